From an optimization exercise on the open Yosys and OpenROAD flow, aimed at small area and a short achievable clock period; shortcuts taken in it are not production practice. Where RTL was checked, it was by simulation tests only, not by an equivalence proof against the original. Order is by start time. A run may have started before the one above it ended, and the first run may already hold edits. Some runs may be left out. An edit can pass the tests and still lose a function that they never use. Function not checked in runs 16, 23 and 24: the RTL went through the layout flow alone. Power and IR drop assume default switching activity.

--- design.v ---
`default_nettype none
package bombPkg;
	typedef logic [10-1:0] coordT;
	function automatic logic inRange(input coordT v, input coordT lo, input coordT hi);
		inRange = (v >= lo) && (v <= hi);
	endfunction
	function automatic logic inOpen(input coordT v, input coordT lo, input coordT hi);
		inOpen = (v > lo) && (v < hi);
	endfunction
endpackage
`default_nettype wire
`default_nettype none
module joystickDecoder (
	input logic [9:0] stickX,
	input logic [9:0] stickY,
	output logic up,
	output logic down,
	output logic left,
	output logic right
);
	logic xCentred;
	logic yCentred;
	assign xCentred = (stickX >= 10'd300) && (stickX <= 10'd700);
	assign yCentred = (stickY >= 10'd300) && (stickY <= 10'd700);
	assign up = (stickY > 10'd700) && xCentred;
	assign down = (stickY < 10'd300) && xCentred;
	assign left = (stickX < 10'd300) && yCentred;
	assign right = (stickX > 10'd700) && yCentred;
endmodule
`default_nettype wire
`default_nettype none
module bombFuse (
	input logic DIV_CLK,
	input logic reset,
	input logic gameTick,
	input logic dropBomb,
	input logic [9:0] posX,
	input logic [8:0] posY,
	input logic [9:0] pixelX,
	input logic [9:0] pixelY,
	output logic bombHit,
	output logic blastHit
);
	logic [6:0] count;
	logic [9:0] bombX;
	logic [8:0] bombY;
	logic [9:0] by;
	logic idle;
	logic fuse;
	logic blast;
	assign idle = (count == 7'd0);
	assign blast = count[6] && count[5] && (count[4:0] != 5'd0);
	assign fuse = !idle && !blast;
	always_ff @(posedge DIV_CLK or posedge reset)
	begin
		if (reset)
			count <= 7'd0;
		else if (gameTick)
		begin
			if (idle)
				count <= dropBomb ? 7'd96 : 7'd0;
			else if (count == 7'd1)
				count <= 7'd96 + 7'd24;
			else if (count == 7'd96 + 7'd1)
				count <= 7'd0;
			else
				count <= count - 7'd1;
		end
	end
	always_ff @(posedge DIV_CLK)
	begin
		if (gameTick && idle && dropBomb)
		begin
			bombX <= posX;
			bombY <= posY;
		end
	end
	assign by = {1'b0, bombY};
	logic [10:0] dx;
	logic [10:0] dy;
	logic nearX;
	logic nearY;
	logic disc;
	assign dx = {1'b0, pixelX} - {1'b0, bombX};
	assign dy = {1'b0, pixelY} - {1'b0, by};
	assign nearX = (dx[10:4] == 7'h00) || (dx[10:4] == 7'h7f);
	assign nearY = (dy[10:4] == 7'h00) || (dy[10:4] == 7'h7f);
	function automatic logic [3:0] halfWidth(input logic [3:0] a);
		case (a)
			4'd0, 4'd1, 4'd2, 4'd3, 4'd4, 4'd5: halfWidth = 4'd14;
			4'd6, 4'd7: halfWidth = 4'd13;
			4'd8: halfWidth = 4'd12;
			4'd9, 4'd10: halfWidth = 4'd11;
			4'd11: halfWidth = 4'd10;
			4'd12: halfWidth = 4'd8;
			4'd13: halfWidth = 4'd7;
			4'd14: halfWidth = 4'd5;
			default: halfWidth = 4'd0;
		endcase
	endfunction
	function automatic logic [4:0] mag(input logic [4:0] v);
		mag = v[4] ? 5'd0 - v : v;
	endfunction
	logic [4:0] adx;
	logic [4:0] ady;
	assign adx = mag(dx[4:0]);
	assign ady = mag(dy[4:0]);
	assign disc = nearX && nearY && !adx[4] && !ady[4] && (ady[3:0] != 4'd15)
		&& (adx[3:0] <= halfWidth(ady[3:0]));
	assign bombHit = fuse && !count[3] && disc;
	logic [4:0] rowOn;
	logic [4:0] colOn;
	assign rowOn[0] = bombPkg::inRange(by, 10'd6, 10'd58);
	assign rowOn[1] = bombPkg::inRange(by, 10'd110, 10'd162);
	assign rowOn[2] = bombPkg::inRange(by, 10'd214, 10'd266);
	assign rowOn[3] = bombPkg::inRange(by, 10'd318, 10'd370);
	assign rowOn[4] = bombPkg::inRange(by, 10'd422, 10'd474);
	assign colOn[0] = bombPkg::inRange(bombX, 10'd5, 10'd75);
	assign colOn[1] = bombPkg::inRange(bombX, 10'd145, 10'd215);
	assign colOn[2] = bombPkg::inRange(bombX, 10'd285, 10'd355);
	assign colOn[3] = bombPkg::inRange(bombX, 10'd425, 10'd495);
	assign colOn[4] = bombPkg::inRange(bombX, 10'd565, 10'd635);
	logic [4:0] rowPix;
	logic [4:0] colPix;
	logic rowSpan;
	logic colSpan;
	assign rowPix[0] = bombPkg::inRange(pixelY, 10'd10, 10'd54);
	assign rowPix[1] = bombPkg::inRange(pixelY, 10'd114, 10'd158);
	assign rowPix[2] = bombPkg::inRange(pixelY, 10'd218, 10'd262);
	assign rowPix[3] = bombPkg::inRange(pixelY, 10'd322, 10'd366);
	assign rowPix[4] = bombPkg::inRange(pixelY, 10'd426, 10'd470);
	assign colPix[0] = bombPkg::inRange(pixelX, 10'd9, 10'd69);
	assign colPix[1] = bombPkg::inRange(pixelX, 10'd149, 10'd211);
	assign colPix[2] = bombPkg::inRange(pixelX, 10'd289, 10'd351);
	assign colPix[3] = bombPkg::inRange(pixelX, 10'd429, 10'd491);
	assign colPix[4] = bombPkg::inRange(pixelX, 10'd569, 10'd631);
	assign rowSpan = bombPkg::inRange(pixelX, 10'd9, 10'd631);
	assign colSpan = bombPkg::inRange(pixelY, 10'd6, 10'd474);
	assign blastHit = blast
		&& ((rowSpan && |(rowOn & rowPix)) || (colSpan && |(colOn & colPix)));
endmodule
`default_nettype wire
`default_nettype none
module playerUnit #(
	parameter int playerIndex = 0
) (
	input logic DIV_CLK,
	input logic reset,
	input logic gameTick,
	input logic up,
	input logic down,
	input logic left,
	input logic right,
	input logic dropBomb,
	input logic [9:0] pixelX,
	input logic [9:0] pixelY,
	output logic avatarHit,
	output logic bombHit,
	output logic blastHit
);
	localparam logic [9:0] START_X = (playerIndex == 0) ? 10'd10 : 10'd600;
	localparam logic [8:0] START_Y = (playerIndex == 0) ? 9'(10'd10) : 9'(10'd450);
	logic [9:0] posX;
	logic [8:0] posY;
	logic [9:0] py;
	assign py = {1'b0, posY};
	logic colAny;
	logic rowAny;
	assign colAny = bombPkg::inOpen(posX, 10'd55, 10'd165)
		|| bombPkg::inOpen(posX, 10'd195, 10'd305)
		|| bombPkg::inOpen(posX, 10'd335, 10'd445)
		|| bombPkg::inOpen(posX, 10'd475, 10'd585);
	assign rowAny = bombPkg::inOpen(py, 10'd38, 10'd130)
		|| bombPkg::inOpen(py, 10'd142, 10'd234)
		|| bombPkg::inOpen(py, 10'd246, 10'd338)
		|| bombPkg::inOpen(py, 10'd350, 10'd442);
	logic [3:0] rowUp;
	logic [3:0] rowDown;
	logic [3:0] colLeft;
	logic [3:0] colRight;
	assign rowUp[0] = bombPkg::inOpen(py, 10'd38 + 10'd3, 10'd130 + 10'd3);
	assign rowUp[1] = bombPkg::inOpen(py, 10'd142 + 10'd3, 10'd234 + 10'd3);
	assign rowUp[2] = bombPkg::inOpen(py, 10'd246 + 10'd3, 10'd338 + 10'd3);
	assign rowUp[3] = bombPkg::inOpen(py, 10'd350 + 10'd3, 10'd442 + 10'd3);
	assign rowDown[0] = bombPkg::inOpen(py, 10'd38 - 10'd3, 10'd130 - 10'd3);
	assign rowDown[1] = bombPkg::inOpen(py, 10'd142 - 10'd3, 10'd234 - 10'd3);
	assign rowDown[2] = bombPkg::inOpen(py, 10'd246 - 10'd3, 10'd338 - 10'd3);
	assign rowDown[3] = bombPkg::inOpen(py, 10'd350 - 10'd3, 10'd442 - 10'd3);
	assign colLeft[0] = bombPkg::inOpen(posX, 10'd55 + 10'd3, 10'd165 + 10'd3);
	assign colLeft[1] = bombPkg::inOpen(posX, 10'd195 + 10'd3, 10'd305 + 10'd3);
	assign colLeft[2] = bombPkg::inOpen(posX, 10'd335 + 10'd3, 10'd445 + 10'd3);
	assign colLeft[3] = bombPkg::inOpen(posX, 10'd475 + 10'd3, 10'd585 + 10'd3);
	assign colRight[0] = bombPkg::inOpen(posX, 10'd55 - 10'd3, 10'd165 - 10'd3);
	assign colRight[1] = bombPkg::inOpen(posX, 10'd195 - 10'd3, 10'd305 - 10'd3);
	assign colRight[2] = bombPkg::inOpen(posX, 10'd335 - 10'd3, 10'd445 - 10'd3);
	assign colRight[3] = bombPkg::inOpen(posX, 10'd475 - 10'd3, 10'd585 - 10'd3);
	logic [8:0] candUp;
	logic [8:0] candDown;
	logic [9:0] candLeft;
	logic [9:0] candRight;
	always_comb
	begin
		candUp = posY - 9'd3;
		if (colAny)
		begin
			if (rowUp[0]) candUp = 9'(10'd131);
			if (rowUp[1]) candUp = 9'(10'd235);
			if (rowUp[2]) candUp = 9'(10'd339);
			if (rowUp[3]) candUp = 9'(10'd443);
		end
		candDown = posY + 9'd3;
		if (colAny)
		begin
			if (rowDown[0]) candDown = 9'(10'd37);
			if (rowDown[1]) candDown = 9'(10'd141);
			if (rowDown[2]) candDown = 9'(10'd245);
			if (rowDown[3]) candDown = 9'(10'd349);
		end
		candLeft = posX - 10'd3;
		if (rowAny)
		begin
			if (colLeft[0]) candLeft = 10'd166;
			if (colLeft[1]) candLeft = 10'd306;
			if (colLeft[2]) candLeft = 10'd446;
			if (colLeft[3]) candLeft = 10'd586;
		end
		candRight = posX + 10'd3;
		if (rowAny)
		begin
			if (colRight[0]) candRight = 10'd54;
			if (colRight[1]) candRight = 10'd194;
			if (colRight[2]) candRight = 10'd334;
			if (colRight[3]) candRight = 10'd474;
		end
	end
	logic xLow;
	logic xHigh;
	logic yLow;
	logic yHigh;
	logic outOfArena;
	logic [9:0] holdX;
	logic [8:0] holdY;
	assign xLow = posX < 10'd26;
	assign xHigh = posX > 10'd614;
	assign yLow = py < 10'd27;
	assign yHigh = py > 10'd453;
	assign outOfArena = xLow || xHigh || yLow || yHigh;
	assign holdX = xLow ? 10'd26 : xHigh ? 10'd614 : posX;
	assign holdY = yLow ? 9'(10'd27) : yHigh ? 9'(10'd453) : posY;
	logic [9:0] nextX;
	logic [8:0] nextY;
	assign nextX = (left && !outOfArena) ? candLeft
		: (right && !outOfArena) ? candRight : holdX;
	assign nextY = (up && !outOfArena) ? candUp
		: (down && !outOfArena) ? candDown : holdY;
	always_ff @(posedge DIV_CLK or posedge reset)
	begin
		if (reset)
		begin
			posX <= START_X;
			posY <= START_Y;
		end
		else if (gameTick)
		begin
			posX <= nextX;
			posY <= nextY;
		end
	end
	logic [10:0] ax;
	logic [10:0] ay;
	logic axIn;
	logic ayIn;
	logic noWrap;
	assign ax = {1'b0, pixelX} - {1'b0, posX};
	assign ay = {1'b0, pixelY} - {2'b0, posY};
	assign axIn = (ax[10:5] == 6'h00 && ax[4:0] <= 5'd20) || (ax[10:5] == 6'h3f && ax[4:0] >= 5'd12);
	assign ayIn = (ay[10:5] == 6'h00 && ay[4:0] <= 5'd20) || (ay[10:5] == 6'h3f && ay[4:0] >= 5'd12);
	assign noWrap = (posX >= 10'd20) && (py >= 10'd20);
	assign avatarHit = noWrap && axIn && ayIn;
	bombFuse bombFuse_i (
		.DIV_CLK(DIV_CLK),
		.reset(reset),
		.gameTick(gameTick),
		.dropBomb(dropBomb),
		.posX(posX),
		.posY(posY),
		.pixelX(pixelX),
		.pixelY(pixelY),
		.bombHit(bombHit),
		.blastHit(blastHit)
	);
endmodule
`default_nettype wire
`default_nettype none
module pixelMixer (
	input logic DIV_CLK,
	input logic reset,
	input logic [9:0] pixelX,
	input logic [9:0] pixelY,
	input logic pixelActive,
	input logic avatar0,
	input logic bomb0,
	input logic blast0,
	input logic avatar1,
	input logic bomb1,
	input logic blast1,
	output logic vgaR,
	output logic vgaG,
	output logic vgaB
);
	logic wall;
	logic blockCol;
	logic blockRow;
	logic red;
	logic green;
	logic blue;
	assign wall = (pixelX <= 10'd5) || (pixelX >= 10'd640 - 10'd5)
		|| (pixelY <= 10'd6) || (pixelY >= 10'd480 - 10'd6);
	assign blockCol = bombPkg::inRange(pixelX, 10'd75, 10'd145)
		|| bombPkg::inRange(pixelX, 10'd215, 10'd285)
		|| bombPkg::inRange(pixelX, 10'd355, 10'd425)
		|| bombPkg::inRange(pixelX, 10'd495, 10'd565);
	assign blockRow = bombPkg::inRange(pixelY, 10'd58, 10'd110)
		|| bombPkg::inRange(pixelY, 10'd162, 10'd214)
		|| bombPkg::inRange(pixelY, 10'd266, 10'd318)
		|| bombPkg::inRange(pixelY, 10'd370, 10'd422);
	assign red = avatar0 || avatar1 || bomb0 || blast0;
	assign green = avatar1 || wall || (blockCol && blockRow);
	assign blue = bomb0 || blast0 || bomb1 || blast1;
	always_ff @(posedge DIV_CLK or posedge reset)
	begin
		if (reset)
		begin
			vgaR <= 1'b0;
			vgaG <= 1'b0;
			vgaB <= 1'b0;
		end
		else
		begin
			vgaR <= red && pixelActive;
			vgaG <= green && pixelActive;
			vgaB <= blue && pixelActive;
		end
	end
endmodule
`default_nettype wire
`default_nettype none
module bombGameTop (
	input logic DIV_CLK,
	input logic reset,
	input logic gameTick,
	input logic [9:0] stick0X,
	input logic [9:0] stick0Y,
	input logic bomb0,
	input logic [9:0] stick1X,
	input logic [9:0] stick1Y,
	input logic bomb1,
	input logic [9:0] pixelX,
	input logic [9:0] pixelY,
	input logic pixelActive,
	output logic vgaR,
	output logic vgaG,
	output logic vgaB
);
	logic up0, down0, left0, right0;
	logic up1, down1, left1, right1;
	logic avatar0, bombHit0, blastHit0;
	logic avatar1, bombHit1, blastHit1;
	joystickDecoder joystickDecoder0_i (
		.stickX(stick0X),
		.stickY(stick0Y),
		.up(up0),
		.down(down0),
		.left(left0),
		.right(right0)
	);
	joystickDecoder joystickDecoder1_i (
		.stickX(stick1X),
		.stickY(stick1Y),
		.up(up1),
		.down(down1),
		.left(left1),
		.right(right1)
	);
	playerUnit #(
		.playerIndex(0)
	) playerUnit0_i (
		.DIV_CLK(DIV_CLK),
		.reset(reset),
		.gameTick(gameTick),
		.up(up0),
		.down(down0),
		.left(left0),
		.right(right0),
		.dropBomb(bomb0),
		.pixelX(pixelX),
		.pixelY(pixelY),
		.avatarHit(avatar0),
		.bombHit(bombHit0),
		.blastHit(blastHit0)
	);
	playerUnit #(
		.playerIndex(1)
	) playerUnit1_i (
		.DIV_CLK(DIV_CLK),
		.reset(reset),
		.gameTick(gameTick),
		.up(up1),
		.down(down1),
		.left(left1),
		.right(right1),
		.dropBomb(bomb1),
		.pixelX(pixelX),
		.pixelY(pixelY),
		.avatarHit(avatar1),
		.bombHit(bombHit1),
		.blastHit(blastHit1)
	);
	pixelMixer pixelMixer_i (
		.DIV_CLK(DIV_CLK),
		.reset(reset),
		.pixelX(pixelX),
		.pixelY(pixelY),
		.pixelActive(pixelActive),
		.avatar0(avatar0),
		.bomb0(bombHit0),
		.blast0(blastHit0),
		.avatar1(avatar1),
		.bomb1(bombHit1),
		.blast1(blastHit1),
		.vgaR(vgaR),
		.vgaG(vgaG),
		.vgaB(vgaB)
	);
endmodule
`default_nettype wire
--- run.sh ---
#!/bin/bash
# synth_recipe.tcl (not shown) runs the flow's synth.tcl, then flattens the netlist and writes it again
# the make line also repeats each setting of config.mk as NAME=value (left out here)
make -C /OpenROAD-flow-scripts/flow DESIGN_CONFIG=/design/flow/config.mk WORK_HOME=/design/flow/orfs CLKGATE_MAP_FILE= SYNTH_SCRIPT=/design/flow/synth_recipe.tcl finish
--- config.mk ---
export PLATFORM = sky130hd
export DESIGN_NAME = bombGameTop
export DESIGN_NICKNAME = bombGameTop
export VERILOG_FILES = /design/flow/design.v
export SDC_FILE = /design/flow/constraint.sdc
export NUM_CORES = 4
export LEC_CHECK = 0
export CAP_MARGIN = 20
export CORE_MARGIN = 2
export CORE_UTILIZATION = 40
export SLEW_MARGIN = 20
--- constraint.sdc ---
create_clock -name core_clock -period 14.0 [get_ports {DIV_CLK}]
set_input_delay 2.8000 -clock core_clock [delete_from_list [all_inputs] [get_ports {DIV_CLK}]]
set_output_delay 2.8000 -clock core_clock [all_outputs]
set_load 0.01 [all_outputs]
==> reports/metrics.csv, run 1 <==
metric,value,unit
finalHoldViolCount,0,
fmax,131.9,MHz
regArea,0.002532,mm2
via_count,15606,
yosysSeqAreaShare,17.46,%
synth_seq_cells,93,
multi_input_area,0.01110,mm2
final_layout_size_suffix_gt1_share,5.213,%
drc,0,
syn_area,0.01451,mm2
status,timing/DRC/antenna clean,
cts_made_buffers,9,
relSlewSlack,31.80,%
cts_resized,0,
r2r_start,playerUnit0_i.bombFuse_i.bombY[0]$_DFFE_PP_,
p_leak,5.910,nW
cts_tree,done,
viasPerCell,6.354,
yosysMostFrequentCell,nor2_1,
worst_path_largest_cell_delay,490,ps
crit_start,pixelY[0],
clock_sinks,93,
path_class,primary input to register,
row_count,69,
nets,2173,
min_path_cells,1,
synthCells,2004,
ys_top_cells_by_area,"ha_1 9.4%, edfxtp_1 7.9%, dfrtp_1 7.4%",
cts-root-buf,clkbuf_16,
routabilityCongestion,0.9771,
io_pins,69,
rrSetupSlack,9310,ps
path_buf_inv,4,
yosys.area.top_type_share,9.401,%
cp.required,14280,ps
yosys_warnings,4,
r2r_end,pixelMixer_i.vgaB$_DFF_PP0_,
n_antenna_cell,0,
drt-initial-drc-count,2014,
dieArea,0.03781,mm2
fin_setup_tns,0,ps
syn_nets,2187,
synth_edf_count,38,
clk_pin_slew,80,ps
hold_start,playerUnit0_i.bombFuse_i.count[4]$_DFFE_PP0P_,
end_kind,register,
drt_first_pass_iters,20,
overflow,0,
fillerInstances,3609,
reg2reg_depth,20,
power_density,145.6,mW/mm2
crit_slowest_cell,clkdlybuf4s50_1,
die_w,194.4,um
async_flop_share,59.14,%
layout_setup_ws,6421,ps
min_path_type,register to register,
ctsHoldBuffers,0,
synth.distinct_cells,97,
initial_core_util,40.68,%
postCtsSetupRepairBufs,0,
grt_pass1_vias,14392,
grt_max_degree,56,
post-route-period-util,54.14,%
p_total,2.288,mW
startpoint_type,primary input,
post_drt_wl_per_cell,19.52,um
setup_viol,0,
die_h,194.4,um
cp_max_fo,7,
grt_usage,24.79,%
min_to,playerUnit0_i.bombFuse_i.count[4]$_DFFE_PP0P_,
areaGrowthSynthToFinish,8.367,%
cp.arrival,7860,ps
drt_wl_total,47940,um
clock_latency,360,ps
syn_area_per_cell,7.239,um2
finalClockSkew,11.07,ps
antenna_found_initial,0,
cp_cell_sequence,clkdlybuf4s50_1 > inv_1 > ha_1 > inv_1 > fa_1 > a211oi_1 > nor2_1 > xnor2_1 > mux2i_1 > inv_1 > ha_1 > mux2_2 > nor2_1 > ha_1 > o21ai_0 > nand2b_1 > a21oi_1 > a41oi_1 > or4_1 > a41oi_1 > a41oi_1 > o2111ai_1,
post-place-ws,6075,ps
clockBufferDepth,2,
ys.flop_type,dfrtp_1,
core_area,0.03566,mm2
tightest_slew,1023,ps
ant_nets,0,
dp_hpwl,36280,um
htreeDepth,3,
critPathTopFamily,compound AO/OA/AOI/OAI gates,
netlist_top_cells_count,"195 x nor2_1, 166 x o21ai_0, 157 x nand2_1",
period_minus_slack,7579,ps
drv_cap,0,
grt_first_pass_wirelength,76670,um
grt_setup_unrepaired,false,
synth_top_area_cell,ha_1,
portBuffers,68,
peakVddDrop,90.36,uV
final_max_slew_viol_count,0,
[area by class of cell]
type / instances / area share (%)
Clock inverter: 5 / 0.2706
Multi-Input combinational cell: 1686 / 70.59
Clock buffer: 11 / 1.616
Tap cell: 461 / 3.669
Sequential cell: 93 / 16.11
Timing Repair Buffer: 79 / 4.855
Inverter: 121 / 2.889
[cells in the final DEF (no fill, tap or decap), types with 49 or more instances in the layout]
cell,synthesis,routed
nor2_1,195,195
o21ai_0,166,166
nand2_1,157,157
a21oi_1,152,152
inv_1,111,110
ha_1,109,109
xnor2_1,90,90
nor3_1,70,70
nand3_1,70,70
clkdlybuf4s50_1,0,68
a31oi_1,49,49
[power by group]
part	switching [mW]	total [mW]	internal, mW
logic	0.899	1.47	0.567
registers	0.210	0.568	0.358
clock network	0.121	0.255	0.134
[worst max-delay path by stage]
stage                                  end  slack [ps]  cells past startpoint
3_3_place_gp   pixelMixer_i.vgaB$_DFF_PP0_        6210                     22
6_report       pixelMixer_i.vgaB$_DFF_PP0_        6420                     22
5_1_grt        pixelMixer_i.vgaB$_DFF_PP0_        5930                     22
2_1_floorplan  pixelMixer_i.vgaB$_DFF_PP0_        7160                     21
4_1_cts        pixelMixer_i.vgaB$_DFF_PP0_        6440                     22
3_5_place_dp   pixelMixer_i.vgaB$_DFF_PP0_        6070                     22
[logic make-up (layout without fill, tap and decap cells)]
family          Yosys count  after routing  synth area share [%]
compound gates          699            699                 32.13
xor+xnor                110            110                 6.641
fa+ha+maj               117            117                 10.51
buf+inv                 225            216                 6.055
flops                    93             93                 17.46
mux                      19             19                 1.406
simple gates            741            741                 25.81
[sequential cells by signal, summed over array words and instances, names as in the netlist]
| signal | flops |
|---|---|
| playerUnit0_i.posY | 9 |
| playerUnit0_i.bombFuse_i.count | 7 |
| pixelMixer_i.vgaG | 1 |
| playerUnit0_i.bombFuse_i.bombX | 10 |
| playerUnit1_i.bombFuse_i.bombX | 10 |
| pixelMixer_i.vgaR | 1 |
| playerUnit1_i.bombFuse_i.count | 7 |
| playerUnit0_i.posX | 10 |
| playerUnit1_i.posX | 10 |
| playerUnit1_i.posY | 9 |
| playerUnit0_i.bombFuse_i.bombY | 9 |
| playerUnit1_i.bombFuse_i.bombY | 9 |
| pixelMixer_i.vgaB | 1 |
[metal layers]
| layer | global-route usage [%] | routed length (um) |
|---|---|---|
| met4 | 8.689 | 1385 |
| met3 | 4.407 | 4280 |
| met1 | 34.44 | 21480 |
| met5 | 0 | 0 |
| met2 | 38.55 | 20790 |
[per-stage QoR]
stage	cells	cell area, um2	hold slack, ps	util (%)
after floorplan	2004	14510	419.6	-
after global placement	2440	15420	517.3	43.25
after detailed placement	2440	15420	520.3	43.25
after CTS	2456	15720	540.1	44.09
after global routing	2456	15720	585.7	44.09
final	2456	15720	541.4	44.09
==> run 2: changes to the inputs <==
==> design.v (replaced) <==
`default_nettype none
package bombPkg;
	typedef logic [10-1:0] coordT;
	function automatic logic geq(input coordT v, input coordT c);
		logic r;
		r = 1'b1;
		for (int i = 0; i < 10; i++)
			r = (v[i] & ~c[i]) | ((v[i] | ~c[i]) & r);
		geq = r;
	endfunction
	function automatic logic gt(input coordT v, input coordT c);
		logic r;
		r = 1'b0;
		for (int i = 0; i < 10; i++)
			r = (v[i] & ~c[i]) | ((v[i] | ~c[i]) & r);
		gt = r;
	endfunction
	function automatic logic inRange(input coordT v, input coordT lo, input coordT hi);
		inRange = geq(v, lo) && !gt(v, hi);
	endfunction
	function automatic logic inOpen(input coordT v, input coordT lo, input coordT hi);
		inOpen = gt(v, lo) && !geq(v, hi);
	endfunction
endpackage
`default_nettype wire
`default_nettype none
module joystickDecoder (
	input logic [9:0] stickX,
	input logic [9:0] stickY,
	output logic up,
	output logic down,
	output logic left,
	output logic right
);
	logic xCentred;
	logic yCentred;
	assign xCentred = bombPkg::inRange(stickX, 10'd300, 10'd700);
	assign yCentred = bombPkg::inRange(stickY, 10'd300, 10'd700);
	assign up = bombPkg::gt(stickY, 10'd700) && xCentred;
	assign down = !bombPkg::geq(stickY, 10'd300) && xCentred;
	assign left = !bombPkg::geq(stickX, 10'd300) && yCentred;
	assign right = bombPkg::gt(stickX, 10'd700) && yCentred;
endmodule
`default_nettype wire
`default_nettype none
module nearDiff #(
	parameter int K = 5
) (
	input logic [9:0] p,
	input logic [9:0] s,
	output logic near,
	output logic [K-1:0] d
);
	localparam int H = 10 - K;
	logic [H-1:0] pHi;
	logic [H-1:0] sHi;
	logic [H-1:0] pHiDec;
	logic [H-1:0] pHiInc;
	logic [K:0] low;
	assign pHi = p[9:K];
	assign sHi = s[9:K];
	assign pHiDec = pHi - 1'b1;
	assign pHiInc = pHi + 1'b1;
	assign low = {1'b0, p[K-1:0]} - {1'b0, s[K-1:0]};
	assign near = ((sHi == pHi) && (low[K] == low[K-1]))
		|| ((pHi != '0) && (sHi == pHiDec) && low[K] && !low[K-1])
		|| ((pHi != '1) && (sHi == pHiInc) && !low[K] && low[K-1]);
	assign d = low[K-1:0];
endmodule
module bombFuse (
	input logic DIV_CLK,
	input logic reset,
	input logic gameTick,
	input logic dropBomb,
	input logic [9:0] posX,
	input logic [8:0] posY,
	input logic [9:0] pixelX,
	input logic [9:0] pixelY,
	input logic [4:0] rowPix,
	input logic [4:0] colPix,
	input logic rowSpan,
	input logic colSpan,
	output logic bombHit,
	output logic blastHit
);
	logic [6:0] count;
	logic [9:0] bombX;
	logic [8:0] bombY;
	logic [9:0] by;
	logic idle;
	logic fuse;
	logic blast;
	assign idle = (count == 7'd0);
	assign blast = count[6] && count[5] && (count[4:0] != 5'd0);
	assign fuse = !idle && !blast;
	always_ff @(posedge DIV_CLK or posedge reset)
	begin
		if (reset)
			count <= 7'd0;
		else if (gameTick)
		begin
			if (idle)
				count <= dropBomb ? 7'd96 : 7'd0;
			else if (count == 7'd1)
				count <= 7'd96 + 7'd24;
			else if (count == 7'd96 + 7'd1)
				count <= 7'd0;
			else
				count <= count - 7'd1;
		end
	end
	always_ff @(posedge DIV_CLK)
	begin
		if (gameTick && idle && dropBomb)
		begin
			bombX <= posX;
			bombY <= posY;
		end
	end
	assign by = {1'b0, bombY};
	logic nearX;
	logic nearY;
	logic [4:0] dx;
	logic [4:0] dy;
	nearDiff #(.K(5)) nearDiffX_i (.p(pixelX), .s(bombX), .near(nearX), .d(dx));
	nearDiff #(.K(5)) nearDiffY_i (.p(pixelY), .s(by), .near(nearY), .d(dy));
	function automatic logic absLe(input logic [4:0] v, input int t);
		absLe = v[4] ? (v >= 5'(32 - t)) : (v <= 5'(t));
	endfunction
	logic disc;
	assign disc = nearX && nearY && (
		(absLe(dx, 14) && absLe(dy, 5))
		|| (absLe(dx, 13) && absLe(dy, 7))
		|| (absLe(dx, 12) && absLe(dy, 8))
		|| (absLe(dx, 11) && absLe(dy, 10))
		|| (absLe(dx, 10) && absLe(dy, 11))
		|| (absLe(dx, 8) && absLe(dy, 12))
		|| (absLe(dx, 7) && absLe(dy, 13))
		|| (absLe(dx, 5) && absLe(dy, 14)));
	assign bombHit = fuse && !count[3] && disc;
	logic [4:0] rowOn;
	logic [4:0] colOn;
	assign rowOn[0] = bombPkg::inRange(by, 10'd6, 10'd58);
	assign rowOn[1] = bombPkg::inRange(by, 10'd110, 10'd162);
	assign rowOn[2] = bombPkg::inRange(by, 10'd214, 10'd266);
	assign rowOn[3] = bombPkg::inRange(by, 10'd318, 10'd370);
	assign rowOn[4] = bombPkg::inRange(by, 10'd422, 10'd474);
	assign colOn[0] = bombPkg::inRange(bombX, 10'd5, 10'd75);
	assign colOn[1] = bombPkg::inRange(bombX, 10'd145, 10'd215);
	assign colOn[2] = bombPkg::inRange(bombX, 10'd285, 10'd355);
	assign colOn[3] = bombPkg::inRange(bombX, 10'd425, 10'd495);
	assign colOn[4] = bombPkg::inRange(bombX, 10'd565, 10'd635);
	assign blastHit = blast
		&& ((rowSpan && |(rowOn & rowPix)) || (colSpan && |(colOn & colPix)));
endmodule
`default_nettype wire
`default_nettype none
module playerUnit #(
	parameter int playerIndex = 0
) (
	input logic DIV_CLK,
	input logic reset,
	input logic gameTick,
	input logic up,
	input logic down,
	input logic left,
	input logic right,
	input logic dropBomb,
	input logic [9:0] pixelX,
	input logic [9:0] pixelY,
	input logic [4:0] rowPix,
	input logic [4:0] colPix,
	input logic rowSpan,
	input logic colSpan,
	output logic avatarHit,
	output logic bombHit,
	output logic blastHit
);
	localparam logic [9:0] START_X = (playerIndex == 0) ? 10'd10 : 10'd600;
	localparam logic [8:0] START_Y = (playerIndex == 0) ? 9'(10'd10) : 9'(10'd450);
	logic [9:0] posX;
	logic [8:0] posY;
	logic [9:0] py;
	assign py = {1'b0, posY};
	function automatic logic in3(input logic [9:0] v, input logic [9:0] lo);
		in3 = bombPkg::inRange(v, lo, lo + 10'd2);
	endfunction
	logic colAny;
	logic rowAny;
	assign colAny = bombPkg::inOpen(posX, 10'd55, 10'd165)
		|| bombPkg::inOpen(posX, 10'd195, 10'd305)
		|| bombPkg::inOpen(posX, 10'd335, 10'd445)
		|| bombPkg::inOpen(posX, 10'd475, 10'd585);
	assign rowAny = bombPkg::inOpen(py, 10'd38, 10'd130)
		|| bombPkg::inOpen(py, 10'd142, 10'd234)
		|| bombPkg::inOpen(py, 10'd246, 10'd338)
		|| bombPkg::inOpen(py, 10'd350, 10'd442);
	logic [8:0] candUp;
	logic [8:0] candDown;
	logic [9:0] candLeft;
	logic [9:0] candRight;
	always_comb
	begin
		candUp = posY - 9'd3;
		if (colAny)
		begin
			if (in3(py, 10'd131 - 10'd1)) candUp = 9'(10'd131);
			if (in3(py, 10'd235 - 10'd1)) candUp = 9'(10'd235);
			if (in3(py, 10'd339 - 10'd1)) candUp = 9'(10'd339);
			if (in3(py, 10'd443 - 10'd1)) candUp = 9'(10'd443);
		end
		candDown = posY + 9'd3;
		if (colAny)
		begin
			if (in3(py, 10'd37 - 10'd1)) candDown = 9'(10'd37);
			if (in3(py, 10'd141 - 10'd1)) candDown = 9'(10'd141);
			if (in3(py, 10'd245 - 10'd1)) candDown = 9'(10'd245);
			if (in3(py, 10'd349 - 10'd1)) candDown = 9'(10'd349);
		end
		candLeft = posX - 10'd3;
		if (rowAny)
		begin
			if (in3(posX, 10'd166 - 10'd1)) candLeft = 10'd166;
			if (in3(posX, 10'd306 - 10'd1)) candLeft = 10'd306;
			if (in3(posX, 10'd446 - 10'd1)) candLeft = 10'd446;
			if (in3(posX, 10'd586 - 10'd1)) candLeft = 10'd586;
		end
		candRight = posX + 10'd3;
		if (rowAny)
		begin
			if (in3(posX, 10'd54 - 10'd1)) candRight = 10'd54;
			if (in3(posX, 10'd194 - 10'd1)) candRight = 10'd194;
			if (in3(posX, 10'd334 - 10'd1)) candRight = 10'd334;
			if (in3(posX, 10'd474 - 10'd1)) candRight = 10'd474;
		end
	end
	logic xLow;
	logic xHigh;
	logic yLow;
	logic yHigh;
	logic outOfArena;
	logic [9:0] holdX;
	logic [8:0] holdY;
	assign xLow = !bombPkg::geq(posX, 10'd26);
	assign xHigh = bombPkg::gt(posX, 10'd614);
	assign yLow = !bombPkg::geq(py, 10'd27);
	assign yHigh = bombPkg::gt(py, 10'd453);
	assign outOfArena = xLow || xHigh || yLow || yHigh;
	assign holdX = xLow ? 10'd26 : xHigh ? 10'd614 : posX;
	assign holdY = yLow ? 9'(10'd27) : yHigh ? 9'(10'd453) : posY;
	logic [9:0] nextX;
	logic [8:0] nextY;
	assign nextX = (left && !outOfArena) ? candLeft
		: (right && !outOfArena) ? candRight : holdX;
	assign nextY = (up && !outOfArena) ? candUp
		: (down && !outOfArena) ? candDown : holdY;
	always_ff @(posedge DIV_CLK or posedge reset)
	begin
		if (reset)
		begin
			posX <= START_X;
			posY <= START_Y;
		end
		else if (gameTick)
		begin
			posX <= nextX;
			posY <= nextY;
		end
	end
	logic nearAX;
	logic nearAY;
	logic [5:0] ax;
	logic [5:0] ay;
	logic noWrap;
	nearDiff #(.K(6)) nearDiffX_i (.p(pixelX), .s(posX), .near(nearAX), .d(ax));
	nearDiff #(.K(6)) nearDiffY_i (.p(pixelY), .s(py), .near(nearAY), .d(ay));
	function automatic logic within20(input logic [5:0] v);
		within20 = v[5] ? (v >= 6'd44) : (v <= 6'd20);
	endfunction
	assign noWrap = (playerIndex != 0) || bombPkg::geq(posX, 10'd20);
	assign avatarHit = noWrap && nearAX && nearAY && within20(ax) && within20(ay);
	bombFuse bombFuse_i (
		.DIV_CLK(DIV_CLK),
		.reset(reset),
		.gameTick(gameTick),
		.dropBomb(dropBomb),
		.posX(posX),
		.posY(posY),
		.pixelX(pixelX),
		.pixelY(pixelY),
		.rowPix(rowPix),
		.colPix(colPix),
		.rowSpan(rowSpan),
		.colSpan(colSpan),
		.bombHit(bombHit),
		.blastHit(blastHit)
	);
endmodule
`default_nettype wire
`default_nettype none
module pixelMixer (
	input logic DIV_CLK,
	input logic reset,
	input logic [9:0] pixelX,
	input logic [9:0] pixelY,
	input logic pixelActive,
	input logic avatar0,
	input logic bomb0,
	input logic blast0,
	input logic avatar1,
	input logic bomb1,
	input logic blast1,
	output logic vgaR,
	output logic vgaG,
	output logic vgaB
);
	logic wall;
	logic blockCol;
	logic blockRow;
	logic red;
	logic green;
	logic blue;
	assign wall = !bombPkg::gt(pixelX, 10'd5) || bombPkg::geq(pixelX, 10'd640 - 10'd5)
		|| !bombPkg::gt(pixelY, 10'd6) || bombPkg::geq(pixelY, 10'd480 - 10'd6);
	assign blockCol = bombPkg::inRange(pixelX, 10'd75, 10'd145)
		|| bombPkg::inRange(pixelX, 10'd215, 10'd285)
		|| bombPkg::inRange(pixelX, 10'd355, 10'd425)
		|| bombPkg::inRange(pixelX, 10'd495, 10'd565);
	assign blockRow = bombPkg::inRange(pixelY, 10'd58, 10'd110)
		|| bombPkg::inRange(pixelY, 10'd162, 10'd214)
		|| bombPkg::inRange(pixelY, 10'd266, 10'd318)
		|| bombPkg::inRange(pixelY, 10'd370, 10'd422);
	assign red = avatar0 || avatar1 || bomb0 || blast0;
	assign green = avatar1 || wall || (blockCol && blockRow);
	assign blue = bomb0 || blast0 || bomb1 || blast1;
	always_ff @(posedge DIV_CLK or posedge reset)
	begin
		if (reset)
		begin
			vgaR <= 1'b0;
			vgaG <= 1'b0;
			vgaB <= 1'b0;
		end
		else
		begin
			vgaR <= red && pixelActive;
			vgaG <= green && pixelActive;
			vgaB <= blue && pixelActive;
		end
	end
endmodule
`default_nettype wire
`default_nettype none
module bombGameTop (
	input logic DIV_CLK,
	input logic reset,
	input logic gameTick,
	input logic [9:0] stick0X,
	input logic [9:0] stick0Y,
	input logic bomb0,
	input logic [9:0] stick1X,
	input logic [9:0] stick1Y,
	input logic bomb1,
	input logic [9:0] pixelX,
	input logic [9:0] pixelY,
	input logic pixelActive,
	output logic vgaR,
	output logic vgaG,
	output logic vgaB
);
	logic up0, down0, left0, right0;
	logic up1, down1, left1, right1;
	logic avatar0, bombHit0, blastHit0;
	logic avatar1, bombHit1, blastHit1;
	logic [4:0] rowPix;
	logic [4:0] colPix;
	logic rowSpan;
	logic colSpan;
	assign rowPix[0] = bombPkg::inRange(pixelY, 10'd10, 10'd54);
	assign rowPix[1] = bombPkg::inRange(pixelY, 10'd114, 10'd158);
	assign rowPix[2] = bombPkg::inRange(pixelY, 10'd218, 10'd262);
	assign rowPix[3] = bombPkg::inRange(pixelY, 10'd322, 10'd366);
	assign rowPix[4] = bombPkg::inRange(pixelY, 10'd426, 10'd470);
	assign colPix[0] = bombPkg::inRange(pixelX, 10'd9, 10'd69);
	assign colPix[1] = bombPkg::inRange(pixelX, 10'd149, 10'd211);
	assign colPix[2] = bombPkg::inRange(pixelX, 10'd289, 10'd351);
	assign colPix[3] = bombPkg::inRange(pixelX, 10'd429, 10'd491);
	assign colPix[4] = bombPkg::inRange(pixelX, 10'd569, 10'd631);
	assign rowSpan = bombPkg::inRange(pixelX, 10'd9, 10'd631);
	assign colSpan = bombPkg::inRange(pixelY, 10'd6, 10'd474);
	joystickDecoder joystickDecoder0_i (
		.stickX(stick0X),
		.stickY(stick0Y),
		.up(up0),
		.down(down0),
		.left(left0),
		.right(right0)
	);
	joystickDecoder joystickDecoder1_i (
		.stickX(stick1X),
		.stickY(stick1Y),
		.up(up1),
		.down(down1),
		.left(left1),
		.right(right1)
	);
	playerUnit #(
		.playerIndex(0)
	) playerUnit0_i (
		.DIV_CLK(DIV_CLK),
		.reset(reset),
		.gameTick(gameTick),
		.up(up0),
		.down(down0),
		.left(left0),
		.right(right0),
		.dropBomb(bomb0),
		.pixelX(pixelX),
		.pixelY(pixelY),
		.rowPix(rowPix),
		.colPix(colPix),
		.rowSpan(rowSpan),
		.colSpan(colSpan),
		.avatarHit(avatar0),
		.bombHit(bombHit0),
		.blastHit(blastHit0)
	);
	playerUnit #(
		.playerIndex(1)
	) playerUnit1_i (
		.DIV_CLK(DIV_CLK),
		.reset(reset),
		.gameTick(gameTick),
		.up(up1),
		.down(down1),
		.left(left1),
		.right(right1),
		.dropBomb(bomb1),
		.pixelX(pixelX),
		.pixelY(pixelY),
		.rowPix(rowPix),
		.colPix(colPix),
		.rowSpan(rowSpan),
		.colSpan(colSpan),
		.avatarHit(avatar1),
		.bombHit(bombHit1),
		.blastHit(blastHit1)
	);
	pixelMixer pixelMixer_i (
		.DIV_CLK(DIV_CLK),
		.reset(reset),
		.pixelX(pixelX),
		.pixelY(pixelY),
		.pixelActive(pixelActive),
		.avatar0(avatar0),
		.bomb0(bombHit0),
		.blast0(blastHit0),
		.avatar1(avatar1),
		.bomb1(bombHit1),
		.blast1(blastHit1),
		.vgaR(vgaR),
		.vgaG(vgaG),
		.vgaB(vgaB)
	);
endmodule
`default_nettype wire
==> flow/run.sh (new file) <==
#!/bin/bash
# Own layout flow: the standard ORFS flow (standard synthesis, floorplan,
# power grid and tap cells unchanged), with repair_timing aiming for a setup
# slack well above zero so that it speeds up the paths from the input ports.
set -euo pipefail
MARGIN=$(cat flow/margin.txt 2>/dev/null || echo 8)
bash standard.sh SETUP_SLACK_MARGIN=$MARGIN finish > standard_flow.log 2>&1
==> flow/margin.txt (new file) <==
8
==> standard.sh (new file) <==
#!/bin/bash
# synth_recipe.tcl (not shown) runs the flow's synth.tcl, then flattens the netlist and writes it again
# the make line also repeats each setting of config.mk as NAME=value (left out here)
make -C /OpenROAD-flow-scripts/flow DESIGN_CONFIG=/design/flow/config.mk WORK_HOME=/design/flow/orfs CLKGATE_MAP_FILE= SYNTH_SCRIPT=/design/flow/synth_recipe.tcl "${@:-finish}"
removed: run.sh
==> run 2 against run 1 <==
- sequential share of layout area rose by 1.4 points
- sequential power barely moved
- routed wire length fell by 13%
- non-clock buffer count fell by 2
- worst setup slack improved by 1700 ps
- flip-flop and latch count did not move
- via count fell by 12%
- clock skew fell by 0.85 ps
- critical path type unchanged
- critical endpoint is now pixelMixer_i.vgaR$_DFF_PP0_
- largest power group unchanged
==> reports/metrics.csv, run 2 <==
metric,value,unit,change
clockPowerShare,14.4,%,+3.3 points
drv_cap,0,,unchanged
synth_seq_cells,93,,unchanged
wirelength_met1,18860,um,-12%
cp_cell_sequence,clkdlybuf4s50_1 > inv_2 > ha_1 > inv_1 > fa_1 > a21o_1 > a21oi_4 > xor2_4 > nand3_1 > a21oi_1 > o22ai_1 > nor4_2 > o31ai_2 > o31a_1,,
crit_slowest_cell,clkdlybuf4s50_1,,
postPlaceCellArea,0.01396,mm2,-9.5%
yosysSeqAreaShare,19.20,%,+1.7 points
critPathTopFamily,compound AO/OA/AOI/OAI gates,,
grt_max_degree,56,,unchanged
synth_edf_count,38,,unchanged
ctsHoldBuffers,0,,unchanged
cts_made_buffers,9,,unchanged
drt_wl_total,41840,um,-13%
syn_area_per_cell,7.352,um2,+1.6%
nets,1921,,-12%
finalHoldViolCount,0,,unchanged
clockBufferDepth,2,,unchanged
fin_setup_tns,0,ps,unchanged
drt_first_pass_iters,5,,-75%
dp_hpwl,30830,um,-15%
p_leak,5.475,nW,-7.4%
cp_max_fo,8,,+1
holdWs,561.1,ps,+19.61 ps
initial_core_util,40.54,%,-0.15 points
final_cell_area,0.01443,mm2,-8.2%
cp.required,14260,ps,-20 ps
clk_pin_slew,80,ps,about the same
synth_top_area_cell,edfxtp_1,,
period_minus_slack,5843,ps,-1736 ps
overflow,0,,unchanged
cp.arrival,6100,ps,-1760 ps
grt_first_pass_wirelength,67550,um,-12%
n_antenna_cell,0,,unchanged
row_count,66,,-4.3%
cts_tree,done,,
dr_wl_met2,19250,um,-7.4%
post-route-period-util,41.74,%,-12 points
yosys_warnings,6,,+2
peakVddDrop,67.55,uV,-25%
dieArea,0.03444,mm2,-8.9%
grt_setup_unrepaired,true,,
final_cells,2215,,-9.8%
end_kind,register,,
portBuffers,68,,unchanged
startpoint_type,primary input,,
cts-root-buf,clkbuf_16,,
relSlewSlack,29.17,%,-2.6 points
highest_layer,met4,,
synth.distinct_cells,100,,+3.1%
ys.flop_type,dfrtp_1,,
path_buf_inv,3,,-1
grt_pass1_vias,13078,,-9.1%
dp.cells,2195,,-10%
async_flop_share,59.14,%,unchanged
netlist_top_cells_count,"149 x nand2_1, 149 x nor2_1, 125 x o21ai_0",,
clock_sinks,93,,unchanged
status,timing/DRC/antenna clean,,
areaGrowthSynthToFinish,9.382,%,
io_pins,69,,unchanged
routabilityCongestion,0.9189,,-6.0%
min_path_type,register to register,,
via_count,13771,,-12%
utilization,44.34,%,+0.25 points
syn_area,0.01319,mm2,-9.1%
power.share.switching,49.57,%,-4.2 points
die_h,185.6,um,-4.5%
grt_usage,24.29,%,-0.50 points
p_int,0.9708,mW,-8.2%
seqPwrFrac,29.7,%,+4.9 points
core_area,0.03254,mm2,-8.7%
synthCells,1794,,-10%
drc,0,,unchanged
worst_path_largest_cell_delay,480,ps,about the same
htreeDepth,3,,unchanged
antenna_found_initial,0,,unchanged
fmax,171.1,MHz,+30%
final_layout_size_suffix_gt1_share,5.358,%,+0.15 points
die_w,185.6,um,-4.5%
final_max_slew_viol_count,0,,unchanged
fillerInstances,3329,,-7.8%
tightest_slew,1062,ps,+39.40 ps
yosys.area.top_type_share,8.651,%,-0.75 points
clock_latency,370,ps,about the same
post_drt_wl_per_cell,18.89,um,-3.2%
setup_viol,0,,unchanged
ant_nets,0,,unchanged
layout_common_cells,"149 x nor2_1, 149 x nand2_1, 125 x o21ai_0, 112 x a21oi_1, 96 x inv_1",,
combPwrFrac,56.0,%,-8.1 points
wl_met3,2312,um,-46%
syn_nets,1947,,-11%
ys_top_cells_by_area,"edfxtp_1 8.7%, dfrtp_1 8.2%, ha_1 7.5%",,
power_density,133.4,mW/mm2,-8.4%
path_class,primary input to register,,
finalClockSkew,10.22,ps,-0.8489 ps
p_sw,0.9541,mW,-22%
viasPerCell,6.217,,-2.2%
drt-initial-drc-count,1217,,-40%
==> run 2: worst reg2reg max path: cells and delay by family, from the launching register on <==
kind	cells	cell delay, ps
buf+inv	1	70
simple gates	4	1230
flops	1	680
compound gates	5	1050
fa+ha+maj	2	400
==> run 2: final cells by class <==
type	instances	area (um2)	area share, %
clock inverter	6	87.58	0.6071
clock buffer	10	229.0	1.587
multi-input combinational	1484	9881	68.48
sequential	93	2532	17.55
timing repair buffer	77	758.2	5.255
inverter	103	386.6	2.680
tap	442	553.0	3.833
==> run 2: through the flow <==
step	worst slack, ps	total power, mW
after floorplan	8452	1.348
after global placement	7520	1.609
after detailed placement	7455	1.623
after CTS	8001	1.910
after global routing	7873	2.090
final	8157	1.925
==> run 2: routing by layer <==
layer | global-route usage (%) | up-vias
li1 | - | 6598
met1 | 32.67 | 6527
met2 | 40.21 | 551
met3 | 2.172 | 95
met4 | 9.638 | 0
met5 | 0 | -
==> run 2: power groups by stage <==
stage               clock, mW  combinational, mW  sequential [mW]
detailed placement          0               1.05            0.570
global placement            0               1.04            0.568
global route            0.294               1.21            0.588
finish                  0.277               1.08            0.571
CTS                     0.284               1.06            0.565
floorplan                   0              0.929            0.419
==> run 2: final timing paths <==
check / start / endpoint / slack [ps] / depth (start not counted)
max reg2reg: playerUnit0_i.posY[1]$_DFFE_PP1P_ / playerUnit0_i.posX[2]$_DFFE_PP0P_ / 10430 / 12
max in group asynchronous: reset / playerUnit1_i.posY[0]$_DFFE_PP0P_ / 10470 / 3
min in group asynchronous: reset / pixelMixer_i.vgaG$_DFF_PP0_ / 3000 / 3
max: pixelY[0] / pixelMixer_i.vgaR$_DFF_PP0_ / 8160 / 14
min: playerUnit1_i.bombFuse_i.count[2]$_DFFE_PP0P_ / playerUnit1_i.bombFuse_i.count[2]$_DFFE_PP0P_ / 560 / 1
min reg2reg: playerUnit1_i.bombFuse_i.count[2]$_DFFE_PP0P_ / playerUnit1_i.bombFuse_i.count[2]$_DFFE_PP0P_ / 560 / 1
==> run 2: kinds of logic (layout without fill, tap and decap cells) <==
| family | Yosys count | after routing | share of synthesized area, % |
|---|---|---|---|
| adders and majority gates | 87 | 87 | 8.708 |
| muxes | 16 | 16 | 1.252 |
| AOI/OAI and AO/OA | 577 | 577 | 29.54 |
| and+or+nand+nor | 676 | 676 | 25.96 |
| DFF | 93 | 93 | 19.20 |
| buffers and inverters | 217 | 196 | 6.782 |
| xor gates and xnor gates | 128 | 128 | 8.556 |
==> run 2: timing repair <==
item                                    CTS  global route
endpoints found under the setup margin    2             3
pin swaps                                 0             3
setup buffers                             0             4
resized for setup                         6            19
==> run 3: changes to the inputs <==
==> flow/run.sh (replaced) <==
#!/bin/bash
# Own layout flow: the standard ORFS flow (standard synthesis, floorplan,
# power grid and tap cells unchanged), with repair_timing aiming for a setup
# slack well above zero so that it speeds up the paths from the input ports.
# flow/vars.txt holds the extra make variables, one per line.
set -euo pipefail
VARS=()
if [[ -f flow/vars.txt ]]; then
	while read -r line; do
		[[ -n "$line" ]] && VARS+=("$line")
	done < flow/vars.txt
fi
bash standard.sh "${VARS[@]}" finish > standard_flow.log 2>&1
==> flow/vars.txt (new file) <==
SETUP_SLACK_MARGIN=10
MATCH_CELL_FOOTPRINT=0
removed: flow/margin.txt
==> run 3 against run 2 <==
- routed wire length rose by 7.6%
- sequential power down 0.7%
- flip-flop and latch count is the same
- sequential share of layout area fell by 2.3 points
- die area unchanged
- largest power group unchanged
- non-clock buffer count grew 103
- still clean
- clock power is about 10% lower
- area after synthesis did not move
- worst setup slack better by 740 ps
- combinational power up 31%
- utilization rose by 6.6 points
- synthesized cell count did not move
==> reports/metrics.csv, run 3 <==
metric,value,unit,change
synthCells,1794,,unchanged
syn_area,0.01319,mm2,unchanged
p_int,1.116,mW,+15%
synth_top_area_cell,edfxtp_1,,
grt_pass1_vias,13674,,+4.6%
tightest_slew,939.9,ps,-122.5 ps
synth.distinct_cells,100,,unchanged
holdWs,546.6,ps,-14.50 ps
viasPerCell,6.186,,-0.50%
power.share.switching,49.75,%,+0.18 points
nets,2026,,+5.5%
core_area,0.03254,mm2,unchanged
cts-root-buf,clkbuf_16,,
drc,0,,unchanged
p_sw,1.105,mW,+16%
utilization,50.93,%,+6.6 points
r2r_start,playerUnit1_i.posY[1]$_DFFE_PP1P_,,
drt_first_pass_iters,7,,+2
grt_first_pass_wirelength,71730,um,+6.2%
clk_pin_slew,80,ps,about the same
overflow,0,,unchanged
io_pins,69,,unchanged
synth_seq_cells,93,,unchanged
ys_top_cells_by_area,"edfxtp_1 8.7%, dfrtp_1 8.2%, ha_1 7.5%",,
die_w,185.6,um,unchanged
final_max_slew_viol_count,0,,unchanged
post-route-period-util,36.42,%,-5.3 points
portBuffers,68,,unchanged
crit_end,pixelMixer_i.vgaR$_DFF_PP0_,,
drv_cap,0,,unchanged
yosysSeqAreaShare,19.20,%,unchanged
grt_usage,25.94,%,+1.6 points
fin_setup_tns,0,ps,unchanged
yosys_warnings,6,,unchanged
drt-initial-drc-count,1287,,+5.8%
dieArea,0.03444,mm2,unchanged
rrSetupSlack,10670,ps,+240 ps
clock_latency,360,ps,about the same
syn_area_per_cell,7.352,um2,unchanged
fmax,196.1,MHz,+15%
crit_start,pixelY[0],,
clock_sinks,93,,unchanged
ant_nets,0,,unchanged
end_kind,register,,
finalClockSkew,13.09,ps,+2.870 ps
cp.required,14310,ps,+50 ps
routabilityCongestion,0.9190,,about the same
initial_core_util,40.54,%,unchanged
layout_common_cells,"139 x nand2_1, 133 x nor2_1, 93 x o21ai_0, 90 x a21oi_1, 90 x inv_1",,
clockBufferDepth,2,,unchanged
clockPowerShare,11.2,%,-3.2 points
antenna_found_initial,2,,+2
via_count,14358,,+4.3%
r2r_end,playerUnit1_i.posX[3]$_DFFE_PP1P_,,
cts_tree,done,,
final_layout_size_suffix_gt1_share,22.36,%,+17 points
min_path_type,register to register,,
finalHoldViolCount,0,,unchanged
final_common_cell,nand2_1,,
cts_made_buffers,9,,unchanged
startpoint_type,primary input,,
cp_max_fo,5,,-3
power_density,134.0,mW/mm2,+0.44%
relSlewSlack,36.86,%,+7.7 points
status,timing/DRC/antenna clean,,
period_minus_slack,5098,ps,-744.8 ps
grt_max_degree,56,,unchanged
ctsHoldBuffers,0,,unchanged
async_flop_share,59.14,%,unchanged
row_count,66,,unchanged
ys.flop_type,dfrtp_1,,
syn_nets,1947,,unchanged
grt_setup_unrepaired,true,,
die_h,185.6,um,unchanged
setup_viol,0,,unchanged
reg2reg_depth,11,,-1
path_class,primary input to register,,
dp_hpwl,31880,um,+3.4%
htreeDepth,3,,unchanged
post_drt_wl_per_cell,19.40,um,+2.7%
seqPwrFrac,25.5,%,-4.2 points
synth_edf_count,38,,unchanged
areaGrowthSynthToFinish,25.63,%,
drt_wl_total,45030,um,+7.6%
yosys.area.top_type_share,8.651,%,unchanged
cp.arrival,5410,ps,-690 ps
netlist_top_cells_count,"149 x nand2_1, 149 x nor2_1, 125 x o21ai_0",,
peakVddDrop,103.2,uV,+53%
combPwrFrac,63.3,%,+7.3 points
p_leak,6.433,nW,+18%
-- run 3: cell counts after synthesis --
Identical to the previous run, type by type.
-- run 3: worst min path at each step --
stage | from | to | slack [ps] | cells after the start
2_1_floorplan | playerUnit0_i.posY[7]$_DFFE_PP0P_ | playerUnit0_i.bombFuse_i.bombY[7]$_DFFE_PP_ | 420 | 0
3_3_place_gp | playerUnit1_i.bombFuse_i.count[2]$_DFFE_PP0P_ | playerUnit1_i.bombFuse_i.count[2]$_DFFE_PP0P_ | 540 | 1
3_5_place_dp | playerUnit1_i.bombFuse_i.count[2]$_DFFE_PP0P_ | playerUnit1_i.bombFuse_i.count[2]$_DFFE_PP0P_ | 540 | 1
4_1_cts | playerUnit1_i.bombFuse_i.count[2]$_DFFE_PP0P_ | playerUnit1_i.bombFuse_i.count[2]$_DFFE_PP0P_ | 550 | 1
5_1_grt | playerUnit1_i.bombFuse_i.count[2]$_DFFE_PP0P_ | playerUnit1_i.bombFuse_i.count[2]$_DFFE_PP0P_ | 590 | 1
6_report | playerUnit1_i.bombFuse_i.count[2]$_DFFE_PP0P_ | playerUnit1_i.bombFuse_i.count[2]$_DFFE_PP0P_ | 550 | 1
-- run 3: kinds of logic after synthesis --
kind of cell / Yosys count / share of synthesized area, %
compound gates: 577 / 29.54
xor+xnor: 128 / 8.556
fa+ha+maj: 87 / 8.708
buf+inv: 217 / 6.782
flops: 93 / 19.20
mux: 16 / 1.252
simple gates: 676 / 25.96
-- run 3: per-stage QoR --
step / power (mW) / setup slack (ps) / cells / cell area, um2
after floorplan: 1.387 / 8736 / 1794 / 13590
after global placement: 1.651 / 7673 / 2199 / 14330
after detailed placement: 1.656 / 7578 / 2199 / 14330
after CTS: 2.130 / 8964 / 2306 / 16140
after global routing: 2.392 / 8775 / 2320 / 16570
final: 2.221 / 8902 / 2321 / 16570
-- run 3: what timing repair did --
action / CTS / global route
pin swaps: 110 / 72
gates cloned: 3 / 0
setup buffers: 88 / 14
resized for setup: 309 / 75
endpoints found under the setup margin: 48 / 80
-- run 3: layout make-up --
class,instances,area [um2]
Clock inverter,6,46.29
Timing Repair Buffer,180,1692
Inverter,103,430.4
Multi-Input combinational cell,1486,11080
Clock buffer,10,239.0
Antenna cell,1,2.502
Tap cell,442,553.0
Fill cell,3137,15970
Sequential cell,93,2532
-- run 3: metal layers --
| layer | global-route usage [%] | vias up | part of all wire, % |
|---|---|---|---|
| met5 | 0 | - | 0.027 |
| met4 | 7.780 | 2 | 2.7 |
| met3 | 2.915 | 95 | 6.0 |
| met2 | 43.39 | 574 | 48 |
| met1 | 35.15 | 6867 | 44 |
| li1 | - | 6820 | - |
-- run 3: worst max-delay path, cell delays in order --
cell,delay (ps)
buf_12,120
clkinv_16,50
ha_4,120
inv_2,40
fa_2,400
a21o_1,210
a21oi_4,230
xor2_4,270
buf_6,140
nand3_2,50
a21o_1,180
a221oi_2,280
nor4_2,90
o31ai_2,240
o31a_1,180
-- run 3: power groups by stage --
stage	clock network (mW)	registers (mW)	logic (mW)
floorplan	0	0.419	0.968
global placement	0	0.561	1.09
detailed placement	0	0.560	1.10
CTS	0.252	0.557	1.32
global route	0.263	0.585	1.54
finish	0.248	0.567	1.41
==> run 4: changes to the inputs <==
==> flow/vars.txt (replaced) <==
SETUP_SLACK_MARGIN=11
MATCH_CELL_FOOTPRINT=0
==> run 4 against run 3 <==
- still clean on timing, DRC and antenna
- combinational power barely moved
- utilization is 0.78 points higher
- total power is 0.69% higher
- die area unchanged
==> reports/metrics.csv, run 4 <==
metric,value,unit,change
status,timing/DRC/antenna clean,,
n_antenna_cell,0,,-1
clk_pin_slew,70,ps,about the same
p_leak,6.522,nW,+1.4%
crit_slowest_cell,fa_2,,
drc,0,,unchanged
cp_cell_sequence,buf_12 > clkinv_16 > ha_4 > inv_2 > fa_2 > a21o_1 > a21oi_4 > xor2_2 > buf_4 > nor2_1 > a21oi_1 > a211oi_2 > nor4_2 > o31ai_2 > o21a_1,,
peakVddDrop,91.48,uV,-11%
post-route-period-util,36.41,%,about the same
viasPerCell,6.142,,-0.72%
cp.required,14250,ps,-60 ps
grt_first_pass_wirelength,71940,um,+0.30%
worst_path_largest_cell_delay,410,ps,about the same
yosys.area.top_type_share,8.651,%,unchanged
htreeDepth,3,,unchanged
utilization,51.71,%,+0.78 points
cp.arrival,5350,ps,-60 ps
overflow,0,,unchanged
period_minus_slack,5097,ps,-1.750 ps
clock_sinks,93,,unchanged
layout_common_cells,"139 x nand2_1, 134 x nor2_1, 89 x a21oi_1, 88 x inv_1, 86 x o21ai_0",,
synth_top_area_cell,edfxtp_1,,
via_count,14273,,-0.59%
crit_start,pixelY[0],,
cp_max_fo,4,,-1
synthCells,1794,,unchanged
drt-initial-drc-count,1316,,+2.3%
die_h,185.6,um,unchanged
nets,2030,,+0.20%
routabilityCongestion,0.9426,,+2.6%
grt_usage,26.24,%,+0.30 points
ys.flop_type,dfrtp_1,,
tightest_slew,1180,ps,+239.8 ps
synth_edf_count,38,,unchanged
drt_wl_total,45690,um,+1.5%
finalClockSkew,13.32,ps,+0.2357 ps
row_count,66,,unchanged
dp_hpwl,31910,um,about the same
startpoint_type,primary input,,
grt_pass1_vias,13508,,-1.2%
clock_latency,360,ps,about the same
final_common_cell,nand2_1,,
yosys_warnings,6,,unchanged
final_max_slew_viol_count,0,,unchanged
crit_end,pixelMixer_i.vgaB$_DFF_PP0_,,
end_kind,register,,
synth_seq_cells,93,,unchanged
syn_nets,1947,,unchanged
areaGrowthSynthToFinish,27.55,%,
yosysSeqAreaShare,19.20,%,unchanged
io_pins,69,,unchanged
cts-root-buf,clkbuf_16,,
r2r_end,playerUnit1_i.posX[2]$_DFFE_PP0P_,,
drt_first_pass_iters,6,,-1
syn_area_per_cell,7.352,um2,unchanged
dieArea,0.03444,mm2,unchanged
reg2reg_depth,12,,+1
cts_made_buffers,9,,unchanged
relSlewSlack,20.75,%,-16 points
clockBufferDepth,2,,unchanged
drv_cap,0,,unchanged
power_density,132.9,mW/mm2,-0.82%
core_area,0.03254,mm2,unchanged
syn_area,0.01319,mm2,unchanged
grt_max_degree,28,,-50%
rrSetupSlack,10610,ps,-60 ps
setup_viol,0,,unchanged
synth.distinct_cells,100,,unchanged
ctsHoldBuffers,0,,unchanged
async_flop_share,59.14,%,unchanged
path_class,primary input to register,,
finalHoldViolCount,0,,unchanged
final_layout_size_suffix_gt1_share,23.38,%,+1.0 points
r2r_start,playerUnit1_i.posX[1]$_DFFE_PP0P_,,
min_path_type,register to register,,
cts_tree,done,,
die_w,185.6,um,unchanged
post_drt_wl_per_cell,19.66,um,+1.4%
portBuffers,68,,unchanged
ant_nets,0,,unchanged
grt_setup_unrepaired,true,,
initial_core_util,40.54,%,unchanged
antenna_found_initial,1,,-1
fin_setup_tns,0,ps,unchanged
netlist_top_cells_count,"149 x nand2_1, 149 x nor2_1, 125 x o21ai_0",,
ys_top_cells_by_area,"edfxtp_1 8.7%, dfrtp_1 8.2%, ha_1 7.5%",,
fmax,196.2,MHz,about the same
-- run 4: changes by cell type in the layout (fill, tap and decap cells not counted), moves of 3 or more --
cell / previous run / this run
clkbuf_16: 9 / 15
ha_2: 7 / 4
o21ai_1: 27 / 33
o41ai_2: 3 / 6
o41ai_1: 4 / 1
clkinv_4: 3 / 0
buf_6: 42 / 46
o21ai_0: 93 / 86
clkdlybuf4s50_1: 6 / 3
buf_4: 72 / 66
-- run 4: stage by stage --
step | std cells | total power, mW | area [um2] | setup WS (ps) | hold slack (ps)
after floorplan | 1794 | 1.398 | 13690 | 8736 | 419.6
after global routing | 2324 | 2.398 | 16820 | 8773 | 621.4
after detailed placement | 2198 | 1.664 | 14370 | 7622 | 551.6
after global placement | 2198 | 1.657 | 14370 | 7711 | 547.6
after CTS | 2310 | 2.144 | 16430 | 8976 | 566.7
final | 2324 | 2.236 | 16820 | 8903 | 585.3
-- run 4: layout make-up --
type | count | area (um2)
fillers | 3111 | 15710
multi-input cells | 1485 | 11080
flip-flops and latches | 93 | 2532
repair buffers | 185 | 1894
well taps | 442 | 553.0
inverters | 103 | 456.7
clock buffers | 12 | 247.7
clock inverters | 4 | 55.05
-- run 4: timing repair --
item,4_1_cts,5_1_grt
gates resized for setup,353,65
setup buffers,85,14
cloned,11,0
endpoints found under the setup margin,151,96
pin swaps,113,63
-- run 4: critical path, delay by kind of cell --
family          cells  cell delay [ps]
compound gates      6             1070
xor+xnor            1              200
simple gates        2              370
buf+inv             4              360
fa+ha+maj           2              530
-- run 4: worst min-delay path by stage --
stage / start / end / cells after the start
floorplan: playerUnit0_i.posY[7]$_DFFE_PP0P_ / playerUnit0_i.bombFuse_i.bombY[7]$_DFFE_PP_ / 0
global placement: playerUnit1_i.bombFuse_i.count[2]$_DFFE_PP0P_ / playerUnit1_i.bombFuse_i.count[2]$_DFFE_PP0P_ / 1
detailed placement: playerUnit1_i.bombFuse_i.count[2]$_DFFE_PP0P_ / playerUnit1_i.bombFuse_i.count[2]$_DFFE_PP0P_ / 1
CTS: playerUnit0_i.bombFuse_i.count[4]$_DFFE_PP0P_ / playerUnit0_i.bombFuse_i.count[4]$_DFFE_PP0P_ / 1
global route: playerUnit0_i.bombFuse_i.count[2]$_DFFE_PP0P_ / playerUnit0_i.bombFuse_i.count[2]$_DFFE_PP0P_ / 1
finish: playerUnit0_i.bombFuse_i.count[2]$_DFFE_PP0P_ / playerUnit0_i.bombFuse_i.count[2]$_DFFE_PP0P_ / 1
-- run 4: report_power, final --
part | internal (mW) | switching (mW)
registers | 0.363 | 0.218
clock network | 0.146 | 0.119
logic | 0.624 | 0.766
-- run 4: cells by family after synthesis --
family	count (synthesis)	synth area share [%]
xor+xnor	128	8.556
flops	93	19.20
mux	16	1.252
simple gates	676	25.96
compound gates	577	29.54
buf+inv	217	6.782
fa+ha+maj	87	8.708
-- run 4: metal layers --
metal / up-vias / global-route usage [%] / share of wire (%)
li1: 6819 / - / -
met1: 6812 / 34.69 / 43
met2: 526 / 42.87 / 47
met3: 116 / 3.894 / 6.1
met4: 0 / 10.68 / 3.7
met5: - / 0 / 0
==> run 5: changes to the inputs <==
==> flow/run.sh (replaced) <==
#!/bin/bash
# Own layout flow. Synthesis is the standard synthesis script, run with
# an area-recovering ABC script (flow/abc.script in place of ORFS's
# abc_speed.script, in a private copy of ORFS's scripts folder), adders left
# to ABC (no Kogge-Stone map, no full-adder cells). Registers are mapped
# before ABC runs, so they are the standard synthesis's. Floorplan, power
# grid, tap cells, placement, CTS and routing are the standard flow,
# with the extra make variables in flow/vars.txt (one per line).
set -euo pipefail
WORK=$PWD
rm -rf "$WORK/synth_scripts"
cp -r "$FLOW_HOME/scripts" "$WORK/synth_scripts"
cp flow/abc.script "$WORK/synth_scripts/abc_speed.script"
bash standard.sh SCRIPTS_DIR="$WORK/synth_scripts" SYNTH_OPERATIONS_ARGS=-booth ADDER_MAP_FILE= synth > synth_flow.log 2>&1
VARS=()
if [[ -f flow/vars.txt ]]; then
	while read -r line; do
		[[ -n "$line" ]] && VARS+=("$line")
	done < flow/vars.txt
fi
bash standard.sh "${VARS[@]}" finish > layout_flow.log 2>&1
==> flow/abc.script (new file) <==
strash
&get -n
&fraig -x
&put
scorr
dc2
strash
&get -n
&dch -f
&nf -R 1000
&put
removed: flow/vars.txt
==> run 5 against run 4 <==
- area after synthesis is 21% lower
- flip-flop and latch count stayed put
- critical path depth is 1 higher
- clock power is 5% lower
- critical path type unchanged
- critical endpoint unchanged
- largest power group unchanged
==> reports/metrics.csv, run 5 <==
metric,value,unit,change
status,timing/DRC/antenna clean,,
period_minus_slack,6261,ps,+1164 ps
fillerInstances,2557,,-18%
grt_setup_unrepaired,false,,
die_h,165.1,um,-11%
drt_wl_total,34390,um,-25%
cts-root-buf,clkbuf_16,,
core_area,0.02533,mm2,-22%
yosysSeqAreaShare,24.41,%,+5.2 points
tightest_slew,941.8,ps,-237.9 ps
async_flop_share,59.14,%,unchanged
synth_top_area_cell,edfxtp_1,,
yosys_warnings,6,,unchanged
row_count,58,,-12%
clock_sinks,93,,unchanged
initial_core_util,40.97,%,+0.43 points
post-route-period-util,44.72,%,+8.3 points
peakVddDrop,85.84,uV,-6.2%
cp_cell_sequence,clkdlybuf4s50_1 > xnor2_1 > nand2_1 > o21ai_0 > maj3_1 > nand2_1 > o21ai_0 > xnor2_1 > nor2_1 > nor4_1 > a21oi_1 > nand4_1 > nor3_1 > a211oi_1 > a21oi_1 > a21oi_1,,
finalHoldViolCount,0,,unchanged
final_common_cell,nand2_1,,
finalClockSkew,11.70,ps,-1.619 ps
syn_area_per_cell,7.039,um2,-4.3%
dieArea,0.02724,mm2,-21%
p_int,0.9393,mW,-17%
drt-initial-drc-count,1327,,+0.84%
cpMostUsedCell,a21oi_1,,
power.share.switching,52.09,%,+2.8 points
post_drt_wl_per_cell,18.09,um,-8.0%
crit_slowest_cell,clkdlybuf4s50_1,,
htreeDepth,3,,unchanged
via_count,11824,,-17%
grt_max_degree,56,,+100%
yosysMostFrequentCell,nand2_1,,
cts_resized,0,,-100%
clk_pin_slew,80,ps,about the same
p_total,1.961,mW,-12%
fin_setup_tns,0,ps,unchanged
grt_usage,25.39,%,-0.85 points
syn_nets,1540,,-21%
drc,0,,unchanged
seqPwrFrac,33.1,%,+7.1 points
synth_seq_cells,93,,unchanged
n_antenna_cell,0,,unchanged
p_sw,1.021,mW,-7.4%
final_layout_size_suffix_gt1_share,2.737,%,-21 points
overflow,0,,unchanged
final_max_slew_viol_count,0,,unchanged
portBuffers,68,,unchanged
drt_first_pass_iters,6,,unchanged
postCtsSetupRepairBufs,0,,-100%
cp.arrival,6540,ps,+1190 ps
min_path_cells,2,,+1
dp_hpwl,25720,um,-19%
synth.distinct_cells,56,,-44%
grt_pass1_vias,10697,,-21%
synthCells,1474,,-18%
reg2reg_depth,15,,+3
combPwrFrac,54.2,%,-8.0 points
path_class,primary input to register,,
cts_tree,done,,
relSlewSlack,36.63,%,+16 points
min_path_type,register to register,,
clockBufferDepth,2,,unchanged
cp.required,14280,ps,+30 ps
clock_latency,360,ps,about the same
netlist_top_cells_count,"208 x nand2_1, 155 x nor2_1, 150 x o21ai_0",,
ant_nets,0,,unchanged
viasPerCell,6.220,,+1.3%
ys.flop_type,dfrtp_1,,
antenna_found_initial,1,,unchanged
routabilityCongestion,0.9361,,-0.69%
syn_area,0.01038,mm2,-21%
ctsHoldBuffers,0,,unchanged
yosys.area.top_type_share,11.00,%,+2.3 points
startpoint_type,primary input,,
setup_viol,0,,unchanged
layout_common_cells,"208 x nand2_1, 155 x nor2_1, 150 x o21ai_0, 133 x a21oi_1, 105 x xnor2_1",,
io_pins,69,,unchanged
layout_setup_ws,7739,ps,-1164 ps
cp_max_fo,14,,+10
areaGrowthSynthToFinish,14.33,%,
clockPowerShare,12.7,%,+0.9 points
cts_made_buffers,9,,unchanged
drv_cap,0,,unchanged
grt_first_pass_wirelength,55630,um,-23%
ys_top_cells_by_area,"edfxtp_1 11%, dfrtp_1 10%, xnor2_1 8.9%",,
end_kind,register,,
nets,1632,,-20%
power_density,165.3,mW/mm2,+24%
synth_edf_count,38,,unchanged
worst_path_largest_cell_delay,870,ps,+460 ps
post-place-ws,7397,ps,-225.2 ps
p_leak,4.007,nW,-39%
fmax,159.7,MHz,-19%
die_w,165.1,um,-11%
==> run 5: cell types whose count changed after synthesis, sizes merged, moves of 16 or more <==
cell    previous run  this run
clkbuf            79         0
xnor2             78       105
a21oi            115       133
buf               35         0
clkinv             2        45
nand2            150       208
o31ai             32        12
a21o              27        11
ha                79         0
inv              101         0
==> run 5: per-layer routing <==
metal	vias up	track usage (%)	part of all wire, %
met5	-	0	0
met4	0	8.379	2.3
met3	60	2.348	7.3
met2	567	40.49	45
met1	5499	36.10	45
li1	5698	-	-
==> run 5: area by class of cell <==
class / count / area, um2 / area share, %
Sequential cell: 93 / 2532 / 21.35
Multi-Input combinational cell: 1336 / 7680 / 64.74
Tap cell: 330 / 412.9 / 3.481
Clock inverter: 7 / 65.06 / 0.5485
Inverter: 45 / 168.9 / 1.424
Clock buffer: 9 / 225.2 / 1.899
Timing Repair Buffer: 81 / 778.2 / 6.561
==> run 5: through the flow <==
stage | hold slack (ps) | cells | cell area, um2 | util (%)
floorplan | 472.6 | 1474 | 10380 | -
global placement | 513.3 | 1885 | 11570 | 45.69
detailed placement | 508.1 | 1885 | 11570 | 45.69
CTS | 530.6 | 1901 | 11860 | 46.84
global route | 567.2 | 1901 | 11860 | 46.84
finish | 537.0 | 1901 | 11860 | 46.84
==> run 5: path summary, 6_finish.rpt <==
path                                                               start  slack [ps]                                             to
max in group asynchronous                                          reset       10500                    pixelMixer_i.vgaB$_DFF_PP0_
min reg2reg                playerUnit0_i.bombFuse_i.count[4]$_DFFE_PP0P_         540  playerUnit0_i.bombFuse_i.count[4]$_DFFE_PP0P_
min                        playerUnit0_i.bombFuse_i.count[4]$_DFFE_PP0P_         540  playerUnit0_i.bombFuse_i.count[4]$_DFFE_PP0P_
max                                                            pixelX[1]        7740                    pixelMixer_i.vgaB$_DFF_PP0_
max reg2reg                            playerUnit0_i.posY[1]$_DFFE_PP1P_       10090              playerUnit0_i.posY[3]$_DFFE_PP1P_
min in group asynchronous                                          reset        2990              playerUnit0_i.posX[9]$_DFFE_PP0P_
==> run 5: logic make-up after synthesis <==
logic type / after synthesis / share of synthesized area, %
compound gates: 468 / 27.23
xor+xnor: 164 / 13.84
fa+ha+maj: 6 / 0.5788
buf+inv: 45 / 1.628
flops: 93 / 24.41
mux: 1 / 0.09647
simple gates: 697 / 32.22
==> run 5: critical path, delay by kind of cell <==
kind                       cells  cell delay, ps
buffers and inverters          1             870
AOI/OAI and AO/OA              6             870
and+or+nand+nor                6             860
xor gates and xnor gates       2             700
adders and majority gates      1             430
==> run 5: power groups by stage <==
stage | Clock (mW) | Combinational [mW] | Sequential [mW]
finish | 0.250 | 1.06 | 0.648
floorplan | 0 | 0.809 | 0.543
global route | 0.265 | 1.19 | 0.669
detailed placement | 0 | 1.04 | 0.643
CTS | 0.258 | 1.05 | 0.638
global placement | 0 | 1.04 | 0.646
==> run 6: changes to the inputs <==
==> flow/vars.txt (new file) <==
SETUP_SLACK_MARGIN=8
==> run 6 against run 5 <==
- still clean
- area after synthesis unchanged
- final cell count up 0.11%
- hold slack about the same
- largest cell class unchanged
==> reports/metrics.csv, run 6 <==
metric,value,unit,change
grt_pass1_vias,10691,,-0.056%
initial_core_util,40.97,%,unchanged
io_pins,69,,unchanged
overflow,0,,unchanged
synthCells,1474,,unchanged
synthMuxAreaShare,0.09647,%,unchanged
core_area,0.02533,mm2,unchanged
crit_start,pixelY[7],,
peakVddDrop,86.60,uV,+0.88%
drv_cap,0,,unchanged
nets,1634,,+0.12%
cp_cell_sequence,clkdlybuf4s50_1 > and3_1 > o21bai_1 > a2111oi_1 > o21ai_0 > o31ai_1 > nand3_1 > nand3_1 > a32o_1 > a21oi_1 > a21oi_1,,
cp_max_fo,18,,+4
synth_compound_area_share,27.23,%,unchanged
synth_seq_cells,93,,unchanged
die_w,165.1,um,unchanged
crit_slowest_cell,clkdlybuf4s50_1,,
finalHoldViolCount,0,,unchanged
yosys.area.top_type_share,11.00,%,unchanged
cp.required,14280,ps,about the same
synth.distinct_cells,56,,unchanged
grt_max_degree,56,,unchanged
dp_hpwl,25720,um,unchanged
drt_first_pass_iters,6,,unchanged
yosys_warnings,6,,unchanged
ant_nets,0,,unchanged
synthXorXnorAreaFrac,13.84,%,unchanged
power_density,165.0,mW/mm2,-0.14%
htreeDepth,3,,unchanged
final_common_cell,nand2_1,,
end_kind,register,,
path_class,primary input to register,,
post_drt_wl_per_cell,18.11,um,about the same
layout_common_cells,"208 x nand2_1, 155 x nor2_1, 144 x o21ai_0, 133 x a21oi_1, 104 x xnor2_1",,
startpoint_type,primary input,,
clock_latency,360,ps,about the same
async_flop_share,59.14,%,unchanged
synth_fa_ha_area_share,0.5788,%,unchanged
grt_setup_unrepaired,false,,
layout_setup_ws,8279,ps,+540.0 ps
clk_pin_slew,80,ps,about the same
ctsHoldBuffers,0,,unchanged
hold_start,playerUnit0_i.bombFuse_i.count[4]$_DFFE_PP0P_,,
status,timing/DRC/antenna clean,,
dieArea,0.02724,mm2,unchanged
synth_top_area_cell,edfxtp_1,,
final_max_slew_viol_count,0,,unchanged
cts_made_buffers,9,,unchanged
holdWs,537.0,ps,-0.006000 ps
synth-simple-area-share,32.22,%,unchanged
fin_setup_tns,0,ps,unchanged
row_count,58,,unchanged
grt_usage,25.38,%,about the same
setup_viol,0,,unchanged
syn_area,0.01038,mm2,unchanged
syn_nets,1540,,unchanged
portBuffers,68,,unchanged
cp.arrival,6000,ps,-540 ps
viasPerCell,6.207,,-0.21%
post-place-ws,7397,ps,unchanged
r2r_start,playerUnit0_i.posY[1]$_DFFE_PP1P_,,
antenna_found_initial,1,,unchanged
grt_first_pass_wirelength,55610,um,about the same
synth_comb_area_leader,simple AND/OR/NAND/NOR gates,,
areaGrowthSynthToFinish,14.67,%,
drc,0,,unchanged
die_h,165.1,um,unchanged
post-route-period-util,40.87,%,-3.9 points
clockBufferDepth,2,,unchanged
worst_path_largest_cell_delay,810,ps,-60 ps
final_layout_size_suffix_gt1_share,3.306,%,+0.57 points
ys_top_cells_by_area,"edfxtp_1 11%, dfrtp_1 10%, xnor2_1 8.9%",,
cts_tree,done,,
netlist_top_cells_count,"208 x nand2_1, 155 x nor2_1, 150 x o21ai_0",,
fmax,174.8,MHz,+9.4%
finalClockSkew,11.48,ps,-0.2220 ps
clock_sinks,93,,unchanged
fillerInstances,2559,,+0.078%
min_path_type,register to register,,
syn_area_per_cell,7.039,um2,unchanged
relSlewSlack,40.91,%,+4.3 points
drt_wl_total,34460,um,+0.20%
yosysSeqAreaShare,24.41,%,unchanged
tightest_slew,875.2,ps,-66.61 ps
n_antenna_cell,0,,unchanged
routabilityCongestion,0.9361,,unchanged
period_minus_slack,5721,ps,-540.0 ps
ys.flop_type,dfrtp_1,,
synth_edf_count,38,,unchanged
p_leak,4.048,nW,+1.0%
yosysMostFrequentCell,nand2_1,,
cts-root-buf,clkbuf_16,,
via_count,11812,,-0.10%
drt-initial-drc-count,1377,,+3.8%
run 6: cell counts after synthesis:
No cell type changed its count.
run 6: worst paths after layout:
| kind | cells after the start | endpoint | slack, ps |
|---|---|---|---|
| max in group asynchronous | 3 | pixelMixer_i.vgaB$_DFF_PP0_ | 10500 |
| hold / removal | 2 | playerUnit0_i.bombFuse_i.count[4]$_DFFE_PP0P_ | 540 |
| hold reg to reg | 2 | playerUnit0_i.bombFuse_i.count[4]$_DFFE_PP0P_ | 540 |
| setup reg to reg | 15 | playerUnit0_i.posY[3]$_DFFE_PP1P_ | 10120 |
| min in group asynchronous | 3 | playerUnit0_i.posX[9]$_DFFE_PP0P_ | 2990 |
| setup / recovery | 11 | pixelMixer_i.vgaB$_DFF_PP0_ | 8280 |
run 6: routing by layer:
layer  share of wire [%]  up-vias  GRT usage, %
li1                    -     5696             -
met1                  45     5509         36.10
met2                  45      552         40.47
met3                 7.4       55         2.348
met4                 2.3        0         8.379
met5                   0        -             0
run 6: kinds of logic after synthesis:
family,count (synthesis)
compound gates,468
xor+xnor,164
fa+ha+maj,6
buf+inv,45
flops,93
mux,1
simple gates,697
run 6: timing repair:
item / CTS / global route
setup buffers: 0 / 2
pin swaps: 0 / 1
setup endpoints to repair: 3 / 3
resized for setup: 2 / 18
run 6: cell type report:
| class | instances | area, um2 | share of cell area [%] |
|---|---|---|---|
| Tap cell | 330 | 412.9 | 3.470 |
| Sequential cell | 93 | 2532 | 21.28 |
| Multi-Input combinational cell | 1336 | 7699 | 64.70 |
| Timing Repair Buffer | 83 | 792.0 | 6.656 |
| Clock buffer | 9 | 225.2 | 1.893 |
| Clock inverter | 7 | 65.06 | 0.5468 |
| Inverter | 45 | 172.7 | 1.451 |
run 6: power breakdown:
group          internal [mW]  switching [mW]
combinational          0.434           0.633
sequential             0.382           0.265
clock                  0.125           0.125
total                  0.941            1.02
run 6: stage by stage:
step                utilization (%)  total power [mW]  cell area (um2)  cells
floorplan                         -             1.352            10380   1474
global placement              45.69             1.691            11570   1885
CTS                           46.83             1.947            11860   1901
global route                  46.98             2.131            11900   1903
detailed placement            45.69             1.686            11570   1885
finish                        46.98             1.964            11900   1903
run 6: worst max-delay path: cells and delay by family:
family	cells	cell delay [ps]
AO/OA/AOI/OAI	7	1690
buffers and inverters	1	810
AND/OR/NAND/NOR	3	690
==> run 7: changes to the inputs <==
==> flow/vars.txt (replaced) <==
SETUP_SLACK_MARGIN=8
BUFFER_PORTS_ARGS=-buffer_cell sky130_fd_sc_hd__buf_2
==> run 7 against run 6 <==
- die area unchanged
- sequential share of layout area up 0.72 points
- count of clock-buffer cells in the layout unchanged
- flip-flop and latch count unchanged
- via count down 0.66%
- first-iteration DRC count down 5.7%
- area after synthesis unchanged
- global-route usage down 0.35 points
- critical path depth up 6
- largest cell class unchanged
==> reports/metrics.csv, run 7 <==
metric,value,unit,change
synthCells,1474,,unchanged
clock_sinks,93,,unchanged
synth_comb_area_leader,simple AND/OR/NAND/NOR gates,,
reg2reg_depth,14,,-1
fin_setup_tns,0,ps,unchanged
p_total,1.981,mW,+0.86%
synth-simple-area-share,32.22,%,unchanged
multi_input_area,0.007680,mm2,-0.24%
dieArea,0.02724,mm2,unchanged
grt_usage,25.03,%,-0.35 points
row_count,58,,unchanged
drc,0,,unchanged
final_max_slew_viol_count,0,,unchanged
async_flop_share,59.14,%,unchanged
initial_core_util,40.97,%,unchanged
netlist_top_cells_count,"208 x nand2_1, 155 x nor2_1, 150 x o21ai_0",,
dp.cells,1879,,-0.32%
worst_path_largest_cell_delay,470,ps,-340 ps
tightest_slew,940.7,ps,+65.47 ps
period_minus_slack,5589,ps,-132.4 ps
cts_made_buffers,9,,unchanged
cp.arrival,5870,ps,-130 ps
path_buf_inv,1,,unchanged
min_path_cells,1,,-1
clk_pin_slew,70,ps,about the same
grt_setup_unrepaired,false,,
drv_cap,0,,unchanged
r2r_end,playerUnit0_i.posY[3]$_DFFE_PP1P_,,
drt_first_pass_iters,6,,unchanged
cp.required,14280,ps,about the same
overflow,0,,unchanged
syn_area_per_cell,7.039,um2,unchanged
synth_top_area_cell,edfxtp_1,,
yosysMostFrequentCell,nand2_1,,
yosys_warnings,6,,unchanged
ant_nets,0,,unchanged
final_common_cell,nand2_1,,
via_count,11734,,-0.66%
finalClockSkew,10.74,ps,-0.7423 ps
cp_cell_sequence,buf_2 > xnor2_1 > nand2_1 > o21ai_0 > maj3_1 > nand2_1 > o21ai_0 > xnor2_1 > nor2_1 > a21o_1 > o21ai_0 > nand2_1 > nand4_1 > nor3_1 > a211oi_1 > a21oi_1 > a21oi_1,,
crit_start,pixelX[1],,
fmax,178.9,MHz,+2.4%
yosys.area.top_type_share,11.00,%,unchanged
post-place-ws,8055,ps,+658.3 ps
drt-initial-drc-count,1299,,-5.7%
grt_max_degree,56,,unchanged
fillerInstances,2560,,+0.039%
clock_latency,360,ps,about the same
n_antenna_cell,0,,unchanged
synthMuxAreaShare,0.09647,%,unchanged
portBuffers,68,,unchanged
grt_pass1_vias,10422,,-2.5%
relSlewSlack,36.49,%,-4.4 points
r2r_start,playerUnit0_i.posY[1]$_DFFE_PP1P_,,
die_h,165.1,um,unchanged
status,timing/DRC/antenna clean,,
min_to,playerUnit0_i.bombFuse_i.count[0]$_DFFE_PP0P_,,
layout_setup_ws,8411,ps,+132.4 ps
grt_first_pass_wirelength,54620,um,-1.8%
startpoint_type,primary input,,
clockBufferDepth,2,,unchanged
regArea,0.002532,mm2,unchanged
p_leak,3.998,nW,-1.2%
cts_resized,0,,-2
cts-root-buf,clkbuf_16,,
rrSetupSlack,10060,ps,-60 ps
hold_start,playerUnit0_i.bombFuse_i.count[0]$_DFFE_PP0P_,,
synth_fa_ha_area_share,0.5788,%,unchanged
synth_seq_cells,93,,unchanged
synth_compound_area_share,27.23,%,unchanged
cts_tree,done,,
ys_top_cells_by_area,"edfxtp_1 11%, dfrtp_1 10%, xnor2_1 8.9%",,
power_density,172.1,mW/mm2,+4.3%
ctsHoldBuffers,0,,unchanged
end_kind,register,,
critPathTopFamily,compound AO/OA/AOI/OAI gates,,
final_layout_size_suffix_gt1_share,6.645,%,+3.3 points
setup_viol,0,,unchanged
post-route-period-util,39.92,%,-0.95 points
finalHoldViolCount,0,,unchanged
io_pins,69,,unchanged
synth_edf_count,38,,unchanged
routabilityCongestion,0.9239,,-1.3%
ys.flop_type,dfrtp_1,,
crit_slowest_cell,xnor2_1,,
die_w,165.1,um,unchanged
cp_max_fo,14,,-4
areaGrowthSynthToFinish,10.92,%,
synthXorXnorAreaFrac,13.84,%,unchanged
antenna_found_initial,0,,-1
path_class,primary input to register,,
htreeDepth,3,,unchanged
nets,1626,,-0.49%
viasPerCell,6.192,,-0.24%
syn_nets,1540,,unchanged
min_path_type,register to register,,
drt_wl_total,34440,um,about the same
holdWs,534.4,ps,-2.566 ps
synth.distinct_cells,56,,unchanged
dp_hpwl,25740,um,about the same
core_area,0.02533,mm2,unchanged
postCtsSetupRepairBufs,0,,unchanged
yosysSeqAreaShare,24.41,%,unchanged
peakVddDrop,84.96,uV,-1.9%
syn_area,0.01038,mm2,unchanged
layout_common_cells,"208 x nand2_1, 155 x nor2_1, 150 x o21ai_0, 133 x a21oi_1, 105 x xnor2_1",,
post_drt_wl_per_cell,18.17,um,+0.37%
final_cells,1895,,-0.42%
run 7: through the flow:
stage / util [%] / instance area, um2
final: 45.45 / 11510
after global routing: 45.45 / 11510
after detailed placement: 44.17 / 11190
after floorplan: - / 10380
after global placement: 44.17 / 11190
after CTS: 45.45 / 11510
run 7: report_power, final:
group,switching (mW),internal (mW),total [mW]
clock,0.121,0.158,0.279
sequential,0.265,0.382,0.647
combinational,0.634,0.421,1.05
total,1.02,0.961,1.98
run 7: worst max path at each step:
| stage | endpoint | cells past startpoint |
|---|---|---|
| after CTS | pixelMixer_i.vgaB$_DFF_PP0_ | 17 |
| after global routing | pixelMixer_i.vgaB$_DFF_PP0_ | 16 |
| after floorplan | playerUnit0_i.posX[5]$_DFFE_PP0P_ | 10 |
| after global placement | pixelMixer_i.vgaB$_DFF_PP0_ | 16 |
| after detailed placement | pixelMixer_i.vgaB$_DFF_PP0_ | 17 |
| final | pixelMixer_i.vgaB$_DFF_PP0_ | 17 |
run 7: cell families after synthesis:
group                      after synthesis
and+or+nand+nor                        697
AOI/OAI and AO/OA                      468
xor gates and xnor gates               164
DFF                                     93
buffers and inverters                   45
adders and majority gates                6
muxes                                    1
run 7: layout make-up:
cell class	instances	share of cell area (%)
Clock inverter	7	0.8479
Tap cell	330	3.587
Sequential cell	93	22.00
Inverter	45	1.468
Timing Repair Buffer	75	3.413
Multi-Input combinational cell	1336	66.72
Clock buffer	9	1.957
run 7: metal layers:
layer	vias to the layer above	track usage, %	share of wire [%]
li1	5699	-	-
met5	-	0	0
met4	0	7.233	1.9
met2	522	39.68	45
met3	48	2.772	7.3
met1	5465	35.93	45
==> run 8: changes to the inputs <==
==> flow/vars.txt (replaced) <==
SETUP_SLACK_MARGIN=9.5
BUFFER_PORTS_ARGS=-buffer_cell sky130_fd_sc_hd__buf_2
==> run 8 against run 7 <==
- still clean
- register-to-register slack gained 370 ps
- combinational power grew 13%
- flip-flop and latch count is the same
- utilization grew 4.4 points
- critical path depth grew 1
- clock skew is essentially flat
- synthesized cell count is the same
- hold slack lost 4.7 ps
- die area is the same
- clock power shrank 3%
- global-route usage grew 1.2 points
- critical endpoint unchanged
- highest routed layer unchanged
==> reports/metrics.csv, run 8 <==
metric,value,unit,change
crit_start,pixelY[1],,
synth_comb_area_leader,simple AND/OR/NAND/NOR gates,,
overflow,0,,unchanged
antenna_found_initial,0,,unchanged
drv_cap,0,,unchanged
holdWs,529.7,ps,-4.713 ps
fin_setup_tns,0,ps,unchanged
finalHoldViolCount,0,,unchanged
syn_area,0.01038,mm2,unchanged
ant_nets,0,,unchanged
finalClockSkew,11.22,ps,+0.4861 ps
yosys.area.top_type_share,11.00,%,unchanged
power_density,167.8,mW/mm2,-2.5%
core_area,0.02533,mm2,unchanged
fmax,201.0,MHz,+12%
post-place-ws,8233,ps,+177.4 ps
grt_usage,26.25,%,+1.2 points
post_drt_wl_per_cell,18.60,um,+2.3%
grt_setup_unrepaired,true,,
layout_setup_ws,9026,ps,+614.7 ps
startpoint_type,primary input,,
synth-simple-area-share,32.22,%,unchanged
peakVddDrop,85.33,uV,+0.43%
die_w,165.1,um,unchanged
clk_pin_slew,70,ps,about the same
syn_area_per_cell,7.039,um2,unchanged
synth_compound_area_share,27.23,%,unchanged
yosysSeqAreaShare,24.41,%,unchanged
ys.flop_type,dfrtp_1,,
drt-initial-drc-count,1357,,+4.5%
htreeDepth,3,,unchanged
routabilityCongestion,0.9546,,+3.3%
final_max_slew_viol_count,0,,unchanged
yosysMostFrequentCell,nand2_1,,
dieArea,0.02724,mm2,unchanged
io_pins,69,,unchanged
netlist_top_cells_count,"208 x nand2_1, 155 x nor2_1, 150 x o21ai_0",,
clockBufferDepth,2,,unchanged
row_count,58,,unchanged
layout_common_cells,"195 x nand2_1, 151 x nor2_1, 128 x a21oi_1, 123 x o21ai_0, 92 x xnor2_1",,
end_kind,register,,
tightest_slew,832.1,ps,-108.6 ps
drt_first_pass_iters,6,,unchanged
async_flop_share,59.14,%,unchanged
rrSetupSlack,10430,ps,+370 ps
final_common_cell,nand2_1,,
r2r_start,playerUnit1_i.posY[5]$_DFFE_PP0P_,,
cp.arrival,5220,ps,-650 ps
final_cell_area,0.01262,mm2,+9.6%
synth_seq_cells,93,,unchanged
cp_cell_sequence,buf_12 > xnor2_4 > nand2_1 > o21ai_2 > maj3_2 > o21ai_2 > o21ai_4 > xnor2_2 > and2_4 > nand2_2 > nor2_1 > nor4_1 > a21oi_1 > nand4_1 > nor3_2 > a211oi_4 > a21oi_2 > a21oi_1,,
cp.required,14250,ps,-30 ps
via_count,11970,,+2.0%
crit_slowest_cell,maj3_2,,
drc,0,,unchanged
cp.depth,18,,+1
clock_sinks,93,,unchanged
portBuffers,68,,unchanged
clock_latency,370,ps,about the same
synth_edf_count,38,,unchanged
post-route-period-util,35.53,%,-4.4 points
cts_made_buffers,9,,unchanged
grt_max_degree,56,,unchanged
reg2reg_depth,10,,-4
r2r_end,playerUnit1_i.posX[1]$_DFFE_PP0P_,,
areaGrowthSynthToFinish,21.61,%,
cts_tree,done,,
worst_path_largest_cell_delay,320,ps,-150 ps
min_path_cells,2,,+1
drt_wl_total,36080,um,+4.8%
p_total,2.117,mW,+6.9%
status,timing/DRC/antenna clean,,
final_layout_size_suffix_gt1_share,16.52,%,+9.9 points
relSlewSlack,44.19,%,+7.7 points
grt_first_pass_wirelength,57190,um,+4.7%
postPlaceCellArea,0.01137,mm2,+1.6%
utilization,49.82,%,+4.4 points
yosys_warnings,6,,unchanged
viasPerCell,6.170,,-0.35%
synthXorXnorAreaFrac,13.84,%,unchanged
synth.distinct_cells,56,,unchanged
crit_end,pixelMixer_i.vgaB$_DFF_PP0_,,
initial_core_util,40.97,%,unchanged
synth_fa_ha_area_share,0.5788,%,unchanged
n_antenna_cell,0,,unchanged
grt_pass1_vias,10937,,+4.9%
cp_max_fo,6,,-8
nets,1671,,+2.8%
final_cells,1940,,+2.4%
path_buf_inv,1,,unchanged
die_h,165.1,um,unchanged
dp_hpwl,26190,um,+1.7%
dp.cells,1875,,-0.21%
setup_viol,0,,unchanged
min_path_type,register to register,,
cts-root-buf,clkbuf_16,,
p_leak,4.508,nW,+13%
critPathTopFamily,simple AND/OR/NAND/NOR gates,,
ctsHoldBuffers,0,,unchanged
synth_top_area_cell,edfxtp_1,,
syn_nets,1540,,unchanged
period_minus_slack,4974,ps,-614.7 ps
ys_top_cells_by_area,"edfxtp_1 11%, dfrtp_1 10%, xnor2_1 8.9%",,
synthMuxAreaShare,0.09647,%,unchanged
path_class,primary input to register,,
synthCells,1474,,unchanged
run 8: cell count changes in the layout (fill, tap and decap cells not counted), sizes merged:
| cell | previous run | this run |
|---|---|---|
| inv | 3 | 8 |
| clkinv | 46 | 42 |
| o31ai | 12 | 13 |
| clkbuf | 9 | 10 |
| bufinv | 2 | 1 |
| buf | 75 | 118 |
run 8: repair_timing:
action / in CTS / in global routing
setup buffers: 35 / 13
setup endpoints to repair: 25 / 28
resized for setup: 90 / 46
cloned: 1 / 0
pin swaps: 34 / 24
run 8: layout make-up:
class                           count  area, um2
Fill cell                        2578      12710
Multi-Input combinational cell   1337       8332
Sequential cell                    93       2532
Timing Repair Buffer              119      823.3
Tap cell                          330      412.9
Clock buffer                        9      225.2
Inverter                           45      203.9
Clock inverter                      7      88.84
run 8: worst min path at each step:
stage                                                        from                                       endpoint  slack (ps)
global route        playerUnit0_i.bombFuse_i.count[4]$_DFFE_PP0P_  playerUnit0_i.bombFuse_i.count[4]$_DFFE_PP0P_         560
detailed placement  playerUnit0_i.bombFuse_i.count[4]$_DFFE_PP0P_  playerUnit0_i.bombFuse_i.count[4]$_DFFE_PP0P_         510
finish              playerUnit0_i.bombFuse_i.count[4]$_DFFE_PP0P_  playerUnit0_i.bombFuse_i.count[4]$_DFFE_PP0P_         530
floorplan           playerUnit0_i.bombFuse_i.count[4]$_DFFE_PP0P_  playerUnit0_i.bombFuse_i.count[4]$_DFFE_PP0P_         470
CTS                 playerUnit0_i.bombFuse_i.count[4]$_DFFE_PP0P_  playerUnit0_i.bombFuse_i.count[4]$_DFFE_PP0P_         530
global placement    playerUnit0_i.bombFuse_i.count[4]$_DFFE_PP0P_  playerUnit0_i.bombFuse_i.count[4]$_DFFE_PP0P_         500
run 8: report_power, final:
group	switching [mW]	internal [mW]
Sequential	0.270	0.382
Combinational	0.685	0.509
Clock	0.127	0.144
Total	1.08	1.03
run 8: worst min-delay path, delay by kind of cell, from the launching register on:
| family | cells | cell delay (ps) |
|---|---|---|
| flops | 1 | 390 |
| simple gates | 2 | 100 |
run 8: layer usage:
layer / GRT usage, % / part of all wire (%) / up-vias
met5: 0 / 0 / -
met4: 8.933 / 2.7 / 0
met3: 2.597 / 5.9 / 71
met2: 42.77 / 46 / 465
met1: 36.42 / 45 / 5666
li1: - / - / 5768
run 8: cell families after synthesis:
kind of cell	count (synthesis)
adder cells (fa/ha/maj)	6
AO/OA/AOI/OAI	468
AND/OR/NAND/NOR	697
multiplexers	1
buffers and inverters	45
flip-flops	93
XOR/XNOR	164
==> run 9: changes to the inputs <==
==> flow/vars.txt (replaced) <==
SETUP_SLACK_MARGIN=10.5
BUFFER_PORTS_ARGS=-buffer_cell sky130_fd_sc_hd__buf_2
==> run 9 against run 8 <==
- flip-flop and latch count did not move
- utilization is 5.9 points higher
- critical path type unchanged
- die area unchanged
- clock power shrank 11%
- count of clock-buffer cells in the layout up 1
- critical path depth unchanged
- combinational power rose by 24%
- routed wire length is 3.8% higher
- clock skew grew 0.72 ps
- still clean
==> reports/metrics.csv, run 9 <==
metric,value,unit,change
status,timing/DRC/antenna clean,,
n_antenna_cell,0,,unchanged
finalHoldViolCount,0,,unchanged
drc,0,,unchanged
setup_viol,0,,unchanged
combPwrFrac,62.0,%,+5.6 points
min_path_type,register to register,,
final_cells,2005,,+3.4%
finalClockSkew,11.94,ps,+0.7180 ps
yosysSeqAreaShare,24.41,%,unchanged
core_area,0.02533,mm2,unchanged
tightest_slew,1066,ps,+234.4 ps
path_class,primary input to register,,
die_w,165.1,um,unchanged
antenna_found_initial,0,,unchanged
grt_usage,26.83,%,+0.58 points
cp_max_fo,10,,+4
portBuffers,68,,unchanged
clockBufferDepth,2,,unchanged
layout_common_cells,"177 x nand2_1, 138 x nor2_1, 107 x a21oi_1, 92 x o21ai_0, 90 x buf_4",,
end_kind,register,,
overflow,0,,unchanged
clockPowerShare,10.1,%,-2.7 points
drv_cap,0,,unchanged
drt-initial-drc-count,1328,,-2.1%
fin_setup_tns,0,ps,unchanged
cp.required,14240,ps,about the same
htreeDepth,3,,unchanged
synth.distinct_cells,56,,unchanged
grt_first_pass_wirelength,58480,um,+2.3%
ys.flop_type,dfrtp_1,,
netlist_top_cells_count,"208 x nand2_1, 155 x nor2_1, 150 x o21ai_0",,
utilization,55.77,%,+5.9 points
die_h,165.1,um,unchanged
syn_area_per_cell,7.039,um2,unchanged
viasPerCell,6.270,,+1.6%
yosys.area.top_type_share,11.00,%,unchanged
grt_pass1_vias,11241,,+2.8%
drt_wl_total,37450,um,+3.8%
final_max_slew_viol_count,0,,unchanged
ant_nets,0,,unchanged
synth_edf_count,38,,unchanged
initial_core_util,40.97,%,unchanged
fmax,208.2,MHz,+3.6%
yosys_warnings,6,,unchanged
routabilityCongestion,0.9550,,about the same
final_layout_size_suffix_gt1_share,26.69,%,+10 points
via_count,12572,,+5.0%
clock_latency,360,ps,about the same
final_common_cell,nand2_1,,
clk_pin_slew,70,ps,about the same
yosysMostFrequentCell,nand2_1,,
holdWs,520.0,ps,-9.734 ps
dp.cells,1875,,unchanged
period_minus_slack,4802,ps,-172.1 ps
dp_hpwl,25380,um,-3.1%
startpoint_type,primary input,,
post-route-period-util,34.30,%,-1.2 points
grt_max_degree,56,,unchanged
syn_area,0.01038,mm2,unchanged
synth_seq_cells,93,,unchanged
cts_tree,done,,
cp.arrival,5040,ps,-180 ps
nets,1736,,+3.9%
clock_sinks,93,,unchanged
areaGrowthSynthToFinish,36.11,%,
ys_top_cells_by_area,"edfxtp_1 11%, dfrtp_1 10%, xnor2_1 8.9%",,
synth_top_area_cell,edfxtp_1,,
syn_nets,1540,,unchanged
relSlewSlack,28.15,%,-16 points
peakVddDrop,86.94,uV,+1.9%
cts-root-buf,clkbuf_16,,
row_count,58,,unchanged
drt_first_pass_iters,6,,unchanged
power_density,168.4,mW/mm2,+0.37%
io_pins,69,,unchanged
p_leak,5.052,nW,+12%
post_drt_wl_per_cell,18.68,um,+0.43%
seqPwrFrac,27.9,%,-2.9 points
power.share.switching,50.92,%,-0.20 points
dieArea,0.02724,mm2,unchanged
p_sw,1.211,mW,+12%
grt_setup_unrepaired,true,,
cts_made_buffers,9,,unchanged
async_flop_share,59.14,%,unchanged
p_int,1.167,mW,+13%
synthCells,1474,,unchanged
==> run 9: kinds of logic (layout without fill, tap and decap cells) <==
group           after synthesis  in the layout  share of synthesized area, %
simple gates                697            698                         32.22
mux                           1              1                       0.09647
buf+inv                      45            244                         1.628
flops                        93             93                         24.41
compound gates              468            469                         27.23
xor+xnor                    164            164                         13.84
fa+ha+maj                     6              6                        0.5788
==> run 9: layout make-up <==
| class | instances | area (um2) |
|---|---|---|
| clock buffers | 10 | 229.0 |
| clock inverters | 6 | 47.55 |
| fillers | 2308 | 11200 |
| inverters | 45 | 256.5 |
| multi-input cells | 1338 | 9105 |
| flip-flops and latches | 93 | 2532 |
| well taps | 330 | 412.9 |
| repair buffers | 182 | 1535 |
| repair inverters | 1 | 5.005 |
==> run 9: power by group through the flow <==
stage / logic, mW / registers (mW) / clock network [mW]
floorplan: 0.867 / 0.545 / 0
CTS: 1.29 / 0.642 / 0.243
global route: 1.60 / 0.683 / 0.255
detailed placement: 1.08 / 0.645 / 0
global placement: 1.08 / 0.645 / 0
finish: 1.48 / 0.663 / 0.240
==> run 9: repair_timing <==
action | 4_1_cts | 5_1_grt
hold buffers | 0 | 0
setup buffers | 72 | 38
gates cloned | 4 | 0
resized for setup | 204 | 136
endpoints found under the setup margin | 95 | 46
pin swaps | 77 | 101
==> run 9: path summary, 6_finish.rpt <==
check / from / end / cells after the start / slack (ps)
max: pixelX[0] / pixelMixer_i.vgaR$_DFF_PP0_ / 18 / 9200
min: playerUnit0_i.bombFuse_i.count[4]$_DFFE_PP0P_ / playerUnit0_i.bombFuse_i.count[4]$_DFFE_PP0P_ / 2 / 520
max reg2reg: playerUnit1_i.posY[1]$_DFFE_PP1P_ / playerUnit1_i.posX[0]$_DFFE_PP0P_ / 13 / 10300
min reg2reg: playerUnit0_i.bombFuse_i.count[4]$_DFFE_PP0P_ / playerUnit0_i.bombFuse_i.count[4]$_DFFE_PP0P_ / 2 / 520
max in group asynchronous: reset / playerUnit0_i.bombFuse_i.count[2]$_DFFE_PP0P_ / 3 / 10840
min in group asynchronous: reset / playerUnit0_i.posX[5]$_DFFE_PP0P_ / 3 / 2650
==> run 9: metal layers <==
layer	vias to the layer above	GRT usage [%]	part of all wire, %
met3	82	2.922	7.5
met2	653	42.97	47
met5	-	0	0
li1	5918	-	-
met1	5919	37.31	43
met4	0	10.00	2.8
==> run 9: worst max-delay path, stage by stage <==
cell and delay (ps):
buf_12 130, clkinv_4 50, buf_6 110, nand2_2 60, nand2_2 90, o21ai_2 70
nand2_2 90, o21ai_4 80, a21oi_4 210, xnor2_2 160, nand2b_1 150, buf_4 170
o22ai_2 140, nor2_1 60, a21oi_1 130, nand4_1 170, a31oi_2 250, a31oi_1 100
==> run 9: per-stage QoR <==
stage	area [um2]	setup slack [ps]	power, mW
5_1_grt	14120	9069	2.541
3_5_place_dp	11550	8184	1.726
4_1_cts	13220	9044	2.177
6_report	14120	9198	2.378
3_3_place_gp	11550	8194	1.723
2_1_floorplan	10770	9154	1.412
==> run 10: changes to the inputs <==
--- a/design.v
+++ b/design.v
@@ -182,19 +182,39 @@
 	logic [8:0] posY;
 	logic [9:0] py;
 	assign py = {1'b0, posY};
-	function automatic logic in3(input logic [9:0] v, input logic [9:0] lo);
-		in3 = bombPkg::inRange(v, lo, lo + 10'd2);
+	function automatic logic ge(input logic [9:0] v, input logic [9:0] c);
+		ge = bombPkg::geq(v, c);
 	endfunction
 	logic colAny;
 	logic rowAny;
-	assign colAny = bombPkg::inOpen(posX, 10'd55, 10'd165)
-		|| bombPkg::inOpen(posX, 10'd195, 10'd305)
-		|| bombPkg::inOpen(posX, 10'd335, 10'd445)
-		|| bombPkg::inOpen(posX, 10'd475, 10'd585);
-	assign rowAny = bombPkg::inOpen(py, 10'd38, 10'd130)
-		|| bombPkg::inOpen(py, 10'd142, 10'd234)
-		|| bombPkg::inOpen(py, 10'd246, 10'd338)
-		|| bombPkg::inOpen(py, 10'd350, 10'd442);
+	assign colAny = (ge(posX, 10'd55 + 10'd1) && !ge(posX, 10'd165))
+		|| (ge(posX, 10'd195 + 10'd1) && !ge(posX, 10'd305))
+		|| (ge(posX, 10'd335 + 10'd1) && !ge(posX, 10'd445))
+		|| (ge(posX, 10'd475 + 10'd1) && !ge(posX, 10'd585));
+	assign rowAny = (ge(py, 10'd38 + 10'd1) && !ge(py, 10'd130))
+		|| (ge(py, 10'd142 + 10'd1) && !ge(py, 10'd234))
+		|| (ge(py, 10'd246 + 10'd1) && !ge(py, 10'd338))
+		|| (ge(py, 10'd350 + 10'd1) && !ge(py, 10'd442));
+	logic [3:0] winLeft;
+	logic [3:0] winRight;
+	logic [3:0] winUp;
+	logic [3:0] winDown;
+	assign winLeft[0] = ge(posX, 10'd165) && !ge(posX, 10'd165 + 10'd3);
+	assign winLeft[1] = ge(posX, 10'd305) && !ge(posX, 10'd305 + 10'd3);
+	assign winLeft[2] = ge(posX, 10'd445) && !ge(posX, 10'd445 + 10'd3);
+	assign winLeft[3] = ge(posX, 10'd585) && !ge(posX, 10'd585 + 10'd3);
+	assign winRight[0] = ge(posX, 10'd55 - 10'd2) && !ge(posX, 10'd55 + 10'd1);
+	assign winRight[1] = ge(posX, 10'd195 - 10'd2) && !ge(posX, 10'd195 + 10'd1);
+	assign winRight[2] = ge(posX, 10'd335 - 10'd2) && !ge(posX, 10'd335 + 10'd1);
+	assign winRight[3] = ge(posX, 10'd475 - 10'd2) && !ge(posX, 10'd475 + 10'd1);
+	assign winUp[0] = ge(py, 10'd130) && !ge(py, 10'd130 + 10'd3);
+	assign winUp[1] = ge(py, 10'd234) && !ge(py, 10'd234 + 10'd3);
+	assign winUp[2] = ge(py, 10'd338) && !ge(py, 10'd338 + 10'd3);
+	assign winUp[3] = ge(py, 10'd442) && !ge(py, 10'd442 + 10'd3);
+	assign winDown[0] = ge(py, 10'd38 - 10'd2) && !ge(py, 10'd38 + 10'd1);
+	assign winDown[1] = ge(py, 10'd142 - 10'd2) && !ge(py, 10'd142 + 10'd1);
+	assign winDown[2] = ge(py, 10'd246 - 10'd2) && !ge(py, 10'd246 + 10'd1);
+	assign winDown[3] = ge(py, 10'd350 - 10'd2) && !ge(py, 10'd350 + 10'd1);
 	logic [8:0] candUp;
 	logic [8:0] candDown;
 	logic [9:0] candLeft;
@@ -204,34 +224,34 @@
 		candUp = posY - 9'd3;
 		if (colAny)
 		begin
-			if (in3(py, 10'd131 - 10'd1)) candUp = 9'(10'd131);
-			if (in3(py, 10'd235 - 10'd1)) candUp = 9'(10'd235);
-			if (in3(py, 10'd339 - 10'd1)) candUp = 9'(10'd339);
-			if (in3(py, 10'd443 - 10'd1)) candUp = 9'(10'd443);
+			if (winUp[0]) candUp = 9'(10'd131);
+			if (winUp[1]) candUp = 9'(10'd235);
+			if (winUp[2]) candUp = 9'(10'd339);
+			if (winUp[3]) candUp = 9'(10'd443);
 		end
 		candDown = posY + 9'd3;
 		if (colAny)
 		begin
-			if (in3(py, 10'd37 - 10'd1)) candDown = 9'(10'd37);
-			if (in3(py, 10'd141 - 10'd1)) candDown = 9'(10'd141);
-			if (in3(py, 10'd245 - 10'd1)) candDown = 9'(10'd245);
-			if (in3(py, 10'd349 - 10'd1)) candDown = 9'(10'd349);
+			if (winDown[0]) candDown = 9'(10'd37);
+			if (winDown[1]) candDown = 9'(10'd141);
+			if (winDown[2]) candDown = 9'(10'd245);
+			if (winDown[3]) candDown = 9'(10'd349);
 		end
 		candLeft = posX - 10'd3;
 		if (rowAny)
 		begin
-			if (in3(posX, 10'd166 - 10'd1)) candLeft = 10'd166;
-			if (in3(posX, 10'd306 - 10'd1)) candLeft = 10'd306;
-			if (in3(posX, 10'd446 - 10'd1)) candLeft = 10'd446;
-			if (in3(posX, 10'd586 - 10'd1)) candLeft = 10'd586;
+			if (winLeft[0]) candLeft = 10'd166;
+			if (winLeft[1]) candLeft = 10'd306;
+			if (winLeft[2]) candLeft = 10'd446;
+			if (winLeft[3]) candLeft = 10'd586;
 		end
 		candRight = posX + 10'd3;
 		if (rowAny)
 		begin
-			if (in3(posX, 10'd54 - 10'd1)) candRight = 10'd54;
-			if (in3(posX, 10'd194 - 10'd1)) candRight = 10'd194;
-			if (in3(posX, 10'd334 - 10'd1)) candRight = 10'd334;
-			if (in3(posX, 10'd474 - 10'd1)) candRight = 10'd474;
+			if (winRight[0]) candRight = 10'd54;
+			if (winRight[1]) candRight = 10'd194;
+			if (winRight[2]) candRight = 10'd334;
+			if (winRight[3]) candRight = 10'd474;
 		end
 	end
 	logic xLow;
@@ -241,10 +261,10 @@
 	logic outOfArena;
 	logic [9:0] holdX;
 	logic [8:0] holdY;
-	assign xLow = !bombPkg::geq(posX, 10'd26);
-	assign xHigh = bombPkg::gt(posX, 10'd614);
-	assign yLow = !bombPkg::geq(py, 10'd27);
-	assign yHigh = bombPkg::gt(py, 10'd453);
+	assign xLow = !ge(posX, 10'd26);
+	assign xHigh = ge(posX, 10'd614 + 10'd1);
+	assign yLow = !ge(py, 10'd27);
+	assign yHigh = ge(py, 10'd453 + 10'd1);
 	assign outOfArena = xLow || xHigh || yLow || yHigh;
 	assign holdX = xLow ? 10'd26 : xHigh ? 10'd614 : posX;
 	assign holdY = yLow ? 9'(10'd27) : yHigh ? 9'(10'd453) : posY;
==> flow/vars.txt (replaced) <==
SETUP_SLACK_MARGIN=9.5
BUFFER_PORTS_ARGS=-buffer_cell sky130_fd_sc_hd__buf_2
==> run 10 against run 9 <==
- still clean
- global-route usage shrank 0.33 points
- synthesized cell count shrank 1.8%
- combinational power shrank about 20%
- sequential share of layout area grew 1.8 points
- die area shrank 0.31%
- utilization shrank 4.9 points
- first-iteration DRC count shrank 13%
- critical endpoint unchanged
- largest power group unchanged
==> reports/metrics.csv, run 10 <==
metric,value,unit,change
status,timing/DRC/antenna clean,,
dp_hpwl,26090,um,+2.8%
post-route-period-util,34.30,%,about the same
syn_nets,1513,,-1.8%
synthCells,1447,,-1.8%
drc,0,,unchanged
cp.required,14280,ps,+40 ps
tightest_slew,1081,ps,+14.95 ps
gr-usage-met3,3.365,%,+0.44 points
p_sw,1.066,mW,-12%
setup_viol,0,,unchanged
synth.distinct_cells,65,,+16%
layout_setup_ws,9198,ps,+0.2200 ps
clock_latency,360,ps,about the same
yosys.area.top_type_share,11.03,%,+0.036 points
p_int,1.009,mW,-14%
clockBufferDepth,2,,unchanged
cp_max_fo,5,,-5
via_count,12021,,-4.4%
synth_fa_ha_area_share,0.3871,%,-0.19 points
cts-root-buf,clkbuf_16,,
yosysMostFrequentCell,nand2_1,,
cts_made_buffers,9,,unchanged
io_pins,69,,unchanged
core_area,0.02525,mm2,-0.29%
ctsHoldBuffers,0,,unchanged
postPlaceCellArea,0.01142,mm2,-1.1%
r2r_start,playerUnit0_i.posX[1]$_DFFE_PP1P_,,
min_path_type,register to register,,
grt_util_met1,35.64,%,-1.7 points
yosysSeqAreaShare,24.49,%,+0.080 points
cts_tree,done,,
final_max_slew_viol_count,0,,unchanged
end_kind,register,,
synth_comb_area_leader,simple AND/OR/NAND/NOR gates,,
met2_usage,43.13,%,+0.16 points
fin_setup_tns,0,ps,unchanged
cp_cell_sequence,buf_16 > clkinv_8 > nor2_4 > o21bai_4 > nand2_2 > o21ai_2 > o21ai_2 > maj3_2 > nand3_2 > o41ai_2 > a41oi_2 > a2111oi_2 > a21oi_1 > a21oi_1,,
fmax,208.3,MHz,about the same
dieArea,0.02716,mm2,-0.31%
nets,1652,,-4.8%
seqPwrFrac,30.8,%,+2.9 points
viasPerCell,6.258,,-0.20%
layout_common_cells,"182 x nand2_1, 164 x nor2_1, 112 x o21ai_0, 98 x a21oi_1, 87 x xnor2_1",,
grt_max_degree,56,,unchanged
finalClockSkew,7.168,ps,-4.775 ps
cp.arrival,5090,ps,+50 ps
drv_cap,0,,unchanged
synth_top_area_cell,edfxtp_1,,
syn_area,0.01034,mm2,-0.33%
row_count,58,,unchanged
critPathTopFamily,compound AO/OA/AOI/OAI gates,,
final_cell_area,0.01285,mm2,-9.0%
ys.flop_type,dfrtp_1,,
final_common_cell,nand2_1,,
post_drt_wl_per_cell,18.85,um,+0.93%
busiest_layer,met2,,
drt_first_pass_iters,5,,-1
initial_core_util,40.95,%,about the same
portBuffers,68,,unchanged
synth_compound_area_share,28.36,%,+1.1 points
crit_slowest_cell,o41ai_2,,
die_h,164.8,um,-0.16%
grt_setup_unrepaired,true,,
die_w,164.8,um,-0.16%
combPwrFrac,57.2,%,-4.8 points
post-place-ws,8459,ps,+275.5 ps
power.share.switching,51.36,%,+0.44 points
n_antenna_cell,0,,unchanged
htreeDepth,3,,unchanged
grt_pass1_vias,11015,,-2.0%
final_layout_size_suffix_gt1_share,18.35,%,-8.3 points
overflow,0,,unchanged
grt_first_pass_wirelength,57170,um,-2.3%
crit_end,pixelMixer_i.vgaR$_DFF_PP0_,,
cp.depth,14,,-4
period_minus_slack,4802,ps,-0.2200 ps
synth-simple-area-share,32.02,%,-0.20 points
path_buf_inv,2,,-2
utilization,50.90,%,-4.9 points
areaGrowthSynthToFinish,24.29,%,
clk_pin_slew,70,ps,about the same
p_leak,4.554,nW,-9.9%
drt_wl_total,36210,um,-3.3%
ant_nets,0,,unchanged
path_class,primary input to register,,
reg2reg_depth,15,,+2
relSlewSlack,27.26,%,-0.89 points
drt-initial-drc-count,1154,,-13%
yosys_warnings,6,,unchanged
syn_area_per_cell,7.147,um2,+1.5%
ys_top_cells_by_area,"edfxtp_1 11%, dfrtp_1 10%, xnor2_1 9.0%",,
finalHoldViolCount,0,,unchanged
synthMuxAreaShare,0.1936,%,+0.097 points
synth_edf_count,38,,unchanged
synthXorXnorAreaFrac,13.46,%,-0.38 points
power_density,161.4,mW/mm2,-4.2%
crit_start,pixelY[1],,
rrSetupSlack,10250,ps,-50 ps
routabilityCongestion,0.9774,,+2.3%
synth_seq_cells,93,,unchanged
clockPowerShare,12.0,%,+1.9 points
async_flop_share,59.14,%,unchanged
antenna_found_initial,1,,+1
worst_path_largest_cell_delay,410,ps,+160 ps
clock_sinks,93,,unchanged
netlist_top_cells_count,"194 x nand2_1, 174 x nor2_1, 143 x o21ai_0",,
peakVddDrop,97.20,uV,+12%
r2r_end,playerUnit0_i.posY[2]$_DFFE_PP0P_,,
startpoint_type,primary input,,
grt_usage,26.50,%,-0.33 points
==> run 10: changes by cell type in the layout (fill, tap and decap cells not counted), sizes merged, moves of 6 or more <==
cell	change
nand2b	+7
a21oi	-27
o21a	+6
nand4	-7
a31oi	+9
nor3	-16
o31ai	+10
clkinv	-14
a211oi	-8
nand2	-14
buf	-59
nor2	+19
xor2	-6
==> run 10: final cells by class <==
cell class / count / area (um2)
multi-input combinational: 1328 / 8578
sequential: 93 / 2532
clock buffer: 9 / 225.2
inverter: 30 / 143.9
tap: 330 / 412.9
clock inverter: 7 / 65.06
fill: 2533 / 12400
timing repair buffer: 124 / 897.1
==> run 10: layer usage <==
metal  part of all wire (%)  vias to the layer above
li1                       -                     5756
met1                     44                     5670
met2                     46                      515
met3                    7.0                       80
met4                    2.9                        0
met5                      0                        -
==> run 10: per-stage QoR <==
step | cells | power, mW | hold WS [ps]
global placement | 1846 | 1.638 | 504.9
finish | 1921 | 2.075 | 517.7
global route | 1921 | 2.233 | 571.9
floorplan | 1447 | 1.336 | 479.7
detailed placement | 1846 | 1.637 | 506.3
CTS | 1893 | 1.973 | 524.9
==> run 10: what timing repair did <==
action	CTS	global route
setup endpoints to repair	27	33
cloned	2	3
setup buffers	29	25
resized for setup	95	54
pin swaps	35	30
==> run 10: how the worst min path moves through the flow <==
stage / startpoint / end / cells after the start
after CTS: playerUnit0_i.bombFuse_i.count[4]$_DFFE_PP0P_ / playerUnit0_i.bombFuse_i.count[4]$_DFFE_PP0P_ / 2
after global placement: playerUnit0_i.bombFuse_i.count[4]$_DFFE_PP0P_ / playerUnit0_i.bombFuse_i.count[4]$_DFFE_PP0P_ / 2
final: playerUnit0_i.bombFuse_i.count[4]$_DFFE_PP0P_ / playerUnit0_i.bombFuse_i.count[4]$_DFFE_PP0P_ / 2
after floorplan: playerUnit0_i.bombFuse_i.count[4]$_DFFE_PP0P_ / playerUnit0_i.bombFuse_i.count[4]$_DFFE_PP0P_ / 2
after global routing: playerUnit0_i.bombFuse_i.count[4]$_DFFE_PP0P_ / playerUnit0_i.bombFuse_i.count[4]$_DFFE_PP0P_ / 2
after detailed placement: playerUnit0_i.bombFuse_i.count[4]$_DFFE_PP0P_ / playerUnit0_i.bombFuse_i.count[4]$_DFFE_PP0P_ / 2
==> run 10: cells by family after synthesis <==
logic type               Yosys count
adder cells (fa/ha/maj)            4
buffers and inverters             30
flip-flops                        93
XOR/XNOR                         159
AND/OR/NAND/NOR                  689
multiplexers                       2
AO/OA/AOI/OAI                    470
==> run 10: power groups by stage <==
| stage | combinational [mW] | clock, mW | sequential, mW |
|---|---|---|---|
| after floorplan | 0.809 | 0 | 0.527 |
| after global placement | 1.01 | 0 | 0.626 |
| after detailed placement | 1.01 | 0 | 0.625 |
| after CTS | 1.10 | 0.255 | 0.622 |
| after global routing | 1.31 | 0.266 | 0.653 |
| final | 1.19 | 0.249 | 0.638 |
==> run 10: worst reg2reg max path, cell delays in order (launching register included) <==
cell and delay [ps]:
dfstp_2 660, or2_0 260, nand2_1 250, nor2_1 360, nor2_1 100, nor2_1 180, nor3_1 80, a31oi_1 150
o32a_1 170, o21ai_0 340, nand4_1 300, nand3_1 160, nor2_1 120, o21ai_0 80, a221oi_1 300, a21oi_1 100
==> run 11: changes to the inputs <==
==> flow/vars.txt (replaced) <==
SETUP_SLACK_MARGIN=9.25
BUFFER_PORTS_ARGS=-buffer_cell sky130_fd_sc_hd__buf_2
==> run 11 against run 10 <==
- first-iteration DRC count decreased by 7.1%
- routed wire length shrank 3.5%
- final cell count shrank 0.47%
- clock power up about 10%
==> reports/metrics.csv, run 11 <==
metric,value,unit,change
status,timing/DRC/antenna clean,,
period_minus_slack,4877,ps,+75.58 ps
syn_nets,1513,,unchanged
die_h,164.8,um,unchanged
grt_setup_unrepaired,true,,
initial_core_util,40.95,%,unchanged
yosys_warnings,6,,unchanged
synth_top_area_cell,edfxtp_1,,
r2r_start,playerUnit1_i.posY[1]$_DFFE_PP1P_,,
ctsHoldBuffers,0,,unchanged
cp_max_fo,11,,+6
io_pins,69,,unchanged
peakVddDrop,108.1,uV,+11%
final_layout_size_suffix_gt1_share,15.55,%,-2.8 points
synth_compound_area_share,28.36,%,unchanged
ys.flop_type,dfrtp_1,,
synthXorXnorAreaFrac,13.46,%,unchanged
ys_top_cells_by_area,"edfxtp_1 11%, dfrtp_1 10%, xnor2_1 9.0%",,
syn_area,0.01034,mm2,unchanged
portBuffers,68,,unchanged
fmax,205.0,MHz,-1.5%
layout_common_cells,"189 x nand2_1, 166 x nor2_1, 113 x o21ai_0, 100 x a21oi_1, 91 x xnor2_1",,
post-place-ws,8204,ps,-254.9 ps
synth_fa_ha_area_share,0.3871,%,unchanged
routabilityCongestion,0.9547,,-2.3%
async_flop_share,59.14,%,unchanged
yosys.area.top_type_share,11.03,%,unchanged
synthCells,1447,,unchanged
synth-simple-area-share,32.02,%,unchanged
drv_cap,0,,unchanged
grt_max_degree,56,,unchanged
grt_pass1_vias,10750,,-2.4%
synth_comb_area_leader,simple AND/OR/NAND/NOR gates,,
synth_seq_cells,93,,unchanged
clock_sinks,93,,unchanged
cts_tree,done,,
cts_made_buffers,9,,unchanged
path_class,primary input to register,,
antenna_found_initial,0,,-1
min_path_type,register to register,,
final_common_cell,nand2_1,,
startpoint_type,primary input,,
yosysSeqAreaShare,24.49,%,unchanged
ant_nets,0,,unchanged
hold_start,playerUnit0_i.bombFuse_i.count[4]$_DFFE_PP0P_,,
core_area,0.02525,mm2,unchanged
clock_latency,360,ps,about the same
row_count,58,,unchanged
dp_hpwl,25310,um,-3.0%
crit_start,pixelY[2],,
drt_wl_total,34950,um,-3.5%
synth_edf_count,38,,unchanged
syn_area_per_cell,7.147,um2,unchanged
p_total,2.072,mW,-0.15%
dieArea,0.02716,mm2,unchanged
cp.arrival,5120,ps,+30 ps
grt_first_pass_wirelength,55190,um,-3.5%
synthMuxAreaShare,0.1936,%,unchanged
setup_viol,0,,unchanged
power_density,166.0,mW/mm2,+2.9%
cp.required,14240,ps,-40 ps
cts-root-buf,clkbuf_16,,
layout_setup_ws,9123,ps,-75.58 ps
clockBufferDepth,2,,unchanged
areaGrowthSynthToFinish,20.65,%,
grt_usage,25.37,%,-1.1 points
finalClockSkew,13.13,ps,+5.967 ps
relSlewSlack,30.42,%,+3.2 points
drc,0,,unchanged
nets,1643,,-0.54%
n_antenna_cell,0,,unchanged
end_kind,register,,
tightest_slew,1033,ps,-48.65 ps
post_drt_wl_per_cell,18.28,um,-3.0%
utilization,49.41,%,-1.5 points
synth.distinct_cells,65,,unchanged
netlist_top_cells_count,"194 x nand2_1, 174 x nor2_1, 143 x o21ai_0",,
clk_pin_slew,80,ps,about the same
final_max_slew_viol_count,0,,unchanged
drt-initial-drc-count,1072,,-7.1%
post-route-period-util,34.84,%,+0.54 points
viasPerCell,6.186,,-1.2%
p_leak,4.421,nW,-2.9%
fin_setup_tns,0,ps,unchanged
yosysMostFrequentCell,nand2_1,,
drt_first_pass_iters,5,,unchanged
via_count,11827,,-1.6%
overflow,0,,unchanged
die_w,164.8,um,unchanged
htreeDepth,3,,unchanged
finalHoldViolCount,0,,unchanged
[run 11: cell counts after synthesis]
Identical to the previous run, type by type.
[run 11: kinds of logic (layout without fill, tap and decap cells)]
| logic type | after synthesis | count (layout) |
|---|---|---|
| buf+inv | 30 | 164 |
| compound gates | 470 | 471 |
| simple gates | 689 | 689 |
| mux | 2 | 2 |
| flops | 93 | 93 |
| xor+xnor | 159 | 159 |
| fa+ha+maj | 4 | 4 |
[run 11: path summary, 6_finish.rpt]
| kind | endpoint | slack [ps] | cells past startpoint |
|---|---|---|---|
| max in group asynchronous | playerUnit0_i.posX[2]$_DFFE_PP0P_ | 10820 | 3 |
| hold / removal | playerUnit0_i.bombFuse_i.count[4]$_DFFE_PP0P_ | 530 | 2 |
| setup reg to reg | playerUnit1_i.posX[0]$_DFFE_PP0P_ | 10270 | 13 |
| setup / recovery | pixelMixer_i.vgaB$_DFF_PP0_ | 9120 | 12 |
| min in group asynchronous | playerUnit0_i.posY[5]$_DFFE_PP0P_ | 2660 | 3 |
| hold reg to reg | playerUnit0_i.bombFuse_i.count[4]$_DFFE_PP0P_ | 530 | 2 |
[run 11: routing by layer]
metal | vias up | global-route usage [%] | share of wire [%]
met5 | - | 0 | 0
met4 | 0 | 9.684 | 3.0
met3 | 84 | 4.395 | 7.2
met2 | 469 | 40.59 | 46
met1 | 5566 | 34.22 | 44
li1 | 5708 | - | -
[run 11: final cells by class]
type / count / area, um2
sequential: 93 / 2532
clock buffer: 9 / 225.2
clock inverter: 7 / 103.9
inverter: 30 / 130.1
timing repair buffer: 118 / 798.3
tap: 330 / 412.9
fill: 2513 / 12780
multi-input combinational: 1325 / 8275
[run 11: report_power, final]
group          internal (mW)  total [mW]  switching, mW
combinational          0.506        1.17          0.667
sequential             0.377       0.623          0.246
clock                  0.159       0.275          0.116
[run 11: worst max-delay path, cell delays in order]
cell,delay [ps]
buf_6,130
o21ai_0,460
nor2_1,190
nor2_1,130
nor2_1,70
a22oi_1,340
o22ai_1,150
nor4_2,300
nor2_1,70
o21a_1,210
a31oi_2,160
a31oi_1,100
[run 11: per-stage QoR]
step                      hold WS [ps]  cell area (um2)  cells
after global placement           507.2            11210   1847
after global routing             578.3            12480   1912
after CTS                        534.7            12160   1895
final                            529.2            12480   1912
after floorplan                  479.7            10440   1447
after detailed placement         517.0            11210   1847
[run 11: timing repair]
action                                  in CTS  in global routing
endpoints found under the setup margin      25                 24
pin swaps                                   34                 24
resized for setup                           97                 44
gates cloned                                 0                  2
setup buffers                               32                 15
==> run 12: changes to the inputs <==
==> flow/vars.txt (replaced) <==
SETUP_SLACK_MARGIN=8.5
BUFFER_PORTS_ARGS=-buffer_cell sky130_fd_sc_hd__buf_2
==> run 12 against run 11 <==
- register-to-register slack got worse by 390 ps
- combinational power decreased by 15%
- die area is the same
- count of clock-buffer cells in the layout did not move
- final cell count fell by 2.2%
- global-route usage down 0.99 points
- clock power is 13% lower
- critical path type unchanged
- critical endpoint is now pixelMixer_i.vgaG$_DFF_PP0_
- largest cell class unchanged
- highest routed layer unchanged
==> reports/metrics.csv, run 12 <==
metric,value,unit,change
synth_edf_count,38,,unchanged
holdWs,541.2,ps,+12.04 ps
post_drt_wl_per_cell,17.63,um,-3.5%
ctsHoldBuffers,0,,unchanged
yosys.area.top_type_share,11.03,%,unchanged
ys_top_cells_by_area,"edfxtp_1 11%, dfrtp_1 10%, xnor2_1 9.0%",,
cp_max_fo,15,,+4
grt_max_degree,56,,unchanged
dp_hpwl,24180,um,-4.5%
yosysMostFrequentCell,nand2_1,,
drv_cap,0,,unchanged
yosysSeqAreaShare,24.49,%,unchanged
cp.required,14270,ps,+30 ps
status,timing/DRC/antenna clean,,
grt_pass1_vias,10400,,-3.3%
dieArea,0.02716,mm2,unchanged
clockPowerShare,12.9,%,-0.4 points
min_path_type,register to register,,
cts_tree,done,,
overflow,0,,unchanged
netlist_top_cells_count,"194 x nand2_1, 174 x nor2_1, 143 x o21ai_0",,
clock_latency,350,ps,about the same
grt_usage,24.38,%,-0.99 points
peakVddDrop,70.50,uV,-35%
p_int,0.9037,mW,-13%
clock_sinks,93,,unchanged
synth_seq_cells,93,,unchanged
portBuffers,68,,unchanged
setup_viol,0,,unchanged
power_density,160.5,mW/mm2,-3.3%
die_h,164.8,um,unchanged
core_area,0.02525,mm2,unchanged
finalClockSkew,12.72,ps,-0.4105 ps
drt-initial-drc-count,1369,,+28%
end_kind,register,,
startpoint_type,primary input,,
final_common_cell,nand2_1,,
grt_setup_unrepaired,true,,
initial_core_util,40.95,%,unchanged
syn_nets,1513,,unchanged
relSlewSlack,26.56,%,-3.9 points
post-route-period-util,37.69,%,+2.9 points
drt_first_pass_iters,6,,+1
async_flop_share,59.14,%,unchanged
final_max_slew_viol_count,0,,unchanged
synth_top_area_cell,edfxtp_1,,
routabilityCongestion,0.9279,,-2.8%
nets,1601,,-2.6%
cp.arrival,5550,ps,+430 ps
antenna_found_initial,0,,unchanged
ant_nets,0,,unchanged
via_count,11627,,-1.7%
period_minus_slack,5277,ps,+399.7 ps
cts_made_buffers,9,,unchanged
grt_first_pass_wirelength,53810,um,-2.5%
drt_wl_total,32970,um,-5.7%
viasPerCell,6.218,,+0.52%
crit_slowest_cell,maj3_1,,
row_count,58,,unchanged
drc,0,,unchanged
power.share.switching,51.05,%,+1.4 points
n_antenna_cell,0,,unchanged
ys.flop_type,dfrtp_1,,
fmax,189.5,MHz,-7.6%
clockBufferDepth,2,,unchanged
finalHoldViolCount,0,,unchanged
cp_cell_sequence,buf_2 > clkinv_1 > o21ai_0 > o21ai_0 > maj3_1 > nor3b_1 > mux2i_1 > nor2_1 > nor4_2 > a211oi_1 > a41oi_1,,
fin_setup_tns,0,ps,unchanged
layout_common_cells,"194 x nand2_1, 173 x nor2_1, 139 x o21ai_0, 105 x a21oi_1, 101 x xnor2_1",,
htreeDepth,3,,unchanged
areaGrowthSynthToFinish,11.23,%,
combPwrFrac,54.2,%,-2.4 points
die_w,164.8,um,unchanged
p_leak,3.987,nW,-9.8%
path_class,primary input to register,,
yosys_warnings,6,,unchanged
synthCells,1447,,unchanged
cpMostUsedCell,o21ai_0,,
synth.distinct_cells,65,,unchanged
cts-root-buf,clkbuf_16,,
tightest_slew,1090,ps,+57.35 ps
p_sw,0.9423,mW,-8.4%
syn_area_per_cell,7.147,um2,unchanged
clk_pin_slew,70,ps,about the same
seqPwrFrac,32.9,%,+2.8 points
worst_path_largest_cell_delay,430,ps,-30 ps
syn_area,0.01034,mm2,unchanged
io_pins,69,,unchanged
final_layout_size_suffix_gt1_share,7.662,%,-7.9 points
[run 12: metrics by stage]
step	power [mW]	cells	area, um2	setup WS (ps)	util, %
global route	2.010	1870	11500	8484	45.55
floorplan	1.291	1447	10340	8747	-
finish	1.846	1870	11500	8723	45.55
CTS	1.821	1865	11420	8532	45.22
global placement	1.573	1849	11130	8208	44.07
detailed placement	1.578	1849	11130	8049	44.07
[run 12: final timing paths]
path / start / endpoint / slack (ps) / cells past startpoint
worst min register to register: playerUnit0_i.bombFuse_i.count[4]$_DFFE_PP0P_ / playerUnit0_i.bombFuse_i.count[4]$_DFFE_PP0P_ / 540 / 2
worst max register to register: playerUnit0_i.posY[2]$_DFFE_PP0P_ / playerUnit0_i.posY[4]$_DFFE_PP0P_ / 9880 / 15
min in group asynchronous: reset / playerUnit1_i.posX[5]$_DFFE_PP0P_ / 2680 / 3
worst min-delay path: playerUnit0_i.bombFuse_i.count[4]$_DFFE_PP0P_ / playerUnit0_i.bombFuse_i.count[4]$_DFFE_PP0P_ / 540 / 2
max in group asynchronous: reset / playerUnit0_i.posX[4]$_DFFE_PP0P_ / 10760 / 3
worst max-delay path: pixelX[2] / pixelMixer_i.vgaG$_DFF_PP0_ / 8720 / 11
[run 12: layout make-up]
| class | instances | area [um2] |
|---|---|---|
| timing repair buffer | 77 | 407.9 |
| tap | 330 | 412.9 |
| sequential | 93 | 2532 |
| fill | 2554 | 13750 |
| clock buffer | 9 | 225.2 |
| inverter | 30 | 112.6 |
| clock inverter | 7 | 48.80 |
| multi-input combinational | 1324 | 7764 |
[run 12: worst max-delay path: cells and delay by family]
family                   cells  cell delay (ps)
AND/OR/NAND/NOR              3              730
buffers and inverters        2              530
adder cells (fa/ha/maj)      1              430
AO/OA/AOI/OAI                4              840
multiplexers                 1              210
[run 12: logic make-up (layout without fill, tap and decap cells)]
logic type / count (synthesis) / in the layout / synth area share [%]
XOR/XNOR: 159 / 159 / 13.46
multiplexers: 2 / 2 / 0.1936
AND/OR/NAND/NOR: 689 / 689 / 32.02
AO/OA/AOI/OAI: 470 / 470 / 28.36
adder cells (fa/ha/maj): 4 / 4 / 0.3871
flip-flops: 93 / 93 / 24.49
buffers and inverters: 30 / 123 / 1.089
[run 12: repair_timing]
item                                   4_1_cts  5_1_grt
setup buffers                                0        5
gates resized for setup                      2       14
endpoints found under the hold margin        0        0
pin swaps                                    0        3
setup endpoints to repair                    2        3
cloned                                       0        0
[run 12: power groups by stage]
| stage | clock network (mW) | registers (mW) | logic (mW) |
|---|---|---|---|
| after floorplan | 0 | 0.524 | 0.767 |
| after global placement | 0 | 0.605 | 0.969 |
| after detailed placement | 0 | 0.607 | 0.971 |
| after CTS | 0.244 | 0.600 | 0.976 |
| after global routing | 0.255 | 0.627 | 1.13 |
| final | 0.238 | 0.607 | 1.00 |
[run 12: routing by layer]
layer / track usage (%) / vias up / wire length (um)
met1: 34.99 / 5470 / 15310
met5: 0 / - / 0
li1: - / 5634 / -
met3: 4.520 / 40 / 2658
met4: 5.534 / 0 / 495
met2: 37.94 / 483 / 14510
==> run 13: changes to the inputs <==
==> flow/vars.txt (replaced) <==
SETUP_SLACK_MARGIN=9
BUFFER_PORTS_ARGS=-buffer_cell sky130_fd_sc_hd__buf_2
CORE_UTILIZATION=60
PLACE_DENSITY=0.7
==> run 13 against run 12 <==
- still clean on timing, DRC and antenna
- clock skew is 2.9 ps lower
- combinational power is 6% higher
- via count is 3.4% higher
- first-iteration DRC count is 3.9% lower
- critical path depth is 3 higher
- total power is 6.4% higher
- critical endpoint is now pixelMixer_i.vgaR$_DFF_PP0_
==> reports/metrics.csv, run 13 <==
metric,value,unit,change
drt_wl_total,33250,um,+0.84%
period_minus_slack,4971,ps,-305.6 ps
tightest_slew,1137,ps,+46.67 ps
finalHoldViolCount,0,,unchanged
antenna_found_initial,0,,unchanged
syn_area,0.01034,mm2,unchanged
ctsHoldBuffers,0,,unchanged
dieArea,0.01830,mm2,-33%
grt_max_degree,56,,unchanged
syn_nets,1513,,unchanged
fin_setup_tns,0,ps,unchanged
highest_layer,met4,,
status,timing/DRC/antenna clean,,
p_leak,4.167,nW,+4.5%
cpMostUsedCell,o21ai_1,,
synthMuxAreaShare,0.1936,%,unchanged
setup_viol,0,,unchanged
ys_top_cells_by_area,"edfxtp_1 11%, dfrtp_1 10%, xnor2_1 9.0%",,
synth_fa_ha_area_share,0.3871,%,unchanged
clockBufferDepth,2,,unchanged
synth_top_area_cell,edfxtp_1,,
nets,1611,,+0.62%
path_class,primary input to register,,
cts_made_buffers,9,,unchanged
drc,0,,unchanged
initial_core_util,60.64,%,+20 points
routabilityCongestion,0.9571,,+3.1%
clk_pin_slew,70,ps,about the same
cp.arrival,5260,ps,-290 ps
utilization,69.40,%,+24 points
die_h,135.3,um,-18%
path_buf_inv,2,,unchanged
relSlewSlack,24.22,%,-2.3 points
drv_cap,0,,unchanged
ant_nets,0,,unchanged
yosysMostFrequentCell,nand2_1,,
grt_setup_unrepaired,true,,
overflow,0,,unchanged
dr_wl_met2,15100,um,+4.1%
synth_comb_area_leader,simple AND/OR/NAND/NOR gates,,
drt_first_pass_iters,8,,+2
wirelength_met1,13990,um,-8.6%
layout_common_cells,"191 x nand2_1, 168 x nor2_1, 120 x o21ai_0, 100 x a21oi_1, 94 x xnor2_1",,
netlist_top_cells_count,"194 x nand2_1, 174 x nor2_1, 143 x o21ai_0",,
post-route-period-util,35.51,%,-2.2 points
viasPerCell,6.771,,+8.9%
post_drt_wl_per_cell,18.73,um,+6.2%
final_max_slew_viol_count,0,,unchanged
portBuffers,68,,unchanged
cp.required,14290,ps,+20 ps
critPathTopFamily,compound AO/OA/AOI/OAI gates,,
via_count,12018,,+3.4%
syn_area_per_cell,7.147,um2,unchanged
clock_sinks,93,,unchanged
grt_first_pass_wirelength,52140,um,-3.1%
fmax,201.1,MHz,+6.1%
cp_max_fo,9,,-6
synth.distinct_cells,65,,unchanged
worst_path_largest_cell_delay,440,ps,about the same
io_pins,69,,unchanged
end_kind,register,,
ys.flop_type,dfrtp_1,,
peakVddDrop,116.4,uV,+65%
final_common_cell,nand2_1,,
htreeDepth,3,,unchanged
clock_latency,360,ps,about the same
synth_edf_count,38,,unchanged
wl_met3,3058,um,+15%
yosys.area.top_type_share,11.03,%,unchanged
final_layout_size_suffix_gt1_share,11.74,%,+4.1 points
p_total,1.963,mW,+6.4%
grt_pass1_vias,10595,,+1.9%
cts-root-buf,clkbuf_16,,
n_antenna_cell,0,,unchanged
async_flop_share,59.14,%,unchanged
min_path_type,register to register,,
core_area,0.01706,mm2,-32%
grt_usage,34.94,%,+11 points
drt-initial-drc-count,1315,,-3.9%
synth_seq_cells,93,,unchanged
holdWs,530.9,ps,-10.36 ps
cp_cell_sequence,buf_8 > inv_4 > nor2_1 > o21bai_1 > nand2_1 > o21ai_1 > o21ai_1 > maj3_2 > nand3_1 > o41ai_2 > a41oi_2 > a2111oi_4 > a21oi_2 > a21oi_1,,
startpoint_type,primary input,,
dp_hpwl,23650,um,-2.2%
synthCells,1447,,unchanged
yosys_warnings,6,,unchanged
yosysSeqAreaShare,24.49,%,unchanged
cts_tree,done,,
synth_compound_area_share,28.36,%,unchanged
crit_slowest_cell,a2111oi_4,,
finalClockSkew,9.822,ps,-2.903 ps
die_w,135.3,um,-18%
power_density,165.9,mW/mm2,+3.4%
areaGrowthSynthToFinish,14.45,%,
row_count,48,,-17%
synth-simple-area-share,32.02,%,unchanged
synthXorXnorAreaFrac,13.46,%,unchanged
## run 13: cell types whose count changed in the layout (fill, tap and decap cells not counted), sizes merged
cell / change
clkinv: -8
buf: +6
clkbuf: +5
bufinv: +3
clkinvlp: +3
o31ai: +1
## run 13: cell type report
| cell class | instances | area (um2) |
|---|---|---|
| multi-input combinational | 1325 | 8040 |
| fill | 1443 | 5220 |
| sequential | 93 | 2532 |
| timing repair buffer | 86 | 508.0 |
| tap | 225 | 281.5 |
| clock buffer | 11 | 232.7 |
| inverter | 30 | 133.9 |
| clock inverter | 5 | 107.6 |
## run 13: cell families (layout without fill, tap and decap cells)
family | after synthesis | in the layout
simple gates | 689 | 689
buf+inv | 30 | 132
xor+xnor | 159 | 159
fa+ha+maj | 4 | 4
flops | 93 | 93
compound gates | 470 | 471
mux | 2 | 2
## run 13: report_power, final
group          total [mW]  internal (mW)  leakage (nW)  switching (mW)
registers           0.615          0.377         0.984           0.238
clock network       0.291          0.176         0.164           0.115
logic                1.06          0.432          3.02           0.625
## run 13: tightest hold or removal path: stages (launching register included)
cell and delay, ps:
dfrtp_1 400, nand2_1 60, nand2_1 40
## run 13: worst paths after layout
kind / startpoint / endpoint / slack, ps / cells past startpoint
max: pixelY[1] / pixelMixer_i.vgaR$_DFF_PP0_ / 9030 / 14
min: playerUnit0_i.bombFuse_i.count[4]$_DFFE_PP0P_ / playerUnit0_i.bombFuse_i.count[4]$_DFFE_PP0P_ / 530 / 2
max reg2reg: playerUnit0_i.posY[2]$_DFFE_PP0P_ / playerUnit0_i.posY[4]$_DFFE_PP0P_ / 10150 / 15
min reg2reg: playerUnit0_i.bombFuse_i.count[4]$_DFFE_PP0P_ / playerUnit0_i.bombFuse_i.count[4]$_DFFE_PP0P_ / 530 / 2
max in group asynchronous: reset / playerUnit0_i.posX[2]$_DFFE_PP0P_ / 10800 / 3
min in group asynchronous: reset / playerUnit1_i.posY[5]$_DFFE_PP0P_ / 2660 / 3
## run 13: repair_timing
item | CTS | global route
pin swaps | 6 | 21
resized for setup | 18 | 87
endpoints found under the setup margin | 11 | 17
setup buffers | 5 | 11
cloned | 0 | 1
## run 13: metrics by stage
stage	setup WS, ps	instance area (um2)	instances
6_report	9029	11840	1775
2_1_floorplan	9000	10370	1447
5_1_grt	8860	11840	1775
4_1_cts	8806	11430	1763
3_3_place_gp	7969	11000	1742
3_5_place_dp	7964	11010	1742
## run 13: layer usage
layer | up-vias | track usage (%)
li1 | 5668 | -
met1 | 5547 | 48.90
met2 | 710 | 55.92
met3 | 93 | 3.554
met4 | 0 | 13.43
met5 | - | 0
==> run 14: changes to the inputs <==
==> flow/vars.txt (replaced) <==
SETUP_SLACK_MARGIN=9
BUFFER_PORTS_ARGS=-buffer_cell sky130_fd_sc_hd__buf_2
==> run 14 against run 13 <==
- synthesized cell count did not move
- final cell count increased by 6.2%
- sequential power up 1%
- critical path depth shrank 2
- area after synthesis is the same
- worst setup slack improved by 23 ps
- fmax increased by 0.47%
- cell area is 0.52% higher
- clock power is 11% lower
- flip-flop and latch count unchanged
- global-route usage decreased by 9.5 points
- critical path type unchanged
- largest cell class unchanged
==> reports/metrics.csv, run 14 <==
metric,value,unit,change
status,timing/DRC/antenna clean,,
synth_seq_cells,93,,unchanged
ant_nets,0,,unchanged
antenna_found_initial,0,,unchanged
dieArea,0.02716,mm2,+48%
dp.cells,1851,,+6.3%
layout_common_cells,"192 x nand2_1, 170 x nor2_1, 123 x o21ai_0, 101 x a21oi_1, 98 x xnor2_1",,
yosys.area.top_type_share,11.03,%,unchanged
wirelength_met1,15450,um,+10%
core_area,0.02525,mm2,+48%
clock_latency,370,ps,about the same
utilization,47.11,%,-22 points
relSlewSlack,29.40,%,+5.2 points
syn_nets,1513,,unchanged
nets,1616,,+0.31%
critPathTopFamily,compound AO/OA/AOI/OAI gates,,
final_cells,1885,,+6.2%
synthCells,1447,,unchanged
async_flop_share,59.14,%,unchanged
grt_setup_unrepaired,true,,
period_minus_slack,4948,ps,-23.05 ps
dp_hpwl,25450,um,+7.6%
grt_first_pass_wirelength,55180,um,+5.8%
synth_top_area_cell,edfxtp_1,,
cpMostUsedCell,nor2_1,,
io_pins,69,,unchanged
cts_made_buffers,9,,unchanged
fmax,202.1,MHz,+0.47%
synth.distinct_cells,65,,unchanged
ys_top_cells_by_area,"edfxtp_1 11%, dfrtp_1 10%, xnor2_1 9.0%",,
power_density,162.4,mW/mm2,-2.1%
startpoint_type,primary input,,
peakVddDrop,97.03,uV,-17%
cp_cell_sequence,buf_2 > o21ai_0 > nor2_1 > nor2_1 > nor2_1 > a22oi_1 > o22ai_1 > nor4_1 > nor2_1 > o21a_1 > a31oi_2 > a31oi_1,,
worst_path_largest_cell_delay,380,ps,-60 ps
post-place-ws,8017,ps,+52.99 ps
ys.flop_type,dfrtp_1,,
holdWs,530.7,ps,-0.1280 ps
n_antenna_cell,0,,unchanged
fin_setup_tns,0,ps,unchanged
layout_setup_ws,9052,ps,+23.05 ps
drt_wl_total,34640,um,+4.2%
path_buf_inv,1,,-1
final_cell_area,0.01190,mm2,+0.52%
syn_area_per_cell,7.147,um2,unchanged
drt_first_pass_iters,6,,-2
initial_core_util,40.95,%,-20 points
drv_cap,0,,unchanged
final_layout_size_suffix_gt1_share,11.64,%,-0.10 points
cts-root-buf,clkbuf_16,,
drt-initial-drc-count,1202,,-8.6%
reg2reg_depth,15,,unchanged
post_drt_wl_per_cell,18.37,um,-1.9%
viasPerCell,6.192,,-8.5%
wl_met3,2392,um,-22%
dr_wl_met2,15600,um,+3.3%
p_total,1.932,mW,-1.6%
grt_max_degree,56,,unchanged
highest_layer,met4,,
finalClockSkew,15.79,ps,+5.966 ps
yosysSeqAreaShare,24.49,%,unchanged
min_path_cells,2,,unchanged
routabilityCongestion,0.9531,,-0.42%
htreeDepth,3,,unchanged
post-route-period-util,35.35,%,-0.16 points
finalHoldViolCount,0,,unchanged
clock_sinks,93,,unchanged
cp.required,14240,ps,-50 ps
p_leak,4.147,nW,-0.48%
via_count,11672,,-2.9%
overflow,0,,unchanged
die_h,164.8,um,+22%
path_class,primary input to register,,
grt_usage,25.46,%,-9.5 points
end_kind,register,,
synth_edf_count,38,,unchanged
yosysMostFrequentCell,nand2_1,,
clockBufferDepth,2,,unchanged
areaGrowthSynthToFinish,15.04,%,
die_w,164.8,um,+22%
netlist_top_cells_count,"194 x nand2_1, 174 x nor2_1, 143 x o21ai_0",,
clk_pin_slew,80,ps,about the same
syn_area,0.01034,mm2,unchanged
cp_max_fo,11,,+2
drc,0,,unchanged
cts_tree,done,,
cp.depth,12,,-2
cp.arrival,5190,ps,-70 ps
final_max_slew_viol_count,0,,unchanged
crit_slowest_cell,o21ai_0,,
grt_pass1_vias,10594,,-0.0094%
postPlaceCellArea,0.01116,mm2,+1.4%
tightest_slew,1048,ps,-88.87 ps
min_path_type,register to register,,
portBuffers,68,,unchanged
final_common_cell,nand2_1,,
setup_viol,0,,unchanged
row_count,58,,+21%
yosys_warnings,6,,unchanged
-- run 14: cells by family after synthesis --
kind of cell | Yosys count | share of synthesized area [%]
AND/OR/NAND/NOR | 689 | 32.02
AO/OA/AOI/OAI | 470 | 28.36
XOR/XNOR | 159 | 13.46
flip-flops | 93 | 24.49
buffers and inverters | 30 | 1.089
adder cells (fa/ha/maj) | 4 | 0.3871
multiplexers | 2 | 0.1936
-- run 14: timing repair --
item                                    CTS  global route
hold buffers                              0             0
pin swaps                                 9            19
hold endpoints to repair                  0             0
setup buffers                             9             9
resized for setup                        22            65
endpoints found under the setup margin    4            17
-- run 14: power breakdown --
| group | total [mW] | leakage [nW] | internal [mW] | switching, mW |
|---|---|---|---|---|
| clock | 0.258 | 0.148 | 0.141 | 0.117 |
| combinational | 1.05 | 3.01 | 0.436 | 0.616 |
| sequential | 0.623 | 0.984 | 0.377 | 0.246 |
-- run 14: area by class of cell --
cell class,instances,area (um2)
clock buffer,10,229.0
clock inverter,6,70.07
fill,2534,13360
inverter,30,128.9
multi-input combinational,1324,7975
sequential,93,2532
tap,330,412.9
timing repair buffer,92,549.3
-- run 14: layer usage --
metal	up-vias	global-route usage, %
met2	494	40.49
li1	5677	-
met3	64	2.838
met5	-	0
met4	0	10.99
met1	5437	34.94
-- run 14: worst reg2reg max path, stage by stage, from the launching register on --
cell and delay, ps:
dfrtp_1 740, clkinv_1 230, nand2_1 270, nand3_1 110, nand2_1 90, nor2_1 50
o21bai_1 260, or3_1 450, nor3_2 300, nand2_2 210, nand2_1 160, nor2_1 60
nor2_2 350, nand2b_1 200, a221o_1 300, o22a_1 160
-- run 14: final timing paths --
path	start	to	slack (ps)
hold / removal	playerUnit0_i.bombFuse_i.count[0]$_DFFE_PP0P_	playerUnit0_i.bombFuse_i.count[0]$_DFFE_PP0P_	530
min in group asynchronous	reset	playerUnit1_i.posY[4]$_DFFE_PP0P_	2660
setup reg to reg	playerUnit0_i.posY[2]$_DFFE_PP0P_	playerUnit0_i.posY[4]$_DFFE_PP0P_	9950
max in group asynchronous	reset	playerUnit0_i.posY[4]$_DFFE_PP0P_	10820
setup / recovery	pixelY[2]	pixelMixer_i.vgaB$_DFF_PP0_	9050
hold reg to reg	playerUnit0_i.bombFuse_i.count[0]$_DFFE_PP0P_	playerUnit0_i.bombFuse_i.count[0]$_DFFE_PP0P_	530
==> run 15: changes to the inputs <==
==> flow/vars.txt (replaced) <==
SETUP_SLACK_MARGIN=9
BUFFER_PORTS_ARGS=-buffer_cell sky130_fd_sc_hd__buf_2
CTS_BUF_LIST=sky130_fd_sc_hd__clkbuf_8
==> run 15 against run 14 <==
- largest cell class unchanged
- die area unchanged
- synthesized cell count unchanged
- sequential power about the same
- count of clock-buffer cells in the layout down 1
- worst setup slack worse by 29 ps
- area after synthesis unchanged
- clock power down 26%
==> reports/metrics.csv, run 15 <==
metric,value,unit,change
postPlaceCellArea,0.01116,mm2,unchanged
core_area,0.02525,mm2,unchanged
grt_setup_unrepaired,true,,
r2r_end,playerUnit0_i.posY[4]$_DFFE_PP0P_,,
routabilityCongestion,0.9531,,unchanged
status,timing/DRC/antenna clean,,
syn_area_per_cell,7.147,um2,unchanged
finalHoldViolCount,0,,unchanged
post-route-period-util,35.55,%,+0.20 points
drv_cap,0,,unchanged
areaGrowthSynthToFinish,13.37,%,
ys_top_cells_by_area,"edfxtp_1 11%, dfrtp_1 10%, xnor2_1 9.0%",,
yosysSeqAreaShare,24.49,%,unchanged
synthXorXnorAreaFrac,13.46,%,unchanged
grt_usage,25.36,%,-0.096 points
yosys.area.top_type_share,11.03,%,unchanged
finalClockSkew,20.40,ps,+4.613 ps
htreeDepth,3,,unchanged
synth.distinct_cells,65,,unchanged
reg2reg_depth,15,,unchanged
cp_max_fo,17,,+6
drc,0,,unchanged
netlist_top_cells_count,"194 x nand2_1, 174 x nor2_1, 143 x o21ai_0",,
startpoint_type,primary input,,
die_w,164.8,um,unchanged
dieArea,0.02716,mm2,unchanged
worst_path_largest_cell_delay,400,ps,+20 ps
dp_hpwl,25450,um,unchanged
drt_wl_total,34610,um,about the same
ant_nets,0,,unchanged
antenna_found_initial,0,,unchanged
async_flop_share,59.14,%,unchanged
post_drt_wl_per_cell,18.41,um,+0.19%
dp.cells,1851,,unchanged
final_cell_area,0.01173,mm2,-1.5%
synthCells,1447,,unchanged
synthMuxAreaShare,0.1936,%,unchanged
hold_start,playerUnit0_i.bombFuse_i.count[4]$_DFFE_PP0P_,,
multi_input_area,0.007948,mm2,-0.35%
synth_seq_cells,93,,unchanged
ys.flop_type,dfrtp_1,,
setup_viol,0,,unchanged
fin_setup_tns,0,ps,unchanged
synth_top_area_cell,edfxtp_1,,
cts-root-buf,clkbuf_8,,
overflow,0,,unchanged
ctsHoldBuffers,0,,unchanged
syn_nets,1513,,unchanged
period_minus_slack,4977,ps,+28.68 ps
path_class,primary input to register,,
cts_tree,done,,
viasPerCell,6.200,,+0.13%
grt_util_met1,34.91,%,about the same
synth_edf_count,38,,unchanged
drt_first_pass_iters,8,,+2
min_path_cells,2,,unchanged
tightest_slew,1065,ps,+17.35 ps
portBuffers,68,,unchanged
fmax,200.9,MHz,-0.58%
clockBufferDepth,2,,unchanged
synth_fa_ha_area_share,0.3871,%,unchanged
clock_latency,400,ps,+30 ps
nets,1611,,-0.31%
relSlewSlack,28.23,%,-1.2 points
min_to,playerUnit0_i.bombFuse_i.count[4]$_DFFE_PP0P_,,
synth-simple-area-share,32.02,%,unchanged
die_h,164.8,um,unchanged
min_path_type,register to register,,
yosys_warnings,6,,unchanged
clock_sinks,93,,unchanged
io_pins,69,,unchanged
grt_max_degree,56,,unchanged
met2_usage,40.36,%,-0.13 points
regArea,0.002532,mm2,unchanged
layout_setup_ws,9023,ps,-28.68 ps
post-place-ws,8017,ps,unchanged
n_antenna_cell,0,,unchanged
crit_slowest_cell,a22oi_1,,
end_kind,register,,
rrSetupSlack,9980,ps,+30 ps
grt_pass1_vias,10585,,-0.085%
synth_comb_area_leader,simple AND/OR/NAND/NOR gates,,
final_common_cell,nand2_1,,
r2r_start,playerUnit0_i.posY[2]$_DFFE_PP0P_,,
clk_pin_slew,110,ps,+30 ps
layout_common_cells,"192 x nand2_1, 170 x nor2_1, 123 x o21ai_0, 101 x a21oi_1, 98 x xnor2_1",,
drt-initial-drc-count,1269,,+5.6%
final_layout_size_suffix_gt1_share,10.84,%,-0.80 points
p_leak,4.075,nW,-1.7%
row_count,58,,unchanged
busiest_layer,met2,,
peakVddDrop,97.81,uV,+0.80%
cp.required,14270,ps,+30 ps
fillerInstances,2535,,+0.039%
yosysMostFrequentCell,nand2_1,,
synth_compound_area_share,28.36,%,unchanged
via_count,11656,,-0.14%
cts_made_buffers,9,,unchanged
final_max_slew_viol_count,0,,unchanged
power_density,158.4,mW/mm2,-2.5%
syn_area,0.01034,mm2,unchanged
final_cells,1880,,-0.27%
cp.arrival,5250,ps,+60 ps
grt_first_pass_wirelength,55100,um,-0.15%
initial_core_util,40.95,%,unchanged
holdWs,549.1,ps,+18.33 ps
cp_cell_sequence,buf_2 > clkinvlp_4 > nand2_1 > nor2_1 > a22oi_1 > o22ai_1 > nor4_1 > nor2_1 > o21a_1 > a31oi_1 > a31oi_1,,
gr-usage-met3,3.064,%,+0.23 points
[run 15: worst max-delay path by stage]
stage	depth (start not counted)	endpoint	startpoint	slack [ps]
finish	11	pixelMixer_i.vgaB$_DFF_PP0_	pixelY[5]	9020
global route	15	pixelMixer_i.vgaB$_DFF_PP0_	pixelX[1]	8900
CTS	15	pixelMixer_i.vgaB$_DFF_PP0_	pixelX[1]	8940
detailed placement	14	pixelMixer_i.vgaR$_DFF_PP0_	pixelY[1]	8020
global placement	14	pixelMixer_i.vgaR$_DFF_PP0_	pixelY[1]	8050
floorplan	16	pixelMixer_i.vgaB$_DFF_PP0_	pixelY[1]	9000
[run 15: area by class of cell]
class                      count  share of cell area [%]
multi-input combinational   1324                   67.78
tap                          330                   3.522
clock inverter                 7                  0.6296
inverter                      30                   1.067
clock buffer                   9                   1.056
timing repair buffer          87                   4.343
sequential                    93                   21.60
[run 15: through the flow]
step	total power, mW	utilization, %
after floorplan	1.295	-
after global placement	1.582	44.21
after detailed placement	1.587	44.21
after CTS	1.810	45.48
after global routing	2.011	46.43
final	1.857	46.43
[run 15: kinds of logic (layout without fill, tap and decap cells)]
kind of cell | count (synthesis) | in the layout
simple gates | 689 | 689
compound gates | 470 | 470
xor+xnor | 159 | 159
flops | 93 | 93
buf+inv | 30 | 133
fa+ha+maj | 4 | 4
mux | 2 | 2
[run 15: power breakdown]
group,internal (mW),switching [mW],leakage (nW)
Sequential,0.377,0.245,0.984
Combinational,0.429,0.613,2.99
Clock,0.0840,0.108,0.106
[run 15: critical path, delay by kind of cell]
kind            cells  cell delay (ps)
compound gates      5             1020
buf+inv             2              630
simple gates        4              790
[run 15: layer usage]
layer | share of wire (%) | wire length (um) | vias up
met5 | 0 | 0 | -
met4 | 3.6 | 1251 | 0
met3 | 6.5 | 2242 | 72
met2 | 45 | 15510 | 476
met1 | 45 | 15600 | 5454
li1 | - | - | 5654
[run 15: repair_timing]
item                                    4_1_cts  5_1_grt
endpoints found under the setup margin        4       11
pin swaps                                     8       14
setup buffers                                 8        5
gates resized for setup                      20       58
==> run 16: changes to the inputs <==
--- a/design.v
+++ b/design.v
@@ -140,16 +140,16 @@
 	assign bombHit = fuse && !count[3] && disc;
 	logic [4:0] rowOn;
 	logic [4:0] colOn;
-	assign rowOn[0] = bombPkg::inRange(by, 10'd6, 10'd58);
+	assign rowOn[0] = !bombPkg::gt(by, 10'd58);
 	assign rowOn[1] = bombPkg::inRange(by, 10'd110, 10'd162);
 	assign rowOn[2] = bombPkg::inRange(by, 10'd214, 10'd266);
 	assign rowOn[3] = bombPkg::inRange(by, 10'd318, 10'd370);
-	assign rowOn[4] = bombPkg::inRange(by, 10'd422, 10'd474);
-	assign colOn[0] = bombPkg::inRange(bombX, 10'd5, 10'd75);
+	assign rowOn[4] = bombPkg::geq(by, 10'd422);
+	assign colOn[0] = !bombPkg::gt(bombX, 10'd75);
 	assign colOn[1] = bombPkg::inRange(bombX, 10'd145, 10'd215);
 	assign colOn[2] = bombPkg::inRange(bombX, 10'd285, 10'd355);
 	assign colOn[3] = bombPkg::inRange(bombX, 10'd425, 10'd495);
-	assign colOn[4] = bombPkg::inRange(bombX, 10'd565, 10'd635);
+	assign colOn[4] = bombPkg::geq(bombX, 10'd565);
 	assign blastHit = blast
 		&& ((rowSpan && |(rowOn & rowPix)) || (colSpan && |(colOn & colPix)));
 endmodule
==> flow/vars.txt (replaced) <==
SETUP_SLACK_MARGIN=9
BUFFER_PORTS_ARGS=-buffer_cell sky130_fd_sc_hd__buf_2
==> run 16 against run 15 <==
- combinational power increased by 4%
- worst setup slack worse by 250 ps
- sequential power increased by 1%
- synthesized cell count down 0.97%
- global-route usage up 0.49 points
- largest cell class unchanged
- largest power group unchanged
==> reports/metrics.csv, run 16 <==
metric,value,unit,change
status,timing/DRC/antenna clean,,
yosys.area.top_type_share,11.06,%,+0.023 points
post-route-period-util,37.31,%,+1.8 points
finalHoldViolCount,0,,unchanged
drt_wl_total,35440,um,+2.4%
power_density,158.1,mW/mm2,-0.17%
ant_nets,0,,unchanged
synthCells,1433,,-0.97%
synth_edf_count,38,,unchanged
dp.cells,1837,,-0.76%
netlist_top_cells_count,"184 x nand2_1, 161 x nor2_1, 137 x o21ai_0",,
clock_latency,360,ps,-40 ps
htreeDepth,3,,unchanged
areaGrowthSynthToFinish,19.78,%,
syn_area,0.01032,mm2,-0.21%
startpoint_type,primary input,,
min_path_type,register to register,,
final_cells,1888,,+0.43%
reg2reg_depth,12,,-3
ys.flop_type,dfrtp_1,,
min_to,playerUnit0_i.bombFuse_i.count[4]$_DFFE_PP0P_,,
r2r_end,playerUnit0_i.posY[4]$_DFFE_PP0P_,,
cp_max_fo,5,,-12
n_antenna_cell,0,,unchanged
dp_hpwl,25900,um,+1.7%
synth.distinct_cells,61,,-6.2%
grt_pass1_vias,10782,,+1.9%
tightest_slew,1113,ps,+47.51 ps
final_common_cell,nand2_1,,
routabilityCongestion,0.9746,,+2.3%
setup_viol,0,,unchanged
syn_area_per_cell,7.202,um2,+0.77%
peakVddDrop,80.60,uV,-18%
hold_start,playerUnit0_i.bombFuse_i.count[4]$_DFFE_PP0P_,,
async_flop_share,59.14,%,unchanged
fmax,191.4,MHz,-4.7%
p_leak,4.316,nW,+5.9%
cp.arrival,5460,ps,+210 ps
clock_sinks,93,,unchanged
core_area,0.02525,mm2,unchanged
overflow,0,,unchanged
synth_top_area_cell,edfxtp_1,,
path_class,primary input to register,,
fin_setup_tns,0,ps,unchanged
yosysMostFrequentCell,nand2_1,,
antenna_found_initial,0,,unchanged
clockBufferDepth,2,,unchanged
holdWs,528.9,ps,-20.20 ps
grt_first_pass_wirelength,56370,um,+2.3%
r2r_start,playerUnit0_i.posY[2]$_DFFE_PP0P_,,
nets,1619,,+0.50%
cts_made_buffers,9,,unchanged
grt_setup_unrepaired,true,,
grt_max_degree,56,,unchanged
yosysSeqAreaShare,24.54,%,+0.050 points
drt-initial-drc-count,1064,,-16%
final_max_slew_viol_count,0,,unchanged
row_count,58,,unchanged
grt_usage,25.86,%,+0.49 points
yosys_warnings,6,,unchanged
relSlewSlack,25.31,%,-2.9 points
syn_nets,1499,,-0.93%
min_path_cells,2,,unchanged
die_h,164.6,um,-0.10%
p_total,1.955,mW,+5.3%
die_w,164.6,um,-0.10%
cts_tree,done,,
via_count,11791,,+1.2%
drt_first_pass_iters,5,,-3
drv_cap,0,,unchanged
portBuffers,68,,unchanged
post_drt_wl_per_cell,18.77,um,+2.0%
synth_seq_cells,93,,unchanged
clk_pin_slew,70,ps,-40 ps
dieArea,0.02710,mm2,-0.21%
drc,0,,unchanged
finalClockSkew,10.33,ps,-10.07 ps
layout_common_cells,"177 x nand2_1, 151 x nor2_1, 119 x a21oi_1, 117 x o21ai_0, 92 x xnor2_1",,
final_layout_size_suffix_gt1_share,15.28,%,+4.4 points
io_pins,69,,unchanged
viasPerCell,6.245,,+0.73%
initial_core_util,40.87,%,-0.084 points
ys_top_cells_by_area,"edfxtp_1 11%, dfrtp_1 10%, xnor2_1 8.8%",,
period_minus_slack,5223,ps,+246.2 ps
rrSetupSlack,10050,ps,+70 ps
cp.required,14240,ps,-30 ps
end_kind,register,,
cts-root-buf,clkbuf_16,,
## run 16: layer usage
metal  up-vias  GRT usage, %  wire length, um
met4         0         8.617              981
met3        58         2.336             2349
li1       5644             -                -
met1      5606         35.91            15780
met5         -             0                0
met2       483         42.30            16330
## run 16: kinds of logic (layout without fill, tap and decap cells)
logic type | count (synthesis) | count (layout) | share of synthesized area (%)
simple gates | 649 | 649 | 30.23
flops | 93 | 93 | 24.54
compound gates | 480 | 480 | 29.09
xor+xnor | 162 | 162 | 13.75
buf+inv | 39 | 164 | 1.418
fa+ha+maj | 10 | 10 | 0.9699
## run 16: power by group
group	switching, mW	internal, mW
sequential	0.249	0.381
clock	0.117	0.127
combinational	0.632	0.449
total	0.998	0.957
## run 16: layout make-up
class | count | area, um2
clock buffers | 10 | 239.0
clock inverters | 6 | 46.29
fillers | 2510 | 12890
inverters | 39 | 165.2
multi-input cells | 1301 | 8255
flip-flops and latches | 93 | 2532
well taps | 330 | 412.9
repair buffers | 109 | 711.9
## run 16: how the worst max path moves through the flow
stage / cells after the start / from / slack, ps / end
6_report: 14 / pixelY[0] / 8780 / pixelMixer_i.vgaB$_DFF_PP0_
5_1_grt: 15 / pixelY[0] / 8650 / pixelMixer_i.vgaB$_DFF_PP0_
4_1_cts: 15 / pixelY[1] / 8740 / pixelMixer_i.vgaB$_DFF_PP0_
3_5_place_dp: 13 / pixelX[1] / 8060 / pixelMixer_i.vgaB$_DFF_PP0_
3_3_place_gp: 13 / pixelX[1] / 8110 / pixelMixer_i.vgaB$_DFF_PP0_
2_1_floorplan: 14 / pixelY[1] / 8710 / pixelMixer_i.vgaB$_DFF_PP0_
## run 16: what timing repair did
item / 4_1_cts / 5_1_grt
endpoints found under the setup margin: 6 / 10
hold buffers: 0 / 0
setup buffers: 14 / 21
hold endpoints to repair: 0 / 0
pin swaps: 20 / 39
gates resized for setup: 49 / 82
## run 16: worst max-delay path, stage by stage
cell and delay, ps:
buf_12 110, nand2b_4 130, nand2_2 70, o21ai_2 70
maj3_2 330, maj3_2 360, xnor2_4 180, inv_4 110
nand3_2 130, a21oi_1 290, o41ai_2 110, or4_4 550
a31oi_4 140, a21boi_1 80
## run 16: stage by stage
stage                     cell area [um2]  setup WS (ps)  utilization [%]
after floorplan                     10450           8711                -
after global placement              11250           8110            44.56
after detailed placement            11250           8063            44.56
after CTS                           11860           8743            46.96
after global routing                12360           8652            48.95
final                               12360           8777            48.95
==> run 17: changes to the inputs <==
--- a/design.v
+++ b/design.v
@@ -140,16 +140,16 @@
 	assign bombHit = fuse && !count[3] && disc;
 	logic [4:0] rowOn;
 	logic [4:0] colOn;
-	assign rowOn[0] = !bombPkg::gt(by, 10'd58);
+	assign rowOn[0] = bombPkg::inRange(by, 10'd6, 10'd58);
 	assign rowOn[1] = bombPkg::inRange(by, 10'd110, 10'd162);
 	assign rowOn[2] = bombPkg::inRange(by, 10'd214, 10'd266);
 	assign rowOn[3] = bombPkg::inRange(by, 10'd318, 10'd370);
-	assign rowOn[4] = bombPkg::geq(by, 10'd422);
-	assign colOn[0] = !bombPkg::gt(bombX, 10'd75);
+	assign rowOn[4] = bombPkg::inRange(by, 10'd422, 10'd474);
+	assign colOn[0] = bombPkg::inRange(bombX, 10'd5, 10'd75);
 	assign colOn[1] = bombPkg::inRange(bombX, 10'd145, 10'd215);
 	assign colOn[2] = bombPkg::inRange(bombX, 10'd285, 10'd355);
 	assign colOn[3] = bombPkg::inRange(bombX, 10'd425, 10'd495);
-	assign colOn[4] = bombPkg::geq(bombX, 10'd565);
+	assign colOn[4] = bombPkg::inRange(bombX, 10'd565, 10'd635);
 	assign blastHit = blast
 		&& ((rowSpan && |(rowOn & rowPix)) || (colSpan && |(colOn & colPix)));
 endmodule
==> flow/vars.txt (replaced) <==
SETUP_SLACK_MARGIN=9
BUFFER_PORTS_ARGS=-buffer_cell sky130_fd_sc_hd__buf_2
CAP_MARGIN=0
SLEW_MARGIN=0
==> run 17 against run 16 <==
- still clean on timing, DRC and antenna
- via count down 1.0%
- fmax is 5.6% higher
- global-route usage shrank 0.40 points
- routed wire length fell by 2.3%
- critical path type unchanged
- largest power group unchanged
==> reports/metrics.csv, run 17 <==
metric,value,unit,change
clock_latency,370,ps,about the same
grt_setup_unrepaired,true,,
cp.arrival,5190,ps,-270 ps
min_path_cells,2,,unchanged
p_leak,4.147,nW,-3.9%
crit_end,pixelMixer_i.vgaB$_DFF_PP0_,,
power.share.switching,50.64,%,-0.43 points
final_cells,1885,,-0.16%
fillerInstances,2534,,+0.96%
ant_nets,0,,unchanged
areaGrowthSynthToFinish,15.04,%,
grt_pass1_vias,10594,,-1.7%
dp_hpwl,25450,um,-1.7%
r2r_start,playerUnit0_i.posY[2]$_DFFE_PP0P_,,
ys_top_cells_by_area,"edfxtp_1 11%, dfrtp_1 10%, xnor2_1 9.0%",,
power_density,162.4,mW/mm2,+2.7%
htreeDepth,3,,unchanged
clk_pin_slew,80,ps,about the same
r2r_end,playerUnit0_i.posY[4]$_DFFE_PP0P_,,
die_w,164.8,um,+0.10%
dp.cells,1851,,+0.76%
yosysMostFrequentCell,nand2_1,,
drt-initial-drc-count,1202,,+13%
drv_cap,0,,unchanged
period_minus_slack,4948,ps,-274.9 ps
finalClockSkew,15.79,ps,+5.462 ps
finalHoldViolCount,0,,unchanged
final_max_slew_viol_count,0,,unchanged
antenna_found_initial,0,,unchanged
synth_seq_cells,93,,unchanged
ctsHoldBuffers,0,,unchanged
layout_common_cells,"192 x nand2_1, 170 x nor2_1, 123 x o21ai_0, 101 x a21oi_1, 98 x xnor2_1",,
dieArea,0.02716,mm2,+0.21%
cts_tree,done,,
p_sw,0.9785,mW,-2.0%
rrSetupSlack,9950,ps,-100 ps
ys.flop_type,dfrtp_1,,
hold_start,playerUnit0_i.bombFuse_i.count[0]$_DFFE_PP0P_,,
regArea,0.002532,mm2,unchanged
grt_max_degree,56,,unchanged
peakVddDrop,97.03,uV,+20%
startpoint_type,primary input,,
nets,1616,,-0.19%
fin_setup_tns,0,ps,unchanged
netlist_top_cells_count,"194 x nand2_1, 174 x nor2_1, 143 x o21ai_0",,
path_class,primary input to register,,
viasPerCell,6.192,,-0.85%
clock_sinks,93,,unchanged
clockPowerShare,13.3,%,+0.8 points
fmax,202.1,MHz,+5.6%
min_path_type,register to register,,
yosys.area.top_type_share,11.03,%,-0.023 points
io_pins,69,,unchanged
reg2reg_depth,15,,+3
row_count,58,,unchanged
status,timing/DRC/antenna clean,,
final_layout_size_suffix_gt1_share,11.64,%,-3.6 points
post_drt_wl_per_cell,18.37,um,-2.1%
cts_made_buffers,9,,unchanged
syn_nets,1513,,+0.93%
p_int,0.9539,mW,-0.27%
synth_top_area_cell,edfxtp_1,,
synthCells,1447,,+0.98%
die_h,164.8,um,+0.10%
drc,0,,unchanged
setup_viol,0,,unchanged
cp.required,14240,ps,about the same
yosys_warnings,6,,unchanged
crit_start,pixelY[2],,
via_count,11672,,-1.0%
portBuffers,68,,unchanged
multi_input_area,0.007975,mm2,-3.4%
yosysSeqAreaShare,24.49,%,-0.050 points
cp_max_fo,11,,+6
seqPwrFrac,32.2,%,about the same
relSlewSlack,29.40,%,+4.1 points
async_flop_share,59.14,%,unchanged
overflow,0,,unchanged
end_kind,register,,
grt_usage,25.46,%,-0.40 points
cts-root-buf,clkbuf_16,,
routabilityCongestion,0.9531,,-2.2%
initial_core_util,40.95,%,+0.084 points
post-route-period-util,35.35,%,-2.0 points
clockBufferDepth,2,,unchanged
final_common_cell,nand2_1,,
core_area,0.02525,mm2,unchanged
drt_wl_total,34640,um,-2.3%
grt_first_pass_wirelength,55180,um,-2.1%
tightest_slew,1048,ps,-64.86 ps
syn_area_per_cell,7.147,um2,-0.76%
synth.distinct_cells,65,,+6.6%
synth_edf_count,38,,unchanged
combPwrFrac,54.4,%,-0.9 points
drt_first_pass_iters,6,,+1
syn_area,0.01034,mm2,+0.21%
n_antenna_cell,0,,unchanged
## run 17: cell types whose count changed after synthesis, sizes merged, moves of 9 or more
cell,delta
a211oi,-10
a21oi,-20
a31oi,+13
clkinv,-9
nand2,+10
nand4,+10
nor2,+13
## run 17: through the flow
step | hold slack (ps) | worst slack, ps | instance area (um2) | power [mW] | util (%)
6_report | 530.7 | 9052 | 11900 | 1.932 | 47.11
5_1_grt | 557.1 | 8856 | 11900 | 2.087 | 47.11
4_1_cts | 533.7 | 8904 | 11600 | 1.877 | 45.93
3_5_place_dp | 514.2 | 8017 | 11160 | 1.587 | 44.21
3_3_place_gp | 506.3 | 8051 | 11160 | 1.582 | 44.21
2_1_floorplan | 479.7 | 9000 | 10370 | 1.295 | -
## run 17: cell type report
cell class	count	area share, %
clock buffer	10	1.924
clock inverter	6	0.5889
inverter	30	1.083
multi-input combinational	1324	67.03
sequential	93	21.29
tap	330	3.470
timing repair buffer	92	4.617
## run 17: timing repair
action	CTS	global route
resized for setup	22	65
pin swaps	9	19
endpoints found under the setup margin	4	17
setup buffers	9	9
## run 17: power by group through the flow
stage	sequential (mW)	combinational, mW	clock (mW)
floorplan	0.524	0.771	0
global placement	0.616	0.966	0
detailed placement	0.617	0.970	0
CTS	0.612	1.00	0.264
global route	0.638	1.17	0.276
finish	0.623	1.05	0.258
## run 17: worst min-delay path by stage
stage                                                         end
detailed placement  playerUnit0_i.bombFuse_i.count[0]$_DFFE_PP0P_
global route        playerUnit0_i.bombFuse_i.count[4]$_DFFE_PP0P_
floorplan           playerUnit0_i.bombFuse_i.count[4]$_DFFE_PP0P_
finish              playerUnit0_i.bombFuse_i.count[0]$_DFFE_PP0P_
global placement    playerUnit0_i.bombFuse_i.count[0]$_DFFE_PP0P_
CTS                 playerUnit0_i.bombFuse_i.count[0]$_DFFE_PP0P_
## run 17: logic make-up after synthesis
| kind of cell | Yosys count | synth area share (%) |
|---|---|---|
| mux | 2 | 0.1936 |
| simple gates | 689 | 32.02 |
| compound gates | 470 | 28.36 |
| buf+inv | 30 | 1.089 |
| fa+ha+maj | 4 | 0.3871 |
| xor+xnor | 159 | 13.46 |
| flops | 93 | 24.49 |
## run 17: critical path, cell delays in order
cell and delay (ps):
buf_2 180, o21ai_0 380, nor2_1 140, nor2_1 130
nor2_1 80, a22oi_1 360, o22ai_1 130, nor4_1 380
nor2_1 140, o21a_1 220, a31oi_2 160, a31oi_1 90
## run 17: routing by layer
layer / track usage, % / part of all wire (%) / vias up
met5: 0 / 0 / -
met1: 34.94 / 45 / 5437
li1: - / - / 5677
met4: 10.99 / 3.4 / 0
met3: 2.838 / 6.9 / 64
met2: 40.49 / 45 / 494
==> run 18: changes to the inputs <==
==> flow/abc.script (replaced) <==
strash
dch -f
map -a
==> flow/vars.txt (replaced) <==
SETUP_SLACK_MARGIN=9
BUFFER_PORTS_ARGS=-buffer_cell sky130_fd_sc_hd__buf_2
==> run 18 against run 17 <==
- clock power increased by 16%
- clock skew down 5.5 ps
- routed wire length grew 17%
- flip-flop and latch count unchanged
- combinational power increased by 17%
- count of clock-buffer cells in the layout stayed put
- utilization up 1.0 points
- still clean
- sequential power fell by 13%
- critical path type unchanged
==> reports/metrics.csv, run 18 <==
metric,value,unit,change
status,timing/DRC/antenna clean,,
netlist_top_cells_count,"447 x nor2_1, 315 x clkinv_1, 252 x nand2_1",,
ys.flop_type,dfrtp_1,,
fillerInstances,2850,,+12%
clk_pin_slew,70,ps,about the same
synthCells,1864,,+29%
synth_seq_cells,93,,unchanged
areaGrowthSynthToFinish,17.82,%,
nets,2047,,+27%
synth_edf_count,38,,unchanged
post-route-period-util,36.25,%,+0.90 points
cp.arrival,5360,ps,+170 ps
post-place-ws,8021,ps,+3.410 ps
post_drt_wl_per_cell,17.42,um,-5.2%
layout_common_cells,"404 x nor2_1, 282 x clkinv_1, 240 x nand2_1, 138 x a21oi_1, 121 x o21ai_0",,
cts_tree,done,,
routabilityCongestion,0.9781,,+2.6%
clock_sinks,93,,unchanged
drt_wl_total,40530,um,+17%
die_w,170.1,um,+3.2%
cts_made_buffers,9,,unchanged
ctsHoldBuffers,0,,unchanged
ys_top_cells_by_area,"nor2_1 15%, clkinv_1 11%, edfxtp_1 10%",,
yosys_warnings,6,,unchanged
tightest_slew,1023,ps,-24.65 ps
grt_first_pass_wirelength,64820,um,+17%
busiest_layer,met2,,
power_density,158.9,mW/mm2,-2.2%
yosys.area.top_type_share,15.20,%,+4.2 points
core_area,0.02703,mm2,+7.0%
via_count,13666,,+17%
cp_max_fo,4,,-7
final_layout_size_suffix_gt1_share,12.79,%,+1.1 points
period_minus_slack,5075,ps,+126.5 ps
reg2reg_depth,19,,+4
r2r_end,playerUnit0_i.posX[6]$_DFFE_PP0P_,,
crit_start,pixelY[1],,
crit_end,pixelMixer_i.vgaB$_DFF_PP0_,,
fin_setup_tns,0,ps,unchanged
end_kind,register,,
htreeDepth,3,,unchanged
row_count,60,,+3.4%
dieArea,0.02894,mm2,+6.6%
grt_pass1_vias,12431,,+17%
initial_core_util,40.85,%,-0.11 points
min_path_type,register to register,,
viasPerCell,5.873,,-5.2%
finalClockSkew,10.33,ps,-5.459 ps
fmax,197.0,MHz,-2.5%
synth_top_area_cell,nor2_1,,
met2_usage,45.95,%,+5.5 points
cp.required,14280,ps,+40 ps
finalHoldViolCount,0,,unchanged
portBuffers,68,,unchanged
drv_cap,0,,unchanged
yosysMostFrequentCell,nor2_1,,
async_flop_share,59.14,%,unchanged
setup_viol,0,,unchanged
yosysSeqAreaShare,22.94,%,-1.5 points
postPlaceCellArea,0.01195,mm2,+7.1%
syn_nets,1930,,+28%
layout_setup_ws,8925,ps,-126.5 ps
r2r_start,playerUnit0_i.posY[1]$_DFFE_PP1P_,,
syn_area,0.01104,mm2,+6.7%
drc,0,,unchanged
p_total,2.066,mW,+6.9%
rrSetupSlack,10140,ps,+190 ps
grt_max_degree,56,,unchanged
peakVddDrop,70.69,uV,-27%
final_max_slew_viol_count,0,,unchanged
clock_latency,360,ps,about the same
n_antenna_cell,0,,unchanged
dp_hpwl,31030,um,+22%
gr-usage-met3,2.930,%,+0.092 points
synth.distinct_cells,40,,-38%
clockBufferDepth,2,,unchanged
startpoint_type,primary input,,
ant_nets,0,,unchanged
grt_util_met1,38.75,%,+3.8 points
antenna_found_initial,0,,unchanged
drt_first_pass_iters,5,,-1
path_class,primary input to register,,
io_pins,69,,unchanged
syn_area_per_cell,5.922,um2,-17%
final_cell_area,0.01301,mm2,+9.3%
drt-initial-drc-count,1422,,+18%
cts-root-buf,clkbuf_16,,
utilization,48.13,%,+1.0 points
relSlewSlack,30.02,%,+0.62 points
overflow,0,,unchanged
grt_usage,28.13,%,+2.7 points
grt_setup_unrepaired,true,,
p_leak,4.738,nW,+14%
final_common_cell,nor2_1,,
die_h,170.1,um,+3.2%
## run 18: worst max-delay path, stage by stage
cell and delay (ps):
buf_12 120, clkinv_16 50, nor2_4 40, nor2_4 130
clkinv_2 90, nor2_4 100, nor2_2 50, or2_4 240
nand2_4 100, a21oi_4 70, o21ai_1 110, nand2_2 120
inv_4 80, nor2_4 30, buf_4 130, a22oi_1 150
nand2_1 70, nand4_1 100, o311ai_1 110, o41a_2 520
a31oi_1 130
## run 18: worst min path at each step
stage | startpoint | slack, ps | to | depth (start not counted)
6_report | playerUnit0_i.posY[0]$_DFFE_PP0P_ | 500 | playerUnit0_i.bombFuse_i.bombY[0]$_DFFE_PP_ | 0
3_5_place_dp | playerUnit0_i.posY[0]$_DFFE_PP0P_ | 480 | playerUnit0_i.bombFuse_i.bombY[0]$_DFFE_PP_ | 0
2_1_floorplan | playerUnit0_i.posY[0]$_DFFE_PP0P_ | 460 | playerUnit0_i.bombFuse_i.bombY[0]$_DFFE_PP_ | 0
4_1_cts | playerUnit0_i.posY[0]$_DFFE_PP0P_ | 500 | playerUnit0_i.bombFuse_i.bombY[0]$_DFFE_PP_ | 0
3_3_place_gp | playerUnit0_i.posY[0]$_DFFE_PP0P_ | 470 | playerUnit0_i.bombFuse_i.bombY[0]$_DFFE_PP_ | 0
5_1_grt | playerUnit0_i.posY[0]$_DFFE_PP0P_ | 530 | playerUnit0_i.bombFuse_i.bombY[0]$_DFFE_PP_ | 0
## run 18: routing by layer
layer	vias up	wire, um
met5	-	0
met4	0	1273
met3	92	2965
met2	650	18370
met1	6263	17910
li1	6661	-
## run 18: kinds of logic (layout without fill, tap and decap cells)
logic type             after synthesis  after routing  share of synthesized area, %
buffers and inverters              315            437                         10.71
flip-flops                          93             93                         22.94
AND/OR/NAND/NOR                    906            906                         33.98
XOR/XNOR                            88             88                         6.982
AO/OA/AOI/OAI                      462            462                         25.39
## run 18: final cells by class
class,instances,area (um2),share of cell area [%]
multi-input combinational,1456,7764,59.69
sequential,93,2532,19.47
inverter,315,1276,9.812
timing repair buffer,106,666.9,5.127
tap,341,426.7,3.280
clock buffer,10,229.0,1.760
clock inverter,6,111.4,0.8562
## run 18: power breakdown
| part | total, mW | leakage, nW | internal [mW] | switching, mW |
|---|---|---|---|---|
| Sequential | 0.541 | 0.963 | 0.379 | 0.162 |
| Combinational | 1.23 | 3.61 | 0.388 | 0.839 |
| Clock | 0.299 | 0.165 | 0.176 | 0.123 |
| Total | 2.07 | 4.74 | 0.943 | 1.12 |
## run 18: what timing repair did
action / 4_1_cts / 5_1_grt
pin swaps: 32 / 25
endpoints found under the setup margin: 19 / 16
gates resized for setup: 100 / 42
setup buffers: 23 / 12
## run 18: stage by stage
| step | hold WS [ps] | instances |
|---|---|---|
| CTS | 502.4 | 2315 |
| global placement | 469.4 | 2276 |
| global route | 532.8 | 2327 |
| finish | 501.2 | 2327 |
| floorplan | 455.1 | 1864 |
| detailed placement | 484.8 | 2276 |
==> run 19: changes to the inputs <==
==> flow/abc.script (replaced) <==
strash
&get -n
&fraig -x
&put
scorr
dc2
strash
&get -n
&dch -f
&nf -R 1000
&put
==> flow/vars.txt (replaced) <==
SETUP_SLACK_MARGIN=9
BUFFER_PORTS_ARGS=-buffer_cell sky130_fd_sc_hd__buf_2
MATCH_CELL_FOOTPRINT=0
==> run 19 against run 18 <==
- total power fell by 6.8%
- still clean
- final cell count shrank 19%
- die area shrank 6.2%
- cell area is 8.6% lower
- largest cell class unchanged
- highest routed layer unchanged
- critical path type unchanged
- critical path depth shrank 10
==> reports/metrics.csv, run 19 <==
metric,value,unit,change
finalClockSkew,13.73,ps,+3.401 ps
crit_slowest_cell,a22oi_1,,
initial_core_util,40.95,%,+0.11 points
drc,0,,unchanged
synth.distinct_cells,65,,+63%
async_flop_share,59.14,%,unchanged
die_h,164.8,um,-3.1%
synth_seq_cells,93,,unchanged
grt_max_degree,56,,unchanged
utilization,47.08,%,-1.0 points
clockBufferDepth,2,,unchanged
io_pins,69,,unchanged
routabilityCongestion,0.9531,,-2.6%
ys.flop_type,dfrtp_1,,
ctsHoldBuffers,0,,unchanged
setup_viol,0,,unchanged
peakVddDrop,96.77,uV,+37%
clock_sinks,93,,unchanged
drt_first_pass_iters,6,,+1
end_kind,register,,
drt_wl_total,34560,um,-15%
fmax,202.1,MHz,+2.6%
cp_max_fo,17,,+13
cts-root-buf,clkbuf_16,,
layout_common_cells,"192 x nand2_1, 170 x nor2_1, 121 x o21ai_0, 102 x a21oi_1, 98 x xnor2_1",,
syn_area_per_cell,7.147,um2,+21%
period_minus_slack,4948,ps,-127.2 ps
fin_setup_tns,0,ps,unchanged
drv_cap,0,,unchanged
critPathTopFamily,compound AO/OA/AOI/OAI gates,,
nets,1616,,-21%
dp_hpwl,25450,um,-18%
cp.required,14240,ps,-40 ps
cp_cell_sequence,buf_2 > clkinvlp_4 > nand2_1 > nor2_1 > a22oi_1 > o22ai_1 > nor4_1 > nor2_1 > o21a_1 > a31oi_2 > a31oi_1,,
tightest_slew,1035,ps,+11.47 ps
path_class,primary input to register,,
yosys_warnings,6,,unchanged
min_path_type,register to register,,
netlist_top_cells_count,"194 x nand2_1, 174 x nor2_1, 143 x o21ai_0",,
post_drt_wl_per_cell,18.34,um,+5.3%
grt_usage,25.45,%,-2.7 points
yosys.area.top_type_share,11.03,%,-4.2 points
worst_path_largest_cell_delay,410,ps,-110 ps
via_count,11607,,-15%
cp.arrival,5180,ps,-180 ps
status,timing/DRC/antenna clean,,
finalHoldViolCount,0,,unchanged
yosysMostFrequentCell,nand2_1,,
overflow,0,,unchanged
final_cell_area,0.01189,mm2,-8.6%
path_buf_inv,2,,-3
p_leak,4.132,nW,-13%
final_max_slew_viol_count,0,,unchanged
ant_nets,0,,unchanged
die_w,164.8,um,-3.1%
htreeDepth,3,,unchanged
portBuffers,68,,unchanged
synth_top_area_cell,edfxtp_1,,
grt_first_pass_wirelength,55210,um,-15%
cts_made_buffers,9,,unchanged
core_area,0.02525,mm2,-6.6%
row_count,58,,-3.3%
startpoint_type,primary input,,
final_layout_size_suffix_gt1_share,11.32,%,-1.5 points
clk_pin_slew,80,ps,about the same
synthCells,1447,,-22%
synth_edf_count,38,,unchanged
syn_area,0.01034,mm2,-6.3%
clock_latency,370,ps,about the same
antenna_found_initial,0,,unchanged
n_antenna_cell,0,,unchanged
areaGrowthSynthToFinish,14.95,%,
ys_top_cells_by_area,"edfxtp_1 11%, dfrtp_1 10%, xnor2_1 9.0%",,
yosysSeqAreaShare,24.49,%,+1.5 points
relSlewSlack,30.29,%,+0.27 points
grt_pass1_vias,10593,,-15%
holdWs,536.9,ps,+35.71 ps
final_common_cell,nand2_1,,
postPlaceCellArea,0.01116,mm2,-6.6%
viasPerCell,6.158,,+4.8%
power_density,161.9,mW/mm2,+1.9%
post-route-period-util,35.34,%,-0.91 points
grt_setup_unrepaired,true,,
syn_nets,1513,,-22%
p_total,1.925,mW,-6.8%
cpMostUsedCell,nor2_1,,
dieArea,0.02716,mm2,-6.2%
drt-initial-drc-count,1266,,-11%
cts_tree,done,,
## run 19: cell types whose count changed after synthesis, moves of 15 or more
cell,change
xnor2_1,+82
a31oi_1,+19
or3_1,+19
nor2b_1,+27
a21oi_1,-39
nand2_1,-58
clkinv_1,-285
nand2b_1,+37
nor2_1,-273
a21o_1,+15
## run 19: worst paths after layout
path | startpoint | endpoint | depth (start not counted) | slack, ps
max | pixelY[5] | pixelMixer_i.vgaB$_DFF_PP0_ | 11 | 9050
min reg2reg | playerUnit0_i.bombFuse_i.count[0]$_DFFE_PP0P_ | playerUnit0_i.bombFuse_i.count[0]$_DFFE_PP0P_ | 2 | 540
max in group asynchronous | reset | playerUnit0_i.posY[4]$_DFFE_PP0P_ | 3 | 10820
max reg2reg | playerUnit0_i.posY[2]$_DFFE_PP0P_ | playerUnit0_i.posY[4]$_DFFE_PP0P_ | 15 | 10000
min | playerUnit0_i.bombFuse_i.count[0]$_DFFE_PP0P_ | playerUnit0_i.bombFuse_i.count[0]$_DFFE_PP0P_ | 2 | 540
min in group asynchronous | reset | playerUnit1_i.posY[4]$_DFFE_PP0P_ | 3 | 2670
## run 19: layout make-up
cell class	instances	area, um2
Inverter	30	135.1
Clock buffer	10	229.0
Fill cell	2535	13370
Tap cell	330	412.9
Sequential cell	93	2532
Clock inverter	6	70.07
Timing Repair Buffer	92	550.5
Multi-Input combinational cell	1324	7959
## run 19: through the flow
step	setup slack, ps	std cells
2_1_floorplan	9000	1447
3_5_place_dp	8017	1851
6_report	9052	1885
3_3_place_gp	8051	1851
5_1_grt	8895	1885
4_1_cts	8927	1875
## run 19: what timing repair did
| item | in CTS | in global routing |
|---|---|---|
| setup buffers | 8 | 10 |
| endpoints found under the setup margin | 4 | 17 |
| pin swaps | 10 | 16 |
| gates resized for setup | 23 | 63 |
| cloned | 0 | 0 |
## run 19: power breakdown
group / internal (mW) / switching, mW
Combinational: 0.432 / 0.614
Clock: 0.141 / 0.116
Sequential: 0.377 / 0.245
## run 19: cell families after synthesis
logic type | synth area share (%)
adders and majority gates | 0.3871
DFF | 24.49
muxes | 0.1936
AOI/OAI and AO/OA | 28.36
and+or+nand+nor | 32.02
xor gates and xnor gates | 13.46
buffers and inverters | 1.089
## run 19: per-layer routing
metal | vias up | global-route usage (%) | share of wire (%) | routed length (um)
met5 | - | 0 | 0 | 0
met4 | 0 | 10.79 | 3.3 | 1146
met3 | 72 | 2.813 | 6.6 | 2284
met2 | 473 | 40.55 | 45 | 15640
met1 | 5382 | 34.97 | 45 | 15490
li1 | 5680 | - | - | -
## run 19: worst min-delay path, stage by stage (launching register included)
cell     delay, ps
dfrtp_1        380
nand2_1         60
o21ai_0         60
==> run 20: changes to the inputs <==
==> flow/abc.script (replaced) <==
strash
&get -n
&fraig -x
&put
scorr
dc2
strash
&get -n
&dch -f
&nf -R 1000
&put
buffer -c
topo
stime -c
upsize -c
dnsize -c
==> flow/vars.txt (replaced) <==
SETUP_SLACK_MARGIN=9.25
BUFFER_PORTS_ARGS=-buffer_cell sky130_fd_sc_hd__buf_2
==> run 20 against run 19 <==
- critical endpoint is now pixelMixer_i.vgaR$_DFF_PP0_
- combinational power increased by 9%
- register-to-register slack improved by 430 ps
- cell area increased by 5.8%
- sequential share of layout area decreased by 1.2 points
- via count increased by 1.6%
- sequential power about the same
- clock power decreased by 2%
- first-iteration DRC count increased by 0.47%
- synthesized cell count increased by 7.0%
- highest routed layer is now met5
- count of clock-buffer cells in the layout unchanged
==> reports/metrics.csv, run 20 <==
metric,value,unit,change
grt_first_pass_wirelength,55410,um,+0.36%
nets,1636,,+1.2%
startpoint_type,primary input,,
portBuffers,68,,unchanged
synth_seq_cells,93,,unchanged
final_common_cell,nand2_1,,
final_max_slew_viol_count,0,,unchanged
clk_pin_slew,70,ps,about the same
cts_tree,done,,
yosys_warnings,6,,unchanged
cp.arrival,5130,ps,-50 ps
dieArea,0.02851,mm2,+5.0%
cp_cell_sequence,buf_12 > clkinv_8 > nor2_1 > o21bai_4 > nand2_2 > o21ai_4 > o21ai_2 > maj3_2 > nand3_2 > o41ai_2 > a41oi_2 > a2111oi_4 > a21oi_1 > a21oi_1,,
critPathTopFamily,compound AO/OA/AOI/OAI gates,,
p_leak,4.513,nW,+9.2%
relSlewSlack,29.09,%,-1.2 points
synth_top_area_cell,edfxtp_1,,
synth_comb_area_leader,simple AND/OR/NAND/NOR gates,,
grt_pass1_vias,10873,,+2.6%
end_kind,register,,
post_drt_wl_per_cell,18.14,um,-1.1%
fmax,205.9,MHz,+1.9%
die_w,168.9,um,+2.5%
drc,0,,unchanged
layout_common_cells,"183 x nand2_1, 165 x nor2_1, 110 x o21ai_0, 99 x a21oi_1, 93 x xnor2_1",,
setup_viol,0,,unchanged
crit_slowest_cell,o41ai_2,,
final_layout_size_suffix_gt1_share,17.52,%,+6.2 points
n_antenna_cell,0,,unchanged
yosys.area.top_type_share,10.50,%,-0.54 points
ctsHoldBuffers,0,,unchanged
synth_edf_count,38,,unchanged
core_area,0.02680,mm2,+6.1%
overflow,0,,unchanged
antenna_found_initial,1,,+1
routabilityCongestion,0.9527,,about the same
clockBufferDepth,2,,unchanged
finalHoldViolCount,0,,unchanged
cts-root-buf,clkbuf_16,,
utilization,46.95,%,-0.13 points
io_pins,69,,unchanged
drt_wl_total,34750,um,+0.55%
synthMuxAreaShare,0.1842,%,-0.0094 points
htreeDepth,3,,unchanged
status,timing/DRC/antenna clean,,
yosysMostFrequentCell,nand2_1,,
tightest_slew,1064,ps,+28.86 ps
synth.distinct_cells,93,,+43%
synth-simple-area-share,31.12,%,-0.90 points
ys_top_cells_by_area,"edfxtp_1 10%, dfrtp_1 9.9%, xnor2_1 8.4%",,
cts_made_buffers,9,,unchanged
cpMostUsedCell,a21oi_1,,
dp_hpwl,25060,um,-1.5%
rrSetupSlack,10430,ps,+430 ps
finalClockSkew,7.956,ps,-5.773 ps
path_buf_inv,2,,unchanged
synth_compound_area_share,27.15,%,-1.2 points
ant_nets,0,,unchanged
power_density,159.6,mW/mm2,-1.4%
cp_max_fo,9,,-8
drt_first_pass_iters,6,,unchanged
via_count,11791,,+1.6%
period_minus_slack,4857,ps,-90.54 ps
syn_nets,1614,,+6.7%
min_path_type,register to register,,
async_flop_share,59.14,%,unchanged
viasPerCell,6.154,,about the same
grt_usage,23.91,%,-1.5 points
syn_area,0.01087,mm2,+5.1%
die_h,168.9,um,+2.5%
netlist_top_cells_count,"188 x nand2_1, 172 x nor2_1, 117 x o21ai_0",,
synth_fa_ha_area_share,0.3913,%,+0.0042 points
path_class,primary input to register,,
clock_sinks,93,,unchanged
ys.flop_type,dfrtp_1,,
cp.required,14270,ps,+30 ps
worst_path_largest_cell_delay,400,ps,about the same
post-route-period-util,34.69,%,-0.65 points
grt_setup_unrepaired,true,,
yosysSeqAreaShare,23.30,%,-1.2 points
synthXorXnorAreaFrac,12.95,%,-0.52 points
drv_cap,0,,unchanged
grt_max_degree,56,,unchanged
row_count,60,,+3.4%
peakVddDrop,73.93,uV,-24%
fin_setup_tns,0,ps,unchanged
synthCells,1548,,+7.0%
clock_latency,360,ps,about the same
drt-initial-drc-count,1272,,+0.47%
areaGrowthSynthToFinish,15.76,%,
syn_area_per_cell,7.022,um2,-1.8%
initial_core_util,40.56,%,-0.39 points
[run 20: layout make-up]
type / instances / area (um2)
Timing Repair Buffer: 112 / 760.7
Fill cell: 2657 / 14220
Inverter: 30 / 141.4
Tap cell: 341 / 426.7
Sequential cell: 93 / 2532
Clock inverter: 6 / 62.56
Clock buffer: 10 / 229.0
Multi-Input combinational cell: 1324 / 8431
[run 20: report_power, final]
part / leakage, nW / internal (mW) / switching [mW]
combinational: 3.38 / 0.488 / 0.650
clock: 0.147 / 0.139 / 0.112
sequential: 0.984 / 0.377 / 0.242
[run 20: through the flow]
step	cells	power, mW	area [um2]	hold WS [ps]	setup slack (ps)
2_1_floorplan	1548	1.393	11030	419.6	9097
3_3_place_gp	1861	1.623	11390	506.0	8307
3_5_place_dp	1861	1.627	11390	519.8	8251
4_1_cts	1893	1.935	12080	537.0	9227
5_1_grt	1916	2.177	12580	568.0	9013
6_report	1916	2.008	12580	536.7	9143
[run 20: metal layers]
layer / track usage (%) / part of all wire, %
met1: 31.37 / 43
met4: 9.370 / 3.1
met2: 39.54 / 47
met3: 3.741 / 7.3
met5: 0 / 0.035
[run 20: worst paths after layout]
path	endpoint	cells past startpoint	start
worst max-delay path	pixelMixer_i.vgaR$_DFF_PP0_	14	pixelY[1]
worst min-delay path	playerUnit0_i.bombFuse_i.count[0]$_DFFE_PP0P_	2	playerUnit0_i.bombFuse_i.count[0]$_DFFE_PP0P_
worst max register to register	playerUnit1_i.posX[6]$_DFFE_PP1P_	13	playerUnit1_i.posY[1]$_DFFE_PP1P_
worst min register to register	playerUnit0_i.bombFuse_i.count[0]$_DFFE_PP0P_	2	playerUnit0_i.bombFuse_i.count[0]$_DFFE_PP0P_
max in group asynchronous	playerUnit0_i.posX[2]$_DFFE_PP0P_	3	reset
min in group asynchronous	playerUnit1_i.bombFuse_i.count[2]$_DFFE_PP0P_	3	reset
[run 20: cells by family after synthesis]
logic type	Yosys count
xor gates and xnor gates	159
adders and majority gates	4
DFF	93
AOI/OAI and AO/OA	470
muxes	2
buffers and inverters	131
and+or+nand+nor	689
[run 20: worst register-to-register path, stage by stage (launching register included)]
cell and delay, ps:
dfstp_2 680, nand2_1 180, nand2b_1 180, nand3_1 90
nand2_1 80, nor2_1 90, a41oi_1 350, nand3_1 320
nor3_1 350, and2_1 420, o21ai_1 210, buf_4 230
a31oi_1 160, a22o_1 140
[run 20: timing repair]
item | in CTS | in global routing
hold endpoints to repair | 0 | 0
setup endpoints to repair | 10 | 6
pin swaps | 20 | 45
setup buffers | 16 | 23
resized for setup | 64 | 78
==> run 21: changes to the inputs <==
==> flow/vars.txt (replaced) <==
SETUP_SLACK_MARGIN=9
BUFFER_PORTS_ARGS=-buffer_cell sky130_fd_sc_hd__buf_2
==> run 21 against run 20 <==
- cell area fell by 5.1%
- global-route usage decreased by 0.36 points
- critical endpoint unchanged
- largest cell class unchanged
- routed wire length shrank 2.5%
- non-clock buffer count down 33
- utilization fell by 2.4 points
- sequential power barely moved
- first-iteration DRC count shrank 10%
- total power shrank 3.2%
- critical path depth stayed put
- die area did not move
- sequential share of layout area up 1.1 points
- area after synthesis unchanged
==> reports/metrics.csv, run 21 <==
metric,value,unit,change
status,timing/DRC/antenna clean,,
cp.required,14280,ps,about the same
dp_hpwl,25150,um,+0.35%
die_w,168.9,um,unchanged
yosysMostFrequentCell,nand2_1,,
synthCells,1548,,unchanged
routabilityCongestion,0.9285,,-2.5%
post_drt_wl_per_cell,17.99,um,-0.81%
path_class,primary input to register,,
grt_max_degree,56,,unchanged
end_kind,register,,
synth.distinct_cells,93,,unchanged
synth_top_area_cell,edfxtp_1,,
synth_comb_area_leader,simple AND/OR/NAND/NOR gates,,
fin_setup_tns,0,ps,unchanged
path_buf_inv,2,,unchanged
finalHoldViolCount,0,,unchanged
row_count,60,,unchanged
ctsHoldBuffers,0,,unchanged
period_minus_slack,4888,ps,+30.58 ps
min_path_cells,2,,unchanged
die_h,168.9,um,unchanged
areaGrowthSynthToFinish,9.864,%,
finalClockSkew,11.61,ps,+3.650 ps
cp_cell_sequence,buf_6 > inv_4 > nor2_1 > o21bai_1 > nand2_1 > o21ai_1 > o21ai_2 > maj3_2 > nand3_1 > o41ai_2 > a41oi_2 > a2111oi_4 > a21oi_1 > a21oi_1,,
synth-simple-area-share,31.12,%,unchanged
clock_sinks,93,,unchanged
synthMuxAreaShare,0.1842,%,unchanged
fmax,204.6,MHz,-0.63%
r2r_start,playerUnit0_i.posY[2]$_DFFE_PP0P_,,
ys.flop_type,dfrtp_1,,
layout_setup_ws,9112,ps,-30.58 ps
drv_cap,0,,unchanged
drt-initial-drc-count,1144,,-10%
yosysSeqAreaShare,23.30,%,unchanged
p_leak,4.237,nW,-6.1%
synth_compound_area_share,27.15,%,unchanged
peakVddDrop,75.08,uV,+1.6%
ys_top_cells_by_area,"edfxtp_1 10%, dfrtp_1 9.9%, xnor2_1 8.4%",,
min_path_type,register to register,,
drt_first_pass_iters,8,,+2
crit_slowest_cell,a2111oi_4,,
synth_fa_ha_area_share,0.3913,%,unchanged
cts_made_buffers,9,,unchanged
startpoint_type,primary input,,
syn_nets,1614,,unchanged
clockBufferDepth,2,,unchanged
cp_max_fo,9,,unchanged
reg2reg_depth,14,,+1
relSlewSlack,46.39,%,+17 points
ant_nets,0,,unchanged
synth_seq_cells,93,,unchanged
setup_viol,0,,unchanged
clk_pin_slew,70,ps,about the same
grt_usage,23.55,%,-0.36 points
layout_common_cells,"187 x nand2_1, 167 x nor2_1, 115 x o21ai_0, 101 x a21oi_1, 96 x xnor2_1",,
antenna_found_initial,0,,-1
portBuffers,68,,unchanged
clock_latency,350,ps,about the same
yosys_warnings,6,,unchanged
grt_first_pass_wirelength,55070,um,-0.61%
critPathTopFamily,compound AO/OA/AOI/OAI gates,,
fillerInstances,2672,,+0.56%
drt_wl_total,33880,um,-2.5%
yosys.area.top_type_share,10.50,%,unchanged
cts_tree,done,,
r2r_end,playerUnit0_i.posX[3]$_DFFE_PP1P_,,
rrSetupSlack,10520,ps,+90 ps
hold_start,playerUnit0_i.bombFuse_i.count[0]$_DFFE_PP0P_,,
syn_area_per_cell,7.022,um2,unchanged
core_area,0.02680,mm2,unchanged
initial_core_util,40.56,%,unchanged
drc,0,,unchanged
cp.arrival,5170,ps,+40 ps
netlist_top_cells_count,"188 x nand2_1, 172 x nor2_1, 117 x o21ai_0",,
synthXorXnorAreaFrac,12.95,%,unchanged
min_to,playerUnit0_i.bombFuse_i.count[0]$_DFFE_PP0P_,,
dieArea,0.02851,mm2,unchanged
worst_path_largest_cell_delay,380,ps,-20 ps
power_density,162.9,mW/mm2,+2.0%
grt_setup_unrepaired,true,,
syn_area,0.01087,mm2,unchanged
final_max_slew_viol_count,0,,unchanged
cpMostUsedCell,a21oi_1,,
tightest_slew,793.7,ps,-269.8 ps
htreeDepth,3,,unchanged
async_flop_share,59.14,%,unchanged
grt_pass1_vias,10574,,-2.7%
io_pins,69,,unchanged
nets,1603,,-2.0%
viasPerCell,6.109,,-0.73%
final_layout_size_suffix_gt1_share,12.52,%,-5.0 points
post-route-period-util,34.91,%,+0.22 points
final_common_cell,nand2_1,,
synth_edf_count,38,,unchanged
via_count,11503,,-2.4%
cts-root-buf,clkbuf_16,,
overflow,0,,unchanged
n_antenna_cell,0,,unchanged
post-place-ws,8139,ps,-111.5 ps
[run 21: cell counts after synthesis]
No cell type changed its count.
[run 21: kinds of logic after synthesis]
group,after synthesis
simple gates,689
mux,2
buf+inv,131
flops,93
fa+ha+maj,4
xor+xnor,159
compound gates,470
[run 21: final cells by class]
| class | count | area, um2 | share of cell area (%) |
|---|---|---|---|
| sequential | 93 | 2532 | 21.20 |
| inverter | 30 | 120.1 | 1.006 |
| multi-input combinational | 1324 | 8097 | 67.79 |
| clock inverter | 4 | 72.57 | 0.6076 |
| clock buffer | 12 | 236.5 | 1.980 |
| tap | 341 | 426.7 | 3.573 |
| timing repair buffer | 79 | 457.9 | 3.834 |
[run 21: worst max path at each step]
| stage | startpoint | end | slack, ps | cells past startpoint |
|---|---|---|---|---|
| floorplan | pixelY[1] | pixelMixer_i.vgaR$_DFF_PP0_ | 9000 | 14 |
| global placement | pixelX[1] | pixelMixer_i.vgaB$_DFF_PP0_ | 8250 | 18 |
| detailed placement | pixelX[1] | pixelMixer_i.vgaB$_DFF_PP0_ | 8140 | 18 |
| CTS | pixelX[0] | pixelMixer_i.vgaB$_DFF_PP0_ | 8870 | 18 |
| global route | pixelY[1] | pixelMixer_i.vgaB$_DFF_PP0_ | 8970 | 17 |
| finish | pixelY[1] | pixelMixer_i.vgaR$_DFF_PP0_ | 9110 | 14 |
[run 21: stage by stage]
stage	cells	hold slack [ps]	cell area, um2	total power, mW	utilization (%)
floorplan	1548	419.6	10900	1.377	-
detailed placement	1858	515.8	11270	1.611	42.04
CTS	1877	530.1	11690	1.901	43.61
finish	1883	528.3	11940	1.945	44.56
global route	1883	565.4	11940	2.107	44.56
global placement	1858	500.5	11260	1.604	42.02
[run 21: layer usage]
metal  share of wire, %  up-vias  track usage (%)
met3                5.7       43            2.291
met4                2.2        0            7.459
met1                 46     5409            33.04
li1                   -     5622                -
met2                 46      429            38.24
met5                  0        -                0
[run 21: where the power goes]
part | internal, mW | switching (mW)
Combinational | 0.439 | 0.626
Clock | 0.157 | 0.107
Sequential | 0.377 | 0.239
[run 21: repair_timing]
action,in CTS,in global routing
gates cloned,0,0
setup endpoints to repair,12,11
setup buffers,3,6
pin swaps,2,13
resized for setup,18,50
[run 21: worst reg2reg max path, stage by stage, from the launching register on]
cell and delay, ps:
dfrtp_1 670, inv_1 190, nand2_4 140, nand3_2 70, nand2_1 90, nor2_1 50, o21bai_1 280, or3_4 460
nor3_2 340, nand2_2 200, nand2b_2 210, o31ai_2 80, buf_4 220, a2111oi_2 310, a21oi_1 80
==> run 22: changes to the inputs <==
==> flow/vars.txt (replaced) <==
SETUP_SLACK_MARGIN=9
BUFFER_PORTS_ARGS=-buffer_cell sky130_fd_sc_hd__buf_2
CELL_PAD_IN_SITES_GLOBAL_PLACEMENT=0
CELL_PAD_IN_SITES_DETAIL_PLACEMENT=0
==> run 22 against run 21 <==
- still clean on timing, DRC and antenna
- first-iteration DRC count is the same
- register-to-register slack barely moved
- die area unchanged
- global-route usage unchanged
- critical path depth stayed put
- sequential power about the same
- total power unchanged
- critical endpoint unchanged
- highest routed layer unchanged
==> reports/metrics.csv, run 22 <==
metric,value,unit,change
routabilityCongestion,0.9285,,unchanged
fillerInstances,2672,,unchanged
drc,0,,unchanged
dieArea,0.02851,mm2,unchanged
fmax,204.6,MHz,unchanged
status,timing/DRC/antenna clean,,
setup_viol,0,,unchanged
clockPowerShare,13.6,%,about the same
synth_top_area_cell,edfxtp_1,,
multi_input_area,0.008097,mm2,unchanged
syn_area_per_cell,7.022,um2,unchanged
dp_hpwl,25150,um,unchanged
initial_core_util,40.56,%,unchanged
post_drt_wl_per_cell,17.99,um,unchanged
path_class,primary input to register,,
finalClockSkew,11.61,ps,unchanged
antenna_found_initial,0,,unchanged
drt-initial-drc-count,1144,,unchanged
critPathTopFamily,compound AO/OA/AOI/OAI gates,,
p_int,0.9726,mW,unchanged
ant_nets,0,,unchanged
yosys.area.top_type_share,10.50,%,unchanged
final_common_cell,nand2_1,,
fin_setup_tns,0,ps,unchanged
cts_made_buffers,9,,unchanged
grt_pass1_vias,10574,,unchanged
yosysSeqAreaShare,23.30,%,unchanged
die_w,168.9,um,unchanged
finalHoldViolCount,0,,unchanged
ys_top_cells_by_area,"edfxtp_1 10%, dfrtp_1 9.9%, xnor2_1 8.4%",,
p_leak,4.237,nW,unchanged
n_antenna_cell,0,,unchanged
clock_latency,350,ps,about the same
cts-root-buf,clkbuf_16,,
clk_pin_slew,70,ps,about the same
nets,1603,,unchanged
synth.distinct_cells,93,,unchanged
cp.arrival,5170,ps,about the same
cp.required,14280,ps,about the same
syn_area,0.01087,mm2,unchanged
p_sw,0.9724,mW,unchanged
grt_usage,23.55,%,unchanged
grt_setup_unrepaired,true,,
ctsHoldBuffers,0,,unchanged
clockBufferDepth,2,,unchanged
final_cell_area,0.01194,mm2,unchanged
worst_path_largest_cell_delay,380,ps,about the same
crit_slowest_cell,a2111oi_4,,
viasPerCell,6.109,,unchanged
startpoint_type,primary input,,
synthCells,1548,,unchanged
peakVddDrop,75.08,uV,unchanged
power_density,162.9,mW/mm2,unchanged
post-route-period-util,34.91,%,unchanged
portBuffers,68,,unchanged
final_max_slew_viol_count,0,,unchanged
drv_cap,0,,unchanged
period_minus_slack,4888,ps,unchanged
tightest_slew,793.7,ps,unchanged
layout_common_cells,"187 x nand2_1, 167 x nor2_1, 115 x o21ai_0, 101 x a21oi_1, 96 x xnor2_1",,
via_count,11503,,unchanged
syn_nets,1614,,unchanged
netlist_top_cells_count,"188 x nand2_1, 172 x nor2_1, 117 x o21ai_0",,
grt_max_degree,56,,unchanged
final_layout_size_suffix_gt1_share,12.52,%,unchanged
core_area,0.02680,mm2,unchanged
regArea,0.002532,mm2,unchanged
yosys_warnings,6,,unchanged
end_kind,register,,
drt_first_pass_iters,8,,unchanged
io_pins,69,,unchanged
async_flop_share,59.14,%,unchanged
synth_edf_count,38,,unchanged
cp_cell_sequence,buf_6 > inv_4 > nor2_1 > o21bai_1 > nand2_1 > o21ai_1 > o21ai_2 > maj3_2 > nand3_1 > o41ai_2 > a41oi_2 > a2111oi_4 > a21oi_1 > a21oi_1,,
p_total,1.945,mW,unchanged
holdWs,528.3,ps,unchanged
cpMostUsedCell,a21oi_1,,
drt_wl_total,33880,um,unchanged
min_path_type,register to register,,
ys.flop_type,dfrtp_1,,
row_count,60,,unchanged
die_h,168.9,um,unchanged
postPlaceCellArea,0.01127,mm2,unchanged
relSlewSlack,46.39,%,unchanged
clock_sinks,93,,unchanged
htreeDepth,3,,unchanged
path_buf_inv,2,,unchanged
cp_max_fo,9,,unchanged
synth_seq_cells,93,,unchanged
cts_tree,done,,
power.share.switching,50.00,%,unchanged
seqPwrFrac,31.7,%,about the same
yosysMostFrequentCell,nand2_1,,
grt_first_pass_wirelength,55070,um,unchanged
overflow,0,,unchanged
combPwrFrac,54.7,%,about the same
areaGrowthSynthToFinish,9.864,%,unchanged
-- run 22: cell counts in the layout (fill, tap and decap cells not counted) --
Identical to the previous run, type by type.
-- run 22: kinds of logic (layout without fill, tap and decap cells) --
logic type                 after synthesis  after routing  share of synthesized area [%]
and+or+nand+nor                        689            689                          31.12
AOI/OAI and AO/OA                      470            470                          27.15
xor gates and xnor gates               159            159                          12.95
buffers and inverters                  131            125                          4.903
DFF                                     93             93                          23.30
adders and majority gates                4              4                         0.3913
muxes                                    2              2                         0.1842
-- run 22: final cells by class --
type / instances / area share, %
well taps: 341 / 3.573
clock inverters: 4 / 0.6076
repair buffers: 79 / 3.834
inverters: 30 / 1.006
flip-flops and latches: 93 / 21.20
clock buffers: 12 / 1.980
multi-input cells: 1324 / 67.79
-- run 22: what timing repair did --
action | CTS | global route
endpoints found under the hold margin | 0 | 0
gates resized for setup | 18 | 50
endpoints found under the setup margin | 12 | 11
setup buffers | 3 | 6
gates cloned | 0 | 0
pin swaps | 2 | 13
-- run 22: worst register-to-register path: cells and delay by family, from the launching register on --
family,cells,cell delay [ps]
flops,1,670
compound gates,4,750
buf+inv,2,410
simple gates,8,1560
-- run 22: final timing paths --
| kind | startpoint | to | slack (ps) | depth (start not counted) |
|---|---|---|---|---|
| max | pixelY[1] | pixelMixer_i.vgaR$_DFF_PP0_ | 9110 | 14 |
| min | playerUnit0_i.bombFuse_i.count[0]$_DFFE_PP0P_ | playerUnit0_i.bombFuse_i.count[0]$_DFFE_PP0P_ | 530 | 2 |
| max reg2reg | playerUnit0_i.posY[2]$_DFFE_PP0P_ | playerUnit0_i.posX[3]$_DFFE_PP1P_ | 10520 | 14 |
| min reg2reg | playerUnit0_i.bombFuse_i.count[0]$_DFFE_PP0P_ | playerUnit0_i.bombFuse_i.count[0]$_DFFE_PP0P_ | 530 | 2 |
| max in group asynchronous | reset | playerUnit1_i.bombFuse_i.count[2]$_DFFE_PP0P_ | 10820 | 3 |
| min in group asynchronous | reset | pixelMixer_i.vgaR$_DFF_PP0_ | 2670 | 3 |
-- run 22: per-layer routing --
metal  part of all wire [%]  vias to the layer above  wire, um  track usage (%)
met1                     46                     5409     15520            33.04
met4                    2.2                        0       741            7.459
met3                    5.7                       43      1939            2.291
met2                     46                      429     15680            38.24
li1                       -                     5622         -                -
met5                      0                        -         0                0
-- run 22: power groups by stage --
stage | Clock (mW) | Sequential, mW | Combinational (mW)
finish | 0.264 | 0.617 | 1.06
global route | 0.282 | 0.637 | 1.19
CTS | 0.272 | 0.606 | 1.02
detailed placement | 0 | 0.612 | 0.999
global placement | 0 | 0.610 | 0.993
floorplan | 0 | 0.432 | 0.944
-- run 22: stage by stage --
step | setup WS, ps | util (%) | cells
floorplan | 9003 | - | 1548
global placement | 8248 | 42.02 | 1858
detailed placement | 8139 | 42.04 | 1858
CTS | 8873 | 43.61 | 1877
global route | 8967 | 44.56 | 1883
finish | 9112 | 44.56 | 1883
==> run 23: changes to the inputs <==
--- a/design.v
+++ b/design.v
@@ -182,98 +182,119 @@
 	logic [8:0] posY;
 	logic [9:0] py;
 	assign py = {1'b0, posY};
-	function automatic logic ge(input logic [9:0] v, input logic [9:0] c);
-		ge = bombPkg::geq(v, c);
-	endfunction
 	logic colAny;
 	logic rowAny;
-	assign colAny = (ge(posX, 10'd55 + 10'd1) && !ge(posX, 10'd165))
-		|| (ge(posX, 10'd195 + 10'd1) && !ge(posX, 10'd305))
-		|| (ge(posX, 10'd335 + 10'd1) && !ge(posX, 10'd445))
-		|| (ge(posX, 10'd475 + 10'd1) && !ge(posX, 10'd585));
-	assign rowAny = (ge(py, 10'd38 + 10'd1) && !ge(py, 10'd130))
-		|| (ge(py, 10'd142 + 10'd1) && !ge(py, 10'd234))
-		|| (ge(py, 10'd246 + 10'd1) && !ge(py, 10'd338))
-		|| (ge(py, 10'd350 + 10'd1) && !ge(py, 10'd442));
-	logic [3:0] winLeft;
-	logic [3:0] winRight;
-	logic [3:0] winUp;
-	logic [3:0] winDown;
-	assign winLeft[0] = ge(posX, 10'd165) && !ge(posX, 10'd165 + 10'd3);
-	assign winLeft[1] = ge(posX, 10'd305) && !ge(posX, 10'd305 + 10'd3);
-	assign winLeft[2] = ge(posX, 10'd445) && !ge(posX, 10'd445 + 10'd3);
-	assign winLeft[3] = ge(posX, 10'd585) && !ge(posX, 10'd585 + 10'd3);
-	assign winRight[0] = ge(posX, 10'd55 - 10'd2) && !ge(posX, 10'd55 + 10'd1);
-	assign winRight[1] = ge(posX, 10'd195 - 10'd2) && !ge(posX, 10'd195 + 10'd1);
-	assign winRight[2] = ge(posX, 10'd335 - 10'd2) && !ge(posX, 10'd335 + 10'd1);
-	assign winRight[3] = ge(posX, 10'd475 - 10'd2) && !ge(posX, 10'd475 + 10'd1);
-	assign winUp[0] = ge(py, 10'd130) && !ge(py, 10'd130 + 10'd3);
-	assign winUp[1] = ge(py, 10'd234) && !ge(py, 10'd234 + 10'd3);
-	assign winUp[2] = ge(py, 10'd338) && !ge(py, 10'd338 + 10'd3);
-	assign winUp[3] = ge(py, 10'd442) && !ge(py, 10'd442 + 10'd3);
-	assign winDown[0] = ge(py, 10'd38 - 10'd2) && !ge(py, 10'd38 + 10'd1);
-	assign winDown[1] = ge(py, 10'd142 - 10'd2) && !ge(py, 10'd142 + 10'd1);
-	assign winDown[2] = ge(py, 10'd246 - 10'd2) && !ge(py, 10'd246 + 10'd1);
-	assign winDown[3] = ge(py, 10'd350 - 10'd2) && !ge(py, 10'd350 + 10'd1);
-	logic [8:0] candUp;
-	logic [8:0] candDown;
-	logic [9:0] candLeft;
-	logic [9:0] candRight;
-	always_comb
-	begin
-		candUp = posY - 9'd3;
-		if (colAny)
-		begin
-			if (winUp[0]) candUp = 9'(10'd131);
-			if (winUp[1]) candUp = 9'(10'd235);
-			if (winUp[2]) candUp = 9'(10'd339);
-			if (winUp[3]) candUp = 9'(10'd443);
-		end
-		candDown = posY + 9'd3;
-		if (colAny)
-		begin
-			if (winDown[0]) candDown = 9'(10'd37);
-			if (winDown[1]) candDown = 9'(10'd141);
-			if (winDown[2]) candDown = 9'(10'd245);
-			if (winDown[3]) candDown = 9'(10'd349);
-		end
-		candLeft = posX - 10'd3;
-		if (rowAny)
-		begin
-			if (winLeft[0]) candLeft = 10'd166;
-			if (winLeft[1]) candLeft = 10'd306;
-			if (winLeft[2]) candLeft = 10'd446;
-			if (winLeft[3]) candLeft = 10'd586;
-		end
-		candRight = posX + 10'd3;
-		if (rowAny)
-		begin
-			if (winRight[0]) candRight = 10'd54;
-			if (winRight[1]) candRight = 10'd194;
-			if (winRight[2]) candRight = 10'd334;
-			if (winRight[3]) candRight = 10'd474;
-		end
-	end
+	assign colAny = bombPkg::inOpen(posX, 10'd55, 10'd165)
+		|| bombPkg::inOpen(posX, 10'd195, 10'd305)
+		|| bombPkg::inOpen(posX, 10'd335, 10'd445)
+		|| bombPkg::inOpen(posX, 10'd475, 10'd585);
+	assign rowAny = bombPkg::inOpen(py, 10'd38, 10'd130)
+		|| bombPkg::inOpen(py, 10'd142, 10'd234)
+		|| bombPkg::inOpen(py, 10'd246, 10'd338)
+		|| bombPkg::inOpen(py, 10'd350, 10'd442);
+	function automatic logic near3(input logic [9:0] v, input logic [9:0] t);
+		near3 = bombPkg::inRange(v, t - 10'd1, t + 10'd1);
+	endfunction
+	logic blockLeft;
+	logic blockRight;
+	logic blockUp;
+	logic blockDown;
+	logic [2:0] snapLeft;
+	logic [2:0] snapRight;
+	assign blockLeft = rowAny && (near3(posX, 10'd166) || near3(posX, 10'd306)
+		|| near3(posX, 10'd446) || near3(posX, 10'd586));
+	assign blockRight = rowAny && (near3(posX, 10'd54) || near3(posX, 10'd194)
+		|| near3(posX, 10'd334) || near3(posX, 10'd474));
+	assign blockUp = colAny && (near3(py, 10'd131) || near3(py, 10'd235)
+		|| near3(py, 10'd339) || near3(py, 10'd443));
+	assign blockDown = colAny && (near3(py, 10'd37) || near3(py, 10'd141)
+		|| near3(py, 10'd245) || near3(py, 10'd349));
+	assign snapLeft = (near3(posX, 10'd166) ? 3'(10'd166) : 3'd0)
+		| (near3(posX, 10'd306) ? 3'(10'd306) : 3'd0)
+		| (near3(posX, 10'd446) ? 3'(10'd446) : 3'd0)
+		| (near3(posX, 10'd586) ? 3'(10'd586) : 3'd0);
+	assign snapRight = (near3(posX, 10'd54) ? 3'(10'd54) : 3'd0)
+		| (near3(posX, 10'd194) ? 3'(10'd194) : 3'd0)
+		| (near3(posX, 10'd334) ? 3'(10'd334) : 3'd0)
+		| (near3(posX, 10'd474) ? 3'(10'd474) : 3'd0);
 	logic xLow;
 	logic xHigh;
 	logic yLow;
 	logic yHigh;
 	logic outOfArena;
-	logic [9:0] holdX;
-	logic [8:0] holdY;
-	assign xLow = !ge(posX, 10'd26);
-	assign xHigh = ge(posX, 10'd614 + 10'd1);
-	assign yLow = !ge(py, 10'd27);
-	assign yHigh = ge(py, 10'd453 + 10'd1);
+	logic atStart;
+	assign xLow = !bombPkg::geq(posX, 10'd26);
+	assign xHigh = bombPkg::gt(posX, 10'd614);
+	assign yLow = !bombPkg::geq(py, 10'd27);
+	assign yHigh = bombPkg::gt(py, 10'd453);
 	assign outOfArena = xLow || xHigh || yLow || yHigh;
-	assign holdX = xLow ? 10'd26 : xHigh ? 10'd614 : posX;
-	assign holdY = yLow ? 9'(10'd27) : yHigh ? 9'(10'd453) : posY;
+	assign atStart = (playerIndex == 0) && !bombPkg::geq(posX, 10'd20);
+	logic [2:0] deltaX;
+	logic [2:0] deltaY;
+	logic [2:0] snapUp;
+	logic [2:0] snapDown;
+	assign snapUp = 3'(10'd131);
+	assign snapDown = 3'(10'd37);
+	always_comb
+	begin
+		deltaX = 3'd0;
+		deltaY = 3'd0;
+		if (gameTick)
+		begin
+			if (outOfArena)
+			begin
+				if (xLow)
+					deltaX = 3'(10'd26) - posX[2:0];
+				else if (xHigh)
+					deltaX = 3'(10'd614) - posX[2:0];
+				if (yLow)
+					deltaY = 3'(10'd27) - posY[2:0];
+				else if (yHigh)
+					deltaY = 3'(10'd453) - posY[2:0];
+			end
+			else if (left)
+				deltaX = blockLeft ? snapLeft - posX[2:0] : -3'd3;
+			else if (right)
+				deltaX = blockRight ? snapRight - posX[2:0] : 3'd3;
+			else if (up)
+				deltaY = blockUp ? snapUp - posY[2:0] : -3'd3;
+			else if (down)
+				deltaY = blockDown ? snapDown - posY[2:0] : 3'd3;
+		end
+	end
+	logic [3:0] sumX;
+	logic [3:0] sumY;
 	logic [9:0] nextX;
 	logic [8:0] nextY;
-	assign nextX = (left && !outOfArena) ? candLeft
-		: (right && !outOfArena) ? candRight : holdX;
-	assign nextY = (up && !outOfArena) ? candUp
-		: (down && !outOfArena) ? candDown : holdY;
+	assign sumX = {2'b00, posX[1:0]} + {deltaX[2], deltaX};
+	assign sumY = {2'b00, posY[1:0]} + {deltaY[2], deltaY};
+	logic [7:0] hiX;
+	logic [6:0] hiY;
+	assign hiX = posX[9:2];
+	assign hiY = posY[8:2];
+	always_comb
+	begin
+		nextX[1:0] = sumX[1:0];
+		nextY[1:0] = sumY[1:0];
+		if (gameTick && atStart)
+		begin
+			nextX[9:2] = 8'(10'd26 >> 2);
+			nextY[8:2] = 7'(10'd27 >> 2);
+		end
+		else
+		begin
+			case (sumX[3:2])
+				2'b01: nextX[9:2] = hiX + 8'd1;
+				2'b11: nextX[9:2] = hiX - 8'd1;
+				default: nextX[9:2] = hiX;
+			endcase
+			case (sumY[3:2])
+				2'b01: nextY[8:2] = hiY + 7'd1;
+				2'b11: nextY[8:2] = hiY - 7'd1;
+				default: nextY[8:2] = hiY;
+			endcase
+		end
+	end
 	always_ff @(posedge DIV_CLK or posedge reset)
 	begin
 		if (reset)
@@ -281,7 +302,7 @@
 			posX <= START_X;
 			posY <= START_Y;
 		end
-		else if (gameTick)
+		else
 		begin
 			posX <= nextX;
 			posY <= nextY;
==> flow/vars.txt (replaced) <==
SETUP_SLACK_MARGIN=9
BUFFER_PORTS_ARGS=-buffer_cell sky130_fd_sc_hd__buf_2
==> run 23 against run 22 <==
- still clean
- register-to-register slack worse by 1600 ps
- combinational power is about 60% higher
- count of clock-buffer cells in the layout is 3 lower
- synthesized cell count is 2.5% lower
- area after synthesis stayed put
- fmax is 22% lower
- sequential power is 11% higher
- largest power group unchanged
==> reports/metrics.csv, run 23 <==
metric,value,unit,change
status,timing/DRC/antenna clean,,
combPwrFrac,64.6,%,+9.9 points
cts_made_buffers,9,,unchanged
nets,1652,,+3.1%
cts_tree,done,,
reg2reg_depth,20,,+6
overflow,0,,unchanged
dieArea,0.02851,mm2,unchanged
yosysMostFrequentCell,nor2_1,,
tightest_slew,833.1,ps,+39.40 ps
seqPwrFrac,26.0,%,-5.7 points
finalClockSkew,10.59,ps,-1.011 ps
rrSetupSlack,8960,ps,-1560 ps
ant_nets,0,,unchanged
syn_area,0.01087,mm2,unchanged
layout_common_cells,"155 x nand2_1, 154 x nor2_1, 115 x xnor2_1, 92 x a21oi_1, 81 x o21ai_0",,
yosys.area.top_type_share,10.64,%,+0.14 points
clockPowerShare,9.5,%,-4.1 points
synth_seq_cells,93,,unchanged
peakVddDrop,105.5,uV,+41%
cp.arrival,6520,ps,+1350 ps
portBuffers,68,,unchanged
areaGrowthSynthToFinish,20.29,%,
clock_latency,360,ps,about the same
fin_setup_tns,0,ps,unchanged
yosysSeqAreaShare,23.30,%,unchanged
die_w,168.9,um,unchanged
grt_setup_unrepaired,true,,
syn_area_per_cell,7.204,um2,+2.6%
routabilityCongestion,0.9355,,+0.75%
grt_pass1_vias,10634,,+0.57%
final_max_slew_viol_count,0,,unchanged
via_count,11677,,+1.5%
drt_first_pass_iters,5,,-3
cp_max_fo,4,,-5
cp.required,14240,ps,-40 ps
grt_usage,23.34,%,-0.21 points
synth_edf_count,38,,unchanged
final_cells,1932,,+2.6%
r2r_end,playerUnit0_i.posX[7]$_DFFE_PP0P_,,
ys.flop_type,dfrtp_1,,
dp.cells,1824,,-1.8%
row_count,60,,unchanged
ys_top_cells_by_area,"xnor2_1 11%, edfxtp_1 10%, dfrtp_1 9.9%",,
n_antenna_cell,0,,unchanged
drc,0,,unchanged
period_minus_slack,6276,ps,+1388 ps
netlist_top_cells_count,"168 x nor2_1, 166 x nand2_1, 132 x xnor2_1",,
final_layout_size_suffix_gt1_share,22.63,%,+10 points
async_flop_share,59.14,%,unchanged
power_density,201.1,mW/mm2,+23%
synth.distinct_cells,86,,-7.5%
multi_input_area,0.008427,mm2,+4.1%
yosys_warnings,6,,unchanged
relSlewSlack,44.40,%,-2.0 points
drt-initial-drc-count,1220,,+6.6%
hold_start,playerUnit0_i.bombFuse_i.count[3]$_DFFE_PP0P_,,
grt_max_degree,56,,unchanged
drv_cap,0,,unchanged
setup_viol,0,,unchanged
fillerInstances,2586,,-3.2%
drt_wl_total,33670,um,-0.60%
cts-root-buf,clkbuf_16,,
post-route-period-util,44.83,%,+9.9 points
fmax,159.3,MHz,-22%
p_leak,4.856,nW,+15%
clk_pin_slew,70,ps,about the same
p_sw,1.296,mW,+33%
htreeDepth,3,,unchanged
path_class,primary input to register,,
io_pins,69,,unchanged
startpoint_type,primary input,,
core_area,0.02680,mm2,unchanged
min_path_type,register to register,,
viasPerCell,6.044,,-1.1%
regArea,0.002532,mm2,unchanged
r2r_start,playerUnit0_i.posY[2]$_DFFE_PP0P_,,
initial_core_util,40.56,%,unchanged
post_drt_wl_per_cell,17.43,um,-3.1%
syn_nets,1575,,-2.4%
clockBufferDepth,2,,unchanged
power.share.switching,49.29,%,-0.71 points
finalHoldViolCount,0,,unchanged
utilization,48.79,%,+4.2 points
grt_first_pass_wirelength,54320,um,-1.4%
min_path_cells,2,,unchanged
ctsHoldBuffers,0,,unchanged
final_common_cell,nand2_1,,
dp_hpwl,23230,um,-7.7%
p_int,1.333,mW,+37%
synthCells,1509,,-2.5%
min_to,playerUnit0_i.bombFuse_i.count[3]$_DFFE_PP0P_,,
antenna_found_initial,1,,+1
end_kind,register,,
die_h,168.9,um,unchanged
synth_top_area_cell,xnor2_1,,
clock_sinks,93,,unchanged
[run 23: cell types whose count changed in the layout (fill, tap and decap cells not counted), sizes merged, moves of 15 or more]
cell   previous run  this run
a31oi            46        25
buf              76       160
inv              25        49
maj3              4        19
nand2           194       169
o21ai           143       115
xnor2           106       133
[run 23: timing repair]
item,4_1_cts,5_1_grt
gates resized for setup,79,52
cloned,1,0
setup endpoints to repair,31,34
pin swaps,63,47
setup buffers,75,16
[run 23: power by group through the flow]
| stage | Clock (mW) | Combinational [mW] | Sequential (mW) |
|---|---|---|---|
| global route | 0.267 | 1.87 | 0.710 |
| global placement | 0 | 1.33 | 0.678 |
| floorplan | 0 | 1.31 | 0.463 |
| finish | 0.248 | 1.70 | 0.683 |
| detailed placement | 0 | 1.34 | 0.679 |
| CTS | 0.256 | 1.58 | 0.674 |
[run 23: how the worst max path moves through the flow]
stage,from,end,slack [ps],cells past startpoint
after floorplan,stick1Y[0],playerUnit1_i.posX[9]$_DFFE_PP1P_,7650,22
after global placement,stick1Y[0],playerUnit1_i.posX[9]$_DFFE_PP1P_,7150,23
after detailed placement,stick1Y[0],playerUnit1_i.posX[9]$_DFFE_PP1P_,7010,23
after CTS,stick1Y[0],playerUnit1_i.posX[9]$_DFFE_PP1P_,7750,23
after global routing,stick1Y[0],playerUnit1_i.posX[9]$_DFFE_PP1P_,7470,23
final,stick1Y[0],playerUnit1_i.posX[8]$_DFFE_PP0P_,7720,23
[run 23: per-stage QoR]
stage                     area, um2  worst slack, ps  power [mW]  hold slack [ps]
final                         13080             7724       2.629            552.3
after global routing          13080             7470       2.847            588.7
after CTS                     12700             7750       2.514            551.9
after detailed placement      11500             7009       2.022            534.2
after global placement        11500             7147       2.005            530.7
after floorplan               11150             7649       1.769            419.6
[run 23: metal layers]
metal / share of wire [%] / vias up / global-route usage (%)
li1: - / 5590 / -
met4: 2.4 / 2 / 8.171
met5: 0.033 / - / 0
met2: 47 / 471 / 39.04
met1: 44 / 5547 / 31.34
met3: 6.4 / 67 / 2.525
[run 23: layout make-up]
class | count | share of cell area [%]
Multi-Input combinational cell | 1272 | 64.44
Clock inverter | 7 | 0.5071
Tap cell | 341 | 3.263
Timing Repair Buffer | 161 | 9.023
Clock buffer | 9 | 1.722
Sequential cell | 93 | 19.37
Inverter | 49 | 1.674
[run 23: worst max-delay path: stages]
cell      delay, ps
buf_2           100
o21ai_2         130
o21bai_1         80
a21oi_2         150
nor2b_2          80
or2_4           230
or4_4           510
inv_2            60
o32ai_1          70
nand2_1          90
nand3_2          90
xnor2_2         190
nor2_4          140
nor4_4           60
maj3_2          330
maj3_2          320
maj3_2          340
o21a_1          210
nor2_2          140
buf_4           130
buf_4            90
o21a_1          100
o31ai_1          70
[run 23: kinds of logic after synthesis]
logic type,share of synthesized area (%)
and+or+nand+nor,29.06
AOI/OAI and AO/OA,23.85
xor gates and xnor gates,16.10
buffers and inverters,5.341
DFF,23.30
adders and majority gates,1.853
muxes,0.4949
==> run 24: changes to the inputs <==
==> design.v: back to that of run 16 <==
==> run 24 against run 23 <==
- fmax rose by 21%
- cell area fell by 6.3%
- global-route usage rose by 0.061 points
- clock power rose by 13%
==> reports/metrics.csv, run 24 <==
metric,value,unit,change
status,timing/DRC/antenna clean,,
p_leak,4.430,nW,-8.8%
cp_max_fo,12,,+8
reg2reg_depth,12,,-40%
htreeDepth,3,,unchanged
ys.flop_type,dfrtp_1,,
drv_cap,0,,unchanged
min_path_cells,2,,unchanged
initial_core_util,40.34,%,-0.22 points
synthXorXnorAreaFrac,13.41,%,-2.7 points
power_density,159.7,mW/mm2,-21%
clockPowerShare,14.3,%,+4.8 points
die_h,167.9,um,-0.54%
areaGrowthSynthToFinish,13.98,%,
ctsHoldBuffers,0,,unchanged
final_layout_size_suffix_gt1_share,14.29,%,-8.3 points
path_buf_inv,2,,-2
hold_start,playerUnit0_i.bombFuse_i.count[4]$_DFFE_PP0P_,,
grt_first_pass_wirelength,54120,um,-0.36%
cts_made_buffers,9,,unchanged
drc,0,,unchanged
power.share.switching,50.16,%,+0.88 points
multi_input_area,0.008189,mm2,-2.8%
synth.distinct_cells,76,,-12%
grt_setup_unrepaired,true,,
synth_top_area_cell,edfxtp_1,,
drt_first_pass_iters,6,,+1
clock_sinks,93,,unchanged
tightest_slew,908.5,ps,+75.40 ps
dp_hpwl,24790,um,+6.7%
synth-simple-area-share,29.05,%,about the same
die_w,167.9,um,-0.54%
synth_edf_count,38,,unchanged
r2r_end,playerUnit0_i.posY[4]$_DFFE_PP0P_,,
syn_nets,1599,,+1.5%
synth_comb_area_leader,simple AND/OR/NAND/NOR gates,,
io_pins,69,,unchanged
drt-initial-drc-count,1154,,-5.4%
fmax,193.1,MHz,+21%
via_count,11543,,-1.1%
yosys.area.top_type_share,10.61,%,-0.021 points
core_area,0.02665,mm2,-0.56%
cp_cell_sequence,buf_8 > xnor2_4 > nand2b_1 > o21ai_2 > maj3_2 > a21oi_4 > xnor2_2 > and2_4 > nor2b_4 > inv_1 > o221ai_2 > o41ai_2 > or4_4 > a31oi_4 > a21boi_1,,
p_sw,0.9819,mW,-24%
synth_fa_ha_area_share,0.9544,%,-0.90 points
post_drt_wl_per_cell,17.88,um,+2.6%
r2r_start,playerUnit0_i.posY[2]$_DFFE_PP0P_,,
routabilityCongestion,0.9582,,+2.4%
dieArea,0.02820,mm2,-1.1%
startpoint_type,primary input,,
syn_area,0.01075,mm2,-1.1%
period_minus_slack,5178,ps,-1098 ps
fillerInstances,2597,,+0.43%
ant_nets,0,,unchanged
synth_compound_area_share,28.10,%,+4.2 points
clockBufferDepth,2,,unchanged
path_class,primary input to register,,
post-route-period-util,36.98,%,-7.8 points
yosys_warnings,6,,unchanged
cts_tree,done,,
crit_start,pixelX[1],,
crit_slowest_cell,or4_4,,
portBuffers,68,,unchanged
async_flop_share,59.14,%,unchanged
overflow,0,,unchanged
synthMuxAreaShare,0,%,-0.49 points
syn_area_per_cell,7.013,um2,-2.7%
grt_max_degree,56,,unchanged
viasPerCell,6.114,,+1.2%
row_count,60,,unchanged
cp.required,14250,ps,about the same
worst_path_largest_cell_delay,540,ps,+30 ps
combPwrFrac,54.0,%,-11 points
final_max_slew_viol_count,0,,unchanged
synthCells,1533,,+1.6%
cts-root-buf,clkbuf_16,,
clock_latency,360,ps,about the same
min_to,playerUnit0_i.bombFuse_i.count[4]$_DFFE_PP0P_,,
min_path_type,register to register,,
rrSetupSlack,10250,ps,+1290 ps
yosysMostFrequentCell,nand2_1,,
finalClockSkew,7.594,ps,-3.000 ps
antenna_found_initial,0,,-1
peakVddDrop,63.67,uV,-40%
regArea,0.002532,mm2,unchanged
final_common_cell,nand2_1,,
layout_common_cells,"180 x nand2_1, 154 x nor2_1, 120 x a21oi_1, 117 x o21ai_0, 92 x xnor2_1",,
nets,1608,,-2.7%
fin_setup_tns,0,ps,unchanged
netlist_top_cells_count,"184 x nand2_1, 160 x nor2_1, 125 x a21oi_1",,
ys_top_cells_by_area,"edfxtp_1 11%, dfrtp_1 10%, xnor2_1 8.2%",,
yosysSeqAreaShare,23.56,%,+0.26 points
grt_usage,23.40,%,+0.061 points
drt_wl_total,33760,um,+0.26%
clk_pin_slew,70,ps,about the same
p_int,0.9755,mW,-27%
seqPwrFrac,31.7,%,+5.7 points
critPathTopFamily,simple AND/OR/NAND/NOR gates,,
end_kind,register,,
setup_viol,0,,unchanged
grt_pass1_vias,10332,,-2.8%
synth_seq_cells,93,,unchanged
cp.arrival,5420,ps,-1100 ps
utilization,45.98,%,-2.8 points
relSlewSlack,39.15,%,-5.2 points
finalHoldViolCount,0,,unchanged
n_antenna_cell,0,,unchanged
==> run 24: repair_timing <==
item	4_1_cts	5_1_grt
pin swaps	23	25
setup buffers	17	10
resized for setup	46	48
endpoints found under the hold margin	0	0
endpoints found under the setup margin	5	10
==> run 24: layer usage <==
layer | global-route usage (%) | wire (um) | up-vias
met2 | 37.55 | 15520 | 451
met4 | 6.805 | 658 | 0
met3 | 2.633 | 2255 | 51
met5 | 0 | 0 | -
li1 | - | - | 5622
met1 | 33.23 | 15330 | 5419
==> run 24: how the worst max path moves through the flow <==
stage,to,slack [ps],cells past startpoint
global placement,pixelMixer_i.vgaB$_DFF_PP0_,8260,15
floorplan,pixelMixer_i.vgaB$_DFF_PP0_,8630,16
CTS,pixelMixer_i.vgaB$_DFF_PP0_,8830,15
detailed placement,pixelMixer_i.vgaB$_DFF_PP0_,8130,15
global route,pixelMixer_i.vgaB$_DFF_PP0_,8700,15
finish,pixelMixer_i.vgaB$_DFF_PP0_,8820,15
==> run 24: kinds of logic after synthesis <==
logic type      count (synthesis)
buf+inv                       139
compound gates                480
xor+xnor                      162
flops                          93
fa+ha+maj                      10
simple gates                  649
==> run 24: power groups by stage <==
stage          clock, mW  combinational (mW)  sequential (mW)
6_report           0.280                1.06            0.621
5_1_grt            0.296                1.17            0.643
4_1_cts            0.286                1.00            0.614
3_5_place_dp           0               0.972            0.620
3_3_place_gp           0               0.964            0.619
2_1_floorplan          0               0.908            0.438
==> run 24: final cells by class <==
type                    instances  share of cell area, %
multi-input cells            1301                  66.83
repair buffers                 98                  5.075
clock buffers                   9                  1.838
clock inverters                 7                 0.8475
well taps                     341                  3.482
flip-flops and latches         93                  20.67
inverters                      39                  1.256
==> run 24: worst min-delay path, cell delays in order, from the launching register on <==
cell	delay (ps)
dfrtp_1	380
nand2_1	60
nand2_1	40
==> run 24: metrics by stage <==
stage	setup WS [ps]	area (um2)	hold WS, ps	instances	power [mW]
floorplan	8631	10850	419.6	1533	1.346
global placement	8258	11240	499.8	1845	1.583
detailed placement	8130	11240	506.0	1845	1.591
CTS	8832	11920	520.9	1878	1.903
global route	8700	12250	568.7	1888	2.112
finish	8822	12250	518.8	1888	1.957

[port drivers added, routing unchanged]
The flow's constraints put no driver on any port. The routed layouts listed below were extracted and timed again, unchanged, in two steps.
Step 1 assumes that a clkbuf_16 drives the clock port and a buf_2 every other input.
Step 2, shift: input delay + t, output delay - t, t = (earliest + latest rising clock arrival at the registers) / 2. This alone moves slack from input paths to output paths.
Three values: ideal, step 1, step 2; two values: the first two.
run	shift t [ns]	setup WS [ns]	hold slack, ns	clock arrival spread, ns	cell pins on the clock port's net
run 1	0.400	6.421 / 6.436 / 6.036	0.541 / 0.541 / 0.541	0.012 / 0.012	1
run 2	0.412	8.157 / 8.162 / 7.750	0.561 / 0.561 / 0.561	0.011 / 0.011	1
run 3	0.404	8.902 / 8.899 / 8.494	0.547 / 0.547 / 0.547	0.013 / 0.013	1
run 4	0.403	8.903 / 8.902 / 8.499	0.585 / 0.585 / 0.585	0.014 / 0.015	1
run 5	0.403	7.739 / 7.763 / 7.360	0.537 / 0.537 / 0.537	0.013 / 0.012	1
run 6	0.402	8.279 / 8.304 / 7.901	0.537 / 0.537 / 0.537	0.012 / 0.013	1
run 7	0.401	8.411 / 8.431 / 8.030	0.534 / 0.534 / 0.534	0.012 / 0.011	1
run 8	0.405	9.026 / 9.024 / 8.618	0.530 / 0.530 / 0.530	0.013 / 0.013	1
run 9	0.405	9.198 / 9.184 / 8.779	0.520 / 0.520 / 0.520	0.012 / 0.013	1
run 10	0.406	9.198 / 9.145 / 8.739	0.518 / 0.518 / 0.518	0.008 / 0.008	1
run 11	0.404	9.123 / 9.123 / 8.718	0.529 / 0.529 / 0.529	0.013 / 0.013	1
run 12	0.398	8.723 / 8.750 / 8.352	0.541 / 0.541 / 0.541	0.013 / 0.013	1
run 13	0.404	9.029 / 9.030 / 8.626	0.531 / 0.531 / 0.531	0.011 / 0.012	1
run 14	0.410	9.052 / 9.061 / 8.651	0.531 / 0.531 / 0.531	0.016 / 0.016	1
run 15	0.432	9.023 / 9.040 / 8.608	0.549 / 0.549 / 0.549	0.020 / 0.020	1
run 16	0.399	8.777 / 8.771 / 8.373	0.529 / 0.529 / 0.529	0.011 / 0.011	1
run 17	0.410	9.052 / 9.061 / 8.651	0.531 / 0.531 / 0.531	0.016 / 0.016	1
run 18	0.401	8.925 / 8.913 / 8.512	0.501 / 0.501 / 0.501	0.011 / 0.011	1
run 19	0.407	9.052 / 9.075 / 8.668	0.537 / 0.537 / 0.537	0.014 / 0.014	1
run 20	0.403	9.143 / 9.135 / 8.731	0.537 / 0.537 / 0.537	0.009 / 0.009	1
run 21	0.397	9.112 / 9.104 / 8.707	0.528 / 0.528 / 0.528	0.012 / 0.012	1
run 22	0.397	9.112 / 9.104 / 8.707	0.528 / 0.528 / 0.528	0.012 / 0.012	1
run 23	0.403	7.724 / 7.750 / 7.347	0.552 / 0.552 / 0.552	0.011 / 0.011	1
run 24	0.404	8.822 / 8.826 / 8.422	0.519 / 0.519 / 0.519	0.009 / 0.009	1
After both steps setup and hold are still met in every run listed. For run 10, which loses most, drivers alone change the setup slack by -0.053 ns; drivers and shift together by -0.459 ns.
